This design comes from an exercise in tuning for small area and a short achievable clock period on the open sky130 flow, not from production work. At most, simulation tests tie the RTL to the original design; equivalence was not proved. Runs are listed by start time; runs that overlapped did not see each other's results, and the first one shown may already differ from the original design. Not every run is shown, and edits may drop behaviour that the tests do not exercise. No functional check of the RTL was part of runs 4 to 9, 14 and 22. Power and IR drop assume default switching activity.

$ cat flow/run.sh
#!/bin/bash
# synth_recipe.tcl (not shown) runs the flow's synth.tcl, then flattens the netlist and writes it again
# the make line also repeats each setting of config.mk as NAME=value (left out here)
make -C /OpenROAD-flow-scripts/flow DESIGN_CONFIG=/design/flow/config.mk WORK_HOME=/design/flow/orfs CLKGATE_MAP_FILE= SYNTH_SCRIPT=/design/flow/synth_recipe.tcl finish
$ cat flow/config.mk
export PLATFORM = sky130hd
export DESIGN_NAME = tdc_time_accum_top
export DESIGN_NICKNAME = tdc_time_accum_top
export VERILOG_FILES = /design/flow/design.v
export SDC_FILE = /design/flow/constraint.sdc
export NUM_CORES = 4
export LEC_CHECK = 0
export CAP_MARGIN = 20
export CORE_MARGIN = 2
export CORE_UTILIZATION = 40
export PLACE_DENSITY = 0.6
export SLEW_MARGIN = 20
$ cat flow/constraint.sdc
create_clock -name core_clock -period 4.0 [get_ports {clk}]
set_input_delay 0.8000 -clock core_clock [delete_from_list [all_inputs] [get_ports {clk}]]
set_output_delay 0.8000 -clock core_clock [all_outputs]
set_load 0.01 [all_outputs]
$ cat flow/design.v
package tdc_pkg;
   localparam int DEFAULT_SCALE = 50;
   typedef enum logic {
      IDLE,
      ACC
   } acc_state_e;
   function automatic integer scale_w(input integer scale);
      scale_w = $clog2(scale + 1);
   endfunction
   function automatic integer term_w(input integer int_w, input integer frac_w, input integer scale);
      integer prodW;
      prodW = int_w + scale_w(scale);
      term_w = ((prodW > frac_w) ? prodW : frac_w) + 1;
   endfunction
   function automatic integer tree_st(input integer n);
      tree_st = (n <= 1) ? 0 : $clog2(n);
   endfunction
   function automatic integer sum_w(input integer termW, input integer n);
      sum_w = termW + tree_st(n);
   endfunction
   function automatic integer out_w(input integer sumW, input integer accW);
      out_w = sumW + accW;
   endfunction
   function automatic integer lvl_cnt(input integer n, input integer k);
      integer c;
      c = n;
      for (integer i = 0; i < k; i++) begin
         c = (c + 1) / 2;
      end
      lvl_cnt = c;
   endfunction
endpackage
module tdc_add_tree #(
   parameter int N    = 8,
   parameter int IN_W = 18,
   parameter int SB_W = 16
) (
   input  logic                        clk,
   input  logic                        rst,
   input  logic                        vld_i,
   input  logic [SB_W-1:0]             sb_i,
   input  logic [N-1:0][IN_W-1:0]      data_i,
   output logic                        vld_o,
   output logic [SB_W-1:0]             sb_o,
   output logic [IN_W+tdc_pkg::tree_st(N)-1:0]  sum_o,
   output logic                        busy_o
);
   localparam int ST = tdc_pkg::tree_st(N);
   localparam int OW = IN_W + ST;
   generate
      if (ST == 0) begin : g_pass
         assign vld_o  = vld_i;
         assign sb_o   = sb_i;
         assign sum_o  = data_i[0];
         assign busy_o = 1'b0;
      end else begin : g_tree
         logic [(ST+1)*N*OW-1:0] lv;
         logic [ST-1:0]          vld_q;
         logic [ST*SB_W-1:0]     sb_q;
         for (genvar j = 0; j < N; j++) begin : g_in
            assign lv[j*OW +: OW] = OW'(data_i[j]);
         end
         for (genvar k = 0; k < ST; k++) begin : g_lvl
            for (genvar j = 0; j < N; j++) begin : g_node
               logic [OW-1:0] node_d;
               logic [OW-1:0] node_q;
               if (2 * j + 1 < tdc_pkg::lvl_cnt(N, k)) begin : g_add
                  assign node_d = lv[(k*N + 2*j)*OW +: OW] + lv[(k*N + 2*j + 1)*OW +: OW];
               end else if (2 * j < tdc_pkg::lvl_cnt(N, k)) begin : g_carry
                  assign node_d = lv[(k*N + 2*j)*OW +: OW];
               end else begin : g_zero
                  assign node_d = '0;
               end
               always_ff @(posedge clk or posedge rst) begin
                  if (rst) begin
                     node_q <= '0;
                  end else begin
                     node_q <= node_d;
                  end
               end
               assign lv[((k+1)*N + j)*OW +: OW] = node_q;
            end
         end
         always_ff @(posedge clk or posedge rst) begin
            if (rst) begin
               vld_q <= '0;
               sb_q  <= '0;
            end else begin
               vld_q <= {vld_q[ST-2:0], vld_i};
               sb_q  <= {sb_q[(ST-1)*SB_W-1:0], sb_i};
            end
         end
         assign vld_o  = vld_q[ST-1];
         assign sb_o   = sb_q[(ST-1)*SB_W +: SB_W];
         assign sum_o  = lv[(ST*N)*OW +: OW];
         assign busy_o = |vld_q;
      end
   endgenerate
endmodule
module tdc_time_accum #(
   parameter  int N_CH   = 8,
   parameter  int INT_W  = 11,
   parameter  int FRAC_W = 11,
   parameter  int SCALE  = tdc_pkg::DEFAULT_SCALE,
   parameter  int ACC_W  = 16,
   localparam int TERM_W = tdc_pkg::term_w(INT_W, FRAC_W, SCALE),
   localparam int SUM_W  = tdc_pkg::sum_w(TERM_W, N_CH),
   localparam int OUT_W  = tdc_pkg::out_w(SUM_W, ACC_W)
) (
   input  logic              clk,
   input  logic              rst,
   input  logic [N_CH-1:0][INT_W-1:0]  int_data,
   input  logic [N_CH-1:0][FRAC_W-1:0] frac_data,
   input  logic [N_CH-1:0]   ch_mask,
   input  logic              start,
   input  logic [ACC_W-1:0]  acc_len,
   input  logic              acc_clear,
   output logic [OUT_W-1:0]  out_sum,
   output logic [ACC_W-1:0]  out_cnt,
   output logic              out_dval,
   output logic              busy
);
   logic [N_CH-1:0][INT_W-1:0]  int0_q;
   logic [N_CH-1:0][FRAC_W-1:0] frac0_q;
   logic              vld0_q;
   logic [ACC_W-1:0]  len0_q;
   logic [N_CH-1:0][TERM_W-1:0] term1_q;
   logic              vld1_q;
   logic [ACC_W-1:0]  len1_q;
   logic              tree_vld;
   logic [ACC_W-1:0]  tree_len;
   logic [SUM_W-1:0]  tree_sum;
   logic              tree_busy;
   logic [OUT_W-1:0]  tree_ext;
   tdc_pkg::acc_state_e        state_q, state_d;
   logic [OUT_W-1:0]  acc_q, acc_d;
   logic [ACC_W-1:0]  cnt_q, cnt_d;
   logic [ACC_W-1:0]  len_q, len_d;
   logic [OUT_W-1:0]  sum_q, sum_d;
   logic [ACC_W-1:0]  ocnt_q, ocnt_d;
   logic              dval_q, dval_d;
   always_ff @(posedge clk or posedge rst) begin
      if (rst) begin
         vld0_q <= 1'b0;
         len0_q <= '0;
         for (int i = 0; i < N_CH; i++) begin
            int0_q[i]  <= '0;
            frac0_q[i] <= '0;
         end
      end else begin
         vld0_q <= start;
         len0_q <= acc_len;
         for (int i = 0; i < N_CH; i++) begin
            int0_q[i]  <= ch_mask[i] ? int_data[i]  : '0;
            frac0_q[i] <= ch_mask[i] ? frac_data[i] : '0;
         end
      end
   end
   always_ff @(posedge clk or posedge rst) begin
      if (rst) begin
         vld1_q <= 1'b0;
         len1_q <= '0;
         for (int i = 0; i < N_CH; i++) begin
            term1_q[i] <= '0;
         end
      end else begin
         vld1_q <= vld0_q;
         len1_q <= len0_q;
         for (int i = 0; i < N_CH; i++) begin
            term1_q[i] <= TERM_W'(int0_q[i]) * TERM_W'(SCALE) + TERM_W'(frac0_q[i]);
         end
      end
   end
   tdc_add_tree #(
      .N    (N_CH),
      .IN_W (TERM_W),
      .SB_W (ACC_W)
   ) u_tree (
      .clk    (clk),
      .rst    (rst),
      .vld_i  (vld1_q),
      .sb_i   (len1_q),
      .data_i (term1_q),
      .vld_o  (tree_vld),
      .sb_o   (tree_len),
      .sum_o  (tree_sum),
      .busy_o (tree_busy)
   );
   assign tree_ext = OUT_W'(tree_sum);
   always_comb begin
      state_d = state_q;
      acc_d   = acc_q;
      cnt_d   = cnt_q;
      len_d   = len_q;
      sum_d   = sum_q;
      ocnt_d  = ocnt_q;
      dval_d  = 1'b0;
      if (acc_clear) begin
         state_d = tdc_pkg::IDLE;
         acc_d   = '0;
         cnt_d   = '0;
      end else if (tree_vld) begin
         case (state_q)
            tdc_pkg::IDLE: begin
               if (tree_len <= ACC_W'(1)) begin
                  sum_d  = tree_ext;
                  ocnt_d = ACC_W'(1);
                  dval_d = 1'b1;
               end else begin
                  acc_d   = tree_ext;
                  cnt_d   = ACC_W'(1);
                  len_d   = tree_len;
                  state_d = tdc_pkg::ACC;
               end
            end
            tdc_pkg::ACC: begin
               if (cnt_q + ACC_W'(1) == len_q) begin
                  sum_d   = acc_q + tree_ext;
                  ocnt_d  = len_q;
                  dval_d  = 1'b1;
                  acc_d   = '0;
                  cnt_d   = '0;
                  state_d = tdc_pkg::IDLE;
               end else begin
                  acc_d = acc_q + tree_ext;
                  cnt_d = cnt_q + ACC_W'(1);
               end
            end
            default: begin
               state_d = tdc_pkg::IDLE;
            end
         endcase
      end
   end
   always_ff @(posedge clk or posedge rst) begin
      if (rst) begin
         state_q <= tdc_pkg::IDLE;
         acc_q   <= '0;
         cnt_q   <= '0;
         len_q   <= '0;
         sum_q   <= '0;
         ocnt_q  <= '0;
         dval_q  <= 1'b0;
      end else begin
         state_q <= state_d;
         acc_q   <= acc_d;
         cnt_q   <= cnt_d;
         len_q   <= len_d;
         sum_q   <= sum_d;
         ocnt_q  <= ocnt_d;
         dval_q  <= dval_d;
      end
   end
   assign out_sum  = sum_q;
   assign out_cnt  = ocnt_q;
   assign out_dval = dval_q;
   assign busy     = (state_q == tdc_pkg::ACC) | vld0_q | vld1_q | tree_busy;
endmodule
module tdc_time_accum_top (
   input  logic         clk,
   input  logic         rst,
   input  logic [87:0]  int_data,
   input  logic [87:0]  frac_data,
   input  logic [7:0]   ch_mask,
   input  logic         start,
   input  logic [15:0]  acc_len,
   input  logic         acc_clear,
   output logic [36:0]  out_sum,
   output logic [15:0]  out_cnt,
   output logic         out_dval,
   output logic         busy
);
   logic [7:0][10:0] int_a;
   logic [7:0][10:0] frac_a;
   for (genvar i = 0; i < 8; i++) begin : g_ch
      assign int_a[i]  = int_data[11*i +: 11];
      assign frac_a[i] = frac_data[11*i +: 11];
   end
   tdc_time_accum #(
      .N_CH   (8),
      .INT_W  (11),
      .FRAC_W (11),
      .SCALE  (50),
      .ACC_W  (16)
   ) u_accum (
      .clk       (clk),
      .rst       (rst),
      .int_data  (int_a),
      .frac_data (frac_a),
      .ch_mask   (ch_mask),
      .start     (start),
      .acc_len   (acc_len),
      .acc_clear (acc_clear),
      .out_sum   (out_sum),
      .out_cnt   (out_cnt),
      .out_dval  (out_dval),
      .busy      (busy)
   );
endmodule
==> flow_metrics.tcl, run 1 <==
set metrics [dict create \
    drt-vias-per-instance 4.91 \
    worst_setup_slack_post_dpl_ps -22.1 \
    placement_rows 114 \
    setup.worst_path.class "register to register" \
    post_synth_fa_ha_maj_area_fraction_pct 20.2 \
    switching_share_pct 35.4 \
    critPathMostFrequentCell "ha_1" \
    synth.cell_area_um2 39300 \
    worst_pin_slew_ps 706 \
    route.final.wire_length_um 80300 \
    synth_simple_gate_area_share_pct 12.6 \
    finish.utilization_pct 47.9 \
    setup_tns_ps 0 \
    final-hold-violation-count 0 \
    min_path_type "register to register" \
    setup_viol_count_final 0 \
    antenna_left 0 \
    total_global_route_track_usage_pct 16.3 \
    die_h_um 317 \
    cts_max_path_buffers 3 \
    finalNetCount 4902 \
    inst_count_dp 5297 \
    area.growth.synth_to_final_pct 18.3 \
    h-tree-depth 3 \
    max_cap_violations 0 \
    fillers 9025 \
    worst_path_fanout_max 5 \
    regToRegSetupSlack_ps 200 \
    clkSlewWorstSetupHoldPaths_ps 70 \
    final_critical_path_setup_slack_ps 199 \
    post-route-min-period_ps 3800 \
    gp_congestion 0.820 \
    async_flop_share_pct 100 \
    grt_antenna_before_repair 1 \
    route.detailed.drc 0 \
    fin_worst_skew_ps 40.2 \
    clock_insertion_delay_worst_skew_ps 660 \
    synth-compound-area-share_pct 12.5 \
    critical_path.cell_chain "ha_1 > ha_1 > fa_1 > ha_1 > nor2b_1 > o21a_1 > nor2_1 > xnor2_1 > ha_1 > and4_1 > a2111oi_1 > buf_4 > nor3_1 > xnor2_1" \
    synthesis.yosys.warnings 2 \
    critical_path.slowest_cell "fa_1" \
    timing.fmax_ghz 0.263 \
    post_route_cells_drive_above_1_share_pct 5.98 \
    synth_sequential_area_ratio_pct 42.4 \
    final_cells 5438 \
    worstSetupPathDepth 14 \
    pwr-share-seq_pct 33.0 \
    detail_route.wl_per_cell_um 14.8 \
    design.die.area_um2 101000 \
    antenna_diode_count 0 \
    clock_sink_count 666 \
    synth.area.mux_share_pct 0.847 \
    post_synth_inst_count 3776 \
    post_synth.cell_area_avg_um2 10.4 \
    wire_length_of_the_first_global_routing_pass_um 133000 \
    power.share.clock_pct 27.3 \
    pwr_density_cell_nw_per_um2 578 \
    peakVddDrop_mv 0.335 \
    cellLeakagePower_uw 0.0226 \
    clock_tree.root_cell "clkbuf_16" \
    layout.cells.most_common_list "665 x dfrtp_1, 530 x ha_1, 351 x inv_1, 258 x clkdlybuf4s50_1, 237 x a21oi_1" \
    synth.lib_cells_used.distinct 72 \
    power.switching_uw 9510 \
    combinationalPowerShare_pct 39.7 \
    tritoncts.num_buffers 76 \
    die_width_um 317 \
    timing.critical_path.buf_inv 1 \
    post-dp-hpwl_um 62200 \
    grt_pass1_vias 26800 \
    timing.slew.headroom_pct 52.9 \
    power_report.internal_total_uw 17400 \
    initial_utilization_pct 40.5 \
    timing.hold.worst_path_depth 0 \
    grt_start_max_net_pins 91 \
    crit_path_end_kind "register" \
    detail_route.iter0.violations 1158 \
    slew_violations 0 \
    cpLargestDelayFamily "adder cells" \
    core_region_area_um2 97000 \
    cts_hold_buf 0 \
    final.period_utilization_pct 95.0 \
    peak_per_stage_delay_on_the_critical_path_ps 460 \
    worst-r2r-cell-count 14 \
    synth-xor-area-share_pct 7.22 \
    first_pass_iters 5 \
    leading_cell_type_in_the_layout_fill_and_taps_excluded "dfrtp_1" \
    fin_worst_hold_slack_ps 338 \
    cp_data_arrival_time_ps 4320 \
    critPathRequiredTime_ps 4520 \
    yosys_most_used_dff "dfrtp_1" \
    synth_enable_flop_cells 0 \
    ys_seq_elements 666 \
    io_pins 259 \
    detailroute.via_count 26700 \
    result_of_the_run "finished clean" \
    critical_path.startpoint_type "register" \
    cts_tree "built" \
    global_route.overflow_total 0 \
    synth_comb_area_leader "adder cells" \
    placement.io_buffers 258 \
]
-- Yosys cell counts (9+ instances only) --
cell | n | area (um2)
nor3b_1 | 9 | 67.6
mux2_2 | 18 | 203
nand4_1 | 11 | 68.8
nor2_1 | 168 | 631
a211oi_1 | 26 | 195
and2_1 | 193 | 1210
o21ai_1 | 26 | 130
fa_1 | 64 | 1280
mux2i_1 | 13 | 130
xor2_1 | 94 | 823
o211ai_1 | 11 | 82.6
nor2b_1 | 75 | 469
nor4_1 | 24 | 150
nand2b_1 | 35 | 219
a21o_1 | 83 | 623
a21boi_0 | 20 | 150
or2_2 | 9 | 56.3
and3_1 | 44 | 275
xnor2_1 | 230 | 2010
o31ai_1 | 14 | 105
nand3_1 | 59 | 295
and4_1 | 10 | 87.6
o21ai_0 | 170 | 851
o21a_1 | 44 | 330
ha_1 | 533 | 6670
dfrtp_1 | 666 | 16700
o21bai_1 | 23 | 173
a31oi_1 | 32 | 200
nand2_1 | 212 | 796
inv_1 | 352 | 1320
a21oi_1 | 246 | 1230
buf_2 | 10 | 50.1
or3_1 | 30 | 188
clkbuf_1 | 39 | 146
nor3_1 | 64 | 320
-- per-stage QoR --
| stage | total power [uW] | cell area (um2) |
|---|---|---|
| floorplan | 17000 | 39300 |
| global placement | 19600 | 43600 |
| detailed placement | 19600 | 43600 |
| CTS | 27200 | 46300 |
| global route | 29000 | 46500 |
| finish | 26900 | 46500 |
-- logic make-up (layout without fill, tap and decap cells) --
| group | count (synthesis) | count (layout) |
|---|---|---|
| AO/OA/AOI/OAI | 788 | 788 |
| XOR/XNOR | 324 | 324 |
| adder cells (fa/ha/maj) | 597 | 597 |
| buffers and inverters | 412 | 798 |
| flip-flops | 666 | 666 |
| multiplexers | 31 | 31 |
| AND/OR/NAND/NOR | 958 | 958 |
-- power by group through the flow --
stage	Sequential, uW	Clock, uW	Combinational [uW]
6_report	8870	7340	10700
5_1_grt	9000	7880	12200
4_1_cts	8900	7590	10700
3_5_place_dp	9000	0	10600
3_3_place_gp	9010	0	10600
2_1_floorplan	8630	0	8400
-- per-layer routing --
layer | vias to the layer above | share of wire (%) | wire length (um) | global-route usage (%)
li1 | 13700 | - | - | -
met1 | 12600 | 48 | 38400 | 22.2
met2 | 383 | 46 | 37300 | 27.0
met3 | 99 | 3.5 | 2810 | 2.86
met4 | 0 | 2.1 | 1720 | 4.16
met5 | - | 0 | 0 | 0
-- state kept, by name, summed over array words and instances, names as in the netlist --
signal and count:
u_accum.term1_q 144, u_accum.dval_q 1, u_accum.ocnt_q 16, u_accum.acc_q 37, u_accum.frac0_q 88, u_accum.len_q 16, u_accum.state_q 1, u_accum.sum_q 37
u_accum.u_tree.g_tree.vld_q 3, u_accum.len1_q 16, u_accum.len0_q 16, u_accum.vld0_q 1, u_accum.u_tree.g_tree.sb_q 48, u_accum.vld1_q 1, u_accum.u_tree.g_tree.g_lvl.g_node.node_q 137, u_accum.cnt_q 16
u_accum.int0_q 88
-- final timing paths --
path,endpoint,startpoint
setup / recovery,u_accum.term1_q[106],u_accum.int0_q[57]
hold reg to reg,u_accum.u_tree.g_tree.sb_q[45],u_accum.u_tree.g_tree.sb_q[29]
hold / removal,u_accum.u_tree.g_tree.sb_q[45],u_accum.u_tree.g_tree.sb_q[29]
min in group asynchronous,u_accum.len_q[8],rst
max in group asynchronous,asynchronous set/reset pin,rst
setup reg to reg,u_accum.term1_q[106],u_accum.int0_q[57]
-- layout make-up --
cell class                      instances  area, um2  area share, %
Multi-Input combinational cell       2698      21200           45.5
Sequential cell                       666      16700           35.9
Tap cell                             1276       1600           3.44
Clock buffer                           95       2050           4.42
Inverter                              352       1330           2.85
Clock inverter                         44        637           1.37
Timing Repair Buffer                  307       3040           6.54
-- what timing repair did --
action | 4_1_cts | 5_1_grt
setup endpoints to repair | 3 | 38
resized for setup | 4 | 44
pin swaps | 0 | 7
setup buffers | 0 | 2
==> inputs of run 2 (changes only) <==
==> flow/design.v (replaced) <==
package tdc_pkg;
   localparam int N_CH   = 8;
   localparam int INT_W  = 11;
   localparam int FRAC_W = 11;
   localparam int SCALE  = 50;
   localparam int ACC_W  = 16;
   localparam int EV_W   = 20;
   localparam int ACC_SW = 36;
   localparam int OUT_W  = 37;
endpackage
module tdc_add_tree (
   input  logic        clk,
   input  logic        rst,
   input  logic [87:0] int_data,
   input  logic [87:0] frac_data,
   input  logic [7:0]  ch_mask,
   input  logic        v3,
   output logic [19:0] ev_o
);
   logic [3:0][11:0] pi_q, pf_q;
   logic [13:0]      si_q, sf_q;
   logic [19:0]      e2_q, e3_q, e4_q;
   always_ff @(posedge clk) begin
      for (int j = 0; j < 4; j++) begin
         pi_q[j] <= 12'(ch_mask[2*j]   ? int_data[22*j      +: 11] : 11'd0)
                  + 12'(ch_mask[2*j+1] ? int_data[22*j + 11 +: 11] : 11'd0);
         pf_q[j] <= 12'(ch_mask[2*j]   ? frac_data[22*j      +: 11] : 11'd0)
                  + 12'(ch_mask[2*j+1] ? frac_data[22*j + 11 +: 11] : 11'd0);
      end
      si_q <= 14'(pi_q[0]) + 14'(pi_q[1]) + 14'(pi_q[2]) + 14'(pi_q[3]);
      sf_q <= 14'(pf_q[0]) + 14'(pf_q[1]) + 14'(pf_q[2]) + 14'(pf_q[3]);
      e2_q <= {si_q, 5'd0} + {1'b0, si_q, 4'd0} + {5'd0, si_q, 1'b0} + {6'd0, sf_q};
      e3_q <= e2_q;
   end
   always_ff @(posedge clk or posedge rst) begin
      if (rst) begin
         e4_q <= '0;
      end else begin
         e4_q <= v3 ? e3_q : 20'd0;
      end
   end
   assign ev_o = e4_q;
endmodule
module tdc_time_accum (
   input  logic        clk,
   input  logic        rst,
   input  logic [87:0] int_data,
   input  logic [87:0] frac_data,
   input  logic [7:0]  ch_mask,
   input  logic        start,
   input  logic [15:0] acc_len,
   input  logic        acc_clear,
   output logic [36:0] out_sum,
   output logic [15:0] out_cnt,
   output logic        out_dval,
   output logic        busy
);
   logic [4:0]       vld_q;
   logic [4:0][15:0] len_q;
   logic             le1_q;     
   logic [19:0]      ev;        
   tdc_add_tree u_tree (
      .clk       (clk),
      .rst       (rst),
      .int_data  (int_data),
      .frac_data (frac_data),
      .ch_mask   (ch_mask),
      .v3        (vld_q[3]),
      .ev_o      (ev)
   );
   always_ff @(posedge clk or posedge rst) begin
      if (rst) begin
         vld_q <= '0;
      end else begin
         vld_q <= {vld_q[3:0], start};
      end
   end
   always_ff @(posedge clk) begin
      len_q <= {len_q[3:0], acc_len};
      le1_q <= (len_q[3][15:1] == 15'd0);
   end
   logic        acc_st_q;    
   logic [35:0] acc_q;
   logic [15:0] rem_q;       
   logic [15:0] blen_q;      
   logic [35:0] sum_q;
   logic [15:0] ocnt_q;
   logic        dval_q;
   logic [35:0] add;
   logic        last, finish, done;
   assign add    = acc_q + 36'(ev);
   assign last   = (rem_q == 16'd2);
   assign finish = acc_st_q ? last : le1_q;
   assign done   = vld_q[4] & finish & ~acc_clear;
   always_ff @(posedge clk or posedge rst) begin
      if (rst) begin
         acc_st_q <= 1'b0;
         acc_q    <= '0;
         sum_q    <= '0;
         ocnt_q   <= '0;
         dval_q   <= 1'b0;
      end else begin
         if (acc_clear) begin
            acc_st_q <= 1'b0;
         end else if (vld_q[4]) begin
            acc_st_q <= ~finish;
         end
         acc_q <= (acc_clear | (vld_q[4] & finish)) ? 36'd0 : add;
         if (done) begin
            sum_q  <= add;
            ocnt_q <= acc_st_q ? blen_q : 16'd1;
         end
         dval_q <= done;
      end
   end
   always_ff @(posedge clk) begin
      if (vld_q[4]) begin
         rem_q <= acc_st_q ? rem_q - 16'd1 : len_q[4];
      end
      if (vld_q[4] & ~acc_st_q) begin
         blen_q <= len_q[4];
      end
   end
   assign out_sum  = {1'b0, sum_q};
   assign out_cnt  = ocnt_q;
   assign out_dval = dval_q;
   assign busy     = acc_st_q | (|vld_q);
endmodule
module tdc_time_accum_top (
   input  logic         clk,
   input  logic         rst,
   input  logic [87:0]  int_data,
   input  logic [87:0]  frac_data,
   input  logic [7:0]   ch_mask,
   input  logic         start,
   input  logic [15:0]  acc_len,
   input  logic         acc_clear,
   output logic [36:0]  out_sum,
   output logic [15:0]  out_cnt,
   output logic         out_dval,
   output logic         busy
);
   tdc_time_accum u_accum (
      .clk       (clk),
      .rst       (rst),
      .int_data  (int_data),
      .frac_data (frac_data),
      .ch_mask   (ch_mask),
      .start     (start),
      .acc_len   (acc_len),
      .acc_clear (acc_clear),
      .out_sum   (out_sum),
      .out_cnt   (out_cnt),
      .out_dval  (out_dval),
      .busy      (busy)
   );
endmodule
==> run 2 against run 1 <==
- worst setup slack improved by 100 ps
- hold slack got worse by 16 ps
- sequential share of layout area fell by 0.85 points
- clock skew fell by 20 ps
- synthesized cell count fell by 45%
- largest cell class unchanged
- largest power group unchanged
==> flow_metrics.tcl, run 2 <==
set metrics [dict create \
    registers.top_by_ff_count "u_accum.len_q" \
    gp_congestion 0.896 \
    post-cts-setup-buffer-count 0 \
    grt_start_max_net_pins 67 \
    cp_data_arrival_time_ps 4150 \
    fillers 4609 \
    cts_tree "built" \
    final_cells 3042 \
    global_route.overflow_total 0 \
    detail_route.iter0.violations 520 \
    peakVddDrop_mv 0.583 \
    grt_pass1_vias 14700 \
    leading_cell_type_in_the_layout_fill_and_taps_excluded "clkdlybuf4s50_1" \
    pwr_density_cell_nw_per_um2 688 \
    peak_per_stage_delay_on_the_critical_path_ps 510 \
    detail_route.wl_per_cell_um 14.7 \
    yosysMostFrequentCell "inv_1" \
    clkSlewWorstSetupHoldPaths_ps 60 \
    setup_tns_ps 0 \
    final.period_utilization_pct 92.5 \
    critPathRequiredTime_ps 4450 \
    route.detailed.drc 0 \
    die_width_um 228 \
    synthesis.yosys.warnings 2 \
    post_cts_resized 0 \
    ys_seq_elements 392 \
    critical_path.cell_chain "inv_1 > fa_1 > fa_1 > inv_1 > ha_1 > fa_1 > a21o_1 > a21oi_1 > nor2b_1 > o21a_1 > o41ai_1 > o211ai_1 > o31a_1" \
    critPathMostFrequentCell "fa_1" \
    clock_insertion_delay_worst_skew_ps 570 \
    sequential_cell_area_um2 8740 \
    cpLargestDelayFamily "adder cells" \
    post_synth_main_area_contributors "dfxtp_1 24%, dfrtp_1 14%, ha_1 10%" \
    design.die.area_um2 52200 \
    synth-xor-area-share_pct 4.95 \
    post_synth.cell_area_avg_um2 9.77 \
    cts_max_path_buffers 3 \
    first_pass_iters 5 \
    die_h_um 228 \
    worst-r2r-cell-count 13 \
    multi_input_comb_area_um2 10300 \
    timing.critical_path.buf_inv 2 \
    inst_count_dp 2963 \
    post-route-min-period_ps 3700 \
    largest_register_ffs 80 \
    yosys_most_used_dff "dfxtp_1" \
    cts_hold_buf 0 \
    wire_length_of_the_first_global_routing_pass_um 72700 \
    io_pins 259 \
    crit_start "u_accum.u_tree.pi_q[1]" \
    end_of_the_critical_path "u_accum.u_tree.si_q[13]" \
    top_regs "u_accum.len_q x80, u_accum.u_tree.pf_q x48, u_accum.u_tree.pi_q x48" \
    netlist.top_cell.by_area "dfxtp_1" \
    critical_path.slowest_cell "fa_1" \
    synth_sequential_area_ratio_pct 43.4 \
    critical_path.startpoint_type "register" \
    finalNetCount 2783 \
    timing.slew.headroom_pct 48.0 \
    synth-compound-area-share_pct 10.4 \
    post_synth_top_area_share_pct 24.3 \
    placement_rows 82 \
    antenna_left 0 \
    setup_viol_count_final 0 \
    worst_pin_slew_ps 780 \
    clock_tree.root_cell "clkbuf_16" \
    result_of_the_run "finished clean" \
    regToRegSetupSlack_ps 300 \
    post-dp-hpwl_um 36700 \
    synth_comb_area_leader "adder cells" \
    core_region_area_um2 50000 \
    cellLeakagePower_uw 0.0115 \
    h-tree-depth 2 \
    final-hold-violation-count 0 \
    grt_antenna_before_repair 7 \
    post_synth_fa_ha_maj_area_fraction_pct 18.1 \
    area.growth.synth_to_final_pct 23.9 \
    synth.lib_cells_used.distinct 59 \
    initial_utilization_pct 40.3 \
    drt-vias-per-instance 4.70 \
    min_path_type "register to register" \
    clock_sink_count 392 \
    finish.utilization_pct 50.0 \
    rsz0062_at_grt "no" \
    timing.fmax_ghz 0.270 \
    critical_path.reg2reg.endpoint "u_accum.u_tree.si_q[13]" \
    post_synth_inst_count 2062 \
    synth_simple_gate_area_share_pct 17.2 \
    detailroute.via_count 14300 \
    worst_path_fanout_max 2 \
    tritoncts.num_buffers 42 \
    synth.cell_area_um2 20200 \
    layout.cells.most_common_list "257 x clkdlybuf4s50_1, 256 x inv_1, 245 x dfxtp_1, 189 x and2_1, 166 x ha_1" \
    fin_worst_skew_ps 20.0 \
    synth_enable_flop_cells 32 \
    worstSetupPathDepth 13 \
    synth.area.mux_share_pct 0.155 \
    route.final.wire_length_um 44600 \
    max_cap_violations 0 \
    synth.top_cells.by_count "257 x inv_1, 245 x dfxtp_1, 189 x and2_1, 166 x ha_1, 153 x nand2_1" \
    total_global_route_track_usage_pct 17.2 \
    setup.worst_path.class "register to register" \
    placement.io_buffers 257 \
    async_flop_share_pct 29.3 \
    slew_violations 0 \
    r2r_start "u_accum.u_tree.pi_q[1]" \
    post_route_cells_drive_above_1_share_pct 4.22 \
    crit_path_end_kind "register" \
]
==> run 2: how the worst min path moves through the flow <==
stage,cells past startpoint,startpoint,endpoint
after floorplan,0,u_accum.len_q[0],u_accum.len_q[16]
after global placement,0,u_accum.u_tree.e2_q[9],u_accum.u_tree.e3_q[9]
after detailed placement,0,u_accum.len_q[33],u_accum.len_q[49]
after CTS,0,u_accum.len_q[15],u_accum.len_q[31]
after global routing,0,u_accum.len_q[38],u_accum.len_q[54]
final,0,u_accum.len_q[15],u_accum.len_q[31]
==> run 2: through the flow <==
stage / instance area (um2) / total power [uW] / setup slack, ps / hold slack (ps)
floorplan: 20200 / 11500 / 156 / 310
global placement: 23500 / 13100 / 249 / 310
detailed placement: 23500 / 13300 / 157 / 312
CTS: 25000 / 17300 / 274 / 324
global route: 25000 / 18700 / 7.10 / 325
finish: 25000 / 17200 / 299 / 322
==> run 2: power breakdown <==
| part | switching (uW) | internal [uW] |
|---|---|---|
| sequential | 227 | 4820 |
| combinational | 4500 | 3710 |
| clock | 1580 | 2350 |
| total | 6310 | 10900 |
==> run 2: logic make-up (layout without fill, tap and decap cells) <==
group,count (synthesis),after routing
other,1,2
xor gates and xnor gates,114,114
AOI/OAI and AO/OA,328,328
adders and majority gates,244,244
buffers and inverters,306,613
muxes,3,3
and+or+nand+nor,674,674
DFF,392,392
==> run 2: layer usage <==
layer | GRT usage (%) | up-vias | part of all wire, %
met1 | 21.7 | 6528 | 45
met3 | 3.83 | 82 | 5.1
met5 | 0 | - | 0.18
met2 | 28.9 | 304 | 46
li1 | - | 7363 | -
met4 | 6.27 | 12 | 2.8
==> run 2: layout make-up <==
type,instances,area share [%]
clock buffer,64,5.07
tap,672,3.37
clock inverter,14,0.686
antenna,1,0.0100
inverter,257,3.87
multi-input combinational,1364,41.0
sequential,392,35.0
timing repair buffer,278,10.9
==> inputs of run 3 (changes only) <==
--- a/flow/config.mk
+++ b/flow/config.mk
@@ -5,8 +5,10 @@
 export SDC_FILE = /design/flow/constraint.sdc
 export NUM_CORES = 4
 export LEC_CHECK = 0
+export ABC_CLOCK_PERIOD_IN_PS = 2000
 export CAP_MARGIN = 20
 export CORE_MARGIN = 2
 export CORE_UTILIZATION = 40
 export PLACE_DENSITY = 0.6
+export SETUP_SLACK_MARGIN = 1.8
 export SLEW_MARGIN = 20
==> run 3 against run 2 <==
- still clean
- clock power shrank 3%
- sequential share of layout area down 4.6 points
- critical path depth unchanged
- die area unchanged
- global-route usage is 2.3 points higher
- first-iteration DRC count rose by 43%
- via count increased by 9.0%
==> flow_metrics.tcl, run 3 <==
set metrics [dict create \
    combinationalPowerShare_pct 54.9 \
    route.final.wire_length_um 51300 \
    design.die.area_um2 52200 \
    worst_pin_slew_ps 756 \
    post_synth_inst_count 2062 \
    cts_max_path_buffers 3 \
    critPathRequiredTime_ps 4440 \
    h-tree-depth 2 \
    critical_path.cell_chain "inv_2 > fa_1 > inv_2 > fa_2 > ha_4 > fa_2 > a21o_1 > a21oi_2 > nor2b_1 > o21a_1 > o41a_1 > a311oi_2 > a21oi_1" \
    post_route_cells_drive_above_1_share_pct 28.3 \
    yosysMostFrequentCell "inv_1" \
    switching_share_pct 37.4 \
    setup.worst_path.class "register to register" \
    clkSlewWorstSetupHoldPaths_ps 60 \
    post_synth.cell_area_avg_um2 9.77 \
    wire_length_of_the_first_global_routing_pass_um 82700 \
    synth.top_cells.by_count "257 x inv_1, 245 x dfxtp_1, 189 x and2_1, 166 x ha_1, 153 x nand2_1" \
    top_regs "u_accum.len_q x80, u_accum.u_tree.pf_q x48, u_accum.u_tree.pi_q x48" \
    clock_sink_count 392 \
    global_route.overflow_total 0 \
    rsz0062_at_grt "yes" \
    area.growth.synth_to_final_pct 43.2 \
    post_synth_main_area_contributors "dfxtp_1 24%, dfrtp_1 14%, ha_1 10%" \
    clock_insertion_delay_worst_skew_ps 580 \
    peakVddDrop_mv 0.617 \
    initial_utilization_pct 40.3 \
    synth_enable_flop_cells 32 \
    placement.io_buffers 257 \
    pwr-share-seq_pct 25.8 \
    crit_path_end_kind "register" \
    layout.cells.most_common_list "236 x dfxtp_1, 212 x inv_1, 138 x clkdlybuf4s50_1, 136 x and2_1, 120 x buf_4" \
    detail_route.wl_per_cell_um 16.0 \
    core_region_area_um2 50000 \
    sequential_cell_area_um2 8760 \
    grt_start_max_net_pins 36 \
    final-hold-violation-count 0 \
    async_flop_share_pct 29.3 \
    cp_data_arrival_time_ps 3850 \
    synthesis.yosys.warnings 2 \
    detail_route.iter0.violations 741 \
    fin_worst_skew_ps 32.9 \
    timing.fmax_ghz 0.293 \
    leading_cell_type_in_the_layout_fill_and_taps_excluded "dfxtp_1" \
    slew_violations 0 \
    detailroute.via_count 15600 \
    synth.cell_area_um2 20200 \
    die_h_um 228 \
    grt_antenna_before_repair 17 \
    setup_viol_count_final 0 \
    fin_worst_hold_slack_ps 313 \
    regToRegSetupSlack_ps 580 \
    cellLeakagePower_uw 0.0131 \
    power_report.internal_total_uw 12300 \
    cts_hold_buf 0 \
    grt_pass1_vias 16400 \
    power.share.clock_pct 19.3 \
    tritoncts.num_buffers 42 \
    total_global_route_track_usage_pct 19.5 \
    gp_congestion 0.878 \
    io_pins 259 \
    cts_tree "built" \
    setup_tns_ps 0 \
    yosys_most_used_dff "dfxtp_1" \
    synth_sequential_area_ratio_pct 43.4 \
    largest_register_ffs 80 \
    netlist.top_cell.by_area "dfxtp_1" \
    post-dp-hpwl_um 36100 \
    power.switching_uw 7360 \
    finalNetCount 2952 \
    worst_path_fanout_max 2 \
    placement_rows 82 \
    multi_input_comb_area_um2 12500 \
    timing.slew.headroom_pct 49.5 \
    clock_tree.root_cell "clkbuf_16" \
    final.period_utilization_pct 85.4 \
    result_of_the_run "finished clean" \
    fillers 4177 \
    pwr_density_cell_nw_per_um2 682 \
    antenna_left 0 \
    min_path_type "register to register" \
    route.detailed.drc 0 \
    power_uw 19700 \
    peak_per_stage_delay_on_the_critical_path_ps 560 \
    post_synth_top_area_share_pct 24.3 \
    post-route-min-period_ps 3420 \
    critical_path.startpoint_type "register" \
    registers.top_by_ff_count "u_accum.len_q" \
    finish.utilization_pct 57.7 \
    die_width_um 228 \
    max_cap_violations 0 \
    ys_seq_elements 392 \
    drt-vias-per-instance 4.85 \
    first_pass_iters 5 \
    synth.lib_cells_used.distinct 59 \
    critical_path.slowest_cell "fa_1" \
]
## run 3: metal layers
metal	wire length [um]	vias up	global-route usage [%]
li1	-	7733	-
met1	20800	7365	22.6
met2	26300	345	35.4
met3	2880	109	5.01
met4	1110	26	5.27
met5	168	-	0
## run 3: cell type report
cell class / count / area share [%]
multi-input combinational: 1373 / 43.3
sequential: 392 / 30.4
timing repair buffer: 438 / 15.2
clock buffer: 62 / 4.19
inverter: 257 / 3.41
tap: 672 / 2.91
clock inverter: 16 / 0.559
antenna: 4 / 0.0347
## run 3: kinds of logic (layout without fill, tap and decap cells)
kind of cell | after synthesis | after routing | synth area share [%]
buffers and inverters | 306 | 773 | 5.77
XOR/XNOR | 114 | 114 | 4.95
other | 1 | 5 | 0.0186
flip-flops | 392 | 392 | 43.4
adder cells (fa/ha/maj) | 244 | 244 | 18.1
AND/OR/NAND/NOR | 674 | 683 | 17.2
AO/OA/AOI/OAI | 328 | 328 | 10.4
multiplexers | 3 | 3 | 0.155
## run 3: timing repair
item / CTS / global route
setup endpoints to repair: 258 / 170
setup buffers: 110 / 30
cloned: 26 / 0
pin swaps: 246 / 152
gates resized for setup: 541 / 162
## run 3: final timing paths
kind	startpoint	endpoint	depth (start not counted)
max	u_accum.u_tree.pf_q[1]	u_accum.u_tree.sf_q[13]	13
min	u_accum.len_q[19]	u_accum.len_q[35]	0
max reg2reg	u_accum.u_tree.pf_q[1]	u_accum.u_tree.sf_q[13]	13
min reg2reg	u_accum.len_q[19]	u_accum.len_q[35]	0
max in group asynchronous	rst	u_accum.vld_q[4]	3
min in group asynchronous	rst	u_accum.acc_q[20]	2
## run 3: power groups by stage
stage                     clock network [uW]  registers, uW  logic [uW]
after floorplan                            0           5070        7050
after global placement                     0           5140        8620
after detailed placement                   0           5160        8860
after CTS                               3900           5090       10300
after global routing                    4070           5160       12100
final                                   3790           5080       10800
## run 3: worst max-delay path, delay by kind of cell (launching register included)
kind | cells | cell delay [ps]
and+or+nand+nor | 1 | 60
buffers and inverters | 2 | 80
AOI/OAI and AO/OA | 6 | 1290
adders and majority gates | 4 | 1540
DFF | 1 | 320
## run 3: through the flow
step	std cells	area [um2]	worst slack, ps
6_report	3214	28900	584
3_5_place_dp	2966	24200	305
4_1_cts	3180	28100	573
3_3_place_gp	2966	24200	375
5_1_grt	3213	28800	432
2_1_floorplan	2062	21100	682
==> inputs of run 4 (changes only) <==
--- a/flow/design.v
+++ b/flow/design.v
@@ -17,29 +17,83 @@
    input  logic        v3,
    output logic [19:0] ev_o
 );
-   logic [3:0][11:0] pi_q, pf_q;
-   logic [13:0]      si_q, sf_q;
-   logic [19:0]      e2_q, e3_q, e4_q;
+   logic [7:0][10:0] mi, mf;
+   for (genvar i = 0; i < 8; i++) begin : g_mask
+      assign mi[i] = int_data[11*i +: 11]  & {11{ch_mask[i]}};
+      assign mf[i] = frac_data[11*i +: 11] & {11{ch_mask[i]}};
+   end
+   logic [3:0][13:0] r0i_d, r0f_d, r0i_q, r0f_q;
+   csa8to4 u_c0i (.m(mi), .r(r0i_d));
+   csa8to4 u_c0f (.m(mf), .r(r0f_d));
+   logic [13:0] s1i, c1i, s1f, c1f;
+   logic [13:0] s1i_q, c1i_q, s1f_q, c1f_q;
+   csa4to2 u_c1i (.r(r0i_q), .s(s1i), .c(c1i));
+   csa4to2 u_c1f (.r(r0f_q), .s(s1f), .c(c1f));
+   logic [13:0] si_q, sf_q;
+   logic [19:0] a3, b3, c3, d3, t3s, t3c, e3s, e3c, e3s_q, e3c_q;
+   assign a3  = {1'b0, si_q, 5'd0};
+   assign b3  = {2'b0, si_q, 4'd0};
+   assign c3  = {5'b0, si_q, 1'b0};
+   assign d3  = {6'b0, sf_q};
+   assign t3s = a3 ^ b3 ^ c3;
+   assign t3c = {((a3[18:0] & b3[18:0]) | (a3[18:0] & c3[18:0]) | (b3[18:0] & c3[18:0])), 1'b0};
+   assign e3s = t3s ^ t3c ^ d3;
+   assign e3c = {((t3s[18:0] & t3c[18:0]) | (t3s[18:0] & d3[18:0]) | (t3c[18:0] & d3[18:0])), 1'b0};
+   logic [19:0] e4_q;
    always_ff @(posedge clk) begin
-      for (int j = 0; j < 4; j++) begin
-         pi_q[j] <= 12'(ch_mask[2*j]   ? int_data[22*j      +: 11] : 11'd0)
-                  + 12'(ch_mask[2*j+1] ? int_data[22*j + 11 +: 11] : 11'd0);
-         pf_q[j] <= 12'(ch_mask[2*j]   ? frac_data[22*j      +: 11] : 11'd0)
-                  + 12'(ch_mask[2*j+1] ? frac_data[22*j + 11 +: 11] : 11'd0);
-      end
-      si_q <= 14'(pi_q[0]) + 14'(pi_q[1]) + 14'(pi_q[2]) + 14'(pi_q[3]);
-      sf_q <= 14'(pf_q[0]) + 14'(pf_q[1]) + 14'(pf_q[2]) + 14'(pf_q[3]);
-      e2_q <= {si_q, 5'd0} + {1'b0, si_q, 4'd0} + {5'd0, si_q, 1'b0} + {6'd0, sf_q};
-      e3_q <= e2_q;
+      r0i_q <= r0i_d;
+      r0f_q <= r0f_d;
+      s1i_q <= s1i;
+      c1i_q <= c1i;
+      s1f_q <= s1f;
+      c1f_q <= c1f;
+      si_q  <= s1i_q + c1i_q;
+      sf_q  <= s1f_q + c1f_q;
+      e3s_q <= e3s;
+      e3c_q <= e3c;
    end
    always_ff @(posedge clk or posedge rst) begin
       if (rst) begin
          e4_q <= '0;
       end else begin
-         e4_q <= v3 ? e3_q : 20'd0;
+         e4_q <= v3 ? (e3s_q + e3c_q) : 20'd0;
       end
    end
    assign ev_o = e4_q;
+endmodule
+module csa8to4 (
+   input  logic [7:0][10:0] m,
+   output logic [3:0][13:0] r
+);
+   logic [13:0] x0, x1, x2, x3, x4, x5, x6, x7;
+   logic [13:0] sa, ca, sb, cb;
+   assign x0 = 14'(m[0]);
+   assign x1 = 14'(m[1]);
+   assign x2 = 14'(m[2]);
+   assign x3 = 14'(m[3]);
+   assign x4 = 14'(m[4]);
+   assign x5 = 14'(m[5]);
+   assign x6 = 14'(m[6]);
+   assign x7 = 14'(m[7]);
+   assign sa = x0 ^ x1 ^ x2;
+   assign ca = {((x0[12:0] & x1[12:0]) | (x0[12:0] & x2[12:0]) | (x1[12:0] & x2[12:0])), 1'b0};
+   assign sb = x3 ^ x4 ^ x5;
+   assign cb = {((x3[12:0] & x4[12:0]) | (x3[12:0] & x5[12:0]) | (x4[12:0] & x5[12:0])), 1'b0};
+   assign r[0] = sa ^ ca ^ sb;
+   assign r[1] = {((sa[12:0] & ca[12:0]) | (sa[12:0] & sb[12:0]) | (ca[12:0] & sb[12:0])), 1'b0};
+   assign r[2] = cb ^ x6 ^ x7;
+   assign r[3] = {((cb[12:0] & x6[12:0]) | (cb[12:0] & x7[12:0]) | (x6[12:0] & x7[12:0])), 1'b0};
+endmodule
+module csa4to2 (
+   input  logic [3:0][13:0] r,
+   output logic [13:0]      s,
+   output logic [13:0]      c
+);
+   logic [13:0] t, u;
+   assign t = r[0] ^ r[1] ^ r[2];
+   assign u = {((r[0][12:0] & r[1][12:0]) | (r[0][12:0] & r[2][12:0]) | (r[1][12:0] & r[2][12:0])), 1'b0};
+   assign s = t ^ u ^ r[3];
+   assign c = {((t[12:0] & u[12:0]) | (t[12:0] & r[3][12:0]) | (u[12:0] & r[3][12:0])), 1'b0};
 endmodule
 module tdc_time_accum (
    input  logic        clk,
@@ -80,18 +134,28 @@
       le1_q <= (len_q[3][15:1] == 15'd0);
    end
    logic        acc_st_q;    
+   logic        acc_st_d;
    logic [35:0] acc_q;
    logic [15:0] rem_q;       
    logic [15:0] blen_q;      
    logic [35:0] sum_q;
    logic [15:0] ocnt_q;
    logic        dval_q;
+   logic        busy_q;
    logic [35:0] add;
    logic        last, finish, done;
    assign add    = acc_q + 36'(ev);
    assign last   = (rem_q == 16'd2);
    assign finish = acc_st_q ? last : le1_q;
    assign done   = vld_q[4] & finish & ~acc_clear;
+   always_comb begin
+      acc_st_d = acc_st_q;
+      if (acc_clear) begin
+         acc_st_d = 1'b0;
+      end else if (vld_q[4]) begin
+         acc_st_d = ~finish;
+      end
+   end
    always_ff @(posedge clk or posedge rst) begin
       if (rst) begin
          acc_st_q <= 1'b0;
@@ -99,18 +163,16 @@
          sum_q    <= '0;
          ocnt_q   <= '0;
          dval_q   <= 1'b0;
+         busy_q   <= 1'b0;
       end else begin
-         if (acc_clear) begin
-            acc_st_q <= 1'b0;
-         end else if (vld_q[4]) begin
-            acc_st_q <= ~finish;
-         end
-         acc_q <= (acc_clear | (vld_q[4] & finish)) ? 36'd0 : add;
+         acc_st_q <= acc_st_d;
+         acc_q    <= (acc_clear | (vld_q[4] & finish)) ? 36'd0 : add;
          if (done) begin
             sum_q  <= add;
             ocnt_q <= acc_st_q ? blen_q : 16'd1;
          end
          dval_q <= done;
+         busy_q <= acc_st_d | start | (|vld_q[3:0]);
       end
    end
    always_ff @(posedge clk) begin
@@ -124,7 +186,7 @@
    assign out_sum  = {1'b0, sum_q};
    assign out_cnt  = ocnt_q;
    assign out_dval = dval_q;
-   assign busy     = acc_st_q | (|vld_q);
+   assign busy     = busy_q;
 endmodule
 module tdc_time_accum_top (
    input  logic         clk,
==> run 4 against run 3 <==
- still clean on timing, DRC and antenna
- wire length decreased by 18%
- die area decreased by 7.6%
- utilization decreased by 4.3 points
- sequential share of layout area increased by 8.5 points
- non-clock buffer count decreased by 125
- clock power increased by 24%
- combinational power decreased by 49%
- clock-buffer cell count decreased by 1
- via count decreased by 23%
- hold slack improved by 2.8 ps
- critical path type unchanged
==> flow_metrics.tcl, run 4 <==
set metrics [dict create \
    result_of_the_run "finished clean" \
    pwr_density_cell_nw_per_um2 653 \
    route.final.wire_length_um 42000 \
    cellLeakagePower_uw 0.0109 \
    post_synth_top_area_share_pct 30.8 \
    ys_seq_elements 434 \
    drt-vias-per-instance 4.70 \
    worst-r2r-cell-count 8 \
    worstHoldStart "u_accum.len_q[2]" \
    regToRegSetupSlack_ps 1610 \
    final-hold-violation-count 0 \
    netlist.top_cell.by_area "dfxtp_1" \
    yosysMostFrequentCell "dfxtp_1" \
    multi_input_comb_area_um2 9100 \
    critical_path.cell_chain "ha_4 > nand3_4 > nor4_4 > nand2_1 > a31oi_4 > o21ai_2 > or4_4 > a31oi_1" \
    yosys_most_used_dff "dfxtp_1" \
    critPathRequiredTime_ps 4500 \
    sequential_cell_area_um2 9600 \
    registers.top_by_ff_count "u_accum.len_q" \
    hold_path_end "u_accum.len_q[18]" \
    total_global_route_track_usage_pct 17.0 \
    synth.top_cells.by_count "286 x dfxtp_1, 162 x nand2_1, 151 x fa_1, 132 x and2_1, 116 x dfrtp_1" \
    die_h_um 220 \
    post-route-min-period_ps 2390 \
    synth.lib_cells_used.distinct 72 \
    antenna_left 0 \
    cpLargestDelayFamily "simple AND/OR/NAND/NOR gates" \
    max_cap_violations 0 \
    placement.io_buffers 257 \
    critical_path.slowest_cell "or4_4" \
    timing.fmax_ghz 0.419 \
    finalNetCount 2328 \
    core_region_area_um2 46300 \
    timing.hold.worst_path_depth 0 \
    largest_register_ffs 80 \
    r2r_start "u_accum.u_tree.e4_q[11]" \
    placement_rows 79 \
    worst_path_fanout_max 4 \
    die_width_um 220 \
    fin_worst_skew_ps 13.9 \
    cp_data_arrival_time_ps 2880 \
    setup_viol_count_final 0 \
    antenna_diode_count 0 \
    power_uw 16100 \
    setup_tns_ps 0 \
    async_flop_share_pct 26.7 \
    design.die.area_um2 48200 \
    rsz0062_at_grt "yes" \
    clock_sink_count 434 \
    synthesis.yosys.warnings 2 \
    post-dp-hpwl_um 30200 \
    wire_length_of_the_first_global_routing_pass_um 64500 \
    place_area_um2 21800 \
    post_synth_inst_count 1578 \
    detail_route.wl_per_cell_um 16.6 \
    cts_hold_buf 0 \
    initial_utilization_pct 40.2 \
    clock_tree.root_cell "clkbuf_16" \
    gp_congestion 0.884 \
    crit_path_end_kind "register" \
    grt_antenna_before_repair 1 \
    final_cells 2538 \
    h-tree-depth 2 \
    clock_insertion_delay_worst_skew_ps 570 \
    peak_per_stage_delay_on_the_critical_path_ps 430 \
    clkSlewWorstSetupHoldPaths_ps 60 \
    tritoncts.num_buffers 46 \
    final.period_utilization_pct 59.6 \
    slew_violations 0 \
    synth_sequential_area_ratio_pct 51.6 \
    post_synth.cell_area_avg_um2 11.8 \
    cts_max_path_buffers 3 \
    inst_count_dp 2401 \
    critical_path.reg2reg.endpoint "u_accum.sum_q[35]" \
    leading_cell_type_in_the_layout_fill_and_taps_excluded "dfxtp_1" \
    first_pass_iters 5 \
    global_route.overflow_total 0 \
    detail_route.iter0.violations 580 \
    timing.critical_path.buf_inv 0 \
    min_path_type "register to register" \
    post_route_cells_drive_above_1_share_pct 14.1 \
    post_synth_main_area_contributors "dfxtp_1 31%, fa_1 16%, dfrtp_1 16%" \
    synth_enable_flop_cells 32 \
    worst_pin_slew_ps 991 \
    final_design_area_no_fill_um2 24700 \
    peakVddDrop_mv 0.304 \
    cts_tree "built" \
    io_pins 259 \
    worstSetupPathDepth 8 \
    route.detailed.drc 0 \
    detailroute.via_count 11900 \
    critical_path.startpoint_type "register" \
    top_regs "u_accum.len_q x80, u_accum.u_tree.r0f_q x46, u_accum.u_tree.r0i_q x46" \
    synth.cell_area_um2 18600 \
    grt_start_max_net_pins 84 \
    setup.worst_path.class "register to register" \
    fillers 3929 \
    grt_pass1_vias 12400 \
    layout.cells.most_common_list "284 x dfxtp_1, 195 x clkdlybuf4s50_1, 159 x nand2_1, 147 x fa_1, 132 x and2_1" \
    timing.slew.headroom_pct 34.0 \
    area.growth.synth_to_final_pct 32.9 \
]
-- run 4: repair_timing --
action / CTS / global route
cloned: 0 / 9
endpoints found under the hold margin: 0 / 0
setup buffers: 18 / 24
endpoints found under the setup margin: 237 / 105
resized for setup: 158 / 94
pin swaps: 42 / 51
-- run 4: routing by layer --
layer  wire length, um  global-route usage, %  vias up
met5                 0                      0        -
li1                  -                      -     5809
met3              2470                   4.07       71
met1             18700                   22.1     5709
met4               919                   4.18        0
met2             20000                   28.7      330
-- run 4: cell families after synthesis --
group	Yosys count	synth area share, %
simple gates	488	13.1
flops	434	51.6
fa+ha+maj	231	21.6
compound gates	209	6.99
buf+inv	145	3.38
xor+xnor	66	3.11
mux	4	0.222
other cells	1	0.0202
-- run 4: per-stage QoR --
| step | hold WS [ps] | utilization, % | worst slack (ps) |
|---|---|---|---|
| finish | 315 | 53.4 | 1610 |
| CTS | 320 | 51.8 | 1640 |
| floorplan | 310 | - | 1740 |
| global placement | 311 | 47.2 | 559 |
| global route | 324 | 53.4 | 1490 |
| detailed placement | 312 | 47.2 | 495 |
-- run 4: worst max path at each step --
stage                                 start                  endpoint  slack, ps
detailed placement               ch_mask[5]  u_accum.u_tree.r0f_q[10]        500
global route               u_accum.acc_q[6]         u_accum.sum_q[35]       1490
floorplan           u_accum.u_tree.e4_q[11]         u_accum.sum_q[26]       1740
CTS                  u_accum.u_tree.e4_q[0]         u_accum.sum_q[20]       1640
finish              u_accum.u_tree.e4_q[11]         u_accum.sum_q[35]       1610
global placement                 ch_mask[5]   u_accum.u_tree.r0i_q[1]        560
-- run 4: power by group --
part           switching (uW)  internal, uW  leakage, uW
Combinational            2840          2610      0.00580
Clock                    1770          2940     0.000843
Sequential                531          5440      0.00427
Total                    5140         11000       0.0109
-- run 4: layout make-up --
| cell class | instances | area share, % |
|---|---|---|
| clock buffers | 61 | 5.52 |
| clock inverters | 25 | 1.46 |
| inverters | 98 | 1.53 |
| multi-input cells | 999 | 36.8 |
| flip-flops and latches | 434 | 38.8 |
| well taps | 607 | 3.07 |
| repair buffers | 313 | 12.7 |
| repair inverters | 1 | 0.0304 |
==> inputs of run 5 (changes only) <==
==> flow/flow/run.sh (new file) <==
#!/bin/bash
set -e
export BUFFER_PORTS_ARGS="-buffer_cell sky130_fd_sc_hd__buf_2"


bash standard.sh > standard_flow.log 2>&1
==> flow/standard.sh (new file) <==
#!/bin/bash
# synth_recipe.tcl (not shown) runs the flow's synth.tcl, then flattens the netlist and writes it again
# the make line also repeats each setting of config.mk as NAME=value (left out here)
make -C /OpenROAD-flow-scripts/flow DESIGN_CONFIG=/design/flow/config.mk WORK_HOME=/design/flow/orfs CLKGATE_MAP_FILE= SYNTH_SCRIPT=/design/flow/synth_recipe.tcl "${@:-finish}"
--- a/flow/config.mk
+++ b/flow/config.mk
@@ -9,6 +9,7 @@
 export CAP_MARGIN = 20
 export CORE_MARGIN = 2
 export CORE_UTILIZATION = 40
+export CTS_BUF_LIST = sky130_fd_sc_hd__clkbuf_4 sky130_fd_sc_hd__clkbuf_8
 export PLACE_DENSITY = 0.6
 export SETUP_SLACK_MARGIN = 1.8
 export SLEW_MARGIN = 20
removed: flow/run.sh
==> run 5 against run 4 <==
- still clean
- worst setup slack better by 26 ps
- maximum frequency up 1.1%
- via count about the same
- synthesized cell count unchanged
- total power down 7.0%
- first-iteration DRC count down 12%
- die area unchanged
- clock-buffer cell count up 47
- wire length down 6.4%
- clock skew up 24 ps
- sequential share of layout area up 2.6 points
- register-to-register slack better by 30 ps
- critical endpoint is now u_accum.sum_q[34]
- largest cell class unchanged
==> flow_metrics.tcl, run 5 <==
set metrics [dict create \
    result_of_the_run "finished clean" \
    critical_path.reg2reg.endpoint "u_accum.sum_q[34]" \
    final-hold-violation-count 0 \
    async_flop_share_pct 26.7 \
    regToRegSetupSlack_ps 1640 \
    peakVddDrop_mv 0.268 \
    post_synth_top_area_share_pct 30.8 \
    inst_count_dp 2401 \
    post_synth.cell_area_avg_um2 11.8 \
    fillers 4145 \
    critical_path.slowest_cell "dfrtp_1" \
    placement.io_buffers 257 \
    rsz0062_at_grt "yes" \
    gp_congestion 0.894 \
    post-dp-hpwl_um 28800 \
    cts_hold_buf 0 \
    setup_tns_ps 0 \
    largest_register_ffs 80 \
    antenna_left 0 \
    registers.top_by_ff_count "u_accum.len_q" \
    met2_length_um 18800 \
    critPathRequiredTime_ps 4480 \
    drt-met1-wl_um 17300 \
    finalNetCount 2364 \
    route.final.wire_length_um 39300 \
    min_path_type "input port to asynchronous set/reset pin" \
    tritoncts.num_buffers 69 \
    initial_utilization_pct 40.2 \
    detailroute.via_count 11900 \
    r2r_start "u_accum.acc_q[11]" \
    detail_route.wl_per_cell_um 15.2 \
    netlist.top_cell.by_area "dfxtp_1" \
    h-tree-depth 3 \
    worst-r2r-cell-count 9 \
    leading_cell_type_in_the_layout_fill_and_taps_excluded "dfxtp_1" \
    grt_pass1_vias 12700 \
    setup_viol_count_final 0 \
    route.detailed.drc 0 \
    layout.cells.most_common_list "284 x dfxtp_1, 257 x buf_2, 154 x nand2_1, 148 x fa_1, 132 x and2_1" \
    core_region_area_um2 46300 \
    fin_worst_hold_slack_ps 158 \
    grt_start_max_net_pins 63 \
    fin_worst_skew_ps 37.4 \
    cpLargestDelayFamily "compound AO/OA/AOI/OAI gates" \
    first_pass_iters 4 \
    setup.worst_path.class "register to register" \
    yosysMostFrequentCell "dfxtp_1" \
    synth.top_cells.by_count "286 x dfxtp_1, 162 x nand2_1, 151 x fa_1, 132 x and2_1, 116 x dfrtp_1" \
    yosys_most_used_dff "dfxtp_1" \
    critical_path.cell_chain "ha_4 > a21o_1 > a2111o_1 > a211o_1 > nand4_1 > buf_6 > a21oi_4 > xnor2_2 > o21ai_1" \
    detail_route.iter0.violations 513 \
    design.die.area_um2 48200 \
    slew_violations 0 \
    post-route-min-period_ps 2360 \
    post_synth_main_area_contributors "dfxtp_1 31%, fa_1 16%, dfrtp_1 16%" \
    cts_tree "built" \
    post_route_cells_drive_above_1_share_pct 28.7 \
    timing.critical_path.buf_inv 1 \
    top_regs "u_accum.len_q x80, u_accum.u_tree.r0f_q x46, u_accum.u_tree.r0i_q x46" \
    peak_per_stage_delay_on_the_critical_path_ps 400 \
    pwr_density_cell_nw_per_um2 648 \
    clock_sink_count 434 \
    grt_antenna_before_repair 4 \
    timing.slew.headroom_pct 48.1 \
    wl_met3_um 2250 \
    critical_path.startpoint_type "register" \
    multi_input_comb_area_um2 9080 \
    final.period_utilization_pct 59.0 \
    crit_path_end_kind "register" \
    die_width_um 220 \
    wire_length_of_the_first_global_routing_pass_um 62200 \
    final_cells 2585 \
    highest-signal-layer "met5" \
    max_cap_violations 0 \
    sequential_cell_area_um2 9600 \
    synth.cell_area_um2 18600 \
    ys_seq_elements 434 \
    synth_enable_flop_cells 32 \
    worst_path_fanout_max 5 \
    clock_tree.root_cell "clkbuf_8" \
    clkSlewWorstSetupHoldPaths_ps 60 \
    clock_insertion_delay_worst_skew_ps 600 \
    cp_data_arrival_time_ps 2840 \
    global_route.overflow_total 0 \
    total_global_route_track_usage_pct 16.3 \
    post_synth_inst_count 1578 \
    placement_rows 79 \
    worst_pin_slew_ps 779 \
    die_h_um 220 \
    timing.fmax_ghz 0.424 \
    io_pins 259 \
    cts_max_path_buffers 3 \
    synth_sequential_area_ratio_pct 51.6 \
    synthesis.yosys.warnings 2 \
    area.growth.synth_to_final_pct 24.4 \
    drt-vias-per-instance 4.61 \
    synth.lib_cells_used.distinct 72 \
    cellLeakagePower_uw 0.0107 \
]
==> run 5: cell families after synthesis <==
| group | synth area share [%] |
|---|---|
| AO/OA/AOI/OAI | 6.99 |
| flip-flops | 51.6 |
| other | 0.0202 |
| adder cells (fa/ha/maj) | 21.6 |
| AND/OR/NAND/NOR | 13.1 |
| buffers and inverters | 3.38 |
| multiplexers | 0.222 |
| XOR/XNOR | 3.11 |
==> run 5: cell type report <==
type,instances,share of cell area [%]
Inverter,98,1.63
Antenna cell,1,0.0108
Timing Repair Buffer,322,8.27
Timing Repair inverter,2,0.0649
Multi-Input combinational cell,1002,39.2
Sequential cell,434,41.5
Clock buffer,108,5.72
Tap cell,607,3.28
Clock inverter,11,0.324
==> run 5: where the power goes <==
part | internal (uW) | switching, uW | leakage [uW] | total [uW]
Combinational | 2520 | 2770 | 0.00569 | 5290
Clock | 2100 | 1640 | 0.000748 | 3740
Sequential | 5440 | 523 | 0.00427 | 5970
==> run 5: repair_timing <==
item                                    in CTS  in global routing
setup buffers                               35                 20
cloned                                       3                  6
resized for setup                           86                 74
pin swaps                                   47                 53
endpoints found under the setup margin      99                 98
endpoints found under the hold margin        0                  0
==> run 5: worst max path at each step <==
stage                             from                end  slack, ps  cells after the start
6_report             u_accum.acc_q[11]  u_accum.sum_q[34]       1640                      9
2_1_floorplan  u_accum.u_tree.e4_q[11]  u_accum.sum_q[26]       1740                      9
5_1_grt        u_accum.u_tree.e4_q[11]  u_accum.sum_q[31]       1560                      9
3_3_place_gp          u_accum.rem_q[6]  u_accum.sum_q[24]        980                      8
4_1_cts               u_accum.acc_q[0]  u_accum.sum_q[22]       1640                      9
3_5_place_dp          u_accum.vld_q[4]  u_accum.sum_q[24]        870                      8
==> run 5: routing by layer <==
metal  vias to the layer above  global-route usage, %
li1                       5889                      -
met1                      5658                   20.2
met2                       295                   27.7
met3                        80                   4.25
met4                         4                   5.46
met5                         -                      0
==> run 5: worst register-to-register path, cell delays in order (launching register included) <==
cell,delay (ps)
dfrtp_1,400
ha_4,280
a21o_1,210
a2111o_1,370
a211o_1,370
nand4_1,130
buf_6,170
a21oi_4,70
xnor2_2,180
o21ai_1,90
==> run 5: through the flow <==
stage	utilization [%]	setup slack (ps)	power, uW	cell area (um2)
after global placement	44.3	981	10500	20500
after CTS	48.8	1640	14900	22600
after global routing	50.0	1560	16200	23100
after detailed placement	44.3	872	10700	20500
after floorplan	-	1740	9490	18700
final	50.0	1640	15000	23100
==> inputs of run 6 (changes only) <==
==> flow/config.mk (replaced) <==
export PLATFORM = sky130hd
export DESIGN_NAME = tdc_time_accum_top
export DESIGN_NICKNAME = tdc_time_accum_top
export VERILOG_FILES = /design/flow/design.v
export SDC_FILE = /design/flow/constraint.sdc
export NUM_CORES = 4
export LEC_CHECK = 0
export ABC_CLOCK_PERIOD_IN_PS = 1200
export CAP_MARGIN = 20
export CORE_MARGIN = 2
export CORE_UTILIZATION = 40
export PLACE_DENSITY = 0.6
export SETUP_SLACK_MARGIN = 2.2
export SLEW_MARGIN = 20
==> run 6 against run 5 <==
- total power is 10% higher
- register-to-register slack got worse by 70 ps
- hold slack improved by 140 ps
- maximum frequency is 2.9% lower
==> flow_metrics.tcl, run 6 <==
set metrics [dict create \
    result_of_the_run "finished clean" \
    regToRegSetupSlack_ps 1570 \
    synth_enable_flop_cells 32 \
    post-dp-hpwl_um 28900 \
    r2r_start "u_accum.u_tree.e4_q[15]" \
    worst-r2r-cell-count 8 \
    largest_register_ffs 80 \
    clock_tree.root_cell "clkbuf_16" \
    clock_sink_count 434 \
    layout.cells.most_common_list "270 x dfxtp_1, 241 x buf_2, 116 x buf_4, 114 x dfrtp_1, 107 x fa_1" \
    antenna_left 0 \
    gp_congestion 0.892 \
    critical_path.reg2reg.endpoint "u_accum.sum_q[35]" \
    critical_path.startpoint_type "register" \
    cp_data_arrival_time_ps 2930 \
    pwr_density_cell_nw_per_um2 643 \
    post_route_cells_drive_above_1_share_pct 42.8 \
    timing.fmax_ghz 0.412 \
    async_flop_share_pct 26.7 \
    yosysMostFrequentCell "dfxtp_1" \
    global_route.overflow_total 0 \
    max_cap_violations 0 \
    cts_hold_buf 0 \
    post_synth_main_area_contributors "dfxtp_1 31%, fa_1 16%, dfrtp_1 16%" \
    netlist.top_cell.by_area "dfxtp_1" \
    hold_path_end "u_accum.len_q[49]" \
    timing.slew.headroom_pct 56.2 \
    registers.top_by_ff_count "u_accum.len_q" \
    synthesis.yosys.warnings 2 \
    drt-vias-per-instance 4.71 \
    detail_route.wl_per_cell_um 16.2 \
    critical_path.cell_chain "ha_4 > nand2_4 > nor4_4 > o211ai_2 > a31oi_4 > o21ai_2 > or4_4 > a31oi_1" \
    route.detailed.drc 0 \
    worst_pin_slew_ps 657 \
    first_pass_iters 5 \
    peak_per_stage_delay_on_the_critical_path_ps 450 \
    io_pins 259 \
    final.period_utilization_pct 60.7 \
    synth.top_cells.by_count "286 x dfxtp_1, 162 x nand2_1, 151 x fa_1, 132 x and2_1, 116 x dfrtp_1" \
    finalNetCount 2447 \
    place_area_um2 21100 \
    worst_path_fanout_max 4 \
    antenna_diode_count 0 \
    final_design_area_no_fill_um2 25800 \
    synth.lib_cells_used.distinct 72 \
    crit_path_end_kind "register" \
    worstHoldStart "u_accum.len_q[33]" \
    cpLargestDelayFamily "simple AND/OR/NAND/NOR gates" \
    wire_length_of_the_first_global_routing_pass_um 66700 \
    ys_seq_elements 434 \
    synth_sequential_area_ratio_pct 51.6 \
    route.final.wire_length_um 43100 \
    cellLeakagePower_uw 0.0118 \
    final-hold-violation-count 0 \
    post_synth_top_area_share_pct 30.8 \
    setup_viol_count_final 0 \
    peakVddDrop_mv 0.346 \
    top_regs "u_accum.len_q x80, u_accum.u_tree.r0f_q x46, u_accum.u_tree.r0i_q x46" \
    grt_start_max_net_pins 117 \
    worst_setup_slack_post_dpl_ps 1020 \
    grt_antenna_before_repair 1 \
    design.die.area_um2 48200 \
    setup_tns_ps 0 \
    tritoncts.num_buffers 44 \
    critPathRequiredTime_ps 4500 \
    h-tree-depth 2 \
    initial_utilization_pct 40.2 \
    setup.worst_path.class "register to register" \
    placement_rows 79 \
    synth.cell_area_um2 18600 \
    slew_violations 0 \
    die_h_um 220 \
    post_synth_inst_count 1578 \
    total_global_route_track_usage_pct 17.4 \
    post-route-min-period_ps 2430 \
    clkSlewWorstSetupHoldPaths_ps 60 \
    die_width_um 220 \
    cts_max_path_buffers 3 \
    clock_insertion_delay_worst_skew_ps 580 \
    grt_pass1_vias 13300 \
    critical_path.slowest_cell "or4_4" \
    post_synth.cell_area_avg_um2 11.8 \
    cts_tree "built" \
    timing.critical_path.buf_inv 0 \
    min_path_type "register to register" \
    rsz0062_at_grt "yes" \
    detail_route.iter0.violations 573 \
    fin_worst_skew_ps 31.8 \
    placement.io_buffers 257 \
    final_critical_path_setup_slack_ps 1570 \
    area.growth.synth_to_final_pct 38.6 \
    timing.hold.worst_path_depth 0 \
    detailroute.via_count 12500 \
    core_region_area_um2 46300 \
    leading_cell_type_in_the_layout_fill_and_taps_excluded "dfxtp_1" \
    yosys_most_used_dff "dfxtp_1" \
]
-- run 6: power by group --
part | switching, uW | internal (uW)
clock network | 1680 | 2410
logic | 3280 | 3150
registers | 578 | 5460
total | 5540 | 11000
-- run 6: what timing repair did --
item	in CTS	in global routing
endpoints found under the setup margin	249	191
gates cloned	13	1
resized for setup	249	156
pin swaps	118	105
setup buffers	114	42
-- run 6: cell type report --
type	instances	area (um2)
Inverter	98	375
Multi-Input combinational cell	1000	10300
Timing Repair Buffer	432	3250
Tap cell	607	759
Timing Repair inverter	2	15.0
Clock buffer	64	1310
Fill cell	3727	20500
Clock inverter	13	153
Sequential cell	434	9610
-- run 6: per-layer routing --
metal,vias to the layer above,wire length (um),GRT usage (%)
met5,-,7,0
met2,333,21400,30.4
met4,2,1060,5.55
met3,75,2140,3.26
met1,6042,18500,21.9
li1,6040,-,-
-- run 6: how the worst max path moves through the flow --
stage	to	cells past startpoint	start
2_1_floorplan	u_accum.sum_q[22]	9	u_accum.acc_q[11]
6_report	u_accum.sum_q[35]	8	u_accum.u_tree.e4_q[15]
4_1_cts	u_accum.acc_q[24]	11	u_accum.u_tree.e4_q[0]
5_1_grt	u_accum.sum_q[35]	8	u_accum.u_tree.e4_q[6]
3_3_place_gp	u_accum.u_tree.r0f_q[4]	6	ch_mask[5]
3_5_place_dp	u_accum.u_tree.r0f_q[5]	6	ch_mask[5]
-- run 6: kinds of logic after synthesis --
group | share of synthesized area (%)
buf+inv | 3.38
other cells | 0.0202
simple gates | 13.1
compound gates | 6.99
mux | 0.222
fa+ha+maj | 21.6
xor+xnor | 3.11
flops | 51.6
-- run 6: per-stage QoR --
| stage | power [uW] | cells | util (%) | hold WS (ps) |
|---|---|---|---|---|
| after floorplan | 9650 | 1578 | - | 310 |
| after global placement | 10700 | 2403 | 45.6 | 310 |
| after detailed placement | 10800 | 2403 | 45.6 | 312 |
| after CTS | 15900 | 2607 | 53.4 | 299 |
| after global routing | 17700 | 2650 | 55.7 | 307 |
| final | 16600 | 2650 | 55.7 | 298 |
-- run 6: worst reg2reg max path: stages (launching register included) --
cell      delay [ps]
dfrtp_1          410
ha_4             310
nand2_4           60
nor4_4           330
o211ai_2         210
a31oi_4          310
o21ai_2          120
or4_4            450
a31oi_1          170
==> inputs of run 7 (changes only) <==
--- a/flow/design.v
+++ b/flow/design.v
@@ -10,7 +10,6 @@
 endpackage
 module tdc_add_tree (
    input  logic        clk,
-   input  logic        rst,
    input  logic [87:0] int_data,
    input  logic [87:0] frac_data,
    input  logic [7:0]  ch_mask,
@@ -52,12 +51,8 @@
       e3s_q <= e3s;
       e3c_q <= e3c;
    end
-   always_ff @(posedge clk or posedge rst) begin
-      if (rst) begin
-         e4_q <= '0;
-      end else begin
-         e4_q <= v3 ? (e3s_q + e3c_q) : 20'd0;
-      end
+   always_ff @(posedge clk) begin
+      e4_q <= v3 ? (e3s_q + e3c_q) : 20'd0;
    end
    assign ev_o = e4_q;
 endmodule
@@ -115,7 +110,6 @@
    logic [19:0]      ev;        
    tdc_add_tree u_tree (
       .clk       (clk),
-      .rst       (rst),
       .int_data  (int_data),
       .frac_data (frac_data),
       .ch_mask   (ch_mask),
@@ -144,7 +138,11 @@
    logic        busy_q;
    logic [35:0] add;
    logic        last, finish, done;
-   assign add    = acc_q + 36'(ev);
+   logic [20:0] add_lo;
+   logic [15:0] acc_hi_inc;
+   assign add_lo     = {1'b0, acc_q[19:0]} + {1'b0, ev};
+   assign acc_hi_inc = acc_q[35:20] + 16'd1;
+   assign add        = {add_lo[20] ? acc_hi_inc : acc_q[35:20], add_lo[19:0]};
    assign last   = (rem_q == 16'd2);
    assign finish = acc_st_q ? last : le1_q;
    assign done   = vld_q[4] & finish & ~acc_clear;
@@ -159,14 +157,12 @@
    always_ff @(posedge clk or posedge rst) begin
       if (rst) begin
          acc_st_q <= 1'b0;
-         acc_q    <= '0;
          sum_q    <= '0;
          ocnt_q   <= '0;
          dval_q   <= 1'b0;
          busy_q   <= 1'b0;
       end else begin
          acc_st_q <= acc_st_d;
-         acc_q    <= (acc_clear | (vld_q[4] & finish)) ? 36'd0 : add;
          if (done) begin
             sum_q  <= add;
             ocnt_q <= acc_st_q ? blen_q : 16'd1;
@@ -176,6 +172,7 @@
       end
    end
    always_ff @(posedge clk) begin
+      acc_q <= (~acc_clear & (vld_q[4] ? ~finish : acc_st_q)) ? add : 36'd0;
       if (vld_q[4]) begin
          rem_q <= acc_st_q ? rem_q - 16'd1 : len_q[4];
       end
==> flow/flow/run.sh (replaced) <==
#!/bin/bash
set -e
export BUFFER_PORTS_ARGS="-buffer_cell sky130_fd_sc_hd__buf_2"
bash standard.sh > standard_flow.log 2>&1
--- a/flow/config.mk
+++ b/flow/config.mk
@@ -5,10 +5,13 @@
 export SDC_FILE = /design/flow/constraint.sdc
 export NUM_CORES = 4
 export LEC_CHECK = 0
-export ABC_CLOCK_PERIOD_IN_PS = 1200
+export ABC_CLOCK_PERIOD_IN_PS = 2000
 export CAP_MARGIN = 20
 export CORE_MARGIN = 2
 export CORE_UTILIZATION = 40
+export CTS_BUF_LIST = sky130_fd_sc_hd__clkbuf_8 sky130_fd_sc_hd__clkbuf_16
+export CTS_CLUSTER_DIAMETER = 100
+export CTS_CLUSTER_SIZE = 30
 export PLACE_DENSITY = 0.6
-export SETUP_SLACK_MARGIN = 2.2
+export SETUP_SLACK_MARGIN = 1.8
 export SLEW_MARGIN = 20
==> run 7 against run 6 <==
- cell count is 8.3% lower
- synthesized area is 3.4% lower
- critical endpoint is now u_accum.sum_q[23]
- die area is 3.3% lower
- clock skew is 0.84 ps higher
- register-to-register slack worse by 270 ps
- critical path depth is 3 higher
- first-iteration DRC count is 2.6% higher
==> flow_metrics.tcl, run 7 <==
set metrics [dict create \
    fin_worst_skew_ps 32.7 \
    synthesis.yosys.warnings 2 \
    tritoncts.num_buffers 19 \
    post_synth_inst_count 1531 \
    post_synth.cell_area_avg_um2 11.7 \
    route.detailed.drc 0 \
    place_area_um2 19900 \
    route.final.wire_length_um 37100 \
    detail_route.wl_per_cell_um 15.3 \
    yosys_most_used_dff "dfxtp_1" \
    clock_tree.root_cell "clkbuf_16" \
    setup_viol_count_final 0 \
    critical_path.cell_chain "ha_1 > nand2_1 > or3b_4 > and3_4 > o31a_4 > nor4b_4 > buf_4 > buf_12 > o2111ai_4 > xor2_2 > o21ai_1" \
    post_synth_main_area_contributors "dfxtp_1 38%, fa_1 17%, dfrtp_1 8.4%" \
    clock_insertion_delay_worst_skew_ps 540 \
    worst_path_fanout_max 8 \
    min_path_type "register to register" \
    clkSlewWorstSetupHoldPaths_ps 120 \
    worst-r2r-cell-count 11 \
    detailroute.via_count 11100 \
    final.period_utilization_pct 67.6 \
    io_pins 259 \
    placement.io_buffers 257 \
    leading_cell_type_in_the_layout_fill_and_taps_excluded "dfxtp_1" \
    yosysMostFrequentCell "dfxtp_1" \
    peakVddDrop_mv 0.343 \
    registers.top_by_ff_count "u_accum.len_q" \
    total_global_route_track_usage_pct 15.1 \
    crit_path_end_kind "register" \
    h-tree-depth 1 \
    worst_setup_slack_post_dpl_ps 790 \
    max_cap_violations 0 \
    drt-vias-per-instance 4.56 \
    critical_path.startpoint_type "register" \
    critical_path.reg2reg.endpoint "u_accum.sum_q[23]" \
    timing.slew.headroom_pct 45.2 \
    largest_register_ffs 80 \
    ys_seq_elements 434 \
    grt_antenna_before_repair 4 \
    cts_max_path_buffers 3 \
    gp_congestion 0.878 \
    timing.fmax_ghz 0.370 \
    core_region_area_um2 44300 \
    setup_tns_ps 0 \
    clock_sink_count 434 \
    post_synth_top_area_share_pct 38.1 \
    post_route_cells_drive_above_1_share_pct 25.4 \
    setup.worst_path.class "register to register" \
    placement_rows 77 \
    wire_length_of_the_first_global_routing_pass_um 57600 \
    result_of_the_run "finished clean" \
    cts_tree "built" \
    grt_pass1_vias 11500 \
    slew_violations 0 \
    r2r_start "u_accum.acc_q[5]" \
    pwr_density_cell_nw_per_um2 604 \
    end_of_the_critical_path "u_accum.sum_q[23]" \
    cts_hold_buf 0 \
    critPathRequiredTime_ps 4470 \
    final_design_area_no_fill_um2 21800 \
    synth_enable_flop_cells 32 \
    crit_start "u_accum.acc_q[5]" \
    netlist.top_cell.by_area "dfxtp_1" \
    grt_start_max_net_pins 71 \
    die_width_um 216 \
    post-dp-hpwl_um 27700 \
    post-route-min-period_ps 2700 \
    top_regs "u_accum.len_q x80, u_accum.u_tree.r0f_q x46, u_accum.u_tree.r0i_q x46" \
    critical_path.slowest_cell "or3b_4" \
    cellLeakagePower_uw 0.00995 \
    antenna_left 0 \
    layout.cells.most_common_list "332 x dfxtp_1, 257 x buf_2, 151 x nand2_1, 147 x fa_1, 124 x and2_1" \
    detail_route.iter0.violations 588 \
    async_flop_share_pct 13.8 \
    worst_pin_slew_ps 820 \
    regToRegSetupSlack_ps 1300 \
    rsz0062_at_grt "yes" \
    synth.cell_area_um2 18000 \
    finalNetCount 2262 \
    synth.lib_cells_used.distinct 68 \
    global_route.overflow_total 0 \
    initial_utilization_pct 40.6 \
    first_pass_iters 5 \
    peak_per_stage_delay_on_the_critical_path_ps 410 \
    fillers 3990 \
    final_critical_path_setup_slack_ps 1300 \
    cp_data_arrival_time_ps 3180 \
    power_uw 13200 \
    synth_sequential_area_ratio_pct 51.8 \
    final-hold-violation-count 0 \
    die_h_um 216 \
    synth.top_cells.by_count "342 x dfxtp_1, 164 x nand2_1, 151 x fa_1, 124 x and2_1, 103 x inv_1" \
    design.die.area_um2 46600 \
    area.growth.synth_to_final_pct 21.4 \
]
==> run 7: final cells by class <==
cell class	count	area, um2	area share (%)
Tap cell	592	741	3.40
Sequential cell	434	9320	42.7
Timing Repair Buffer	316	1980	9.09
Inverter	104	399	1.83
Clock inverter	9	77.6	0.356
Clock buffer	19	475	2.18
Antenna cell	5	12.5	0.0574
Multi-Input combinational cell	951	8800	40.4
==> run 7: how the worst min path moves through the flow <==
stage	startpoint	endpoint	slack [ps]	cells past startpoint
final	u_accum.len_q[2]	u_accum.len_q[18]	310	0
after global routing	u_accum.len_q[2]	u_accum.len_q[18]	300	0
after CTS	u_accum.len_q[2]	u_accum.len_q[18]	310	0
after detailed placement	u_accum.len_q[9]	u_accum.len_q[25]	310	0
after global placement	u_accum.len_q[48]	u_accum.len_q[64]	310	0
after floorplan	u_accum.len_q[0]	u_accum.len_q[16]	310	0
==> run 7: repair_timing <==
| item | 4_1_cts | 5_1_grt |
|---|---|---|
| endpoints found under the setup margin | 107 | 110 |
| pin swaps | 36 | 66 |
| gates resized for setup | 65 | 120 |
| gates cloned | 1 | 10 |
| setup buffers | 26 | 16 |
==> run 7: cells by family (layout without fill, tap and decap cells) <==
family / Yosys count / count (layout) / share of synthesized area, %
AOI/OAI and AO/OA: 178 / 178 / 6.17
muxes: 3 / 3 / 0.181
and+or+nand+nor: 463 / 463 / 12.6
DFF: 434 / 434 / 51.8
other: 1 / 6 / 0.0209
buffers and inverters: 146 / 448 / 3.13
xor gates and xnor gates: 74 / 74 / 3.61
adders and majority gates: 232 / 232 / 22.5
==> run 7: power by group <==
part / leakage (uW) / switching (uW) / total (uW) / internal (uW)
sequential: 0.00390 / 507 / 5940 / 5430
clock: 0.000289 / 1320 / 2220 / 901
combinational: 0.00576 / 2570 / 5020 / 2440
total: 0.00995 / 4400 / 13200 / 8780
==> run 7: worst max-delay path, delay by kind of cell, from the launching register on <==
kind | cells | cell delay [ps]
compound gates | 3 | 590
xor+xnor | 1 | 190
fa+ha+maj | 1 | 330
buf+inv | 2 | 300
flops | 1 | 320
simple gates | 4 | 900
==> run 7: per-stage QoR <==
step                cells  utilization (%)  hold slack [ps]
finish               2430             49.2              310
global route         2428             49.2              303
CTS                  2399             47.3              306
detailed placement   2344             44.9              312
global placement     2344             44.9              310
floorplan            1531                -              310
==> run 7: routing by layer <==
layer	track usage, %	part of all wire (%)	vias to the layer above
met5	0	0	-
met4	3.70	1.9	0
met3	2.69	5.2	43
met2	25.5	47	305
met1	20.1	46	5219
li1	-	-	5523
==> inputs of run 8 (changes only) <==
--- a/flow/config.mk
+++ b/flow/config.mk
@@ -9,9 +9,7 @@
 export CAP_MARGIN = 20
 export CORE_MARGIN = 2
 export CORE_UTILIZATION = 40
-export CTS_BUF_LIST = sky130_fd_sc_hd__clkbuf_8 sky130_fd_sc_hd__clkbuf_16
-export CTS_CLUSTER_DIAMETER = 100
-export CTS_CLUSTER_SIZE = 30
+export CTS_BUF_LIST = sky130_fd_sc_hd__clkbuf_4 sky130_fd_sc_hd__clkbuf_8
 export PLACE_DENSITY = 0.6
 export SETUP_SLACK_MARGIN = 1.8
 export SLEW_MARGIN = 20
==> run 8 against run 7 <==
- still clean on timing, DRC and antenna
- hold slack worse by 40 ps
- final area up 4.0%
- utilization increased by 2.0 points
- critical endpoint unchanged
- largest cell class unchanged
==> flow_metrics.tcl, run 8 <==
set metrics [dict create \
    synth.lib_cells_used.distinct 68 \
    post_synth_main_area_contributors "dfxtp_1 38%, fa_1 17%, dfrtp_1 8.4%" \
    initial_utilization_pct 40.6 \
    grt_pass1_vias 12100 \
    gp_congestion 0.878 \
    synth.top_cells.by_count "342 x dfxtp_1, 164 x nand2_1, 151 x fa_1, 124 x and2_1, 103 x inv_1" \
    final.period_utilization_pct 67.5 \
    cts_hold_buf 0 \
    tritoncts.num_buffers 71 \
    post_synth_inst_count 1531 \
    cts_tree "built" \
    area.growth.synth_to_final_pct 26.2 \
    h-tree-depth 3 \
    route.final.wire_length_um 37700 \
    die_h_um 216 \
    finalNetCount 2312 \
    clock_sink_count 434 \
    worst_path_fanout_max 3 \
    drt-vias-per-instance 4.52 \
    max_cap_violations 0 \
    yosysMostFrequentCell "dfxtp_1" \
    final-hold-violation-count 0 \
    fin_worst_skew_ps 30.6 \
    first_pass_iters 5 \
    critical_path.startpoint_type "register" \
    yosys_most_used_dff "dfxtp_1" \
    timing.slew.headroom_pct 54.9 \
    synth.cell_area_um2 18000 \
    critPathRequiredTime_ps 4500 \
    peakVddDrop_mv 0.310 \
    post-dp-hpwl_um 27700 \
    netlist.top_cell.by_area "dfxtp_1" \
    die_width_um 216 \
    place_area_um2 19900 \
    rsz0062_at_grt "yes" \
    post-route-min-period_ps 2700 \
    peak_per_stage_delay_on_the_critical_path_ps 380 \
    detail_route.wl_per_cell_um 14.9 \
    synth_enable_flop_cells 32 \
    async_flop_share_pct 13.8 \
    clkSlewWorstSetupHoldPaths_ps 70 \
    largest_register_ffs 80 \
    wire_length_of_the_first_global_routing_pass_um 59700 \
    clock_tree.root_cell "clkbuf_8" \
    setup.worst_path.class "register to register" \
    synth_sequential_area_ratio_pct 51.8 \
    result_of_the_run "finished clean" \
    critical_path.cell_chain "ha_4 > fa_2 > a21oi_2 > or3b_4 > and3_4 > o31a_4 > nor4b_4 > buf_4 > o2111ai_1 > xor2_1 > o21ai_1" \
    clock_insertion_delay_worst_skew_ps 620 \
    io_pins 259 \
    route.detailed.drc 0 \
    grt_start_max_net_pins 71 \
    detail_route.iter0.violations 458 \
    placement.io_buffers 257 \
    crit_path_end_kind "register" \
    post_synth_top_area_share_pct 38.1 \
    placement_rows 77 \
    cellLeakagePower_uw 0.0105 \
    cp_data_arrival_time_ps 3200 \
    ys_seq_elements 434 \
    pwr_density_cell_nw_per_um2 662 \
    critical_path.slowest_cell "or3b_4" \
    total_global_route_track_usage_pct 15.9 \
    post_route_cells_drive_above_1_share_pct 29.7 \
    setup_tns_ps 0 \
    global_route.overflow_total 0 \
    timing.fmax_ghz 0.371 \
    worst_pin_slew_ps 675 \
    leading_cell_type_in_the_layout_fill_and_taps_excluded "dfxtp_1" \
    grt_antenna_before_repair 4 \
    final_design_area_no_fill_um2 22700 \
    top_regs "u_accum.len_q x80, u_accum.u_tree.r0f_q x46, u_accum.u_tree.r0i_q x46" \
    design.die.area_um2 46600 \
    layout.cells.most_common_list "332 x dfxtp_1, 257 x buf_2, 147 x fa_1, 141 x nand2_1, 124 x and2_1" \
    slew_violations 0 \
    registers.top_by_ff_count "u_accum.len_q" \
    synthesis.yosys.warnings 2 \
    fin_worst_hold_slack_ps 270 \
    core_region_area_um2 44300 \
    antenna_left 0 \
    cts_max_path_buffers 3 \
    setup_viol_count_final 0 \
    post_synth.cell_area_avg_um2 11.7 \
    detailroute.via_count 11400 \
    finish.utilization_pct 51.2 \
    min_path_type "input port to asynchronous set/reset pin" \
]
run 8: cell counts after synthesis:
Identical to the previous run, type by type.
run 8: timing repair:
item / CTS / global route
gates resized for setup: 73 / 110
cloned: 0 / 8
pin swaps: 45 / 86
endpoints found under the setup margin: 107 / 108
endpoints found under the hold margin: 0 / 0
setup buffers: 29 / 14
run 8: final timing paths:
check,from,endpoint,slack (ps),depth (start not counted)
worst max-delay path,u_accum.u_tree.e4_q[0],u_accum.sum_q[23],1300,11
min in group core_clock,u_accum.len_q[35],u_accum.len_q[51],300,0
worst min-delay path,rst,u_accum.ocnt_q[10],270,2
worst min register to register,u_accum.len_q[35],u_accum.len_q[51],300,0
max in group asynchronous,rst,u_accum.sum_q[14],3040,3
worst max register to register,u_accum.u_tree.e4_q[0],u_accum.sum_q[23],1300,11
run 8: metal layers:
layer / part of all wire (%) / GRT usage, % / up-vias
li1: - / - / 5666
met1: 45 / 20.1 / 5342
met2: 47 / 26.0 / 347
met3: 6.1 / 4.00 / 74
met4: 2.5 / 6.60 / 0
met5: 0 / 0 / -
run 8: power by group:
| part | leakage (uW) | internal (uW) | total (uW) | switching (uW) |
|---|---|---|---|---|
| clock network | 0.000817 | 2260 | 3980 | 1720 |
| logic | 0.00574 | 2470 | 5080 | 2610 |
| registers | 0.00390 | 5450 | 5950 | 508 |
run 8: per-stage QoR:
step	setup slack, ps	cells	power (uW)
6_report	1300	2529	15000
5_1_grt	1170	2527	16200
4_1_cts	1260	2502	14800
3_5_place_dp	790	2344	10300
3_3_place_gp	867	2344	10200
2_1_floorplan	1430	1531	9100
run 8: critical path: cells and delay by family, from the launching register on:
| family | cells | cell delay, ps |
|---|---|---|
| flops | 1 | 340 |
| fa+ha+maj | 2 | 350 |
| buf+inv | 1 | 180 |
| compound gates | 4 | 620 |
| xor+xnor | 1 | 230 |
| simple gates | 3 | 850 |
run 8: final cells by class:
type                       instances  area (um2)
sequential                       434        9320
clock inverter                    15         110
timing repair buffer             314        1940
fill                            3930       21600
clock buffer                     114        1410
tap                              592         741
inverter                         104         399
multi-input combinational        951        8750
antenna                            5        12.5
run 8: kinds of logic (layout without fill, tap and decap cells):
family                   after synthesis  in the layout  synth area share, %
AO/OA/AOI/OAI                        178            178                 6.17
XOR/XNOR                              74             74                 3.61
adder cells (fa/ha/maj)              232            232                 22.5
buffers and inverters                146            547                 3.13
flip-flops                           434            434                 51.8
multiplexers                           3              3                0.181
other                                  1              6               0.0209
AND/OR/NAND/NOR                      463            463                 12.6
==> inputs of run 9 (changes only) <==
--- a/flow/design.v
+++ b/flow/design.v
@@ -138,11 +138,7 @@
    logic        busy_q;
    logic [35:0] add;
    logic        last, finish, done;
-   logic [20:0] add_lo;
-   logic [15:0] acc_hi_inc;
-   assign add_lo     = {1'b0, acc_q[19:0]} + {1'b0, ev};
-   assign acc_hi_inc = acc_q[35:20] + 16'd1;
-   assign add        = {add_lo[20] ? acc_hi_inc : acc_q[35:20], add_lo[19:0]};
+   tdc_acc_add u_add (.a(acc_q), .b(ev), .s(add));
    assign last   = (rem_q == 16'd2);
    assign finish = acc_st_q ? last : le1_q;
    assign done   = vld_q[4] & finish & ~acc_clear;
@@ -185,6 +181,13 @@
    assign out_dval = dval_q;
    assign busy     = busy_q;
 endmodule
+module tdc_acc_add (
+   input  logic [35:0] a,
+   input  logic [19:0] b,
+   output logic [35:0] s
+);
+   assign s = a + 36'(b);
+endmodule
 module tdc_time_accum_top (
    input  logic         clk,
    input  logic         rst,
--- a/flow/config.mk
+++ b/flow/config.mk
@@ -9,7 +9,11 @@
 export CAP_MARGIN = 20
 export CORE_MARGIN = 2
 export CORE_UTILIZATION = 40
-export CTS_BUF_LIST = sky130_fd_sc_hd__clkbuf_4 sky130_fd_sc_hd__clkbuf_8
+export CTS_BUF_LIST = sky130_fd_sc_hd__clkbuf_8 sky130_fd_sc_hd__clkbuf_16
+export CTS_CLUSTER_DIAMETER = 80
+export CTS_CLUSTER_SIZE = 20
 export PLACE_DENSITY = 0.6
 export SETUP_SLACK_MARGIN = 1.8
 export SLEW_MARGIN = 20
+export SYNTH_HIERARCHICAL = 1
+export SYNTH_MINIMUM_KEEP_SIZE = 0
==> run 9 against run 8 <==
- clock power decreased by 24%
- global-route usage down 0.75 points
- wire length up 15%
- total power is 0.24% higher
- die area up 19%
- largest cell class is now multi-input gates
- sequential power is 6.2% higher
- non-clock buffer count increased by 13
- still clean
- largest power group unchanged
- via count increased by 23%
- utilization is 2.7 points lower
==> flow_metrics.tcl, run 9 <==
set metrics [dict create \
    post_synth_fa_ha_maj_area_fraction_pct 19.5 \
    route.detailed.drc 0 \
    layout.cells.most_common_list "358 x dfxtp_1, 257 x buf_2, 232 x inv_1, 214 x and2_1, 154 x fa_1" \
    antenna_left 0 \
    async_flop_share_pct 13.0 \
    final-hold-violation-count 0 \
    sequential_cell_area_um2 9890 \
    core_region_area_um2 52900 \
    setup.worst_path.class "register to register" \
    synth_enable_flop_cells 32 \
    clock_tree.root_cell "clkbuf_16" \
    detail_route.wl_per_cell_um 14.5 \
    result_of_the_run "finished clean" \
    synth_comb_area_leader "adder cells" \
    clock_insertion_delay_worst_skew_ps 590 \
    post-route-min-period_ps 2650 \
    setup_tns_ps 0 \
    cts_tree "built" \
    tritoncts.num_buffers 30 \
    post_synth_main_area_contributors "dfxtp_1 34%, fa_1 15%, dfrtp_1 7.0%" \
    total_global_route_track_usage_pct 15.1 \
    finalNetCount 2737 \
    synth_sequential_area_ratio_pct 45.9 \
    largest_register_ffs 80 \
    clock_sink_count 462 \
    netlist.top_cell.by_area "dfxtp_1" \
    area.growth.synth_to_final_pct 19.3 \
    ys_seq_elements 462 \
    cellLeakagePower_uw 0.0116 \
    max_cap_violations 0 \
    crit_path_end_kind "register" \
    first_pass_iters 5 \
    pwr_density_cell_nw_per_um2 587 \
    worst_path_fanout_max 4 \
    h-tree-depth 1 \
    setup_viol_count_final 0 \
    placement_rows 84 \
    synth-xor-area-share_pct 3.51 \
    post_synth.cell_area_avg_um2 10.7 \
    io_pins 259 \
    post-dp-hpwl_um 31400 \
    timing.fmax_ghz 0.378 \
    initial_utilization_pct 40.7 \
    min_path_type "register to register" \
    gp_congestion 0.842 \
    synth.area.mux_share_pct 1.12 \
    post_synth_inst_count 2010 \
    multi_input_comb_area_um2 11100 \
    cts_max_path_buffers 3 \
    synth.cell_area_um2 21500 \
    synth.lib_cells_used.distinct 78 \
    cp_data_arrival_time_ps 3110 \
    placement.io_buffers 257 \
    design.die.area_um2 55600 \
    fin_worst_skew_ps 25.9 \
    final.period_utilization_pct 66.2 \
    route.final.wire_length_um 43300 \
    fin_worst_hold_slack_ps 322 \
    global_route.overflow_total 0 \
    fillers 4805 \
    top_regs "u_accum.len_q x80, u_accum.u_tree.r0f_q x56, u_accum.u_tree.r0i_q x56" \
    yosysMostFrequentCell "dfxtp_1" \
    synth.top_cells.by_count "370 x dfxtp_1, 227 x and2_1, 226 x inv_1, 157 x fa_1, 151 x nand2_1" \
    synth_simple_gate_area_share_pct 15.0 \
    timing.slew.headroom_pct 36.4 \
    die_width_um 236 \
    slew_violations 0 \
    drt-vias-per-instance 4.68 \
    finish.utilization_pct 48.5 \
    rsz0062_at_grt "yes" \
    clkSlewWorstSetupHoldPaths_ps 80 \
    critPathRequiredTime_ps 4460 \
    post_route_cells_drive_above_1_share_pct 22.9 \
    die_h_um 236 \
    grt_antenna_before_repair 1 \
    yosys_most_used_dff "dfxtp_1" \
    worst_pin_slew_ps 954 \
    wire_length_of_the_first_global_routing_pass_um 69900 \
    synthesis.yosys.warnings 8 \
    leading_cell_type_in_the_layout_fill_and_taps_excluded "dfxtp_1" \
    grt_start_max_net_pins 110 \
    critical_path.startpoint_type "register" \
    power_uw 15000 \
    detail_route.iter0.violations 712 \
    post_synth_top_area_share_pct 34.5 \
    grt_pass1_vias 14100 \
    detailroute.via_count 14000 \
    registers.top_by_ff_count "u_accum.len_q" \
    peakVddDrop_mv 0.370 \
    synth-compound-area-share_pct 8.65 \
]
-- run 9: cell count changes in the layout (fill, tap and decap cells not counted), sizes merged, moves of 17 or more --
cell,previous run,this run
dfxtp,342,370
inv,105,235
and2,124,227
conb,1,23
nor3,18,52
nor2,86,54
o211ai,9,44
nor2b,6,23
a31oi,4,41
clkbuf,118,34
nand2b,2,43
-- run 9: per-stage QoR --
stage                     instance area, um2  worst slack [ps]  std cells
after floorplan                        21700              1450       2028
after global placement                 23400              1090       2887
after detailed placement               23400              1050       2887
after CTS                              25000              1400       2962
after global routing                   25700              1190       2995
final                                  25700              1350       2995
-- run 9: where the power goes --
| group | internal [uW] | total, uW | switching [uW] |
|---|---|---|---|
| combinational | 2730 | 5710 | 2990 |
| sequential | 5770 | 6320 | 551 |
| clock | 1470 | 3010 | 1550 |
-- run 9: final cells by class --
type,count,area share (%)
clock buffer,32,3.12
sequential,462,38.6
tap,688,3.36
clock inverter,14,0.463
timing repair buffer,327,7.78
inverter,226,3.32
antenna,1,0.00976
multi-input combinational,1245,43.4
-- run 9: path summary, 6_finish.rpt --
path / startpoint / endpoint / slack, ps / depth (start not counted)
worst max register to register: u_accum.acc_q[0] / u_accum.sum_q[28] / 1350 / 15
worst min register to register: u_accum.len_q[10] / u_accum.len_q[26] / 320 / 0
worst max-delay path: u_accum.acc_q[0] / u_accum.sum_q[28] / 1350 / 15
worst min-delay path: u_accum.len_q[10] / u_accum.len_q[26] / 320 / 0
max in group asynchronous: rst / u_accum.sum_q[19] / 2790 / 3
min in group asynchronous: rst / u_accum.sum_q[1] / 370 / 2
-- run 9: cell families after synthesis --
kind of cell,after synthesis
AOI/OAI and AO/OA,272
buffers and inverters,322
and+or+nand+nor,603
muxes,22
adders and majority gates,241
other,5
xor gates and xnor gates,83
DFF,462
-- run 9: routing by layer --
layer / up-vias / routed length [um] / GRT usage (%)
met2: 352 / 20300 / 25.3
met4: 0 / 738 / 3.63
met3: 44 / 2060 / 2.00
met5: - / 0 / 0
met1: 6623 / 20200 / 20.9
li1: 6998 / - / -
-- run 9: what timing repair did --
action | in CTS | in global routing
pin swaps | 25 | 65
cloned | 4 | 4
hold buffers | 0 | 0
gates resized for setup | 77 | 110
setup buffers | 25 | 28
endpoints found under the setup margin | 98 | 99
-- run 9: modules after synthesis (local to each module, per instance), a selection --
module,times used,area (um2)
csa4to2,2,564
tdc_acc_add,1,1290
csa8to4,2,1320
tdc_add_tree,1,8820
tdc_time_accum,1,7620
-- run 9: worst max-delay path, stage by stage (launching register included) --
cell	delay [ps]
dfxtp_2	350
ha_4	140
fa_2	190
a21o_1	130
nand4_1	140
a21oi_2	290
o21ai_4	100
buf_4	150
o21ai_4	210
buf_12	140
nand3_2	90
xnor2_2	150
nand2b_1	120
o21ai_1	80
a31oi_1	160
o211ai_1	100
==> inputs of run 10 (changes only) <==
--- a/flow/design.v
+++ b/flow/design.v
@@ -138,7 +138,7 @@
    logic        busy_q;
    logic [35:0] add;
    logic        last, finish, done;
-   tdc_acc_add u_add (.a(acc_q), .b(ev), .s(add));
+   assign add    = acc_q + 36'(ev);
    assign last   = (rem_q == 16'd2);
    assign finish = acc_st_q ? last : le1_q;
    assign done   = vld_q[4] & finish & ~acc_clear;
@@ -181,13 +181,6 @@
    assign out_dval = dval_q;
    assign busy     = busy_q;
 endmodule
-module tdc_acc_add (
-   input  logic [35:0] a,
-   input  logic [19:0] b,
-   output logic [35:0] s
-);
-   assign s = a + 36'(b);
-endmodule
 module tdc_time_accum_top (
    input  logic         clk,
    input  logic         rst,
--- a/flow/config.mk
+++ b/flow/config.mk
@@ -15,5 +15,3 @@
 export PLACE_DENSITY = 0.6
 export SETUP_SLACK_MARGIN = 1.8
 export SLEW_MARGIN = 20
-export SYNTH_HIERARCHICAL = 1
-export SYNTH_MINIMUM_KEEP_SIZE = 0
==> run 10 against run 9 <==
- worst setup slack improved by 190 ps
- wire length shrank 11%
- utilization barely moved
- global-route usage rose by 0.69 points
- via count decreased by 16%
- largest power group unchanged
- cell count shrank 17%
- clock-buffer cell count decreased by 4
- total power fell by 11%
- still clean on timing, DRC and antenna
- combinational power shrank 15%
- critical path depth shrank 5
==> flow_metrics.tcl, run 10 <==
set metrics [dict create \
    synth.lib_cells_used.distinct 59 \
    route.final.wire_length_um 38500 \
    clock_sink_count 434 \
    cellLeakagePower_uw 0.00996 \
    cts_tree "built" \
    fin_worst_hold_slack_ps 325 \
    detail_route.wl_per_cell_um 15.5 \
    top_regs "u_accum.len_q x80, u_accum.u_tree.r0f_q x46, u_accum.u_tree.r0i_q x46" \
    worst_setup_slack_post_dpl_ps 966 \
    layout.cells.most_common_list "332 x dfxtp_1, 257 x buf_2, 172 x nand2_1, 148 x fa_1, 130 x and2_1" \
    worst_path_fanout_max 7 \
    max_cap_violations 0 \
    post-route-min-period_ps 2460 \
    synth.top_cells.by_count "342 x dfxtp_1, 173 x nand2_1, 151 x fa_1, 131 x and2_1, 101 x inv_1" \
    post-dp-hpwl_um 29000 \
    design.die.area_um2 47600 \
    clock_tree.root_cell "clkbuf_16" \
    cts_max_path_buffers 3 \
    final_critical_path_setup_slack_ps 1540 \
    area.growth.synth_to_final_pct 19.7 \
    antenna_left 0 \
    crit_path_end_kind "register" \
    timing.slew.headroom_pct 51.3 \
    yosys_most_used_dff "dfxtp_1" \
    clock_insertion_delay_worst_skew_ps 550 \
    yosysMostFrequentCell "dfxtp_1" \
    synth_enable_flop_cells 32 \
    detailroute.via_count 11800 \
    timing.fmax_ghz 0.407 \
    total_global_route_track_usage_pct 15.8 \
    synth_sequential_area_ratio_pct 50.7 \
    fin_worst_skew_ps 18.5 \
    result_of_the_run "finished clean" \
    leading_cell_type_in_the_layout_fill_and_taps_excluded "dfxtp_1" \
    detail_route.iter0.violations 551 \
    critPathRequiredTime_ps 4430 \
    global_route.overflow_total 0 \
    pwr_density_cell_nw_per_um2 611 \
    wire_length_of_the_first_global_routing_pass_um 60800 \
    final-hold-violation-count 0 \
    grt_antenna_before_repair 2 \
    die_h_um 218 \
    core_region_area_um2 45300 \
    final.period_utilization_pct 61.4 \
    post_synth_inst_count 1601 \
    netlist.top_cell.by_area "dfxtp_1" \
    route.detailed.drc 0 \
    tritoncts.num_buffers 27 \
    placement.io_buffers 257 \
    synth.cell_area_um2 18300 \
    h-tree-depth 1 \
    post_route_cells_drive_above_1_share_pct 23.8 \
    cp_data_arrival_time_ps 2880 \
    finalNetCount 2311 \
    setup.worst_path.class "register to register" \
    post_synth_main_area_contributors "dfxtp_1 37%, fa_1 16%, dfrtp_1 8.2%" \
    grt_start_max_net_pins 73 \
    setup_tns_ps 0 \
    clkSlewWorstSetupHoldPaths_ps 90 \
    min_path_type "input port to asynchronous set/reset pin" \
    setup_viol_count_final 0 \
    drt-vias-per-instance 4.74 \
    worst-r2r-cell-count 10 \
    post_synth.cell_area_avg_um2 11.5 \
    ys_seq_elements 434 \
    grt_pass1_vias 12000 \
    worst_pin_slew_ps 731 \
    die_width_um 218 \
    placement_rows 78 \
    largest_register_ffs 80 \
    async_flop_share_pct 13.8 \
    io_pins 259 \
    rsz0062_at_grt "yes" \
    post_synth_top_area_share_pct 37.3 \
    first_pass_iters 4 \
    registers.top_by_ff_count "u_accum.len_q" \
    fillers 4150 \
    gp_congestion 0.896 \
    initial_utilization_pct 40.5 \
    critical_path.startpoint_type "register" \
    synthesis.yosys.warnings 2 \
    peakVddDrop_mv 0.394 \
    slew_violations 0 \
]
## run 10: cell types whose count changed after synthesis, moves of 25 or more
cell,change
nand2b_1,-25
xnor2_1,-26
and2_1,-96
o211ai_1,-36
inv_1,-125
dfxtp_1,-28
a31oi_1,-28
nor3_1,-27
## run 10: path summary, 6_finish.rpt
check	endpoint	slack [ps]	from
worst max-delay path	u_accum.sum_q[28]	1540	u_accum.u_tree.e4_q[0]
worst min-delay path	u_accum.dval_q	330	rst
worst max register to register	u_accum.sum_q[28]	1540	u_accum.u_tree.e4_q[0]
worst min register to register	u_accum.len_q[42]	330	u_accum.len_q[26]
max in group asynchronous	u_accum.ocnt_q[11]	2820	rst
min in group core_clock	u_accum.len_q[42]	330	u_accum.len_q[26]
## run 10: per-stage QoR
stage / utilization, % / power [uW] / instances / instance area (um2)
final: 48.5 / 13400 / 2487 / 22000
after floorplan: - / 9040 / 1601 / 18400
after detailed placement: 44.7 / 10200 / 2410 / 20200
after CTS: 47.7 / 13200 / 2477 / 21600
after global routing: 48.5 / 14500 / 2487 / 22000
after global placement: 44.7 / 10200 / 2410 / 20200
## run 10: kinds of logic (layout without fill, tap and decap cells)
family	count (synthesis)	in the layout	synth area share [%]
muxes	8	8	0.443
and+or+nand+nor	527	527	14.5
other	1	2	0.0204
xor gates and xnor gates	47	47	2.24
DFF	434	434	50.7
buffers and inverters	155	438	3.29
AOI/OAI and AO/OA	198	200	6.85
adders and majority gates	231	231	21.9
## run 10: timing repair
item | CTS | global route
gates cloned | 2 | 0
gates resized for setup | 77 | 78
pin swaps | 27 | 37
setup buffers | 26 | 9
setup endpoints to repair | 105 | 64
hold buffers | 0 | 0
## run 10: critical path, cell delays in order (launching register included)
cell     delay (ps)
dfxtp_2         350
ha_4            140
fa_2            210
a211o_4         140
a21oi_4          50
or4_4           510
a21oi_4         240
buf_6           150
a21oi_4         110
o31ai_2         310
a31oi_2         130
## run 10: final cells by class
cell class / count / area, um2 / area share (%)
Clock inverter: 11 / 76.3 / 0.348
Timing Repair Buffer: 297 / 1670 / 7.59
Antenna cell: 1 / 2.50 / 0.0114
Multi-Input combinational cell: 1014 / 9040 / 41.2
Sequential cell: 434 / 9320 / 42.5
Clock buffer: 28 / 701 / 3.19
Tap cell: 600 / 751 / 3.42
Inverter: 102 / 395 / 1.80
## run 10: per-layer routing
metal	up-vias	wire [um]	global-route usage (%)
met2	316	17500	25.3
met5	-	7	0
met3	60	2030	2.78
li1	5782	-	-
met4	2	931	4.44
met1	5633	18000	22.0
## run 10: power breakdown
| part | switching [uW] | leakage (uW) | total [uW] | internal (uW) |
|---|---|---|---|---|
| combinational | 2520 | 0.00557 | 4830 | 2310 |
| sequential | 503 | 0.00399 | 5920 | 5420 |
| clock | 1400 | 0.000405 | 2670 | 1270 |
==> inputs of run 11 (changes only) <==
--- a/flow/config.mk
+++ b/flow/config.mk
@@ -5,6 +5,7 @@
 export SDC_FILE = /design/flow/constraint.sdc
 export NUM_CORES = 4
 export LEC_CHECK = 0
+export ABC_AREA = 1
 export ABC_CLOCK_PERIOD_IN_PS = 2000
 export CAP_MARGIN = 20
 export CORE_MARGIN = 2
==> run 11 against run 10 <==
- still clean on timing, DRC and antenna
- maximum frequency rose by 21%
- utilization fell by 2.3 points
- total power fell by 1.1%
- die area rose by 4.2%
- via count rose by 11%
- register-to-register slack improved by 430 ps
- worst setup slack improved by 420 ps
- sequential power barely moved
- largest cell class unchanged
==> flow_metrics.tcl, run 11 <==
set metrics [dict create \
    critPathRequiredTime_ps 4430 \
    sequential_cell_area_um2 9310 \
    wire_length_of_the_first_global_routing_pass_um 68300 \
    h-tree-depth 1 \
    final_critical_path_setup_slack_ps 1960 \
    timing.slew.headroom_pct 53.2 \
    registers.top_by_ff_count "u_accum.len_q" \
    fillers 4579 \
    gp_congestion 0.880 \
    core_region_area_um2 47400 \
    design.die.area_um2 49600 \
    global_route.overflow_total 0 \
    detail_route.iter0.violations 536 \
    rsz0062_at_grt "yes" \
    layout.cells.most_common_list "517 x nand2_1, 342 x dfxtp_1, 317 x inv_1, 257 x buf_2, 150 x fa_1" \
    route.detailed.drc 0 \
    detail_route.wl_per_cell_um 14.7 \
    ys_seq_elements 434 \
    total_global_route_track_usage_pct 17.1 \
    grt_antenna_before_repair 0 \
    setup_viol_count_final 0 \
    antenna_diode_count 0 \
    slew_violations 0 \
    clock_tree.root_cell "clkbuf_16" \
    pwr_density_cell_nw_per_um2 605 \
    grt_start_max_net_pins 95 \
    io_pins 259 \
    worst_setup_slack_post_dpl_ps 1270 \
    peakVddDrop_mv 0.332 \
    synth_enable_flop_cells 32 \
    peak_per_stage_delay_on_the_critical_path_ps 560 \
    setup_tns_ps 0 \
    synth_sequential_area_ratio_pct 48.7 \
    crit_path_end_kind "register" \
    post-dp-hpwl_um 33900 \
    detailroute.via_count 13100 \
    cpLargestDelayFamily "adder cells" \
    critical_path.slowest_cell "fa_1" \
    min_path_type "register to register" \
    synth.top_cells.by_count "520 x nand2_1, 342 x dfxtp_1, 311 x inv_1, 151 x fa_1, 134 x nor2_1" \
    final-hold-violation-count 0 \
    post_synth_main_area_contributors "dfxtp_1 36%, fa_1 16%, nand2_1 10%" \
    tritoncts.num_buffers 27 \
    placement.io_buffers 257 \
    synthesis.yosys.warnings 2 \
    critPathMostFrequentCell "fa_1" \
    synth.lib_cells_used.distinct 43 \
    post_synth.cell_area_avg_um2 9.54 \
    critical_path.startpoint_type "input port" \
    clkSlewWorstSetupHoldPaths_ps 80 \
    result_of_the_run "finished clean" \
    leading_cell_type_in_the_layout_fill_and_taps_excluded "nand2_1" \
    cellLeakagePower_uw 0.0113 \
    antenna_left 0 \
    clock_sink_count 434 \
    yosysMostFrequentCell "nand2_1" \
    critical_path.cell_chain "buf_2 > nand2_1 > fa_1 > inv_1 > fa_1" \
    clock_insertion_delay_worst_skew_ps 570 \
    drt-vias-per-instance 4.53 \
    async_flop_share_pct 13.8 \
    multi_input_comb_area_um2 8540 \
    grt_pass1_vias 13600 \
    timing.fmax_ghz 0.491 \
    post_route_cells_drive_above_1_share_pct 14.4 \
    area.growth.synth_to_final_pct 14.6 \
    netlist.top_cell.by_area "dfxtp_1" \
    yosys_most_used_dff "dfxtp_1" \
    route.final.wire_length_um 42400 \
    worst_pin_slew_ps 701 \
    worst_path_fanout_max 22 \
    cp_data_arrival_time_ps 2470 \
    cts_max_path_buffers 3 \
    finalNetCount 2698 \
    largest_register_ffs 80 \
    top_regs "u_accum.len_q x80, u_accum.u_tree.r0f_q x46, u_accum.u_tree.r0i_q x46" \
    post_synth_inst_count 2006 \
    post-route-min-period_ps 2040 \
    synth.cell_area_um2 19100 \
    max_cap_violations 0 \
    initial_utilization_pct 40.3 \
    first_pass_iters 7 \
    timing.critical_path.buf_inv 2 \
    post_synth_top_area_share_pct 35.8 \
    placement_rows 80 \
    die_h_um 223 \
    fin_worst_skew_ps 20.3 \
    final.period_utilization_pct 50.9 \
    setup.worst_path.class "input port to register" \
    cts_tree "built" \
    die_width_um 223 \
]
## run 11: cell types whose count changed in the layout (fill, tap and decap cells not counted), moves of 18 or more
cell and delta:
nand2_1 +345, inv_1 +212, and2_1 -129, nor2_1 +57, o21ai_1 +28, nand3_1 +27, a21oi_1 +23, buf_4 -22
o21ai_0 +18
## run 11: cell type report
| type | instances | share of cell area (%) |
|---|---|---|
| Clock inverter | 12 | 0.388 |
| Tap cell | 615 | 3.51 |
| Timing Repair Buffer | 266 | 6.23 |
| Sequential cell | 434 | 42.5 |
| Clock buffer | 27 | 3.08 |
| Inverter | 313 | 5.39 |
| Multi-Input combinational cell | 1221 | 38.9 |
## run 11: metrics by stage
| step | hold WS, ps | cells | util, % | power, uW | instance area (um2) |
|---|---|---|---|---|---|
| 2_1_floorplan | 310 | 2006 | - | 9300 | 19200 |
| 3_3_place_gp | 310 | 2843 | 44.3 | 10600 | 21000 |
| 3_5_place_dp | 312 | 2843 | 44.3 | 10700 | 21000 |
| 4_1_cts | 307 | 2882 | 46.0 | 13400 | 21800 |
| 5_1_grt | 307 | 2888 | 46.2 | 14400 | 21900 |
| 6_report | 322 | 2888 | 46.2 | 13300 | 21900 |
## run 11: worst paths after layout
check | from | to | slack, ps | depth (start not counted)
worst max-delay path | ch_mask[5] | u_accum.u_tree.r0f_q[5] | 1960 | 5
worst min-delay path | u_accum.len_q[46] | u_accum.len_q[62] | 320 | 0
worst max register to register | u_accum.acc_q[0] | u_accum.sum_q[30] | 1970 | 11
worst min register to register | u_accum.len_q[46] | u_accum.len_q[62] | 320 | 0
max in group asynchronous | rst | u_accum.sum_q[13] | 2800 | 3
min in group asynchronous | rst | u_accum.ocnt_q[7] | 330 | 2
## run 11: kinds of logic (layout without fill, tap and decap cells)
| logic type | after synthesis | after routing | share of synthesized area (%) |
|---|---|---|---|
| AO/OA/AOI/OAI | 181 | 181 | 5.09 |
| flip-flops | 434 | 434 | 48.7 |
| adder cells (fa/ha/maj) | 231 | 231 | 21.0 |
| XOR/XNOR | 40 | 40 | 1.83 |
| AND/OR/NAND/NOR | 767 | 768 | 16.1 |
| buffers and inverters | 352 | 618 | 7.23 |
| other | 1 | 1 | 0.0196 |
## run 11: metal layers
metal | part of all wire (%) | vias to the layer above | GRT usage [%]
li1 | - | 6678 | -
met1 | 45 | 6070 | 22.0
met2 | 49 | 298 | 30.6
met3 | 4.3 | 48 | 2.27
met4 | 1.5 | 0 | 3.59
met5 | 0 | - | 0
## run 11: repair_timing
action | CTS | global route
endpoints found under the hold margin | 0 | 0
gates resized for setup | 6 | 19
endpoints found under the setup margin | 91 | 44
gates cloned | 0 | 1
setup buffers | 0 | 5
hold buffers | 0 | 0
pin swaps | 1 | 2
## run 11: where the power goes
part / switching (uW) / total (uW) / internal [uW] / leakage [uW]
clock: 1400 / 2640 / 1240 / 0.000397
combinational: 2850 / 4740 / 1890 / 0.00695
sequential: 471 / 5890 / 5420 / 0.00398
total: 4720 / 13300 / 8540 / 0.0113
==> inputs of run 12 (changes only) <==
--- a/flow/config.mk
+++ b/flow/config.mk
@@ -9,10 +9,10 @@
 export ABC_CLOCK_PERIOD_IN_PS = 2000
 export CAP_MARGIN = 20
 export CORE_MARGIN = 2
-export CORE_UTILIZATION = 40
+export CORE_UTILIZATION = 65
 export CTS_BUF_LIST = sky130_fd_sc_hd__clkbuf_8 sky130_fd_sc_hd__clkbuf_16
 export CTS_CLUSTER_DIAMETER = 80
 export CTS_CLUSTER_SIZE = 20
-export PLACE_DENSITY = 0.6
+export PLACE_DENSITY = 0.75
 export SETUP_SLACK_MARGIN = 1.8
 export SLEW_MARGIN = 20
==> run 12 against run 11 <==
- still clean
- sequential power barely moved
- first-iteration DRC count up 43%
- clock skew down 4.2 ps
- flip-flop and latch count is the same
- cell count down 8.2%
- critical path depth rose by 6
- sequential share of layout area increased by 0.74 points
- wire length is 6.3% lower
- critical endpoint is now u_accum.sum_q[34]
==> flow_metrics.tcl, run 12 <==
set metrics [dict create \
    result_of_the_run "finished clean" \
    grt_antenna_before_repair 0 \
    synth_enable_flop_cells 32 \
    cts_tree "built" \
    cts_max_path_buffers 3 \
    synth.lib_cells_used.distinct 43 \
    placement_rows 62 \
    crit_path_end_kind "register" \
    power.share.clock_pct 19.4 \
    io_pins 259 \
    pwr_density_cell_nw_per_um2 611 \
    largest_register_ffs 80 \
    fin_worst_skew_ps 16.1 \
    die_width_um 176 \
    leading_cell_type_in_the_layout_fill_and_taps_excluded "nand2_1" \
    switching_share_pct 35.5 \
    total_global_route_track_usage_pct 26.6 \
    antenna_left 0 \
    critical_path.cell_chain "ha_1 > nand2_1 > inv_1 > a21oi_1 > nand3_1 > nand2_1 > nand2_1 > nand2_1 > nand3_1 > nand3_1 > nand2_1" \
    pwr-share-seq_pct 44.8 \
    worst_path_fanout_max 4 \
    final.period_utilization_pct 52.8 \
    combinationalPowerShare_pct 35.8 \
    worst-r2r-cell-count 11 \
    grt_pass1_vias 14100 \
    detail_route.wl_per_cell_um 15.0 \
    synth.top_cells.by_count "520 x nand2_1, 342 x dfxtp_1, 311 x inv_1, 151 x fa_1, 134 x nor2_1" \
    power_report.internal_total_uw 8490 \
    peakVddDrop_mv 0.494 \
    async_flop_share_pct 13.8 \
    post_synth_inst_count 2006 \
    detail_route.iter0.violations 768 \
    core_region_area_um2 28900 \
    cellLeakagePower_uw 0.0113 \
    clock_insertion_delay_worst_skew_ps 560 \
    cp_data_arrival_time_ps 2580 \
    layout.cells.most_common_list "518 x nand2_1, 342 x dfxtp_1, 320 x inv_1, 257 x buf_2, 150 x fa_1" \
    final-hold-violation-count 0 \
    placement.io_buffers 257 \
    tritoncts.num_buffers 25 \
    min_path_type "input port to asynchronous set/reset pin" \
    finish.utilization_pct 74.7 \
    h-tree-depth 1 \
    post_synth_top_area_share_pct 35.8 \
    post_route_cells_drive_above_1_share_pct 13.8 \
    global_route.overflow_total 0 \
    slew_violations 0 \
    max_cap_violations 0 \
    registers.top_by_ff_count "u_accum.len_q" \
    post_synth_main_area_contributors "dfxtp_1 36%, fa_1 16%, nand2_1 10%" \
    critical_path.startpoint_type "register" \
    place_area_um2 20800 \
    netlist.top_cell.by_area "dfxtp_1" \
    post_synth.cell_area_avg_um2 9.54 \
    rsz0062_at_grt "yes" \
    first_pass_iters 7 \
    clock_tree.root_cell "clkbuf_16" \
    post-cts-setup-buffer-count 0 \
    post_cts_resized 3 \
    peak_per_stage_delay_on_the_critical_path_ps 350 \
    grt_start_max_net_pins 43 \
    design.die.area_um2 30800 \
    critPathMostFrequentCell "nand2_1" \
    power.switching_uw 4670 \
    drt-vias-per-instance 5.11 \
    antenna_diode_count 0 \
    final_critical_path_setup_slack_ps 1890 \
    worst_setup_slack_post_dpl_ps 1360 \
    finalNetCount 2692 \
    ys_seq_elements 434 \
    critical_path.slowest_cell "ha_1" \
    gp_congestion 0.908 \
    timing.fmax_ghz 0.473 \
    setup.worst_path.class "register to register" \
    initial_utilization_pct 66.3 \
    cts_hold_buf 0 \
    setup_tns_ps 0 \
    clkSlewWorstSetupHoldPaths_ps 90 \
    top_regs "u_accum.len_q x80, u_accum.u_tree.r0f_q x46, u_accum.u_tree.r0i_q x46" \
    area.growth.synth_to_final_pct 12.6 \
    yosysMostFrequentCell "nand2_1" \
    critPathRequiredTime_ps 4460 \
    synth_sequential_area_ratio_pct 48.7 \
    power_uw 13200 \
    timing.slew.headroom_pct 57.1 \
    wire_length_of_the_first_global_routing_pass_um 65900 \
    route.final.wire_length_um 39700 \
    clock_sink_count 434 \
    setup_viol_count_final 0 \
    synthesis.yosys.warnings 2 \
    yosys_most_used_dff "dfxtp_1" \
    fillers 2126 \
    post-dp-hpwl_um 31300 \
    synth.cell_area_um2 19100 \
    final_design_area_no_fill_um2 21500 \
    die_h_um 176 \
    post-route-min-period_ps 2110 \
    detailroute.via_count 13600 \
    route.detailed.drc 0 \
    worst_pin_slew_ps 642 \
]
[run 12: per-stage QoR]
step / cells / hold slack [ps]
finish: 2652 / 316
global route: 2652 / 328
CTS: 2652 / 308
detailed placement: 2614 / 312
global placement: 2614 / 311
floorplan: 2006 / 310
[run 12: layout make-up]
class	count	area (um2)	area share (%)
Clock inverter	11	57.6	0.267
Clock buffer	27	664	3.08
Inverter	313	1180	5.48
Tap cell	384	480	2.23
Multi-Input combinational cell	1220	8490	39.4
Sequential cell	434	9310	43.2
Timing Repair Buffer	263	1360	6.32
[run 12: final timing paths]
kind	from	end	slack, ps
min reg2reg	u_accum.u_tree.s1i_q[0]	u_accum.u_tree.si_q[0]	320
min	rst	u_accum.sum_q[19]	320
max reg2reg	u_accum.acc_q[9]	u_accum.sum_q[34]	1890
max in group asynchronous	rst	u_accum.vld_q[4]	2860
max	u_accum.acc_q[9]	u_accum.sum_q[34]	1890
min in group core_clock	u_accum.u_tree.s1i_q[0]	u_accum.u_tree.si_q[0]	320
[run 12: kinds of logic after synthesis]
family | count (synthesis) | share of synthesized area [%]
XOR/XNOR | 40 | 1.83
flip-flops | 434 | 48.7
buffers and inverters | 352 | 7.23
AND/OR/NAND/NOR | 767 | 16.1
other | 1 | 0.0196
AO/OA/AOI/OAI | 181 | 5.09
adder cells (fa/ha/maj) | 231 | 21.0
[run 12: worst max-delay path, delay by kind of cell, from the launching register on]
kind                     cells  cell delay [ps]
flip-flops                   1              310
buffers and inverters        1               50
AO/OA/AOI/OAI                1              290
adder cells (fa/ha/maj)      1              350
AND/OR/NAND/NOR              8             1020
[run 12: per-layer routing]
| metal | share of wire, % | vias up | global-route usage [%] |
|---|---|---|---|
| met4 | 3.0 | 0 | 8.57 |
| met3 | 5.4 | 86 | 2.99 |
| li1 | - | 6681 | - |
| met5 | 0 | - | 0 |
| met1 | 40 | 6326 | 31.5 |
| met2 | 52 | 461 | 50.2 |
[run 12: power by group through the flow]
stage	registers, uW	clock network, uW	logic (uW)
6_report	5900	2550	4710
5_1_grt	6000	2760	5470
4_1_cts	5920	2630	4700
3_5_place_dp	6010	0	4660
3_3_place_gp	5990	0	4470
2_1_floorplan	5850	0	3450
==> inputs of run 13 (changes only) <==
--- a/flow/config.mk
+++ b/flow/config.mk
@@ -13,6 +13,7 @@
 export CTS_BUF_LIST = sky130_fd_sc_hd__clkbuf_8 sky130_fd_sc_hd__clkbuf_16
 export CTS_CLUSTER_DIAMETER = 80
 export CTS_CLUSTER_SIZE = 20
+export GPL_TIMING_DRIVEN = 1
 export PLACE_DENSITY = 0.75
 export SETUP_SLACK_MARGIN = 1.8
 export SLEW_MARGIN = 20
==> run 13 against run 12 <==
- still clean on timing, DRC and antenna
- final area unchanged
- utilization unchanged
- flip-flop and latch count unchanged
- worst setup slack unchanged
- combinational power about the same
- synthesized cell count unchanged
- critical path depth unchanged
- via count unchanged
- wire length unchanged
- clock-buffer cell count unchanged
- clock skew unchanged
- die area unchanged
- largest power group unchanged
- highest routed layer unchanged
==> flow_metrics.tcl, run 13 <==
set metrics [dict create \
    result_of_the_run "finished clean" \
    final_design_area_no_fill_um2 21500 \
    post_route_cells_drive_above_1_share_pct 13.8 \
    switching_share_pct 35.5 \
    cp_data_arrival_time_ps 2580 \
    synth_enable_flop_cells 32 \
    total_global_route_track_usage_pct 26.6 \
    fillers 2126 \
    post_synth_inst_count 2006 \
    synth.top_cells.by_count "520 x nand2_1, 342 x dfxtp_1, 311 x inv_1, 151 x fa_1, 134 x nor2_1" \
    io_pins 259 \
    power.share.clock_pct 19.4 \
    h-tree-depth 1 \
    yosys_most_used_dff "dfxtp_1" \
    post-route-min-period_ps 2110 \
    final-hold-violation-count 0 \
    top_regs "u_accum.len_q x80, u_accum.u_tree.r0f_q x46, u_accum.u_tree.r0i_q x46" \
    detail_route.iter0.violations 768 \
    synthesis.yosys.warnings 2 \
    post-dp-hpwl_um 31300 \
    worst_pin_slew_ps 642 \
    slew_violations 0 \
    power_report.internal_total_uw 8490 \
    final_critical_path_setup_slack_ps 1890 \
    cts_hold_buf 0 \
    detail_route.wl_per_cell_um 15.0 \
    timing.fmax_ghz 0.473 \
    setup_tns_ps 0 \
    registers.top_by_ff_count "u_accum.len_q" \
    async_flop_share_pct 13.8 \
    critical_path.reg2reg.endpoint "u_accum.sum_q[34]" \
    area.growth.synth_to_final_pct 12.6 \
    clock_tree.root_cell "clkbuf_16" \
    crit_path_end_kind "register" \
    critPathRequiredTime_ps 4460 \
    finalNetCount 2692 \
    combinationalPowerShare_pct 35.8 \
    finish.utilization_pct 74.7 \
    worst_path_fanout_max 4 \
    power_uw 13200 \
    setup.worst_path.class "register to register" \
    fin_worst_skew_ps 16.1 \
    die_width_um 176 \
    worst_setup_slack_post_dpl_ps 1360 \
    power.switching_uw 4670 \
    synth.lib_cells_used.distinct 43 \
    min_path_type "input port to asynchronous set/reset pin" \
    cts_tree "built" \
    crit_start "u_accum.acc_q[9]" \
    grt_antenna_before_repair 0 \
    placement.io_buffers 257 \
    critical_path.startpoint_type "register" \
    end_of_the_critical_path "u_accum.sum_q[34]" \
    grt_pass1_vias 14100 \
    clock_insertion_delay_worst_skew_ps 560 \
    synth_sequential_area_ratio_pct 48.7 \
    rsz0062_at_grt "yes" \
    ys_seq_elements 434 \
    antenna_diode_count 0 \
    first_pass_iters 7 \
    pwr-share-seq_pct 44.8 \
    post-cts-setup-buffer-count 0 \
    post_cts_resized 3 \
    worst-r2r-cell-count 11 \
    timing.slew.headroom_pct 57.1 \
    peakVddDrop_mv 0.494 \
    wire_length_of_the_first_global_routing_pass_um 65900 \
    post_synth.cell_area_avg_um2 9.54 \
    route.detailed.drc 0 \
    core_region_area_um2 28900 \
    placement_rows 62 \
    detailroute.via_count 13600 \
    clkSlewWorstSetupHoldPaths_ps 90 \
    netlist.top_cell.by_area "dfxtp_1" \
    place_area_um2 20800 \
    cts_max_path_buffers 3 \
    initial_utilization_pct 66.3 \
    max_cap_violations 0 \
    grt_start_max_net_pins 43 \
    die_h_um 176 \
    drt-vias-per-instance 5.11 \
    leading_cell_type_in_the_layout_fill_and_taps_excluded "nand2_1" \
    tritoncts.num_buffers 25 \
    gp_congestion 0.908 \
    post_synth_main_area_contributors "dfxtp_1 36%, fa_1 16%, nand2_1 10%" \
    layout.cells.most_common_list "518 x nand2_1, 342 x dfxtp_1, 320 x inv_1, 257 x buf_2, 150 x fa_1" \
    yosysMostFrequentCell "nand2_1" \
    regToRegSetupSlack_ps 1890 \
    design.die.area_um2 30800 \
    global_route.overflow_total 0 \
    synth.cell_area_um2 19100 \
    cellLeakagePower_uw 0.0113 \
    final.period_utilization_pct 52.8 \
    pwr_density_cell_nw_per_um2 611 \
    route.final.wire_length_um 39700 \
    setup_viol_count_final 0 \
    r2r_start "u_accum.acc_q[9]" \
    antenna_left 0 \
    clock_sink_count 434 \
    largest_register_ffs 80 \
    post_synth_top_area_share_pct 35.8 \
]
-- run 13: power by group through the flow --
stage	clock, uW	combinational [uW]	sequential [uW]
floorplan	0	3450	5850
global placement	0	4470	5990
detailed placement	0	4660	6010
CTS	2630	4700	5920
global route	2760	5470	6000
finish	2550	4710	5900
-- run 13: worst min-delay path by stage --
stage                            from  depth (start not counted)  slack [ps]                end
floorplan            u_accum.len_q[0]                          0         310  u_accum.len_q[16]
global placement    u_accum.len_q[38]                          0         310  u_accum.len_q[54]
detailed placement   u_accum.len_q[6]                          0         310  u_accum.len_q[22]
CTS                               rst                          2         310  u_accum.sum_q[26]
global route              acc_len[11]                          1         330  u_accum.len_q[11]
finish                            rst                          2         320  u_accum.sum_q[19]
-- run 13: stage by stage --
stage	std cells	hold slack [ps]
after floorplan	2006	310
after global placement	2614	311
after detailed placement	2614	312
after CTS	2652	308
after global routing	2652	328
final	2652	316
-- run 13: cell type report --
type,count,area [um2],area share [%]
clock buffers,27,664,3.08
clock inverters,11,57.6,0.267
inverters,313,1180,5.48
multi-input cells,1220,8490,39.4
flip-flops and latches,434,9310,43.2
well taps,384,480,2.23
repair buffers,263,1360,6.32
-- run 13: routing by layer --
| layer | global-route usage (%) | routed length, um | vias up |
|---|---|---|---|
| met4 | 8.57 | 1210 | 0 |
| met2 | 50.2 | 20600 | 461 |
| li1 | - | - | 6681 |
| met3 | 2.99 | 2150 | 86 |
| met1 | 31.5 | 15800 | 6326 |
| met5 | 0 | 0 | - |
-- run 13: cells by family (layout without fill, tap and decap cells) --
family	after synthesis	count (layout)	share of synthesized area, %
and+or+nand+nor	767	767	16.1
DFF	434	434	48.7
buffers and inverters	352	614	7.23
adders and majority gates	231	231	21.0
AOI/OAI and AO/OA	181	181	5.09
xor gates and xnor gates	40	40	1.83
other	1	1	0.0196
-- run 13: worst max-delay path, stage by stage (launching register included) --
cell and delay, ps:
dfxtp_1 310, ha_1 350, nand2_1 170, inv_1 50, a21oi_1 290, nand3_1 260, nand2_1 120, nand2_1 120
nand2_1 120, nand3_1 90, nand3_1 90, nand2_1 50
==> inputs of run 14 (changes only) <==
--- a/flow/design.v
+++ b/flow/design.v
@@ -56,39 +56,41 @@
    end
    assign ev_o = e4_q;
 endmodule
+module cmp42 (
+   input  logic [13:0] x0,
+   input  logic [13:0] x1,
+   input  logic [13:0] x2,
+   input  logic [13:0] x3,
+   output logic [13:0] s,
+   output logic [13:0] c
+);
+   logic [13:0] t, u, v, co, ci;
+   assign t  = x0 ^ x1;
+   assign u  = x2 ^ x3;
+   assign v  = t ^ u;
+   for (genvar i = 0; i < 14; i++) begin : g_co
+      assign co[i] = t[i] ? x2[i] : x0[i];
+   end
+   assign ci = {co[12:0], 1'b0};
+   assign s  = v ^ ci;
+   for (genvar i = 0; i < 13; i++) begin : g_c
+      assign c[i+1] = v[i] ? ci[i] : x3[i];
+   end
+   assign c[0] = 1'b0;
+endmodule
 module csa8to4 (
    input  logic [7:0][10:0] m,
    output logic [3:0][13:0] r
 );
-   logic [13:0] x0, x1, x2, x3, x4, x5, x6, x7;
-   logic [13:0] sa, ca, sb, cb;
-   assign x0 = 14'(m[0]);
-   assign x1 = 14'(m[1]);
-   assign x2 = 14'(m[2]);
-   assign x3 = 14'(m[3]);
-   assign x4 = 14'(m[4]);
-   assign x5 = 14'(m[5]);
-   assign x6 = 14'(m[6]);
-   assign x7 = 14'(m[7]);
-   assign sa = x0 ^ x1 ^ x2;
-   assign ca = {((x0[12:0] & x1[12:0]) | (x0[12:0] & x2[12:0]) | (x1[12:0] & x2[12:0])), 1'b0};
-   assign sb = x3 ^ x4 ^ x5;
-   assign cb = {((x3[12:0] & x4[12:0]) | (x3[12:0] & x5[12:0]) | (x4[12:0] & x5[12:0])), 1'b0};
-   assign r[0] = sa ^ ca ^ sb;
-   assign r[1] = {((sa[12:0] & ca[12:0]) | (sa[12:0] & sb[12:0]) | (ca[12:0] & sb[12:0])), 1'b0};
-   assign r[2] = cb ^ x6 ^ x7;
-   assign r[3] = {((cb[12:0] & x6[12:0]) | (cb[12:0] & x7[12:0]) | (x6[12:0] & x7[12:0])), 1'b0};
+   cmp42 u_a (.x0(14'(m[0])), .x1(14'(m[1])), .x2(14'(m[2])), .x3(14'(m[3])), .s(r[0]), .c(r[1]));
+   cmp42 u_b (.x0(14'(m[4])), .x1(14'(m[5])), .x2(14'(m[6])), .x3(14'(m[7])), .s(r[2]), .c(r[3]));
 endmodule
 module csa4to2 (
    input  logic [3:0][13:0] r,
    output logic [13:0]      s,
    output logic [13:0]      c
 );
-   logic [13:0] t, u;
-   assign t = r[0] ^ r[1] ^ r[2];
-   assign u = {((r[0][12:0] & r[1][12:0]) | (r[0][12:0] & r[2][12:0]) | (r[1][12:0] & r[2][12:0])), 1'b0};
-   assign s = t ^ u ^ r[3];
-   assign c = {((t[12:0] & u[12:0]) | (t[12:0] & r[3][12:0]) | (u[12:0] & r[3][12:0])), 1'b0};
+   cmp42 u_a (.x0(r[0]), .x1(r[1]), .x2(r[2]), .x3(r[3]), .s(s), .c(c));
 endmodule
 module tdc_time_accum (
    input  logic        clk,
--- a/flow/config.mk
+++ b/flow/config.mk
@@ -9,11 +9,10 @@
 export ABC_CLOCK_PERIOD_IN_PS = 2000
 export CAP_MARGIN = 20
 export CORE_MARGIN = 2
-export CORE_UTILIZATION = 65
+export CORE_UTILIZATION = 40
 export CTS_BUF_LIST = sky130_fd_sc_hd__clkbuf_8 sky130_fd_sc_hd__clkbuf_16
 export CTS_CLUSTER_DIAMETER = 80
 export CTS_CLUSTER_SIZE = 20
-export GPL_TIMING_DRIVEN = 1
-export PLACE_DENSITY = 0.75
+export PLACE_DENSITY = 0.6
 export SETUP_SLACK_MARGIN = 1.8
 export SLEW_MARGIN = 20
==> run 14 against run 13 <==
- still clean
- register-to-register slack hardly changed
- clock-buffer cell count is 1 higher
- wire length is 14% higher
- total power is 4.8% higher
- maximum frequency hardly changed
- final area is 4.7% higher
- sequential share of layout area is 1.9 points lower
- critical path depth is 3 lower
- global-route usage is 9.3 points lower
- non-clock buffer count is 4 higher
- cell count is 17% higher
- via count is 9.9% higher
- critical path type unchanged
- critical endpoint is now u_accum.acc_q[13]
==> flow_metrics.tcl, run 14 <==
set metrics [dict create \
    route.detailed.drc 0 \
    design.die.area_um2 51200 \
    synth_enable_flop_cells 32 \
    r2r_start "u_accum.acc_q[7]" \
    synth.lib_cells_used.distinct 49 \
    min_path_type "input port to asynchronous set/reset pin" \
    yosys_most_used_dff "dfxtp_1" \
    clock_tree.root_cell "clkbuf_16" \
    cts_max_path_buffers 3 \
    ys_seq_elements 434 \
    pwr_density_cell_nw_per_um2 611 \
    total_global_route_track_usage_pct 17.3 \
    largest_register_ffs 80 \
    async_flop_share_pct 13.8 \
    tritoncts.num_buffers 27 \
    synth.top_cells.by_count "519 x nand2_1, 342 x dfxtp_1, 151 x xor2_1, 135 x xnor2_1, 128 x nor2_1" \
    critical_path.slowest_cell "ha_1" \
    critical_path.cell_chain "ha_1 > nand2_2 > inv_1 > a21oi_1 > o21ai_0 > a21oi_1 > xor2_1 > nor2_1" \
    final.period_utilization_pct 52.8 \
    leading_cell_type_in_the_layout_fill_and_taps_excluded "nand2_1" \
    clock_sink_count 434 \
    regToRegSetupSlack_ps 1890 \
    detail_route.wl_per_cell_um 14.6 \
    antenna_left 0 \
    io_pins 259 \
    first_pass_iters 4 \
    placement_rows 81 \
    fillers 4801 \
    post_synth.cell_area_avg_um2 9.09 \
    h-tree-depth 1 \
    slew_violations 0 \
    worst-r2r-cell-count 8 \
    die_width_um 226 \
    grt_antenna_before_repair 2 \
    die_h_um 226 \
    result_of_the_run "finished clean" \
    cp_data_arrival_time_ps 2540 \
    clkSlewWorstSetupHoldPaths_ps 80 \
    core_region_area_um2 48800 \
    final_cells 3098 \
    layout.cells.most_common_list "511 x nand2_1, 342 x dfxtp_1, 257 x buf_2, 151 x xor2_1, 134 x xnor2_1" \
    detail_route.iter0.violations 668 \
    cts_tree "built" \
    synth.cell_area_um2 19800 \
    critPathMostFrequentCell "a21oi_1" \
    place_area_um2 21600 \
    rsz0062_at_grt "yes" \
    fin_worst_hold_slack_ps 164 \
    critical_path.reg2reg.endpoint "u_accum.acc_q[13]" \
    post_route_cells_drive_above_1_share_pct 14.7 \
    global_route.overflow_total 0 \
    worst_path_fanout_max 5 \
    netlist.top_cell.by_area "dfxtp_1" \
    peakVddDrop_mv 0.402 \
    detailroute.via_count 14900 \
    area.growth.synth_to_final_pct 14.1 \
    post-dp-hpwl_um 35700 \
    clock_insertion_delay_worst_skew_ps 570 \
    critPathRequiredTime_ps 4430 \
    registers.top_by_ff_count "u_accum.len_q" \
    wire_length_of_the_first_global_routing_pass_um 71400 \
    post_synth_main_area_contributors "dfxtp_1 35%, nand2_1 9.9%, dfrtp_1 7.6%" \
    cts_hold_buf 0 \
    grt_pass1_vias 14500 \
    final_design_area_no_fill_um2 22500 \
    end_of_the_critical_path "u_accum.acc_q[13]" \
    critical_path.startpoint_type "register" \
    crit_start "u_accum.acc_q[7]" \
    post_synth_inst_count 2174 \
    gp_congestion 0.886 \
    fin_worst_skew_ps 14.5 \
    timing.fmax_ghz 0.474 \
    setup.worst_path.class "register to register" \
    top_regs "u_accum.len_q x80, u_accum.u_tree.r0f_q x46, u_accum.u_tree.r0i_q x46" \
    initial_utilization_pct 40.4 \
    synthesis.yosys.warnings 2 \
    timing.slew.headroom_pct 44.2 \
    max_cap_violations 0 \
    final-hold-violation-count 0 \
    post-route-min-period_ps 2110 \
    route.final.wire_length_um 45200 \
    drt-vias-per-instance 4.81 \
    inst_count_dp 3048 \
    synth_sequential_area_ratio_pct 47.1 \
    yosysMostFrequentCell "nand2_1" \
    finalNetCount 2724 \
    worst_pin_slew_ps 837 \
    setup_viol_count_final 0 \
    grt_start_max_net_pins 47 \
    cellLeakagePower_uw 0.0104 \
    setup_tns_ps 0 \
    placement.io_buffers 257 \
    crit_path_end_kind "register" \
    peak_per_stage_delay_on_the_critical_path_ps 370 \
    post_synth_top_area_share_pct 34.7 \
]
-- run 14: changes by cell type after synthesis, sizes merged, moves of 14 or more --
cell,before,now
fa,151,23
inv,313,128
xor2,22,151
maj3,0,21
o21ai,84,164
a22o,0,48
xnor2,18,135
clkbuf,23,6
a21oi,66,80
buf,16,46
nand4,20,67
-- run 14: cell type report --
type	count	area [um2]	share of cell area [%]
multi-input combinational	1562	9720	43.1
sequential	434	9310	41.3
timing repair buffer	267	1390	6.16
tap	664	831	3.68
clock buffer	28	701	3.11
inverter	129	490	2.18
clock inverter	13	110	0.488
antenna	1	2.50	0.0111
-- run 14: stage by stage --
stage / utilization, % / worst slack [ps] / total power [uW]
floorplan: - / 1920 / 9760
global placement: 44.1 / 1430 / 11000
detailed placement: 44.1 / 1320 / 11100
CTS: 45.8 / 1790 / 13900
global route: 46.2 / 1780 / 14900
finish: 46.2 / 1890 / 13800
-- run 14: where the power goes --
| group | internal, uW | switching, uW |
|---|---|---|
| combinational | 2120 | 3000 |
| clock | 1340 | 1420 |
| sequential | 5410 | 491 |
| total | 8870 | 4910 |
-- run 14: kinds of logic (layout without fill, tap and decap cells) --
group / count (synthesis) / count (layout) / share of synthesized area (%)
adder cells (fa/ha/maj): 120 / 120 / 8.21
AND/OR/NAND/NOR: 818 / 821 / 17.5
buffers and inverters: 181 / 437 / 4.31
multiplexers: 13 / 13 / 0.741
XOR/XNOR: 286 / 286 / 12.7
other: 1 / 2 / 0.0190
flip-flops: 434 / 434 / 47.1
AO/OA/AOI/OAI: 321 / 321 / 9.42
-- run 14: how the worst min path moves through the flow --
stage	startpoint	end	cells after the start
2_1_floorplan	u_accum.len_q[0]	u_accum.len_q[16]	0
3_3_place_gp	u_accum.len_q[32]	u_accum.len_q[48]	0
3_5_place_dp	u_accum.len_q[30]	u_accum.len_q[46]	0
4_1_cts	acc_len[0]	u_accum.len_q[0]	1
5_1_grt	rst	u_accum.ocnt_q[6]	2
6_report	rst	u_accum.ocnt_q[12]	2
-- run 14: repair_timing --
| item | in CTS | in global routing |
|---|---|---|
| pin swaps | 1 | 3 |
| gates cloned | 1 | 2 |
| setup buffers | 0 | 4 |
| resized for setup | 4 | 22 |
| endpoints found under the setup margin | 45 | 82 |
-- run 14: worst max-delay path: cells and delay by family (launching register included) --
| kind | cells | cell delay (ps) |
|---|---|---|
| fa+ha+maj | 1 | 370 |
| buf+inv | 1 | 50 |
| xor+xnor | 1 | 360 |
| compound gates | 3 | 630 |
| simple gates | 2 | 240 |
| flops | 1 | 330 |
-- run 14: layer usage --
layer,vias up,share of wire [%],track usage (%)
li1,7676,-,-
met4,2,1.7,3.99
met5,-,0.029,0
met1,6792,44,21.8
met2,369,49,30.9
met3,57,5.1,2.45
==> inputs of run 15 (changes only) <==
--- a/flow/design.v
+++ b/flow/design.v
@@ -18,8 +18,8 @@
 );
    logic [7:0][10:0] mi, mf;
    for (genvar i = 0; i < 8; i++) begin : g_mask
-      assign mi[i] = int_data[11*i +: 11]  & {11{ch_mask[i]}};
-      assign mf[i] = frac_data[11*i +: 11] & {11{ch_mask[i]}};
+      assign mi[i] = ~(int_data[11*i +: 11]  & {11{ch_mask[i]}});
+      assign mf[i] = ~(frac_data[11*i +: 11] & {11{ch_mask[i]}});
    end
    logic [3:0][13:0] r0i_d, r0f_d, r0i_q, r0f_q;
    csa8to4 u_c0i (.m(mi), .r(r0i_d));
@@ -46,8 +46,8 @@
       c1i_q <= c1i;
       s1f_q <= s1f;
       c1f_q <= c1f;
-      si_q  <= s1i_q + c1i_q;
-      sf_q  <= s1f_q + c1f_q;
+      si_q  <= ~(s1i_q + c1i_q + 14'd1);
+      sf_q  <= ~(s1f_q + c1f_q + 14'd1);
       e3s_q <= e3s;
       e3c_q <= e3c;
    end
@@ -55,42 +55,40 @@
       e4_q <= v3 ? (e3s_q + e3c_q) : 20'd0;
    end
    assign ev_o = e4_q;
-endmodule
-module cmp42 (
-   input  logic [13:0] x0,
-   input  logic [13:0] x1,
-   input  logic [13:0] x2,
-   input  logic [13:0] x3,
-   output logic [13:0] s,
-   output logic [13:0] c
-);
-   logic [13:0] t, u, v, co, ci;
-   assign t  = x0 ^ x1;
-   assign u  = x2 ^ x3;
-   assign v  = t ^ u;
-   for (genvar i = 0; i < 14; i++) begin : g_co
-      assign co[i] = t[i] ? x2[i] : x0[i];
-   end
-   assign ci = {co[12:0], 1'b0};
-   assign s  = v ^ ci;
-   for (genvar i = 0; i < 13; i++) begin : g_c
-      assign c[i+1] = v[i] ? ci[i] : x3[i];
-   end
-   assign c[0] = 1'b0;
 endmodule
 module csa8to4 (
    input  logic [7:0][10:0] m,
    output logic [3:0][13:0] r
 );
-   cmp42 u_a (.x0(14'(m[0])), .x1(14'(m[1])), .x2(14'(m[2])), .x3(14'(m[3])), .s(r[0]), .c(r[1]));
-   cmp42 u_b (.x0(14'(m[4])), .x1(14'(m[5])), .x2(14'(m[6])), .x3(14'(m[7])), .s(r[2]), .c(r[3]));
+   logic [13:0] x0, x1, x2, x3, x4, x5, x6, x7;
+   logic [13:0] sa, ca, sb, cb;
+   assign x0 = {3'b111, m[0]};
+   assign x1 = {3'b111, m[1]};
+   assign x2 = {3'b111, m[2]};
+   assign x3 = {3'b111, m[3]};
+   assign x4 = {3'b111, m[4]};
+   assign x5 = {3'b111, m[5]};
+   assign x6 = {3'b111, m[6]};
+   assign x7 = {3'b111, m[7]};
+   assign sa = x0 ^ x1 ^ x2;
+   assign ca = {((x0[12:0] & x1[12:0]) | (x0[12:0] & x2[12:0]) | (x1[12:0] & x2[12:0])), 1'b1};
+   assign sb = x3 ^ x4 ^ x5;
+   assign cb = {((x3[12:0] & x4[12:0]) | (x3[12:0] & x5[12:0]) | (x4[12:0] & x5[12:0])), 1'b1};
+   assign r[0] = sa ^ ca ^ sb;
+   assign r[1] = {((sa[12:0] & ca[12:0]) | (sa[12:0] & sb[12:0]) | (ca[12:0] & sb[12:0])), 1'b1};
+   assign r[2] = cb ^ x6 ^ x7;
+   assign r[3] = {((cb[12:0] & x6[12:0]) | (cb[12:0] & x7[12:0]) | (x6[12:0] & x7[12:0])), 1'b1};
 endmodule
 module csa4to2 (
    input  logic [3:0][13:0] r,
    output logic [13:0]      s,
    output logic [13:0]      c
 );
-   cmp42 u_a (.x0(r[0]), .x1(r[1]), .x2(r[2]), .x3(r[3]), .s(s), .c(c));
+   logic [13:0] t, u;
+   assign t = r[0] ^ r[1] ^ r[2];
+   assign u = {((r[0][12:0] & r[1][12:0]) | (r[0][12:0] & r[2][12:0]) | (r[1][12:0] & r[2][12:0])), 1'b1};
+   assign s = t ^ u ^ r[3];
+   assign c = {((t[12:0] & u[12:0]) | (t[12:0] & r[3][12:0]) | (u[12:0] & r[3][12:0])), 1'b1};
 endmodule
 module tdc_time_accum (
    input  logic        clk,
==> run 15 against run 14 <==
- still clean on timing, DRC and antenna
- clock skew rose by 5.6 ps
- combinational power fell by 2%
- first-iteration DRC count fell by 13%
- sequential power barely moved
- critical path type unchanged
- largest cell class is now sequential cells
- highest routed layer is now met4
==> flow_metrics.tcl, run 15 <==
set metrics [dict create \
    registers.top_by_ff_count "u_accum.len_q" \
    post_synth_top_area_share_pct 36.3 \
    initial_utilization_pct 40.6 \
    synthesis.yosys.warnings 2 \
    async_flop_share_pct 13.8 \
    die_h_um 221 \
    post_route_cells_drive_above_1_share_pct 16.0 \
    core_region_area_um2 46600 \
    critPathRequiredTime_ps 4440 \
    total_global_route_track_usage_pct 16.7 \
    synth.top_cells.by_count "494 x nand2_1, 342 x dfxtp_1, 251 x inv_1, 151 x fa_1, 126 x nor2_1" \
    top_regs "u_accum.len_q x80, u_accum.u_tree.r0f_q x46, u_accum.u_tree.r0i_q x46" \
    route.final.wire_length_um 41200 \
    final_critical_path_setup_slack_ps 1860 \
    clock_insertion_delay_worst_skew_ps 570 \
    synth.lib_cells_used.distinct 42 \
    post-dp-hpwl_um 33100 \
    final_cells 2813 \
    synth_enable_flop_cells 32 \
    rsz0062_at_grt "no" \
    post-route-min-period_ps 2140 \
    grt_start_max_net_pins 91 \
    grt_antenna_before_repair 1 \
    tritoncts.num_buffers 27 \
    post_synth_main_area_contributors "dfxtp_1 36%, fa_1 16%, nand2_1 9.8%" \
    clock_tree.root_cell "clkbuf_16" \
    largest_register_ffs 80 \
    setup_viol_count_final 0 \
    grt_pass1_vias 13400 \
    result_of_the_run "finished clean" \
    detail_route.iter0.violations 578 \
    post_synth_inst_count 1928 \
    worst_pin_slew_ps 751 \
    io_pins 259 \
    global_route.overflow_total 0 \
    yosysMostFrequentCell "nand2_1" \
    h-tree-depth 1 \
    worstHoldStart "u_accum.len_q[34]" \
    wire_length_of_the_first_global_routing_pass_um 67000 \
    drt-vias-per-instance 4.56 \
    cpLargestDelayFamily "adder cells" \
    worst_setup_slack_post_dpl_ps 1340 \
    peak_per_stage_delay_on_the_critical_path_ps 420 \
    place_area_um2 20800 \
    finalNetCount 2625 \
    multi_input_comb_area_um2 8520 \
    first_pass_iters 5 \
    timing.critical_path.buf_inv 0 \
    cts_max_path_buffers 3 \
    clkSlewWorstSetupHoldPaths_ps 80 \
    cts_tree "built" \
    critical_path.reg2reg.endpoint "u_accum.sum_q[14]" \
    design.die.area_um2 49000 \
    setup_tns_ps 0 \
    netlist.top_cell.by_area "dfxtp_1" \
    synth.cell_area_um2 18900 \
    gp_congestion 0.899 \
    sequential_cell_area_um2 9310 \
    placement_rows 79 \
    timing.slew.headroom_pct 49.8 \
    timing.hold.worst_path_depth 0 \
    detailroute.via_count 12800 \
    cellLeakagePower_uw 0.0105 \
    synth_sequential_area_ratio_pct 49.3 \
    critical_path.cell_chain "ha_1 > fa_2 > nand3_2 > nor2_2 > nor2_1 > o21ai_1 > xnor2_1 > o21ai_1" \
    final-hold-violation-count 0 \
    r2r_start "u_accum.u_tree.e4_q[0]" \
    area.growth.synth_to_final_pct 15.2 \
    min_path_type "register to register" \
    die_width_um 221 \
    critical_path.slowest_cell "xnor2_1" \
    critical_path.startpoint_type "register" \
    peakVddDrop_mv 0.353 \
    final.period_utilization_pct 53.6 \
    final_design_area_no_fill_um2 21800 \
    leading_cell_type_in_the_layout_fill_and_taps_excluded "nand2_1" \
    yosys_most_used_dff "dfxtp_1" \
    antenna_left 0 \
    regToRegSetupSlack_ps 1860 \
    post_synth.cell_area_avg_um2 9.79 \
    route.detailed.drc 0 \
    worst-r2r-cell-count 8 \
    pwr_density_cell_nw_per_um2 629 \
    hold_path_end "u_accum.len_q[50]" \
    placement.io_buffers 257 \
    inst_count_dp 2760 \
    max_cap_violations 0 \
    ys_seq_elements 434 \
    crit_path_end_kind "register" \
    fin_worst_skew_ps 20.1 \
    fillers 4393 \
    layout.cells.most_common_list "490 x nand2_1, 342 x dfxtp_1, 258 x inv_1, 257 x buf_2, 150 x fa_1" \
    clock_sink_count 434 \
    worst_path_fanout_max 3 \
    setup.worst_path.class "register to register" \
    timing.fmax_ghz 0.466 \
    critPathMostFrequentCell "o21ai_1" \
    slew_violations 0 \
    detail_route.wl_per_cell_um 14.6 \
    cp_data_arrival_time_ps 2580 \
]
run 15: cell count changes after synthesis, moves of 7 or more:
cell      delta
buf_2       -14
xnor2_1    -121
clkbuf_1    +18
xor2_1     -126
nand4_1     -54
nand2_1     -25
a22o_1      -48
fa_1       +128
buf_4        -7
mux2_2      -13
maj3_1      -21
o21ai_0     -76
inv_1      +125
buf_6       -11
run 15: area by class of cell:
type / instances / share of cell area [%]
clock buffers: 29 / 3.28
diodes: 1 / 0.0115
inverters: 256 / 4.47
repair buffers: 268 / 6.33
multi-input cells: 1203 / 39.2
well taps: 607 / 3.49
clock inverters: 15 / 0.460
flip-flops and latches: 434 / 42.8
run 15: how the worst max path moves through the flow:
stage                            start                  endpoint  slack, ps  cells after the start
6_report        u_accum.u_tree.e4_q[0]         u_accum.sum_q[14]       1860                      8
3_5_place_dp          u_accum.acc_st_q         u_accum.sum_q[23]       1340                      9
2_1_floorplan               ch_mask[2]  u_accum.u_tree.r0f_q[10]       1800                      4
3_3_place_gp          u_accum.acc_st_q         u_accum.sum_q[23]       1440                      9
4_1_cts         u_accum.u_tree.e4_q[0]         u_accum.sum_q[16]       1770                     12
5_1_grt        u_accum.u_tree.e3s_q[2]   u_accum.u_tree.e4_q[14]       1800                     13
run 15: kinds of logic after synthesis:
group | Yosys count | share of synthesized area [%]
fa+ha+maj | 231 | 21.3
other cells | 1 | 0.0199
flops | 434 | 49.3
simple gates | 741 | 16.1
compound gates | 189 | 5.43
xor+xnor | 39 | 1.81
buf+inv | 293 | 6.06
run 15: per-stage QoR:
stage	total power (uW)	hold slack [ps]	util, %
6_report	13700	324	46.7
5_1_grt	14900	292	46.7
4_1_cts	13800	293	46.5
3_5_place_dp	11000	312	44.7
3_3_place_gp	10900	310	44.7
2_1_floorplan	9590	310	-
run 15: routing by layer:
layer	vias to the layer above	GRT usage [%]	wire, um
met5	-	0	0
met4	0	3.75	709
met3	41	2.43	1830
met2	300	28.8	19500
met1	5944	22.2	19100
li1	6530	-	-
run 15: where the power goes:
group	switching, uW	internal [uW]	total [uW]	leakage, uW
clock	1450	1310	2760	0.000428
combinational	3020	1990	5010	0.00606
sequential	469	5440	5910	0.00399
run 15: repair_timing:
item	CTS	global route
resized for setup	8	15
setup buffers	1	5
hold buffers	0	0
pin swaps	1	2
gates cloned	0	2
setup endpoints to repair	74	56
==> inputs of run 16 (changes only) <==
==> flow/flow/run.sh (replaced) <==
#!/bin/bash
set -e
export BUFFER_PORTS_ARGS="-buffer_cell sky130_fd_sc_hd__buf_1"
bash standard.sh > standard_flow.log 2>&1
==> run 16 against run 15 <==
- maximum frequency hardly changed
- combinational power shrank 1%
- flip-flop and latch count did not move
- critical path depth is the same
- clock power down 3%
- non-clock buffer count grew 2
- cell count hardly changed
- critical endpoint unchanged
- largest power group unchanged
==> flow_metrics.tcl, run 16 <==
set metrics [dict create \
    placement_rows 79 \
    detailroute.via_count 13000 \
    result_of_the_run "finished clean" \
    cpLargestDelayFamily "adder cells" \
    top_regs "u_accum.len_q x80, u_accum.u_tree.r0f_q x46, u_accum.u_tree.r0i_q x46" \
    post_synth_fa_ha_maj_area_fraction_pct 21.3 \
    synth.lib_cells_used.distinct 42 \
    placement.io_buffers 257 \
    max_cap_violations 0 \
    critical_path.startpoint_type "register" \
    peakVddDrop_mv 0.354 \
    initial_utilization_pct 40.6 \
    final-hold-violation-count 0 \
    timing.slew.headroom_pct 47.9 \
    cellLeakagePower_uw 0.00967 \
    fin_worst_skew_ps 23.5 \
    post-dp-hpwl_um 32000 \
    post-route-min-period_ps 2140 \
    setup.worst_path.class "register to register" \
    synth_comb_area_leader "adder cells" \
    antenna_left 0 \
    final.period_utilization_pct 53.6 \
    core_region_area_um2 46600 \
    critPathRequiredTime_ps 4450 \
    worst_setup_slack_post_dpl_ps 1510 \
    worst_path_fanout_max 3 \
    post_synth.cell_area_avg_um2 9.79 \
    io_pins 259 \
    grt_start_max_net_pins 91 \
    detail_route.wl_per_cell_um 14.3 \
    rsz0062_at_grt "yes" \
    peak_per_stage_delay_on_the_critical_path_ps 390 \
    synth_sequential_area_ratio_pct 49.3 \
    post_synth_top_area_share_pct 36.3 \
    tritoncts.num_buffers 27 \
    global_route.overflow_total 0 \
    synth.area.mux_share_pct 0 \
    layout.cells.most_common_list "491 x nand2_1, 342 x dfxtp_1, 258 x inv_1, 257 x buf_1, 150 x fa_1" \
    timing.critical_path.buf_inv 0 \
    synth.cell_area_um2 18900 \
    clock_insertion_delay_worst_skew_ps 580 \
    worst_pin_slew_ps 780 \
    cts_tree "built" \
    crit_path_end_kind "register" \
    total_global_route_track_usage_pct 16.1 \
    synth-compound-area-share_pct 5.43 \
    synth_enable_flop_cells 32 \
    grt_pass1_vias 12900 \
    cts_max_path_buffers 3 \
    synth-xor-area-share_pct 1.81 \
    timing.fmax_ghz 0.467 \
    netlist.top_cell.by_area "dfxtp_1" \
    antenna_diode_count 0 \
    leading_cell_type_in_the_layout_fill_and_taps_excluded "nand2_1" \
    yosysMostFrequentCell "nand2_1" \
    critical_path.slowest_cell "xnor2_1" \
    yosys_most_used_dff "dfxtp_1" \
    place_area_um2 20500 \
    detail_route.iter0.violations 745 \
    critical_path.cell_chain "ha_1 > fa_2 > nand3_1 > nor2_1 > nor2_1 > o21ai_1 > xnor2_1 > o21ai_1" \
    cts_hold_buf 0 \
    min_path_type "input port to register" \
    setup_viol_count_final 0 \
    first_pass_iters 5 \
    post_route_cells_drive_above_1_share_pct 4.17 \
    synth.top_cells.by_count "494 x nand2_1, 342 x dfxtp_1, 251 x inv_1, 151 x fa_1, 126 x nor2_1" \
    h-tree-depth 1 \
    post_synth_main_area_contributors "dfxtp_1 36%, fa_1 16%, nand2_1 9.8%" \
    final_design_area_no_fill_um2 21400 \
    setup_tns_ps 0 \
    ys_seq_elements 434 \
    registers.top_by_ff_count "u_accum.len_q" \
    finalNetCount 2627 \
    clock_tree.root_cell "clkbuf_16" \
    clkSlewWorstSetupHoldPaths_ps 90 \
    cp_data_arrival_time_ps 2590 \
    die_width_um 221 \
    grt_antenna_before_repair 0 \
    pwr_density_cell_nw_per_um2 633 \
    gp_congestion 0.901 \
    async_flop_share_pct 13.8 \
    design.die.area_um2 49000 \
    die_h_um 221 \
    route.detailed.drc 0 \
    synth_simple_gate_area_share_pct 16.1 \
    clock_sink_count 434 \
    route.final.wire_length_um 40100 \
    largest_register_ffs 80 \
    post_synth_inst_count 1928 \
    area.growth.synth_to_final_pct 13.4 \
    wire_length_of_the_first_global_routing_pass_um 64500 \
    slew_violations 0 \
    synthesis.yosys.warnings 2 \
    final_critical_path_setup_slack_ps 1860 \
    drt-vias-per-instance 4.62 \
]
[run 16: cells by family (layout without fill, tap and decap cells)]
family	Yosys count	in the layout
simple gates	741	743
buf+inv	293	568
compound gates	189	189
xor+xnor	39	39
flops	434	434
other cells	1	1
fa+ha+maj	231	231
[run 16: worst reg2reg max path: stages, from the launching register on]
cell and delay [ps]:
dfxtp_1 310, ha_1 230, fa_2 360, nand3_1 140, nor2_1 90, nor2_1 220
o21ai_1 180, xnor2_1 390, o21ai_1 100
[run 16: worst paths after layout]
check                                   from            endpoint  slack, ps  cells past startpoint
setup reg to reg            u_accum.acc_q[0]   u_accum.sum_q[14]       1860                      8
min in group asynchronous                rst  u_accum.ocnt_q[13]        340                      2
hold / removal                   acc_len[12]   u_accum.len_q[12]        320                      1
setup / recovery            u_accum.acc_q[0]   u_accum.sum_q[14]       1860                      8
hold reg to reg            u_accum.len_q[32]   u_accum.len_q[48]        320                      0
max in group asynchronous                rst   u_accum.sum_q[20]       2860                      3
[run 16: routing by layer]
metal / part of all wire (%) / GRT usage (%)
met4: 1.6 / 3.44
met2: 48 / 27.5
met5: 0 / 0
met1: 45 / 21.6
met3: 5.4 / 2.30
[run 16: final cells by class]
type,instances,area [um2]
well taps,607,759
inverters,256,970
clock inverters,15,106
clock buffers,27,676
flip-flops and latches,434,9310
repair buffers,270,1080
multi-input cells,1203,8510
fillers,4438,25200
[run 16: per-stage QoR]
step / instances / hold WS [ps] / util (%) / power (uW)
2_1_floorplan: 1928 / 310 / - / 9590
3_3_place_gp: 2767 / 310 / 44.1 / 10900
3_5_place_dp: 2767 / 312 / 44.1 / 11000
4_1_cts: 2809 / 287 / 45.8 / 13700
5_1_grt: 2812 / 282 / 46.0 / 14800
6_report: 2812 / 316 / 46.0 / 13600
[run 16: repair_timing]
action | CTS | global route
gates resized for setup | 5 | 12
pin swaps | 0 | 2
setup buffers | 0 | 1
cloned | 0 | 2
setup endpoints to repair | 36 | 48
[run 16: where the power goes]
part           switching (uW)  internal [uW]  leakage, uW  total (uW)
logic                    3010           1960      0.00526        4960
clock network            1420           1250     0.000415        2670
registers                 481           5440      0.00399        5920
==> inputs of run 17 (changes only) <==
==> flow/flow/run.sh (replaced) <==
#!/bin/bash
set -e
export BUFFER_PORTS_ARGS="-buffer_cell sky130_fd_sc_hd__buf_2"
bash standard.sh > standard_flow.log 2>&1
--- a/flow/config.mk
+++ b/flow/config.mk
@@ -14,5 +14,5 @@
 export CTS_CLUSTER_DIAMETER = 80
 export CTS_CLUSTER_SIZE = 20
 export PLACE_DENSITY = 0.6
-export SETUP_SLACK_MARGIN = 1.8
+export SETUP_SLACK_MARGIN = 2.0
 export SLEW_MARGIN = 20
==> run 17 against run 16 <==
- first-iteration DRC count down 12%
- synthesized cell count unchanged
- register-to-register slack gained 210 ps
- via count barely moved
==> flow_metrics.tcl, run 17 <==
set metrics [dict create \
    setup_viol_count_final 0 \
    worst-r2r-cell-count 11 \
    drt-vias-per-instance 4.61 \
    max_cap_violations 0 \
    setup_tns_ps 0 \
    timing.slew.headroom_pct 50.4 \
    largest_register_ffs 80 \
    design.die.area_um2 49000 \
    route.final.wire_length_um 41600 \
    gp_congestion 0.888 \
    worst_path_fanout_max 22 \
    area.growth.synth_to_final_pct 18.7 \
    crit_path_end_kind "register" \
    crit_start "ch_mask[3]" \
    synth.top_cells.by_count "494 x nand2_1, 342 x dfxtp_1, 251 x inv_1, 151 x fa_1, 126 x nor2_1" \
    tritoncts.num_buffers 27 \
    synthesis.yosys.warnings 2 \
    r2r_start "u_accum.u_tree.e4_q[0]" \
    wire_length_of_the_first_global_routing_pass_um 66100 \
    post-route-min-period_ps 1980 \
    layout.cells.most_common_list "452 x nand2_1, 340 x dfxtp_1, 251 x buf_2, 242 x inv_1, 137 x fa_1" \
    clock_sink_count 434 \
    post_synth_inst_count 1928 \
    post_synth_top_area_share_pct 36.3 \
    post-dp-hpwl_um 32400 \
    core_region_area_um2 46600 \
    top_regs "u_accum.len_q x80, u_accum.u_tree.r0f_q x46, u_accum.u_tree.r0i_q x46" \
    finish.utilization_pct 48.1 \
    placement.io_buffers 257 \
    peakVddDrop_mv 0.302 \
    total_global_route_track_usage_pct 16.4 \
    route.detailed.drc 0 \
    synth_enable_flop_cells 32 \
    grt_pass1_vias 13300 \
    initial_utilization_pct 40.6 \
    fin_worst_skew_ps 23.3 \
    regToRegSetupSlack_ps 2070 \
    antenna_left 0 \
    worst_pin_slew_ps 742 \
    cellLeakagePower_uw 0.0106 \
    registers.top_by_ff_count "u_accum.len_q" \
    detail_route.iter0.violations 656 \
    finalNetCount 2631 \
    first_pass_iters 7 \
    critical_path.startpoint_type "input port" \
    h-tree-depth 1 \
    synth_sequential_area_ratio_pct 49.3 \
    ys_seq_elements 434 \
    post_synth.cell_area_avg_um2 9.79 \
    critPathRequiredTime_ps 4460 \
    netlist.top_cell.by_area "dfxtp_1" \
    cts_hold_buf 0 \
    final_cells 2817 \
    slew_violations 0 \
    die_h_um 221 \
    detail_route.wl_per_cell_um 14.8 \
    placement_rows 79 \
    leading_cell_type_in_the_layout_fill_and_taps_excluded "nand2_1" \
    die_width_um 221 \
    post_synth_main_area_contributors "dfxtp_1 36%, fa_1 16%, nand2_1 9.8%" \
    min_path_type "register to register" \
    io_pins 259 \
    detailroute.via_count 13000 \
    power_uw 14100 \
    cp_data_arrival_time_ps 2440 \
    rsz0062_at_grt "yes" \
    critical_path.reg2reg.endpoint "u_accum.sum_q[18]" \
    timing.fmax_ghz 0.505 \
    final-hold-violation-count 0 \
    async_flop_share_pct 13.8 \
    synth.cell_area_um2 18900 \
    global_route.overflow_total 0 \
    post_route_cells_drive_above_1_share_pct 21.5 \
    grt_start_max_net_pins 54 \
    synth.lib_cells_used.distinct 42 \
    cts_tree "built" \
    end_of_the_critical_path "u_accum.u_tree.r0f_q[9]" \
    clock_insertion_delay_worst_skew_ps 590 \
    grt_antenna_before_repair 1 \
    yosysMostFrequentCell "nand2_1" \
    yosys_most_used_dff "dfxtp_1" \
    setup.worst_path.class "input port to register" \
    clock_tree.root_cell "clkbuf_16" \
    fin_worst_hold_slack_ps 325 \
    inst_count_dp 2758 \
    result_of_the_run "finished clean" \
    final.period_utilization_pct 49.5 \
    clkSlewWorstSetupHoldPaths_ps 80 \
    pwr_density_cell_nw_per_um2 628 \
    cts_max_path_buffers 3 \
]
[run 17: cell types whose count changed in the layout (fill, tap and decap cells not counted), moves of 11 or more]
cell	change
buf_1	-257
ha_1	-18
nand2_4	+21
nand3_1	-11
inv_2	+15
buf_2	+251
fa_1	-13
nand2_1	-39
nand2_2	+18
fa_2	+13
inv_1	-16
[run 17: final cells by class]
cell class	count	area, um2
clock buffer	28	689
antenna	1	2.50
clock inverter	14	129
timing repair buffer	274	1470
sequential	434	9320
fill	4318	24100
multi-input combinational	1203	9070
tap	607	759
inverter	256	970
[run 17: metal layers]
layer  vias up  track usage (%)  share of wire (%)
li1       6540                -                  -
met1      6070             21.3                 45
met2       318             28.9                 49
met3        45             2.36                4.7
met4         0             3.90                2.1
met5         -                0                  0
[run 17: power breakdown]
part | internal [uW] | switching, uW
registers | 5440 | 512
logic | 2200 | 3150
clock network | 1330 | 1440
[run 17: critical path: stages]
cell and delay [ps]:
buf_4 430, nand2_1 160, fa_2 610, fa_2 420
[run 17: cell families (layout without fill, tap and decap cells)]
logic type               Yosys count  count (layout)  synth area share (%)
flip-flops                       434             434                  49.3
other                              1               2                0.0199
AO/OA/AOI/OAI                    189             189                  5.43
buffers and inverters            293             572                  6.06
AND/OR/NAND/NOR                  741             743                  16.1
XOR/XNOR                          39              39                  1.81
adder cells (fa/ha/maj)          231             231                  21.3
[run 17: per-stage QoR]
stage / setup WS, ps / cell area [um2]
after floorplan: 1840 / 19200
after global placement: 1130 / 20900
after detailed placement: 1100 / 20900
after CTS: 1990 / 21900
after global routing: 1950 / 22400
final: 2020 / 22400
[run 17: worst min path at each step]
stage                                  from                end  slack [ps]  cells after the start
after CTS                        acc_len[0]   u_accum.len_q[0]         290                      1
after global routing            acc_len[13]  u_accum.len_q[13]         290                      1
final                     u_accum.len_q[32]  u_accum.len_q[48]         320                      0
after detailed placement  u_accum.len_q[10]  u_accum.len_q[26]         310                      0
after floorplan            u_accum.len_q[0]  u_accum.len_q[16]         310                      0
after global placement    u_accum.len_q[16]  u_accum.len_q[32]         310                      0
[run 17: what timing repair did]
item                                    in CTS  in global routing
cloned                                       1                  2
resized for setup                           28                 90
endpoints found under the setup margin     119                 91
setup buffers                                3                 10
pin swaps                                    3                 22
endpoints found under the hold margin        0                  0
==> inputs of run 18 (changes only) <==
==> flow/flow/run.sh (replaced) <==
#!/bin/bash
set -e
export BUFFER_PORTS_ARGS="-buffer_cell sky130_fd_sc_hd__buf_1"
bash standard.sh > standard_flow.log 2>&1
--- a/flow/config.mk
+++ b/flow/config.mk
@@ -14,5 +14,5 @@
 export CTS_CLUSTER_DIAMETER = 80
 export CTS_CLUSTER_SIZE = 20
 export PLACE_DENSITY = 0.6
-export SETUP_SLACK_MARGIN = 2.0
+export SETUP_SLACK_MARGIN = 2.15
 export SLEW_MARGIN = 20
==> run 18 against run 17 <==
- global-route usage is 0.65 points higher
- via count is 4.5% higher
- flip-flop and latch count stayed put
- first-iteration DRC count is 8.2% lower
- clock power is 3% higher
- final area is 6.2% higher
- register-to-register slack better by 40 ps
- synthesized cell count stayed put
- total power is 5.6% higher
- hold slack worse by 7.2 ps
- worst setup slack better by 37 ps
==> flow_metrics.tcl, run 18 <==
set metrics [dict create \
    crit_path_end_kind "output port" \
    grt_pass1_vias 14000 \
    finalNetCount 2708 \
    top_regs "u_accum.len_q x80, u_accum.u_tree.r0f_q x46, u_accum.u_tree.r0i_q x46" \
    pwr_density_cell_nw_per_um2 625 \
    cp_data_arrival_time_ps 1140 \
    route.final.wire_length_um 44400 \
    critical_path.slowest_cell "dfrtp_1" \
    design.die.area_um2 49000 \
    area.growth.synth_to_final_pct 26.1 \
    worst_pin_slew_ps 858 \
    setup_tns_ps 0 \
    netlist.top_cell.by_area "dfxtp_1" \
    final.period_utilization_pct 48.6 \
    core_region_area_um2 46600 \
    worst_path_fanout_max 2 \
    peakVddDrop_mv 0.415 \
    slew_violations 0 \
    timing.critical_path.buf_inv 1 \
    fillers 4216 \
    largest_register_ffs 80 \
    layout.cells.most_common_list "408 x nand2_1, 323 x dfxtp_1, 233 x inv_1, 201 x buf_1, 132 x fa_1" \
    cpLargestDelayFamily "flip-flops" \
    synth_sequential_area_ratio_pct 49.3 \
    yosysMostFrequentCell "nand2_1" \
    fin_worst_skew_ps 16.5 \
    yosys_most_used_dff "dfxtp_1" \
    global_route.overflow_total 0 \
    cts_max_path_buffers 3 \
    post_synth.cell_area_avg_um2 9.79 \
    grt_antenna_before_repair 0 \
    tritoncts.num_buffers 28 \
    post_synth_inst_count 1928 \
    critical_path.startpoint_type "register" \
    synth.cell_area_um2 18900 \
    post-route-min-period_ps 1940 \
    h-tree-depth 1 \
    peak_per_stage_delay_on_the_critical_path_ps 420 \
    placement_rows 79 \
    timing.slew.headroom_pct 42.7 \
    detail_route.iter0.violations 602 \
    cellLeakagePower_uw 0.0108 \
    clock_tree.root_cell "clkbuf_16" \
    result_of_the_run "finished clean" \
    setup_viol_count_final 0 \
    clock_insertion_delay_worst_skew_ps 570 \
    grt_start_max_net_pins 41 \
    cts_hold_buf 0 \
    clock_sink_count 434 \
    worst_setup_slack_post_dpl_ps 1010 \
    critPathRequiredTime_ps 3200 \
    registers.top_by_ff_count "u_accum.len_q" \
    io_pins 259 \
    die_width_um 221 \
    setup.worst_path.class "register to output port" \
    antenna_left 0 \
    post_route_cells_drive_above_1_share_pct 21.0 \
    total_global_route_track_usage_pct 17.1 \
    synth.lib_cells_used.distinct 42 \
    final_design_area_no_fill_um2 23800 \
    critical_path.cell_chain "buf_2" \
    regToRegSetupSlack_ps 2110 \
    initial_utilization_pct 40.6 \
    antenna_diode_count 0 \
    clkSlewWorstSetupHoldPaths_ps 80 \
    synth_enable_flop_cells 32 \
    detailroute.via_count 13600 \
    ys_seq_elements 434 \
    post_synth_top_area_share_pct 36.3 \
    detail_route.wl_per_cell_um 15.3 \
    cts_tree "built" \
    place_area_um2 20800 \
    leading_cell_type_in_the_layout_fill_and_taps_excluded "nand2_1" \
    power_uw 14900 \
    gp_congestion 0.874 \
    synthesis.yosys.warnings 2 \
    rsz0062_at_grt "yes" \
    placement.io_buffers 257 \
    drt-vias-per-instance 4.68 \
    post-dp-hpwl_um 32200 \
    max_cap_violations 0 \
    timing.fmax_ghz 0.514 \
    final_critical_path_setup_slack_ps 2060 \
    min_path_type "register to register" \
    async_flop_share_pct 13.8 \
    die_h_um 221 \
    post_synth_main_area_contributors "dfxtp_1 36%, fa_1 16%, nand2_1 9.8%" \
    synth.top_cells.by_count "494 x nand2_1, 342 x dfxtp_1, 251 x inv_1, 151 x fa_1, 126 x nor2_1" \
    first_pass_iters 5 \
    wire_length_of_the_first_global_routing_pass_um 68900 \
    final-hold-violation-count 0 \
    route.detailed.drc 0 \
]
==> run 18: cell counts after synthesis <==
No cell type changed its count.
==> run 18: worst paths after layout <==
check,start,to,depth (start not counted)
min reg2reg,u_accum.len_q[24],u_accum.len_q[40],0
min,u_accum.len_q[24],u_accum.len_q[40],0
min in group asynchronous,rst,u_accum.ocnt_q[11],2
max reg2reg,u_accum.u_tree.e4_q[12],u_accum.sum_q[31],12
max in group asynchronous,rst,u_accum.sum_q[14],3
max,u_accum.ocnt_q[2],out_cnt[2],1
==> run 18: repair_timing <==
| action | CTS | global route |
|---|---|---|
| setup buffers | 30 | 44 |
| pin swaps | 30 | 41 |
| gates resized for setup | 140 | 212 |
| setup endpoints to repair | 217 | 164 |
| cloned | 3 | 7 |
| endpoints found under the hold margin | 0 | 0 |
==> run 18: metal layers <==
layer	part of all wire (%)	up-vias	GRT usage [%]
li1	-	6696	-
met2	50	328	30.0
met4	2.7	0	4.98
met5	0	-	0
met3	4.4	71	2.23
met1	43	6462	22.0
==> run 18: stage by stage <==
step / hold slack (ps) / utilization, % / instances
final: 317 / 51.1 / 2894
after floorplan: 310 / - / 1928
after global routing: 292 / 51.1 / 2894
after CTS: 286 / 48.4 / 2843
after detailed placement: 312 / 44.6 / 2766
after global placement: 313 / 44.6 / 2766
==> run 18: power by group <==
| part | internal, uW | switching [uW] |
|---|---|---|
| logic | 2560 | 3420 |
| clock network | 1380 | 1470 |
| registers | 5460 | 571 |
| total | 9410 | 5460 |
==> run 18: kinds of logic after synthesis <==
family | count (synthesis) | synth area share, %
buf+inv | 293 | 6.06
xor+xnor | 39 | 1.81
fa+ha+maj | 231 | 21.3
other cells | 1 | 0.0199
simple gates | 741 | 16.1
compound gates | 189 | 5.43
flops | 434 | 49.3
==> run 18: cell type report <==
type	instances	area, um2	area share, %
sequential	434	9340	39.2
timing repair buffer	349	2050	8.60
inverter	256	977	4.10
clock buffer	29	714	3.00
tap	607	759	3.19
clock inverter	15	145	0.610
multi-input combinational	1204	9820	41.3
==> inputs of run 19 (changes only) <==
--- a/flow/config.mk
+++ b/flow/config.mk
@@ -14,5 +14,5 @@
 export CTS_CLUSTER_DIAMETER = 80
 export CTS_CLUSTER_SIZE = 20
 export PLACE_DENSITY = 0.6
-export SETUP_SLACK_MARGIN = 2.15
+export SETUP_SLACK_MARGIN = 2.0
 export SLEW_MARGIN = 20
==> run 19 against run 18 <==
- die area unchanged
- worst setup slack worse by 32 ps
- global-route usage down 0.74 points
- non-clock buffer count down 67
- clock-buffer cell count unchanged
- final area down 7.2%
- flip-flop and latch count unchanged
- hold slack better by 0.69 ps
- cell count down 2.2%
- synthesized area unchanged
- sequential share of layout area up 2.9 points
- clock power about the same
==> flow_metrics.tcl, run 19 <==
set metrics [dict create \
    post_synth.cell_area_avg_um2 9.79 \
    setup.worst_path.class "input port to register" \
    cts_hold_buf 0 \
    global_route.overflow_total 0 \
    first_pass_iters 5 \
    drt-vias-per-instance 4.64 \
    worst_pin_slew_ps 807 \
    yosysMostFrequentCell "nand2_1" \
    netlist.top_cell.by_area "dfxtp_1" \
    clkSlewWorstSetupHoldPaths_ps 80 \
    antenna_diode_count 0 \
    synth.cell_area_um2 18900 \
    leading_cell_type_in_the_layout_fill_and_taps_excluded "nand2_1" \
    peakVddDrop_mv 0.375 \
    final-hold-violation-count 0 \
    antenna_left 0 \
    power.switching_uw 5160 \
    gp_congestion 0.915 \
    synth_sequential_area_ratio_pct 49.3 \
    grt_start_max_net_pins 60 \
    detailroute.via_count 13100 \
    layout.cells.most_common_list "454 x nand2_1, 340 x dfxtp_1, 254 x buf_1, 244 x inv_1, 137 x fa_1" \
    cellLeakagePower_uw 0.00988 \
    cts_max_path_buffers 3 \
    synth_enable_flop_cells 32 \
    route.final.wire_length_um 41200 \
    cp_data_arrival_time_ps 2440 \
    synthesis.yosys.warnings 2 \
    critical_path.startpoint_type "input port" \
    synth.lib_cells_used.distinct 42 \
    h-tree-depth 1 \
    finalNetCount 2641 \
    post_route_cells_drive_above_1_share_pct 9.99 \
    final_critical_path_setup_slack_ps 2020 \
    synth.top_cells.by_count "494 x nand2_1, 342 x dfxtp_1, 251 x inv_1, 151 x fa_1, 126 x nor2_1" \
    detail_route.iter0.violations 624 \
    setup_tns_ps 0 \
    pwr-share-seq_pct 42.3 \
    yosys_most_used_dff "dfxtp_1" \
    wire_length_of_the_first_global_routing_pass_um 66100 \
    combinationalPowerShare_pct 37.3 \
    slew_violations 0 \
    min_path_type "input port to register" \
    timing.slew.headroom_pct 46.1 \
    clock_sink_count 434 \
    grt_pass1_vias 13300 \
    ys_seq_elements 434 \
    power.share.clock_pct 20.4 \
    clock_tree.root_cell "clkbuf_16" \
    core_region_area_um2 46600 \
    timing.fmax_ghz 0.506 \
    top_regs "u_accum.len_q x80, u_accum.u_tree.r0f_q x46, u_accum.u_tree.r0i_q x46" \
    post_synth_top_area_share_pct 36.3 \
    post-route-min-period_ps 1980 \
    power_report.internal_total_uw 8940 \
    max_cap_violations 0 \
    io_pins 259 \
    total_global_route_track_usage_pct 16.3 \
    critPathRequiredTime_ps 4470 \
    switching_share_pct 36.6 \
    initial_utilization_pct 40.6 \
    post-dp-hpwl_um 32200 \
    grt_antenna_before_repair 0 \
    result_of_the_run "finished clean" \
    rsz0062_at_grt "yes" \
    post_synth_inst_count 1928 \
    fin_worst_skew_ps 25.5 \
    placement.io_buffers 257 \
    largest_register_ffs 80 \
    worst_setup_slack_post_dpl_ps 1020 \
    setup_viol_count_final 0 \
    design.die.area_um2 49000 \
    registers.top_by_ff_count "u_accum.len_q" \
    pwr_density_cell_nw_per_um2 638 \
    worst_path_fanout_max 22 \
    detail_route.wl_per_cell_um 14.6 \
    async_flop_share_pct 13.8 \
    die_h_um 221 \
    die_width_um 221 \
    placement_rows 79 \
    cts_tree "built" \
    route.detailed.drc 0 \
    final.period_utilization_pct 49.4 \
    tritoncts.num_buffers 29 \
    crit_path_end_kind "register" \
    clock_insertion_delay_worst_skew_ps 590 \
    area.growth.synth_to_final_pct 17.0 \
    fillers 4384 \
    post_synth_main_area_contributors "dfxtp_1 36%, fa_1 16%, nand2_1 9.8%" \
]
run 19: changes by cell type in the layout (fill, tap and decap cells not counted), sizes merged:
cell      previous run  this run
buf                306       281
nand2              504       503
clkinvlp             1         2
bufinv               1         0
inv                265       269
clkinv               4         3
clkbuf              72        30
run 19: cell families after synthesis:
kind of cell | share of synthesized area (%)
compound gates | 5.43
xor+xnor | 1.81
fa+ha+maj | 21.3
buf+inv | 6.06
flops | 49.3
other cells | 0.0199
simple gates | 16.1
run 19: power groups by stage:
stage               Combinational [uW]  Clock (uW)  Sequential [uW]
detailed placement                5000           0             6050
floorplan                         3740           0             5880
finish                            5270        2880             5960
global placement                  4870           0             6040
CTS                               5070        2990             5950
global route                      6140        3140             6070
run 19: layer usage:
metal	up-vias	track usage, %	routed length, um
met5	-	0	0
met4	0	3.53	630
met3	46	2.27	2010
met2	335	29.1	20400
met1	6194	21.1	18200
li1	6552	-	-
run 19: per-stage QoR:
step	instance area [um2]	utilization [%]	total power, uW	instances	hold WS, ps
after floorplan	19200	-	9620	1928	310
after detailed placement	20700	44.4	11000	2765	312
final	22100	47.5	14100	2829	318
after CTS	21600	46.5	14000	2817	281
after global placement	20700	44.4	10900	2765	310
after global routing	22100	47.5	15400	2829	285
run 19: final timing paths:
check | to | slack, ps | cells past startpoint | startpoint
hold reg to reg | u_accum.len_q[53] | 320 | 0 | u_accum.len_q[37]
min in group asynchronous | u_accum.ocnt_q[10] | 350 | 2 | rst
setup reg to reg | u_accum.sum_q[8] | 2060 | 9 | u_accum.u_tree.e4_q[0]
hold / removal | u_accum.len_q[0] | 320 | 1 | acc_len[0]
max in group asynchronous | u_accum.sum_q[15] | 2810 | 3 | rst
setup / recovery | u_accum.u_tree.r0f_q[9] | 2020 | 4 | ch_mask[3]
run 19: repair_timing:
item                       CTS  global route
setup buffers                5            10
setup endpoints to repair  154            57
cloned                       0             2
gates resized for setup     14            82
pin swaps                    2            19
run 19: area by class of cell:
| type | count | area [um2] | share of cell area, % |
|---|---|---|---|
| timing repair buffer | 282 | 1190 | 5.39 |
| inverter | 256 | 967 | 4.38 |
| multi-input combinational | 1203 | 8990 | 40.7 |
| tap | 607 | 759 | 3.44 |
| sequential | 434 | 9320 | 42.2 |
| clock buffer | 29 | 726 | 3.28 |
| clock inverter | 18 | 149 | 0.674 |
run 19: critical path: stages:
cell and delay (ps):
buf_4 440, nand2_1 170, fa_2 600, fa_2 420
==> inputs of run 20 (changes only) <==
--- a/flow/config.mk
+++ b/flow/config.mk
@@ -9,10 +9,10 @@
 export ABC_CLOCK_PERIOD_IN_PS = 2000
 export CAP_MARGIN = 20
 export CORE_MARGIN = 2
-export CORE_UTILIZATION = 40
+export CORE_UTILIZATION = 55
 export CTS_BUF_LIST = sky130_fd_sc_hd__clkbuf_8 sky130_fd_sc_hd__clkbuf_16
-export CTS_CLUSTER_DIAMETER = 80
-export CTS_CLUSTER_SIZE = 20
-export PLACE_DENSITY = 0.6
+export CTS_CLUSTER_DIAMETER = 100
+export CTS_CLUSTER_SIZE = 25
+export PLACE_DENSITY = 0.7
 export SETUP_SLACK_MARGIN = 2.0
 export SLEW_MARGIN = 20
==> run 20 against run 19 <==
- maximum frequency up 0.13%
- register-to-register slack worse by 30 ps
- synthesized cell count unchanged
- global-route usage up 5.7 points
- largest cell class unchanged
- first-iteration DRC count down 5.0%
- flip-flop and latch count unchanged
- clock-buffer cell count down 8
- cell count down 6.5%
==> flow_metrics.tcl, run 20 <==
set metrics [dict create \
    synth_sequential_area_ratio_pct 49.3 \
    min_path_type "register to register" \
    detail_route.iter0.violations 593 \
    synth_simple_gate_area_share_pct 16.1 \
    power_report.internal_total_uw 8580 \
    placement_rows 67 \
    critical_path.cell_chain "ha_2 > fa_2 > nand3_4 > nand3_4 > nand2_4 > nand2_4 > buf_4 > xnor2_1 > o21ai_0" \
    grt_antenna_before_repair 0 \
    tritoncts.num_buffers 21 \
    post_synth_inst_count 1928 \
    critical_path.reg2reg.endpoint "u_accum.sum_q[8]" \
    combinationalPowerShare_pct 39.1 \
    first_pass_iters 5 \
    layout.cells.most_common_list "455 x nand2_1, 339 x dfxtp_1, 255 x buf_1, 241 x inv_1, 137 x fa_1" \
    wire_length_of_the_first_global_routing_pass_um 63300 \
    h-tree-depth 1 \
    worstSetupPathDepth 9 \
    yosysMostFrequentCell "nand2_1" \
    registers.top_by_ff_count "u_accum.len_q" \
    peak_per_stage_delay_on_the_critical_path_ps 390 \
    detail_route.wl_per_cell_um 15.1 \
    synth.cell_area_um2 18900 \
    leading_cell_type_in_the_layout_fill_and_taps_excluded "nand2_1" \
    synth.lib_cells_used.distinct 42 \
    clock_tree.root_cell "clkbuf_16" \
    ys_seq_elements 434 \
    initial_utilization_pct 56.0 \
    worst_setup_slack_post_dpl_ps 1080 \
    yosys_most_used_dff "dfxtp_1" \
    cts_tree "built" \
    synth.top_cells.by_count "494 x nand2_1, 342 x dfxtp_1, 251 x inv_1, 151 x fa_1, 126 x nor2_1" \
    clock_insertion_delay_worst_skew_ps 540 \
    crit_path_end_kind "register" \
    end_of_the_critical_path "u_accum.sum_q[8]" \
    die_width_um 189 \
    finalNetCount 2626 \
    post_synth_main_area_contributors "dfxtp_1 36%, fa_1 16%, nand2_1 9.8%" \
    pwr-share-seq_pct 44.1 \
    cpLargestDelayFamily "adder cells" \
    rsz0062_at_grt "yes" \
    global_route.overflow_total 0 \
    cp_data_arrival_time_ps 2380 \
    fin_worst_skew_ps 11.3 \
    synth_comb_area_leader "adder cells" \
    worst-r2r-cell-count 9 \
    placement.io_buffers 257 \
    cts_hold_buf 0 \
    post-route-min-period_ps 1970 \
    post_route_cells_drive_above_1_share_pct 9.37 \
    gp_congestion 0.913 \
    route.final.wire_length_um 40000 \
    timing.critical_path.buf_inv 1 \
    setup_viol_count_final 0 \
    sequential_cell_area_um2 9320 \
    timing.fmax_ghz 0.507 \
    netlist.top_cell.by_area "dfxtp_1" \
    async_flop_share_pct 13.8 \
    setup.worst_path.class "register to register" \
    grt_pass1_vias 13100 \
    critical_path.slowest_cell "fa_2" \
    final-hold-violation-count 0 \
    post_synth.cell_area_avg_um2 9.79 \
    clock_sink_count 434 \
    regToRegSetupSlack_ps 2030 \
    area.growth.synth_to_final_pct 15.0 \
    total_global_route_track_usage_pct 22.0 \
    die_h_um 189 \
    switching_share_pct 36.7 \
    synth_enable_flop_cells 32 \
    worst_path_fanout_max 4 \
    fillers 2811 \
    synth.area.mux_share_pct 0 \
    post-dp-hpwl_um 31400 \
    top_regs "u_accum.len_q x80, u_accum.u_tree.r0f_q x46, u_accum.u_tree.r0i_q x46" \
    power.share.clock_pct 16.8 \
    route.detailed.drc 0 \
    critPathRequiredTime_ps 4410 \
    design.die.area_um2 35800 \
    final_critical_path_setup_slack_ps 2030 \
    clkSlewWorstSetupHoldPaths_ps 90 \
    crit_start "u_accum.acc_q[0]" \
    core_region_area_um2 33700 \
    post_synth_top_area_share_pct 36.3 \
    pwr_density_cell_nw_per_um2 625 \
    drt-vias-per-instance 4.93 \
    setup_tns_ps 0 \
    grt_start_max_net_pins 58 \
    cellLeakagePower_uw 0.00971 \
    synth-xor-area-share_pct 1.81 \
    power.switching_uw 4970 \
    max_cap_violations 0 \
    synth-compound-area-share_pct 5.43 \
    synthesis.yosys.warnings 2 \
    antenna_left 0 \
    post_synth_fa_ha_maj_area_fraction_pct 21.3 \
    final.period_utilization_pct 49.3 \
    slew_violations 0 \
    detailroute.via_count 13100 \
    multi_input_comb_area_um2 9120 \
    critical_path.startpoint_type "register" \
    peakVddDrop_mv 0.381 \
    result_of_the_run "finished clean" \
    largest_register_ffs 80 \
    cts_max_path_buffers 3 \
    worst_pin_slew_ps 734 \
    io_pins 259 \
    r2r_start "u_accum.acc_q[0]" \
    antenna_diode_count 0 \
    timing.slew.headroom_pct 51.0 \
]
[run 20: cell counts after synthesis]
Identical to the previous run, type by type.
[run 20: power groups by stage]
stage	logic [uW]	registers [uW]	clock network, uW
final	5300	5980	2280
after global routing	6110	6100	2510
after CTS	5010	5950	2340
after detailed placement	4950	6050	0
after global placement	4810	6030	0
after floorplan	3740	5880	0
[run 20: cell type report]
| cell class | instances | area share [%] |
|---|---|---|
| tap | 448 | 2.58 |
| inverter | 256 | 4.47 |
| timing repair buffer | 276 | 5.34 |
| clock inverter | 9 | 0.254 |
| multi-input combinational | 1202 | 42.0 |
| clock buffer | 21 | 2.42 |
| sequential | 434 | 42.9 |
[run 20: worst reg2reg max path: cells and delay by family, from the launching register on]
family	cells	cell delay, ps
simple gates	4	390
flops	1	310
fa+ha+maj	2	590
buf+inv	1	150
compound gates	1	140
xor+xnor	1	290
[run 20: how the worst min path moves through the flow]
stage / from / end / slack, ps / cells after the start
floorplan: u_accum.len_q[0] / u_accum.len_q[16] / 310 / 0
global placement: u_accum.len_q[33] / u_accum.len_q[49] / 310 / 0
detailed placement: u_accum.len_q[14] / u_accum.len_q[30] / 310 / 0
CTS: u_accum.len_q[42] / u_accum.len_q[58] / 330 / 0
global route: acc_len[3] / u_accum.len_q[3] / 330 / 1
finish: u_accum.len_q[42] / u_accum.len_q[58] / 330 / 0
[run 20: what timing repair did]
| item | 4_1_cts | 5_1_grt |
|---|---|---|
| pin swaps | 4 | 14 |
| setup buffers | 3 | 4 |
| hold endpoints to repair | 0 | 0 |
| resized for setup | 26 | 84 |
| setup endpoints to repair | 135 | 66 |
| cloned | 0 | 2 |
[run 20: logic make-up (layout without fill, tap and decap cells)]
kind of cell             Yosys count  in the layout
flip-flops                       434            434
AO/OA/AOI/OAI                    189            189
other                              1              1
XOR/XNOR                          39             39
adder cells (fa/ha/maj)          231            231
AND/OR/NAND/NOR                  741            742
buffers and inverters            293            562
[run 20: through the flow]
stage	total power, uW	util (%)	area [um2]	instances	hold WS, ps
2_1_floorplan	9620	-	19200	1928	310
3_3_place_gp	10800	60.8	20500	2607	311
3_5_place_dp	11000	60.8	20500	2607	312
4_1_cts	13300	62.9	21200	2640	329
5_1_grt	14700	64.4	21700	2646	329
6_report	13600	64.4	21700	2646	328
[run 20: routing by layer]
metal	up-vias	global-route usage (%)	wire, um
met5	-	0	0
met4	0	7.42	1300
met3	73	2.22	1710
met2	368	39.7	19900
met1	6108	27.7	17000
li1	6509	-	-
==> inputs of run 21 (changes only) <==
--- a/flow/config.mk
+++ b/flow/config.mk
@@ -9,10 +9,10 @@
 export ABC_CLOCK_PERIOD_IN_PS = 2000
 export CAP_MARGIN = 20
 export CORE_MARGIN = 2
-export CORE_UTILIZATION = 55
+export CORE_UTILIZATION = 40
 export CTS_BUF_LIST = sky130_fd_sc_hd__clkbuf_8 sky130_fd_sc_hd__clkbuf_16
 export CTS_CLUSTER_DIAMETER = 100
 export CTS_CLUSTER_SIZE = 25
-export PLACE_DENSITY = 0.7
+export PLACE_DENSITY = 0.6
 export SETUP_SLACK_MARGIN = 2.0
 export SLEW_MARGIN = 20
==> run 21 against run 20 <==
- still clean on timing, DRC and antenna
- global-route usage fell by 5.7 points
- first-iteration DRC count up 9.3%
- via count fell by 0.33%
- clock power about the same
- critical endpoint is now u_accum.u_tree.r0f_q[7]
==> flow_metrics.tcl, run 21 <==
set metrics [dict create \
    result_of_the_run "finished clean" \
    io_pins 259 \
    fillers 4409 \
    post_synth.cell_area_avg_um2 9.79 \
    pwr_density_cell_nw_per_um2 620 \
    clock_sink_count 434 \
    leading_cell_type_in_the_layout_fill_and_taps_excluded "nand2_1" \
    slew_violations 0 \
    largest_register_ffs 80 \
    gp_congestion 0.915 \
    timing.slew.headroom_pct 46.8 \
    synthesis.yosys.warnings 2 \
    peakVddDrop_mv 0.339 \
    finalNetCount 2632 \
    rsz0062_at_grt "yes" \
    placement_rows 79 \
    timing.critical_path.buf_inv 2 \
    cts_max_path_buffers 3 \
    top_regs "u_accum.len_q x80, u_accum.u_tree.r0f_q x46, u_accum.u_tree.r0i_q x46" \
    yosys_most_used_dff "dfxtp_1" \
    setup.worst_path.class "input port to register" \
    crit_path_end_kind "register" \
    critical_path.slowest_cell "fa_2" \
    registers.top_by_ff_count "u_accum.len_q" \
    h-tree-depth 1 \
    route.final.wire_length_um 40800 \
    synth.top_cells.by_count "494 x nand2_1, 342 x dfxtp_1, 251 x inv_1, 151 x fa_1, 126 x nor2_1" \
    synth.cell_area_um2 18900 \
    tritoncts.num_buffers 21 \
    yosysMostFrequentCell "nand2_1" \
    antenna_left 0 \
    placement.io_buffers 257 \
    critical_path.cell_chain "buf_1 > buf_4 > nand2_1 > fa_1 > fa_2" \
    detail_route.iter0.violations 648 \
    cellLeakagePower_uw 0.00970 \
    max_cap_violations 0 \
    area.growth.synth_to_final_pct 15.1 \
    drt-vias-per-instance 4.63 \
    first_pass_iters 5 \
    timing.fmax_ghz 0.510 \
    grt_pass1_vias 13300 \
    post_synth_inst_count 1928 \
    peak_per_stage_delay_on_the_critical_path_ps 580 \
    cts_tree "built" \
    total_global_route_track_usage_pct 16.3 \
    wire_length_of_the_first_global_routing_pass_um 66000 \
    clock_insertion_delay_worst_skew_ps 550 \
    critPathRequiredTime_ps 4490 \
    route.detailed.drc 0 \
    detailroute.via_count 13000 \
    async_flop_share_pct 13.8 \
    cp_data_arrival_time_ps 2450 \
    synth_enable_flop_cells 32 \
    global_route.overflow_total 0 \
    antenna_diode_count 0 \
    post_synth_top_area_share_pct 36.3 \
    synth_sequential_area_ratio_pct 49.3 \
    core_region_area_um2 46600 \
    netlist.top_cell.by_area "dfxtp_1" \
    synth.lib_cells_used.distinct 42 \
    die_width_um 221 \
    die_h_um 221 \
    setup_viol_count_final 0 \
    fin_worst_skew_ps 14.0 \
    ys_seq_elements 434 \
    post-route-min-period_ps 1960 \
    critical_path.startpoint_type "input port" \
    grt_start_max_net_pins 60 \
    setup_tns_ps 0 \
    post-dp-hpwl_um 32200 \
    place_area_um2 20700 \
    post_synth_main_area_contributors "dfxtp_1 36%, fa_1 16%, nand2_1 9.8%" \
    clock_tree.root_cell "clkbuf_16" \
    layout.cells.most_common_list "456 x nand2_1, 340 x dfxtp_1, 256 x buf_1, 241 x inv_1, 137 x fa_1" \
    worst_path_fanout_max 22 \
    detail_route.wl_per_cell_um 14.5 \
    final-hold-violation-count 0 \
    min_path_type "register to register" \
    grt_antenna_before_repair 0 \
    design.die.area_um2 49000 \
    post_route_cells_drive_above_1_share_pct 9.21 \
    final.period_utilization_pct 49.0 \
    worst_pin_slew_ps 796 \
    clkSlewWorstSetupHoldPaths_ps 90 \
    final_design_area_no_fill_um2 21700 \
    initial_utilization_pct 40.6 \
    cpLargestDelayFamily "adder cells" \
]
run 21: cell counts after synthesis:
Identical to the previous run, type by type.
run 21: cell families (layout without fill, tap and decap cells):
logic type	after synthesis	count (layout)	share of synthesized area [%]
adders and majority gates	231	231	21.3
and+or+nand+nor	741	743	16.1
AOI/OAI and AO/OA	189	189	5.43
xor gates and xnor gates	39	39	1.81
other	1	1	0.0199
DFF	434	434	49.3
buffers and inverters	293	568	6.06
run 21: final cells by class:
| class | instances | area (um2) | share of cell area, % |
|---|---|---|---|
| clock buffer | 21 | 526 | 2.42 |
| clock inverter | 10 | 53.8 | 0.247 |
| inverter | 256 | 970 | 4.46 |
| multi-input combinational | 1203 | 8930 | 41.1 |
| sequential | 434 | 9320 | 42.8 |
| tap | 607 | 759 | 3.49 |
| timing repair buffer | 281 | 1180 | 5.44 |
run 21: through the flow:
step | setup slack, ps | cells | power [uW] | hold WS, ps | utilization (%)
finish | 2040 | 2812 | 13500 | 329 | 46.7
global route | 1910 | 2812 | 14700 | 318 | 46.7
floorplan | 1840 | 1928 | 9620 | 310 | -
detailed placement | 1020 | 2765 | 11000 | 312 | 44.4
CTS | 2000 | 2802 | 13500 | 312 | 46.0
global placement | 1040 | 2765 | 10900 | 310 | 44.4
run 21: final timing paths:
kind                              startpoint                      end  slack, ps  cells after the start
setup / recovery                  ch_mask[0]  u_accum.u_tree.r0f_q[7]       2040                      5
hold / removal             u_accum.len_q[41]        u_accum.len_q[57]        330                      0
setup reg to reg            u_accum.acc_q[5]        u_accum.sum_q[31]       2060                     12
hold reg to reg            u_accum.len_q[41]        u_accum.len_q[57]        330                      0
max in group asynchronous                rst        u_accum.sum_q[13]       2810                      3
min in group asynchronous                rst       u_accum.ocnt_q[12]        370                      2
run 21: power by group:
group	switching [uW]	internal, uW	total (uW)	leakage [uW]
combinational	3110	2120	5240	0.00541
clock	1340	968	2310	0.000308
sequential	503	5440	5940	0.00399
total	4960	8530	13500	0.00970
run 21: layer usage:
metal	vias up	track usage [%]	wire length (um)
met5	-	0	0
met4	0	3.81	895
met3	54	1.97	1730
met2	303	29.1	20000
met1	6133	21.1	18200
li1	6525	-	-
run 21: what timing repair did:
item,CTS,global route
hold buffers,0,0
pin swaps,4,15
setup buffers,5,9
cloned,1,1
resized for setup,26,65
setup endpoints to repair,156,51
==> inputs of run 22 (changes only) <==
--- a/flow/design.v
+++ b/flow/design.v
@@ -138,7 +138,7 @@
    logic        busy_q;
    logic [35:0] add;
    logic        last, finish, done;
-   assign add    = acc_q + 36'(ev);
+   tdc_acc_add u_add (.a(acc_q), .b(ev), .s(add));
    assign last   = (rem_q == 16'd2);
    assign finish = acc_st_q ? last : le1_q;
    assign done   = vld_q[4] & finish & ~acc_clear;
@@ -181,6 +181,42 @@
    assign out_dval = dval_q;
    assign busy     = busy_q;
 endmodule
+module tdc_acc_add (
+   input  logic [35:0] a,
+   input  logic [19:0] b,
+   output logic [35:0] s
+);
+   logic [4:0][19:0] g, p;
+   logic [19:0]      c;         
+   logic [15:0]      hp;        
+   assign g[0] = a[19:0] & b;
+   assign p[0] = a[19:0] ^ b;
+   for (genvar k = 0; k < 4; k++) begin : g_lvl
+      for (genvar i = 0; i < 20; i++) begin : g_bit
+         if (i >= (1 << k)) begin : g_op
+            assign g[k+1][i] = g[k][i] | (p[k][i] & g[k][i - (1 << k)]);
+            assign p[k+1][i] = p[k][i] & p[k][i - (1 << k)];
+         end else begin : g_pass
+            assign g[k+1][i] = g[k][i];
+            assign p[k+1][i] = p[k][i];
+         end
+      end
+   end
+   for (genvar i = 0; i < 20; i++) begin : g_c
+      if (i >= 16) begin : g_op
+         assign c[i] = g[4][i] | (p[4][i] & g[4][i - 16]);
+      end else begin : g_pass
+         assign c[i] = g[4][i];
+      end
+   end
+   assign s[0]     = p[0][0];
+   assign s[19:1]  = p[0][19:1] ^ c[18:0];
+   assign hp[0]    = 1'b1;
+   for (genvar j = 1; j < 16; j++) begin : g_hp
+      assign hp[j] = &a[20 + j - 1 : 20];
+   end
+   assign s[35:20] = a[35:20] ^ ({16{c[19]}} & hp);
+endmodule
 module tdc_time_accum_top (
    input  logic         clk,
    input  logic         rst,
==> run 22 against run 21 <==
- critical path depth grew 8
- combinational power shrank 3%
- clock-buffer cell count grew 1
- cell count fell by 1.4%
- synthesized area is 0.78% lower
- largest cell class unchanged
- utilization fell by 0.22 points
==> flow_metrics.tcl, run 22 <==
set metrics [dict create \
    synth.area.mux_share_pct 0 \
    yosysMostFrequentCell "nand2_1" \
    post_synth.cell_area_avg_um2 9.91 \
    cp_data_arrival_time_ps 2430 \
    synth_comb_area_leader "adder cells" \
    wire_length_of_the_first_global_routing_pass_um 63600 \
    async_flop_share_pct 13.8 \
    die_width_um 220 \
    worst_setup_slack_post_dpl_ps 994 \
    yosys_most_used_dff "dfxtp_1" \
    post_synth_fa_ha_maj_area_fraction_pct 21.5 \
    crit_path_end_kind "register" \
    result_of_the_run "finished clean" \
    antenna_diode_count 0 \
    synth_simple_gate_area_share_pct 16.7 \
    timing.fmax_ghz 0.502 \
    clock_sink_count 434 \
    placement_rows 79 \
    route.detailed.drc 0 \
    final-hold-violation-count 0 \
    synth.top_cells.by_count "485 x nand2_1, 342 x dfxtp_1, 253 x inv_1, 151 x fa_1, 112 x nor2_1" \
    setup_tns_ps 0 \
    global_route.overflow_total 0 \
    synth.cell_area_um2 18700 \
    setup_viol_count_final 0 \
    initial_utilization_pct 40.4 \
    total_global_route_track_usage_pct 16.3 \
    post-route-min-period_ps 1990 \
    gp_congestion 0.883 \
    first_pass_iters 5 \
    fillers 4478 \
    critPathRequiredTime_ps 4430 \
    antenna_left 0 \
    setup.worst_path.class "register to register" \
    max_cap_violations 0 \
    clkSlewWorstSetupHoldPaths_ps 100 \
    grt_pass1_vias 13200 \
    post_synth_top_area_share_pct 36.5 \
    critical_path.startpoint_type "register" \
    fin_worst_skew_ps 30.2 \
    final.period_utilization_pct 49.8 \
    min_path_type "input port to asynchronous set/reset pin" \
    leading_cell_type_in_the_layout_fill_and_taps_excluded "nand2_1" \
    registers.top_by_ff_count "u_accum.len_q" \
    ys_seq_elements 434 \
    top_regs "u_accum.len_q x80, u_accum.u_tree.r0f_q x46, u_accum.u_tree.r0i_q x46" \
    cts_tree "built" \
    worst-r2r-cell-count 13 \
    clock_tree.root_cell "clkbuf_16" \
    worst_pin_slew_ps 613 \
    clock_insertion_delay_worst_skew_ps 560 \
    cts_hold_buf 0 \
    pwr_density_cell_nw_per_um2 620 \
    grt_start_max_net_pins 39 \
    post_route_cells_drive_above_1_share_pct 8.22 \
    detail_route.wl_per_cell_um 14.1 \
    inst_count_dp 2732 \
    multi_input_comb_area_um2 8690 \
    post_synth_main_area_contributors "dfxtp_1 37%, fa_1 16%, nand2_1 9.7%" \
    peakVddDrop_mv 0.288 \
    finalNetCount 2594 \
    fin_worst_hold_slack_ps 274 \
    grt_antenna_before_repair 0 \
    cellLeakagePower_uw 0.00988 \
    rsz0062_at_grt "yes" \
    finish.utilization_pct 46.5 \
    route.final.wire_length_um 39000 \
    sequential_cell_area_um2 9310 \
    synth_enable_flop_cells 32 \
    synth.lib_cells_used.distinct 43 \
    h-tree-depth 1 \
    slew_violations 0 \
    detail_route.iter0.violations 532 \
    core_region_area_um2 46400 \
    io_pins 259 \
    post-dp-hpwl_um 30700 \
    design.die.area_um2 48600 \
    drt-vias-per-instance 4.54 \
    synth-xor-area-share_pct 1.45 \
    netlist.top_cell.by_area "dfxtp_1" \
    post_synth_inst_count 1891 \
    largest_register_ffs 80 \
    die_h_um 220 \
    synthesis.yosys.warnings 2 \
    cts_max_path_buffers 3 \
    area.growth.synth_to_final_pct 15.0 \
    synth_sequential_area_ratio_pct 49.7 \
    layout.cells.most_common_list "446 x nand2_1, 341 x dfxtp_1, 255 x buf_1, 241 x inv_1, 148 x fa_1" \
    final_cells 2772 \
    tritoncts.num_buffers 21 \
    worst_path_fanout_max 5 \
    detailroute.via_count 12600 \
    timing.slew.headroom_pct 59.1 \
    synth-compound-area-share_pct 4.37 \
    placement.io_buffers 257 \
    final_critical_path_setup_slack_ps 2010 \
]
==> run 22: report_power, final <==
part / leakage (uW) / internal (uW) / total (uW) / switching, uW
clock network: 0.000311 / 1000 / 2340 / 1330
logic: 0.00562 / 2110 / 5070 / 2970
registers: 0.00395 / 5440 / 5960 / 516
==> run 22: critical path, cell delays in order, from the launching register on <==
cell and delay [ps]:
dfxtp_2 330, ha_2 190, fa_2 360, nand2_1 70
nand3_1 80, o21ai_2 90, inv_2 70, nand2_2 90
nand3_4 120, buf_4 220, nand2_2 70, nand2_1 60
nand3_1 90, nand2_1 50
==> run 22: worst paths after layout <==
kind	from	to	slack [ps]
max in group asynchronous	rst	u_accum.sum_q[16]	2870
hold reg to reg	u_accum.len_q[13]	u_accum.len_q[29]	330
setup reg to reg	u_accum.u_tree.e4_q[0]	u_accum.sum_q[22]	2010
setup / recovery	u_accum.u_tree.e4_q[0]	u_accum.sum_q[22]	2010
hold / removal	rst	u_accum.vld_q[1]	270
min in group core_clock	u_accum.len_q[13]	u_accum.len_q[29]	330
==> run 22: final cells by class <==
cell class / count / area share [%]
Sequential cell: 434 / 43.2
Timing Repair Buffer: 283 / 5.66
Clock inverter: 8 / 0.197
Multi-Input combinational cell: 1161 / 40.3
Inverter: 257 / 4.51
Clock buffer: 22 / 2.55
Tap cell: 607 / 3.52
==> run 22: kinds of logic after synthesis <==
group / Yosys count
and+or+nand+nor: 745
DFF: 434
buffers and inverters: 296
adders and majority gates: 232
AOI/OAI and AO/OA: 152
xor gates and xnor gates: 31
other: 1
==> run 22: timing repair <==
item / CTS / global route
setup buffers: 6 / 4
pin swaps: 2 / 3
endpoints found under the setup margin: 140 / 104
resized for setup: 16 / 56
==> run 22: metal layers <==
layer  up-vias  GRT usage (%)  wire (um)
li1       6378              -          -
met1      5902           21.3      17900
met2       264           28.8      18800
met3        54           1.69       1360
met4         0           4.27        886
met5         -              0          0
==> run 22: stage by stage <==
stage | area, um2 | power (uW)
finish | 21500 | 13400
detailed placement | 20600 | 11000
CTS | 21300 | 13400
global placement | 20600 | 10800
global route | 21500 | 14600
floorplan | 19100 | 9550
==> inputs of run 23 (changes only) <==
--- a/flow/design.v
+++ b/flow/design.v
@@ -138,7 +138,7 @@
    logic        busy_q;
    logic [35:0] add;
    logic        last, finish, done;
-   tdc_acc_add u_add (.a(acc_q), .b(ev), .s(add));
+   assign add    = acc_q + 36'(ev);
    assign last   = (rem_q == 16'd2);
    assign finish = acc_st_q ? last : le1_q;
    assign done   = vld_q[4] & finish & ~acc_clear;
@@ -181,42 +181,6 @@
    assign out_dval = dval_q;
    assign busy     = busy_q;
 endmodule
-module tdc_acc_add (
-   input  logic [35:0] a,
-   input  logic [19:0] b,
-   output logic [35:0] s
-);
-   logic [4:0][19:0] g, p;
-   logic [19:0]      c;         
-   logic [15:0]      hp;        
-   assign g[0] = a[19:0] & b;
-   assign p[0] = a[19:0] ^ b;
-   for (genvar k = 0; k < 4; k++) begin : g_lvl
-      for (genvar i = 0; i < 20; i++) begin : g_bit
-         if (i >= (1 << k)) begin : g_op
-            assign g[k+1][i] = g[k][i] | (p[k][i] & g[k][i - (1 << k)]);
-            assign p[k+1][i] = p[k][i] & p[k][i - (1 << k)];
-         end else begin : g_pass
-            assign g[k+1][i] = g[k][i];
-            assign p[k+1][i] = p[k][i];
-         end
-      end
-   end
-   for (genvar i = 0; i < 20; i++) begin : g_c
-      if (i >= 16) begin : g_op
-         assign c[i] = g[4][i] | (p[4][i] & g[4][i - 16]);
-      end else begin : g_pass
-         assign c[i] = g[4][i];
-      end
-   end
-   assign s[0]     = p[0][0];
-   assign s[19:1]  = p[0][19:1] ^ c[18:0];
-   assign hp[0]    = 1'b1;
-   for (genvar j = 1; j < 16; j++) begin : g_hp
-      assign hp[j] = &a[20 + j - 1 : 20];
-   end
-   assign s[35:20] = a[35:20] ^ ({16{c[19]}} & hp);
-endmodule
 module tdc_time_accum_top (
    input  logic         clk,
    input  logic         rst,
--- a/flow/config.mk
+++ b/flow/config.mk
@@ -14,5 +14,5 @@
 export CTS_CLUSTER_DIAMETER = 100
 export CTS_CLUSTER_SIZE = 25
 export PLACE_DENSITY = 0.6
-export SETUP_SLACK_MARGIN = 2.0
+export SETUP_SLACK_MARGIN = 2.05
 export SLEW_MARGIN = 20
==> run 23 against run 22 <==
- largest power group unchanged
- sequential share of layout area is 1.9 points lower
- worst setup slack better by 46 ps
- cell count is 2.8% higher
==> flow_metrics.tcl, run 23 <==
set metrics [dict create \
    die_h_um 221 \
    synth.lib_cells_used.distinct 42 \
    drt-vias-per-instance 4.62 \
    drt-met1-wl_um 18300 \
    layout.cells.most_common_list "442 x nand2_1, 337 x dfxtp_1, 239 x inv_1, 226 x buf_1, 136 x fa_1" \
    setup_viol_count_final 0 \
    route.final.wire_length_um 41600 \
    detail_route.iter0.violations 605 \
    highest-signal-layer "met4" \
    finalNetCount 2669 \
    sequential_cell_area_um2 9320 \
    fin_worst_hold_slack_ps 323 \
    clock_sink_count 434 \
    met2_length_um 21000 \
    switching_share_pct 36.9 \
    post_synth.cell_area_avg_um2 9.79 \
    timing.fmax_ghz 0.514 \
    critical_path.cell_chain "buf_2" \
    synth_sequential_area_ratio_pct 49.3 \
    critical_path.startpoint_type "register" \
    total_global_route_track_usage_pct 16.4 \
    leading_cell_type_in_the_layout_fill_and_taps_excluded "nand2_1" \
    core_region_area_um2 46600 \
    grt_start_max_net_pins 38 \
    die_width_um 221 \
    tritoncts.num_buffers 22 \
    final_design_area_no_fill_um2 22500 \
    power_uw 14000 \
    io_pins 259 \
    result_of_the_run "finished clean" \
    slew_violations 0 \
    post_route_cells_drive_above_1_share_pct 13.8 \
    synthesis.yosys.warnings 2 \
    yosys_most_used_dff "dfxtp_1" \
    final.period_utilization_pct 48.7 \
    final-hold-violation-count 0 \
    clkSlewWorstSetupHoldPaths_ps 100 \
    peakVddDrop_mv 0.450 \
    antenna_left 0 \
    worst_pin_slew_ps 788 \
    pwr_density_cell_nw_per_um2 620 \
    critPathRequiredTime_ps 3200 \
    route.detailed.drc 0 \
    max_cap_violations 0 \
    post-route-min-period_ps 1950 \
    largest_register_ffs 80 \
    placement_rows 79 \
    cts_tree "built" \
    grt_pass1_vias 13400 \
    power.switching_uw 5160 \
    area.growth.synth_to_final_pct 19.3 \
    top_regs "u_accum.len_q x80, u_accum.u_tree.r0f_q x46, u_accum.u_tree.r0i_q x46" \
    min_path_type "register to register" \
    combinationalPowerShare_pct 39.8 \
    gp_congestion 0.878 \
    netlist.top_cell.by_area "dfxtp_1" \
    cellLeakagePower_uw 0.0101 \
    clock_insertion_delay_worst_skew_ps 560 \
    clock_tree.root_cell "clkbuf_16" \
    cpLargestDelayFamily "flip-flops" \
    first_pass_iters 6 \
    timing.critical_path.buf_inv 1 \
    worst_setup_slack_post_dpl_ps 1070 \
    cts_max_path_buffers 3 \
    wl_met3_um 1800 \
    registers.top_by_ff_count "u_accum.len_q" \
    design.die.area_um2 49000 \
    post_synth_inst_count 1928 \
    synth.top_cells.by_count "494 x nand2_1, 342 x dfxtp_1, 251 x inv_1, 151 x fa_1, 126 x nor2_1" \
    fin_worst_skew_ps 18.8 \
    power_report.internal_total_uw 8800 \
    setup_tns_ps 0 \
    wire_length_of_the_first_global_routing_pass_um 66700 \
    initial_utilization_pct 40.6 \
    post_synth_top_area_share_pct 36.3 \
    cp_data_arrival_time_ps 1150 \
    post_synth_main_area_contributors "dfxtp_1 36%, fa_1 16%, nand2_1 9.8%" \
    place_area_um2 20700 \
    final_critical_path_setup_slack_ps 2050 \
    post-dp-hpwl_um 32100 \
    yosysMostFrequentCell "nand2_1" \
    synth.cell_area_um2 18900 \
    detailroute.via_count 13200 \
    pwr-share-seq_pct 42.9 \
    multi_input_comb_area_um2 9270 \
    rsz0062_at_grt "yes" \
    synth_enable_flop_cells 32 \
    cts_hold_buf 0 \
    peak_per_stage_delay_on_the_critical_path_ps 430 \
    h-tree-depth 1 \
    crit_path_end_kind "output port" \
    async_flop_share_pct 13.8 \
    critical_path.slowest_cell "dfrtp_1" \
    power.share.clock_pct 17.3 \
    timing.slew.headroom_pct 47.4 \
    ys_seq_elements 434 \
    worst_path_fanout_max 2 \
    detail_route.wl_per_cell_um 14.6 \
    placement.io_buffers 257 \
    antenna_diode_count 0 \
    setup.worst_path.class "register to output port" \
    fillers 4384 \
    grt_antenna_before_repair 1 \
    global_route.overflow_total 0 \
]
## run 23: cell count changes after synthesis, sizes merged, moves of 7 or more
cell,previous run,this run
nand3,85,58
o21ai,56,82
a21oi,68,75
xor2,13,25
nor2,118,132
## run 23: worst paths after layout
path | depth (start not counted) | endpoint | slack [ps] | start
setup / recovery | 1 | out_sum[34] | 2050 | u_accum.sum_q[34]
hold / removal | 0 | u_accum.len_q[58] | 320 | u_accum.len_q[42]
setup reg to reg | 11 | u_accum.sum_q[28] | 2070 | u_accum.vld_q[4]
hold reg to reg | 0 | u_accum.len_q[58] | 320 | u_accum.len_q[42]
max in group asynchronous | 3 | u_accum.sum_q[13] | 2810 | rst
min in group asynchronous | 2 | u_accum.ocnt_q[11] | 360 | rst
## run 23: logic make-up after synthesis
group                    synth area share [%]
XOR/XNOR                                 1.81
adder cells (fa/ha/maj)                  21.3
AO/OA/AOI/OAI                            5.43
flip-flops                               49.3
buffers and inverters                    6.06
other                                  0.0199
AND/OR/NAND/NOR                          16.1
## run 23: cell type report
cell class / instances / share of cell area, %
flip-flops and latches: 434 / 41.4
clock inverters: 11 / 0.405
repair buffers: 316 / 6.97
multi-input cells: 1204 / 41.1
clock buffers: 22 / 2.44
inverters: 256 / 4.32
well taps: 607 / 3.37
## run 23: routing by layer
layer / vias to the layer above / GRT usage [%]
met5: - / 0
met4: 0 / 2.90
met3: 38 / 2.20
met2: 311 / 29.6
met1: 6211 / 21.2
li1: 6607 / -
## run 23: timing repair
action,in CTS,in global routing
resized for setup,42,139
pin swaps,6,26
setup buffers,11,32
endpoints found under the setup margin,152,92
gates cloned,1,5
## run 23: through the flow
step           util (%)  instances
6_report           48.4       2850
5_1_grt            48.4       2850
4_1_cts            46.5       2813
3_5_place_dp       44.5       2768
3_3_place_gp       44.5       2768
2_1_floorplan         -       1928
## run 23: power groups by stage
stage               registers [uW]  logic [uW]  clock network [uW]
finish                        5990        5560                2410
global route                  6100        6450                2670
CTS                           5950        5130                2530
detailed placement            6040        5010                   0
global placement              6030        4870                   0
floorplan                     5880        3750                   0
## run 23: worst register-to-register path: stages, from the launching register on
cell	delay, ps
dfrtp_1	380
buf_12	140
inv_1	80
nor2_1	130
nand3_1	90
nor3_1	200
nand3_1	160
nand2_4	170
nand2_8	130
clkbuf_16	240
nand2_1	60
o21ai_1	50
==> inputs of run 24 (changes only) <==
--- a/flow/config.mk
+++ b/flow/config.mk
@@ -14,5 +14,5 @@
 export CTS_CLUSTER_DIAMETER = 100
 export CTS_CLUSTER_SIZE = 25
 export PLACE_DENSITY = 0.6
-export SETUP_SLACK_MARGIN = 2.05
+export SETUP_SLACK_MARGIN = 1.95
 export SLEW_MARGIN = 20
==> run 24 against run 23 <==
- critical path type is now input port to register
- synthesized cell count is the same
- total power down 4.3%
- still clean on timing, DRC and antenna
- via count down 2.2%
- worst setup slack lost 65 ps
==> flow_metrics.tcl, run 24 <==
set metrics [dict create \
    inst_count_dp 2767 \
    finalNetCount 2629 \
    cts_tree "built" \
    die_width_um 221 \
    final_cells 2809 \
    post-route-min-period_ps 2010 \
    final-hold-violation-count 0 \
    crit_path_end_kind "register" \
    post_synth.cell_area_avg_um2 9.79 \
    critPathRequiredTime_ps 4490 \
    detail_route.wl_per_cell_um 14.2 \
    clkSlewWorstSetupHoldPaths_ps 90 \
    gp_congestion 0.900 \
    worst_pin_slew_ps 819 \
    clock_tree.root_cell "clkbuf_16" \
    cts_max_path_buffers 3 \
    min_path_type "register to register" \
    yosysMostFrequentCell "nand2_1" \
    ys_seq_elements 434 \
    cellLeakagePower_uw 0.00966 \
    drt-vias-per-instance 4.58 \
    worst_path_fanout_max 12 \
    post_synth_fa_ha_maj_area_fraction_pct 21.3 \
    pwr_density_cell_nw_per_um2 620 \
    largest_register_ffs 80 \
    wire_length_of_the_first_global_routing_pass_um 64100 \
    route.final.wire_length_um 39800 \
    post-dp-hpwl_um 31700 \
    synth.top_cells.by_count "494 x nand2_1, 342 x dfxtp_1, 251 x inv_1, 151 x fa_1, 126 x nor2_1" \
    netlist.top_cell.by_area "dfxtp_1" \
    post_synth_top_area_share_pct 36.3 \
    h-tree-depth 1 \
    post_route_cells_drive_above_1_share_pct 7.58 \
    synth.cell_area_um2 18900 \
    post_synth_inst_count 1928 \
    slew_violations 0 \
    design.die.area_um2 49000 \
    timing.slew.headroom_pct 45.3 \
    clock_sink_count 434 \
    core_region_area_um2 46600 \
    initial_utilization_pct 40.6 \
    max_cap_violations 0 \
    result_of_the_run "finished clean" \
    registers.top_by_ff_count "u_accum.len_q" \
    yosys_most_used_dff "dfxtp_1" \
    antenna_diode_count 0 \
    grt_antenna_before_repair 1 \
    setup_tns_ps 0 \
    worst_setup_slack_post_dpl_ps 1240 \
    detail_route.iter0.violations 729 \
    synth_comb_area_leader "adder cells" \
    tritoncts.num_buffers 21 \
    antenna_left 0 \
    die_h_um 221 \
    leading_cell_type_in_the_layout_fill_and_taps_excluded "nand2_1" \
    global_route.overflow_total 0 \
    post_synth_main_area_contributors "dfxtp_1 36%, fa_1 16%, nand2_1 9.8%" \
    detailroute.via_count 12900 \
    layout.cells.most_common_list "462 x nand2_1, 340 x dfxtp_1, 256 x buf_1, 244 x inv_1, 146 x fa_1" \
    peakVddDrop_mv 0.367 \
    top_regs "u_accum.len_q x80, u_accum.u_tree.r0f_q x46, u_accum.u_tree.r0i_q x46" \
    power_uw 13400 \
    synth-xor-area-share_pct 1.81 \
    synthesis.yosys.warnings 2 \
    synth_simple_gate_area_share_pct 16.1 \
    synth-compound-area-share_pct 5.43 \
    synth_enable_flop_cells 32 \
    area.growth.synth_to_final_pct 14.2 \
    placement_rows 79 \
    setup_viol_count_final 0 \
    synth.area.mux_share_pct 0 \
    synth.lib_cells_used.distinct 42 \
    cts_hold_buf 0 \
    setup.worst_path.class "input port to register" \
    grt_start_max_net_pins 59 \
    synth_sequential_area_ratio_pct 49.3 \
    async_flop_share_pct 13.8 \
    timing.fmax_ghz 0.497 \
    placement.io_buffers 257 \
    clock_insertion_delay_worst_skew_ps 550 \
    route.detailed.drc 0 \
    final.period_utilization_pct 50.3 \
    cp_data_arrival_time_ps 2500 \
    final_critical_path_setup_slack_ps 1990 \
    critical_path.startpoint_type "input port" \
    fin_worst_skew_ps 12.6 \
    io_pins 259 \
    first_pass_iters 7 \
    rsz0062_at_grt "yes" \
    total_global_route_track_usage_pct 15.9 \
    grt_pass1_vias 13000 \
]
-- run 24: cell families after synthesis --
family	after synthesis
compound gates	189
flops	434
fa+ha+maj	231
xor+xnor	39
buf+inv	293
simple gates	741
other cells	1
-- run 24: report_power, final --
part           internal (uW)  switching, uW  total [uW]  leakage [uW]
Combinational           2080           3060        5140       0.00536
Sequential              5440            497        5940       0.00399
Clock                    968           1320        2290      0.000310
Total                   8490           4880       13400       0.00966
-- run 24: critical path, stage by stage --
cell and delay [ps]:
clkbuf_4 240, buf_4 250, nand2_4 70, inv_2 30, fa_1 530, inv_1 60, fa_2 520
-- run 24: cell type report --
type	count	area [um2]
fill	4400	25000
sequential	434	9320
multi-input combinational	1203	8810
timing repair buffer	278	1140
inverter	256	970
tap	607	759
clock buffer	21	526
clock inverter	10	52.6
-- run 24: stage by stage --
step	hold WS, ps	utilization (%)	cell area, um2
after floorplan	310	-	19200
after global placement	310	44.4	20600
after detailed placement	312	44.4	20600
after CTS	307	45.8	21300
after global routing	306	46.3	21600
final	330	46.3	21600
-- run 24: path summary, 6_finish.rpt --
kind,start,end,slack [ps],cells after the start
worst min-delay path,u_accum.len_q[27],u_accum.len_q[43],330,0
worst min register to register,u_accum.len_q[27],u_accum.len_q[43],330,0
worst max-delay path,ch_mask[3],u_accum.u_tree.r0f_q[2],1990,7
max in group asynchronous,rst,u_accum.sum_q[29],2820,3
min in group asynchronous,rst,u_accum.ocnt_q[0],370,2
worst max register to register,u_accum.acc_q[2],u_accum.sum_q[21],2080,10
-- run 24: what timing repair did --
item	CTS	global route
endpoints found under the setup margin	100	56
resized for setup	16	47
pin swaps	1	6
gates cloned	0	2
setup buffers	3	6
-- run 24: layer usage --
metal | wire, um | global-route usage (%) | vias up
met1 | 17900 | 20.6 | 6019
met5 | 0 | 0 | -
met3 | 1710 | 1.93 | 47
met4 | 792 | 3.92 | 0
met2 | 19400 | 28.1 | 293
li1 | - | - | 6520
==> inputs of run 25 (changes only) <==
--- a/flow/config.mk
+++ b/flow/config.mk
@@ -14,5 +14,6 @@
 export CTS_CLUSTER_DIAMETER = 100
 export CTS_CLUSTER_SIZE = 25
 export PLACE_DENSITY = 0.6
-export SETUP_SLACK_MARGIN = 1.95
+export SETUP_SLACK_MARGIN = 2.0
 export SLEW_MARGIN = 20
+export TNS_END_PERCENT = 5
==> run 25 against run 24 <==
- synthesized area is the same
- global-route usage up 0.49 points
- worst setup slack better by 26 ps
- critical path depth up 3
- clock-buffer cell count increased by 2
- total power grew 2.7%
- sequential share of layout area decreased by 0.61 points
- non-clock buffer count is 10 higher
- sequential power about the same
- utilization rose by 0.64 points
- maximum frequency up 1.3%
- critical endpoint is now u_accum.sum_q[19]
==> flow_metrics.tcl, run 25 <==
set metrics [dict create \
    result_of_the_run "finished clean" \
    rsz0062_at_grt "yes" \
    fillers 4412 \
    global_route.overflow_total 0 \
    gp_congestion 0.908 \
    h-tree-depth 1 \
    cellLeakagePower_uw 0.00976 \
    post_synth_inst_count 1928 \
    worstSetupPathDepth 10 \
    antenna_left 0 \
    yosys_most_used_dff "dfxtp_1" \
    post_synth_fa_ha_maj_area_fraction_pct 21.3 \
    timing.critical_path.buf_inv 2 \
    post_synth_main_area_contributors "dfxtp_1 36%, fa_1 16%, nand2_1 9.8%" \
    synth_sequential_area_ratio_pct 49.3 \
    timing.slew.headroom_pct 38.4 \
    pwr_density_cell_nw_per_um2 628 \
    synth-xor-area-share_pct 1.81 \
    post_synth_top_area_share_pct 36.3 \
    core_region_area_um2 46600 \
    worst_path_fanout_max 4 \
    finalNetCount 2640 \
    sequential_cell_area_um2 9310 \
    power_report.internal_total_uw 8690 \
    synth.top_cells.by_count "494 x nand2_1, 342 x dfxtp_1, 251 x inv_1, 151 x fa_1, 126 x nor2_1" \
    design.die.area_um2 49000 \
    cts_tree "built" \
    initial_utilization_pct 40.6 \
    post-route-min-period_ps 1990 \
    setup_tns_ps 0 \
    placement.io_buffers 257 \
    power.switching_uw 5030 \
    synth.area.mux_share_pct 0 \
    io_pins 259 \
    timing.fmax_ghz 0.503 \
    cts_hold_buf 0 \
    largest_register_ffs 80 \
    synth_simple_gate_area_share_pct 16.1 \
    placement_rows 79 \
    clkSlewWorstSetupHoldPaths_ps 110 \
    grt_antenna_before_repair 0 \
    total_global_route_track_usage_pct 16.4 \
    synth.cell_area_um2 18900 \
    clock_insertion_delay_worst_skew_ps 560 \
    cp_data_arrival_time_ps 2440 \
    cts_max_path_buffers 3 \
    synth-compound-area-share_pct 5.43 \
    timing.hold.worst_path_depth 0 \
    layout.cells.most_common_list "470 x nand2_1, 341 x dfxtp_1, 256 x inv_1, 256 x buf_1, 150 x fa_1" \
    yosysMostFrequentCell "nand2_1" \
    grt_pass1_vias 13400 \
    peakVddDrop_mv 0.364 \
    detail_route.iter0.violations 695 \
    final.period_utilization_pct 49.7 \
    synthesis.yosys.warnings 2 \
    detailroute.via_count 13000 \
    clock_tree.root_cell "clkbuf_16" \
    peak_per_stage_delay_on_the_critical_path_ps 400 \
    setup_viol_count_final 0 \
    worst_pin_slew_ps 923 \
    final_design_area_no_fill_um2 21900 \
    synth_comb_area_leader "adder cells" \
    die_h_um 221 \
    registers.top_by_ff_count "u_accum.len_q" \
    power.share.clock_pct 18.3 \
    combinationalPowerShare_pct 38.4 \
    route.detailed.drc 0 \
    switching_share_pct 36.6 \
    area.growth.synth_to_final_pct 15.8 \
    max_cap_violations 0 \
    fin_worst_skew_ps 25.5 \
    synth.lib_cells_used.distinct 42 \
    route.final.wire_length_um 41500 \
    tritoncts.num_buffers 22 \
    min_path_type "register to register" \
    final-hold-violation-count 0 \
    multi_input_comb_area_um2 8850 \
    clock_sink_count 434 \
    critical_path.startpoint_type "register" \
    ys_seq_elements 434 \
    cpLargestDelayFamily "simple AND/OR/NAND/NOR gates" \
    post-dp-hpwl_um 32400 \
    critical_path.cell_chain "ha_2 > nand2_1 > inv_1 > nand2_1 > nor2_1 > nand4_1 > nand3_2 > buf_4 > xor2_2 > o21ai_1" \
    top_regs "u_accum.len_q x80, u_accum.u_tree.r0f_q x46, u_accum.u_tree.r0i_q x46" \
    post_route_cells_drive_above_1_share_pct 7.90 \
    pwr-share-seq_pct 43.3 \
    place_area_um2 20500 \
    worst-r2r-cell-count 10 \
    grt_start_max_net_pins 58 \
    first_pass_iters 5 \
    async_flop_share_pct 13.8 \
    drt-vias-per-instance 4.61 \
    wire_length_of_the_first_global_routing_pass_um 65800 \
    critical_path.slowest_cell "ha_2" \
    antenna_diode_count 0 \
    critPathMostFrequentCell "nand2_1" \
    synth_enable_flop_cells 32 \
    detail_route.wl_per_cell_um 14.7 \
    netlist.top_cell.by_area "dfxtp_1" \
    die_width_um 221 \
    critPathRequiredTime_ps 4460 \
    slew_violations 0 \
    leading_cell_type_in_the_layout_fill_and_taps_excluded "nand2_1" \
    post_synth.cell_area_avg_um2 9.79 \
    setup.worst_path.class "register to register" \
    crit_path_end_kind "register" \
]
[run 25: changes by cell type in the layout (fill, tap and decap cells not counted), moves of 6 or more]
| cell | previous run | this run |
|---|---|---|
| ha_1 | 68 | 62 |
| inv_1 | 244 | 256 |
| inv_2 | 16 | 3 |
| nand2_1 | 462 | 470 |
| buf_4 | 18 | 25 |
| nand2_4 | 17 | 6 |
[run 25: power groups by stage]
| stage | logic [uW] | registers (uW) | clock network, uW |
|---|---|---|---|
| global route | 6080 | 6050 | 2760 |
| finish | 5270 | 5940 | 2520 |
| floorplan | 3710 | 5880 | 0 |
| global placement | 4890 | 6030 | 0 |
| detailed placement | 4970 | 6040 | 0 |
| CTS | 5060 | 5940 | 2610 |
[run 25: cell type report]
class / count / area share [%]
Clock buffer: 23 / 2.63
Clock inverter: 10 / 0.446
Inverter: 256 / 4.46
Multi-Input combinational cell: 1203 / 40.5
Sequential cell: 434 / 42.6
Tap cell: 607 / 3.47
Timing Repair Buffer: 288 / 5.92
[run 25: final timing paths]
check,start,to,slack [ps]
setup / recovery,u_accum.acc_q[16],u_accum.sum_q[19],2010
hold / removal,u_accum.len_q[11],u_accum.len_q[27],320
setup reg to reg,u_accum.acc_q[16],u_accum.sum_q[19],2010
hold reg to reg,u_accum.len_q[11],u_accum.len_q[27],320
max in group asynchronous,rst,u_accum.sum_q[6],2800
min in group asynchronous,rst,u_accum.ocnt_q[13],410
[run 25: metal layers]
layer / GRT usage, % / vias to the layer above / share of wire (%)
met4: 4.55 / 0 / 2.3
met1: 21.0 / 6061 / 45
met3: 2.63 / 55 / 5.0
met5: 0 / - / 0
li1: - / 6540 / -
met2: 28.6 / 344 / 48
[run 25: repair_timing]
action	4_1_cts	5_1_grt
setup buffers	2	15
pin swaps	6	6
endpoints found under the setup margin	148	92
cloned	1	3
gates resized for setup	36	77
[run 25: kinds of logic (layout without fill, tap and decap cells)]
group,Yosys count,count (layout)
adders and majority gates,231,231
buffers and inverters,293,577
AOI/OAI and AO/OA,189,189
other,1,1
xor gates and xnor gates,39,39
and+or+nand+nor,741,743
DFF,434,434
[run 25: through the flow]
stage / util [%] / setup WS (ps) / cells / hold slack, ps / power (uW)
2_1_floorplan: - / 1740 / 1928 / 310 / 9590
3_3_place_gp: 44.1 / 959 / 2767 / 310 / 10900
3_5_place_dp: 44.1 / 925 / 2767 / 312 / 11000
4_1_cts: 45.9 / 1940 / 2803 / 306 / 13600
5_1_grt: 47.0 / 1910 / 2821 / 302 / 14900
6_report: 47.0 / 2010 / 2821 / 323 / 13700
==> inputs of run 26 (changes only) <==
--- a/flow/config.mk
+++ b/flow/config.mk
@@ -16,4 +16,4 @@
 export PLACE_DENSITY = 0.6
 export SETUP_SLACK_MARGIN = 2.0
 export SLEW_MARGIN = 20
-export TNS_END_PERCENT = 5
+export TNS_END_PERCENT = 20
==> run 26 against run 25 <==
- largest cell class unchanged
- utilization is 0.37 points higher
- worst setup slack gained 15 ps
- highest routed layer unchanged
- critical path depth did not move
- sequential power barely moved
- wire length rose by 0.94%
==> flow_metrics.tcl, run 26 <==
set metrics [dict create \
    result_of_the_run "finished clean" \
    async_flop_share_pct 13.8 \
    post-route-min-period_ps 1970 \
    placement.io_buffers 257 \
    cts_tree "built" \
    timing.critical_path.buf_inv 0 \
    synth.top_cells.by_count "494 x nand2_1, 342 x dfxtp_1, 251 x inv_1, 151 x fa_1, 126 x nor2_1" \
    min_path_type "register to register" \
    critical_path.slowest_cell "fa_2" \
    clock_tree.root_cell "clkbuf_16" \
    wire_length_of_the_first_global_routing_pass_um 65800 \
    slew_violations 0 \
    critPathRequiredTime_ps 4450 \
    initial_utilization_pct 40.6 \
    registers.top_by_ff_count "u_accum.len_q" \
    h-tree-depth 1 \
    place_area_um2 20500 \
    synthesis.yosys.warnings 2 \
    critical_path.cell_chain "ha_2 > fa_2 > nand3_4 > nand3_4 > nand2_2 > nand2_4 > nand3_2 > nand3_4 > xor2_4 > and2_1" \
    yosysMostFrequentCell "nand2_1" \
    setup_tns_ps 0 \
    clock_sink_count 434 \
    final_cells 2827 \
    post_synth.cell_area_avg_um2 9.79 \
    post_synth_main_area_contributors "dfxtp_1 36%, fa_1 16%, nand2_1 9.8%" \
    peak_per_stage_delay_on_the_critical_path_ps 370 \
    worst-r2r-cell-count 10 \
    total_global_route_track_usage_pct 16.4 \
    clock_insertion_delay_worst_skew_ps 570 \
    post-dp-hpwl_um 32400 \
    clkSlewWorstSetupHoldPaths_ps 100 \
    antenna_diode_count 0 \
    core_region_area_um2 46600 \
    fillers 4379 \
    timing.hold.worst_path_depth 0 \
    cp_data_arrival_time_ps 2420 \
    detail_route.wl_per_cell_um 14.8 \
    gp_congestion 0.908 \
    worstSetupPathDepth 10 \
    route.final.wire_length_um 41900 \
    layout.cells.most_common_list "469 x nand2_1, 339 x dfxtp_1, 256 x inv_1, 256 x buf_1, 149 x fa_1" \
    cts_max_path_buffers 3 \
    power_uw 13900 \
    crit_path_end_kind "register" \
    wl_met3_um 2090 \
    setup_viol_count_final 0 \
    cts_hold_buf 0 \
    leading_cell_type_in_the_layout_fill_and_taps_excluded "nand2_1" \
    first_pass_iters 5 \
    post_route_cells_drive_above_1_share_pct 8.51 \
    highest-signal-layer "met4" \
    max_cap_violations 0 \
    area.growth.synth_to_final_pct 16.7 \
    synth.lib_cells_used.distinct 42 \
    cellLeakagePower_uw 0.00982 \
    largest_register_ffs 80 \
    critPathMostFrequentCell "nand3_4" \
    placement_rows 79 \
    global_route.overflow_total 0 \
    timing.slew.headroom_pct 37.3 \
    met2_length_um 20000 \
    grt_antenna_before_repair 0 \
    final-hold-violation-count 0 \
    final_design_area_no_fill_um2 22000 \
    rsz0062_at_grt "yes" \
    detail_route.iter0.violations 671 \
    peakVddDrop_mv 0.366 \
    synth.cell_area_um2 18900 \
    drt-vias-per-instance 4.62 \
    worst_pin_slew_ps 938 \
    die_width_um 221 \
    grt_pass1_vias 13400 \
    inst_count_dp 2767 \
    cpLargestDelayFamily "simple AND/OR/NAND/NOR gates" \
    critical_path.startpoint_type "register" \
    design.die.area_um2 49000 \
    io_pins 259 \
    fin_worst_skew_ps 28.6 \
    timing.fmax_ghz 0.507 \
    netlist.top_cell.by_area "dfxtp_1" \
    tritoncts.num_buffers 22 \
    route.detailed.drc 0 \
    antenna_left 0 \
    yosys_most_used_dff "dfxtp_1" \
    synth_enable_flop_cells 32 \
    ys_seq_elements 434 \
    detailroute.via_count 13100 \
    top_regs "u_accum.len_q x80, u_accum.u_tree.r0f_q x46, u_accum.u_tree.r0i_q x46" \
    final.period_utilization_pct 49.3 \
    setup.worst_path.class "register to register" \
    post_synth_top_area_share_pct 36.3 \
    post_synth_inst_count 1928 \
    finalNetCount 2646 \
    drt-met1-wl_um 18900 \
    grt_start_max_net_pins 58 \
    worst_path_fanout_max 4 \
    die_h_um 221 \
    synth_sequential_area_ratio_pct 49.3 \
    pwr_density_cell_nw_per_um2 629 \
]
run 26: cell counts after synthesis:
No cell type changed its count.
run 26: worst paths after layout:
check | from | endpoint | slack, ps
max in group asynchronous | rst | u_accum.sum_q[16] | 2800
min in group asynchronous | rst | u_accum.ocnt_q[13] | 420
max reg2reg | u_accum.acc_q[0] | u_accum.acc_q[16] | 2030
min | u_accum.len_q[11] | u_accum.len_q[27] | 320
max | u_accum.acc_q[0] | u_accum.acc_q[16] | 2030
min reg2reg | u_accum.len_q[11] | u_accum.len_q[27] | 320
run 26: repair_timing:
action	in CTS	in global routing
gates cloned	1	5
pin swaps	6	9
gates resized for setup	39	94
setup endpoints to repair	148	88
setup buffers	2	19
run 26: per-stage QoR:
| step | util, % | worst slack, ps | hold slack, ps |
|---|---|---|---|
| 5_1_grt | 47.3 | 1930 | 302 |
| 3_3_place_gp | 44.1 | 959 | 310 |
| 3_5_place_dp | 44.1 | 925 | 312 |
| 4_1_cts | 45.9 | 1950 | 306 |
| 2_1_floorplan | - | 1740 | 310 |
| 6_report | 47.3 | 2030 | 323 |
run 26: layout make-up:
cell class / instances / area [um2] / area share, %
inverters: 256 / 975 / 4.42
well taps: 607 / 759 / 3.45
clock buffers: 23 / 576 / 2.61
clock inverters: 10 / 97.6 / 0.443
flip-flops and latches: 434 / 9320 / 42.3
multi-input cells: 1204 / 9000 / 40.8
repair buffers: 293 / 1320 / 6.00
run 26: logic make-up after synthesis:
family / after synthesis / share of synthesized area, %
AND/OR/NAND/NOR: 741 / 16.1
flip-flops: 434 / 49.3
buffers and inverters: 293 / 6.06
adder cells (fa/ha/maj): 231 / 21.3
AO/OA/AOI/OAI: 189 / 5.43
XOR/XNOR: 39 / 1.81
other: 1 / 0.0199
run 26: power breakdown:
part | leakage [uW] | internal, uW | switching [uW]
Clock | 0.000351 | 1130 | 1390
Combinational | 0.00548 | 2210 | 3170
Sequential | 0.00399 | 5440 | 531
run 26: metal layers:
metal | GRT usage [%] | vias up
li1 | - | 6560
met1 | 21.0 | 6114
met2 | 28.6 | 344
met3 | 2.63 | 56
met4 | 4.55 | 0
met5 | 0 | -
==> inputs of run 27 (changes only) <==
--- a/flow/config.mk
+++ b/flow/config.mk
@@ -13,7 +13,6 @@
 export CTS_BUF_LIST = sky130_fd_sc_hd__clkbuf_8 sky130_fd_sc_hd__clkbuf_16
 export CTS_CLUSTER_DIAMETER = 100
 export CTS_CLUSTER_SIZE = 25
-export PLACE_DENSITY = 0.6
+export PLACE_DENSITY = 0.5
 export SETUP_SLACK_MARGIN = 2.0
 export SLEW_MARGIN = 20
-export TNS_END_PERCENT = 20
==> run 27 against run 26 <==
- highest routed layer unchanged
- non-clock buffer count down 9
- worst setup slack better by 12 ps
- total power down 2.3%
- maximum frequency up 0.64%
==> flow_metrics.tcl, run 27 <==
set metrics [dict create \
    result_of_the_run "finished clean" \
    post_synth_inst_count 1928 \
    placement.io_buffers 257 \
    tritoncts.num_buffers 21 \
    final-hold-violation-count 0 \
    setup.worst_path.class "input port to register" \
    pwr_density_cell_nw_per_um2 616 \
    synth.top_cells.by_count "494 x nand2_1, 342 x dfxtp_1, 251 x inv_1, 151 x fa_1, 126 x nor2_1" \
    gp_congestion 0.867 \
    post_synth_main_area_contributors "dfxtp_1 36%, fa_1 16%, nand2_1 9.8%" \
    cellLeakagePower_uw 0.00977 \
    worst-r2r-cell-count 12 \
    synth.cell_area_um2 18900 \
    leading_cell_type_in_the_layout_fill_and_taps_excluded "nand2_1" \
    timing.slew.headroom_pct 40.2 \
    cts_tree "built" \
    critPathRequiredTime_ps 4430 \
    cp_data_arrival_time_ps 2390 \
    clock_tree.root_cell "clkbuf_16" \
    regToRegSetupSlack_ps 2100 \
    placement_rows 79 \
    timing.fmax_ghz 0.511 \
    antenna_left 0 \
    io_pins 259 \
    netlist.top_cell.by_area "dfxtp_1" \
    inst_count_dp 2769 \
    fin_worst_skew_ps 14.8 \
    finalNetCount 2635 \
    post_synth_top_area_share_pct 36.3 \
    largest_register_ffs 80 \
    synth.lib_cells_used.distinct 42 \
    post_synth.cell_area_avg_um2 9.79 \
    synth_sequential_area_ratio_pct 49.3 \
    max_cap_violations 0 \
    final_cells 2815 \
    registers.top_by_ff_count "u_accum.len_q" \
    first_pass_iters 5 \
    ys_seq_elements 434 \
    grt_pass1_vias 13500 \
    yosys_most_used_dff "dfxtp_1" \
    end_of_the_critical_path "u_accum.u_tree.r0i_q[10]" \
    route.final.wire_length_um 42200 \
    cts_max_path_buffers 3 \
    critical_path.startpoint_type "input port" \
    slew_violations 0 \
    wire_length_of_the_first_global_routing_pass_um 67900 \
    h-tree-depth 1 \
    post-dp-hpwl_um 32800 \
    crit_start "ch_mask[3]" \
    grt_antenna_before_repair 0 \
    post_route_cells_drive_above_1_share_pct 10.4 \
    fillers 4510 \
    setup_viol_count_final 0 \
    peakVddDrop_mv 0.351 \
    area.growth.synth_to_final_pct 16.6 \
    worst_path_fanout_max 14 \
    crit_path_end_kind "register" \
    async_flop_share_pct 13.8 \
    clkSlewWorstSetupHoldPaths_ps 90 \
    post-route-min-period_ps 1960 \
    final.period_utilization_pct 49.0 \
    clock_sink_count 434 \
    synth_enable_flop_cells 32 \
    clock_insertion_delay_worst_skew_ps 550 \
    detailroute.via_count 12900 \
    route.detailed.drc 0 \
    synthesis.yosys.warnings 2 \
    fin_worst_hold_slack_ps 329 \
    worst_setup_slack_post_dpl_ps 974 \
    worst_pin_slew_ps 896 \
    yosysMostFrequentCell "nand2_1" \
    drt-vias-per-instance 4.58 \
    detail_route.wl_per_cell_um 15.0 \
    rsz0062_at_grt "yes" \
    die_h_um 221 \
    setup_tns_ps 0 \
    min_path_type "register to register" \
    top_regs "u_accum.len_q x80, u_accum.u_tree.r0f_q x46, u_accum.u_tree.r0i_q x46" \
    die_width_um 221 \
    grt_start_max_net_pins 57 \
    total_global_route_track_usage_pct 16.9 \
    r2r_start "u_accum.u_tree.e4_q[5]" \
    global_route.overflow_total 0 \
    initial_utilization_pct 40.6 \
    layout.cells.most_common_list "450 x nand2_1, 338 x dfxtp_1, 255 x buf_1, 242 x inv_1, 137 x fa_1" \
    detail_route.iter0.violations 568 \
    core_region_area_um2 46600 \
    antenna_diode_count 0 \
    final_critical_path_setup_slack_ps 2040 \
    design.die.area_um2 49000 \
    critical_path.reg2reg.endpoint "u_accum.sum_q[31]" \
]
==> run 27: cell counts after synthesis <==
No cell type changed its count.
==> run 27: cell type report <==
cell class,count,area (um2),share of cell area [%]
repair buffers,284,1290,5.84
clock inverters,10,55.1,0.250
flip-flops and latches,434,9310,42.3
well taps,607,759,3.45
clock buffers,21,526,2.39
multi-input cells,1203,9090,41.3
inverters,256,977,4.44
==> run 27: metrics by stage <==
stage          total power, uW  utilization [%]  instance area, um2
5_1_grt                  14900             47.3               22000
3_5_place_dp             11000             44.5               20700
4_1_cts                  13400             46.0               21400
3_3_place_gp             11000             44.5               20700
6_report                 13500             47.3               22000
2_1_floorplan             9620                -               19200
==> run 27: kinds of logic after synthesis <==
family | synth area share [%]
AO/OA/AOI/OAI | 5.43
XOR/XNOR | 1.81
adder cells (fa/ha/maj) | 21.3
buffers and inverters | 6.06
flip-flops | 49.3
other | 0.0199
AND/OR/NAND/NOR | 16.1
==> run 27: metal layers <==
layer	wire [um]	global-route usage (%)
met1	18600	21.2
met2	21100	31.0
met3	1460	2.06
met4	990	3.72
met5	0	0
==> run 27: repair_timing <==
item / 4_1_cts / 5_1_grt
setup buffers: 2 / 8
hold buffers: 0 / 0
pin swaps: 5 / 20
endpoints found under the setup margin: 145 / 82
resized for setup: 34 / 98
cloned: 0 / 5
hold endpoints to repair: 0 / 0
==> run 27: worst min path at each step <==
stage / from / endpoint / depth (start not counted)
6_report: u_accum.len_q[26] / u_accum.len_q[42] / 0
5_1_grt: acc_len[1] / u_accum.len_q[1] / 1
4_1_cts: acc_len[1] / u_accum.len_q[1] / 1
3_5_place_dp: u_accum.len_q[35] / u_accum.len_q[51] / 0
3_3_place_gp: u_accum.len_q[32] / u_accum.len_q[48] / 0
2_1_floorplan: u_accum.len_q[0] / u_accum.len_q[16] / 0
==> run 27: where the power goes <==
group          total [uW]  switching [uW]  leakage (uW)  internal, uW
clock network        2310            1340      0.000311           968
registers            5970             525       0.00399          5440
logic                5280            3110       0.00547          2160
total               13500            4980       0.00977          8570
==> run 27: worst max-delay path: stages <==
cell	delay, ps
buf_4	270
buf_4	240
nand2_1	90
fa_1	560
fa_1	420
==> inputs of run 28 (changes only) <==
--- a/flow/config.mk
+++ b/flow/config.mk
@@ -13,6 +13,7 @@
 export CTS_BUF_LIST = sky130_fd_sc_hd__clkbuf_8 sky130_fd_sc_hd__clkbuf_16
 export CTS_CLUSTER_DIAMETER = 100
 export CTS_CLUSTER_SIZE = 25
-export PLACE_DENSITY = 0.5
+export GPL_ROUTABILITY_DRIVEN = 0
+export PLACE_DENSITY = 0.6
 export SETUP_SLACK_MARGIN = 2.0
 export SLEW_MARGIN = 20
==> run 28 against run 27 <==
- non-clock buffer count is 3 lower
- wire length down 3.2%
- sequential power about the same
- critical path depth fell by 4
- total power rose by 0.66%
- still clean on timing, DRC and antenna
- critical path type is now register to output port
- combinational power is essentially flat
- worst setup slack improved by 9.4 ps
==> flow_metrics.tcl, run 28 <==
set metrics [dict create \
    result_of_the_run "finished clean" \
    drt-vias-per-instance 4.62 \
    largest_register_ffs 80 \
    synth_simple_gate_area_share_pct 16.1 \
    core_region_area_um2 46600 \
    worstHoldStart "u_accum.len_q[11]" \
    clkSlewWorstSetupHoldPaths_ps 100 \
    fin_worst_skew_ps 26.4 \
    clock_insertion_delay_worst_skew_ps 570 \
    setup_viol_count_final 0 \
    switching_share_pct 36.8 \
    initial_utilization_pct 40.6 \
    timing.fmax_ghz 0.513 \
    post_synth_top_area_share_pct 36.3 \
    finalNetCount 2634 \
    max_cap_violations 0 \
    yosys_most_used_dff "dfxtp_1" \
    critical_path.startpoint_type "register" \
    post_route_cells_drive_above_1_share_pct 9.55 \
    detailroute.via_count 13000 \
    post-route-min-period_ps 1950 \
    final-hold-violation-count 0 \
    power.share.clock_pct 17.8 \
    antenna_diode_count 0 \
    final.period_utilization_pct 48.7 \
    setup.worst_path.class "register to output port" \
    antenna_left 0 \
    layout.cells.most_common_list "451 x nand2_1, 339 x dfxtp_1, 255 x buf_1, 241 x inv_1, 137 x fa_1" \
    yosysMostFrequentCell "nand2_1" \
    worst_path_fanout_max 2 \
    synth.area.mux_share_pct 0 \
    synth-compound-area-share_pct 5.43 \
    h-tree-depth 1 \
    io_pins 259 \
    cts_tree "built" \
    area.growth.synth_to_final_pct 15.7 \
    finish.utilization_pct 46.9 \
    die_width_um 221 \
    post-dp-hpwl_um 32000 \
    placement.io_buffers 257 \
    detail_route.iter0.violations 654 \
    power.switching_uw 5020 \
    timing.critical_path.buf_inv 1 \
    setup_tns_ps 0 \
    synth_enable_flop_cells 32 \
    post_synth_inst_count 1928 \
    async_flop_share_pct 13.8 \
    cellLeakagePower_uw 0.00974 \
    clock_tree.root_cell "clkbuf_16" \
    first_pass_iters 5 \
    route.detailed.drc 0 \
    cts_max_path_buffers 3 \
    post_synth_main_area_contributors "dfxtp_1 36%, fa_1 16%, nand2_1 9.8%" \
    worstSetupPathDepth 1 \
    rsz0062_at_grt "yes" \
    tritoncts.num_buffers 22 \
    synth.lib_cells_used.distinct 42 \
    final_design_area_no_fill_um2 21800 \
    route.final.wire_length_um 40900 \
    cts_hold_buf 0 \
    placement_rows 79 \
    timing.slew.headroom_pct 45.4 \
    grt_antenna_before_repair 0 \
    die_h_um 221 \
    global_route.overflow_total 0 \
    detail_route.wl_per_cell_um 14.5 \
    crit_start "u_accum.sum_q[4]" \
    combinationalPowerShare_pct 38.6 \
    wire_length_of_the_first_global_routing_pass_um 65900 \
    synth_comb_area_leader "adder cells" \
    min_path_type "register to register" \
    critical_path.slowest_cell "dfrtp_1" \
    top_regs "u_accum.len_q x80, u_accum.u_tree.r0f_q x46, u_accum.u_tree.r0i_q x46" \
    cpLargestDelayFamily "flip-flops" \
    registers.top_by_ff_count "u_accum.len_q" \
    worst-r2r-cell-count 10 \
    slew_violations 0 \
    synth_sequential_area_ratio_pct 49.3 \
    inst_count_dp 2765 \
    pwr_density_cell_nw_per_um2 624 \
    r2r_start "u_accum.u_tree.e4_q[0]" \
    crit_path_end_kind "output port" \
    peakVddDrop_mv 0.388 \
    synth.top_cells.by_count "494 x nand2_1, 342 x dfxtp_1, 251 x inv_1, 151 x fa_1, 126 x nor2_1" \
    post_synth.cell_area_avg_um2 9.79 \
    timing.hold.worst_path_depth 0 \
    design.die.area_um2 49000 \
    synth.cell_area_um2 18900 \
    critical_path.cell_chain "clkbuf_2" \
    power_uw 13600 \
    final_cells 2816 \
    synth-xor-area-share_pct 1.81 \
    netlist.top_cell.by_area "dfxtp_1" \
    total_global_route_track_usage_pct 16.3 \
    grt_start_max_net_pins 62 \
    ys_seq_elements 434 \
    worst_pin_slew_ps 818 \
    leading_cell_type_in_the_layout_fill_and_taps_excluded "nand2_1" \
    fillers 4406 \
    synthesis.yosys.warnings 2 \
    peak_per_stage_delay_on_the_critical_path_ps 440 \
    clock_sink_count 434 \
    post_synth_fa_ha_maj_area_fraction_pct 21.3 \
    critPathRequiredTime_ps 3200 \
    pwr-share-seq_pct 43.6 \
    cp_data_arrival_time_ps 1150 \
    power_report.internal_total_uw 8620 \
    place_area_um2 20700 \
    grt_pass1_vias 13400 \
]
-- run 28: changes by cell type in the layout (fill, tap and decap cells not counted), moves of 4 or more --
cell and delta:
nand3_2 -5, ha_2 -4, nand3_1 +6, ha_1 +7
-- run 28: what timing repair did --
| action | 4_1_cts | 5_1_grt |
|---|---|---|
| endpoints found under the setup margin | 157 | 66 |
| resized for setup | 20 | 72 |
| setup buffers | 3 | 11 |
| pin swaps | 2 | 16 |
| gates cloned | 0 | 3 |
-- run 28: cell families (layout without fill, tap and decap cells) --
group | Yosys count | after routing
simple gates | 741 | 744
flops | 434 | 434
buf+inv | 293 | 571
fa+ha+maj | 231 | 231
compound gates | 189 | 189
xor+xnor | 39 | 39
other cells | 1 | 1
-- run 28: area by class of cell --
cell class	count	area [um2]	share of cell area, %
sequential	434	9320	42.7
multi-input combinational	1204	8970	41.1
timing repair buffer	281	1180	5.41
inverter	256	967	4.43
tap	607	759	3.48
clock buffer	23	564	2.58
clock inverter	11	85.1	0.389
-- run 28: per-stage QoR --
stage,hold slack [ps],setup slack (ps)
2_1_floorplan,310,1840
3_3_place_gp,310,1040
3_5_place_dp,312,961
4_1_cts,285,2000
5_1_grt,289,1950
6_report,327,2050
-- run 28: worst register-to-register path: stages (launching register included) --
cell	delay, ps
dfxtp_1	320
ha_2	180
fa_2	420
nand3_4	90
nand3_2	90
nand2_2	70
nand2_2	90
nand2_1	90
nand2_2	90
xnor2_2	280
o21ai_1	90
-- run 28: per-layer routing --
metal  up-vias  wire length, um  share of wire, %  track usage [%]
met3        53             2010               4.9             2.24
met2       359            20000                49             28.9
met1      6046            18100                44             21.1
met4         0              712               1.7             3.64
li1       6547                -                 -                -
met5         -                0                 0                0
-- run 28: worst paths after layout --
check | to | slack [ps]
max | out_sum[4] | 2050
min | u_accum.len_q[27] | 330
max reg2reg | u_accum.sum_q[12] | 2070
min reg2reg | u_accum.len_q[27] | 330
max in group asynchronous | u_accum.sum_q[13] | 2830
min in group asynchronous | u_accum.ocnt_q[8] | 360
-- run 28: power groups by stage --
stage               Combinational, uW  Clock, uW  Sequential [uW]
floorplan                        3740          0             5880
global placement                 4840          0             6040
detailed placement               4970          0             6050
CTS                              5080       2530             5950
global route                     6100       2690             6060
finish                           5260       2430             5950
==> inputs of run 29 (changes only) <==
--- a/flow/config.mk
+++ b/flow/config.mk
@@ -7,13 +7,12 @@
 export LEC_CHECK = 0
 export ABC_AREA = 1
 export ABC_CLOCK_PERIOD_IN_PS = 2000
-export CAP_MARGIN = 20
+export CAP_MARGIN = 5
 export CORE_MARGIN = 2
 export CORE_UTILIZATION = 40
 export CTS_BUF_LIST = sky130_fd_sc_hd__clkbuf_8 sky130_fd_sc_hd__clkbuf_16
 export CTS_CLUSTER_DIAMETER = 100
 export CTS_CLUSTER_SIZE = 25
-export GPL_ROUTABILITY_DRIVEN = 0
 export PLACE_DENSITY = 0.6
 export SETUP_SLACK_MARGIN = 2.0
-export SLEW_MARGIN = 20
+export SLEW_MARGIN = 5
==> run 29 against run 28 <==
- first-iteration DRC count fell by 0.92%
- total power fell by 1.1%
- synthesized cell count did not move
- non-clock buffer count did not move
- sequential power barely moved
- sequential share of layout area rose by 0.20 points
- utilization fell by 0.22 points
- combinational power barely moved
- register-to-register slack barely moved
- critical path depth rose by 4
- largest power group unchanged
==> flow_metrics.tcl, run 29 <==
set metrics [dict create \
    core_region_area_um2 46600 \
    grt_start_max_net_pins 60 \
    synth.lib_cells_used.distinct 42 \
    detail_route.wl_per_cell_um 14.5 \
    peak_per_stage_delay_on_the_critical_path_ps 580 \
    synth.top_cells.by_count "494 x nand2_1, 342 x dfxtp_1, 251 x inv_1, 151 x fa_1, 126 x nor2_1" \
    largest_register_ffs 80 \
    layout.cells.most_common_list "456 x nand2_1, 340 x dfxtp_1, 256 x buf_1, 241 x inv_1, 137 x fa_1" \
    cellLeakagePower_uw 0.00970 \
    crit_path_end_kind "register" \
    finalNetCount 2632 \
    critical_path.slowest_cell "fa_2" \
    leading_cell_type_in_the_layout_fill_and_taps_excluded "nand2_1" \
    fin_worst_skew_ps 14.0 \
    multi_input_comb_area_um2 8930 \
    timing.hold.worst_path_depth 0 \
    critPathRequiredTime_ps 4490 \
    synth_sequential_area_ratio_pct 49.3 \
    setup.worst_path.class "input port to register" \
    max_cap_violations 0 \
    first_pass_iters 5 \
    fin_worst_hold_slack_ps 329 \
    die_width_um 221 \
    grt_pass1_vias 13300 \
    fillers 4409 \
    total_global_route_track_usage_pct 16.3 \
    inst_count_dp 2765 \
    gp_congestion 0.915 \
    peakVddDrop_mv 0.339 \
    clkSlewWorstSetupHoldPaths_ps 90 \
    registers.top_by_ff_count "u_accum.len_q" \
    critical_path.reg2reg.endpoint "u_accum.sum_q[31]" \
    setup_viol_count_final 0 \
    post_synth_top_area_share_pct 36.3 \
    tritoncts.num_buffers 21 \
    final_cells 2812 \
    result_of_the_run "finished clean" \
    placement_rows 79 \
    timing.fmax_ghz 0.510 \
    setup_tns_ps 0 \
    worst_pin_slew_ps 796 \
    route.final.wire_length_um 40800 \
    min_path_type "register to register" \
    wire_length_of_the_first_global_routing_pass_um 66000 \
    drt-vias-per-instance 4.63 \
    critical_path.cell_chain "buf_1 > buf_4 > nand2_1 > fa_1 > fa_2" \
    final-hold-violation-count 0 \
    synth.cell_area_um2 18900 \
    ys_seq_elements 434 \
    area.growth.synth_to_final_pct 15.1 \
    die_h_um 221 \
    top_regs "u_accum.len_q x80, u_accum.u_tree.r0f_q x46, u_accum.u_tree.r0i_q x46" \
    rsz0062_at_grt "yes" \
    final_critical_path_setup_slack_ps 2040 \
    cp_data_arrival_time_ps 2450 \
    post_synth_main_area_contributors "dfxtp_1 36%, fa_1 16%, nand2_1 9.8%" \
    post_route_cells_drive_above_1_share_pct 9.21 \
    initial_utilization_pct 40.6 \
    worstHoldStart "u_accum.len_q[41]" \
    critical_path.startpoint_type "input port" \
    io_pins 259 \
    placement.io_buffers 257 \
    slew_violations 0 \
    grt_antenna_before_repair 0 \
    regToRegSetupSlack_ps 2060 \
    h-tree-depth 1 \
    route.detailed.drc 0 \
    r2r_start "u_accum.acc_q[5]" \
    cts_max_path_buffers 3 \
    synthesis.yosys.warnings 2 \
    hold_path_end "u_accum.len_q[57]" \
    cts_hold_buf 0 \
    worst-r2r-cell-count 12 \
    antenna_left 0 \
    worst_setup_slack_post_dpl_ps 1020 \
    pwr_density_cell_nw_per_um2 620 \
    async_flop_share_pct 13.8 \
    timing.slew.headroom_pct 46.8 \
    post-dp-hpwl_um 32200 \
    synth_enable_flop_cells 32 \
    netlist.top_cell.by_area "dfxtp_1" \
    post_synth_inst_count 1928 \
    design.die.area_um2 49000 \
    worst_path_fanout_max 22 \
    detailroute.via_count 13000 \
    clock_sink_count 434 \
    detail_route.iter0.violations 648 \
    yosys_most_used_dff "dfxtp_1" \
    global_route.overflow_total 0 \
    final.period_utilization_pct 49.0 \
    post_synth.cell_area_avg_um2 9.79 \
    cts_tree "built" \
    yosysMostFrequentCell "nand2_1" \
    clock_insertion_delay_worst_skew_ps 550 \
    antenna_diode_count 0 \
    clock_tree.root_cell "clkbuf_16" \
    sequential_cell_area_um2 9320 \
    post-route-min-period_ps 1960 \
]
==> run 29: changes by cell type in the layout (fill, tap and decap cells not counted), sizes merged <==
cell      previous run  this run
inv                264       263
clkbuf              25        22
clkinv               1         2
buf                279       280
nand2              504       503
clkinvlp             2         1
==> run 29: stage by stage <==
stage	total power, uW	util (%)	instance area (um2)
after CTS	13500	46.0	21400
after floorplan	9620	-	19200
final	13500	46.7	21700
after global routing	14700	46.7	21700
after global placement	10900	44.4	20700
after detailed placement	11000	44.4	20700
==> run 29: area by class of cell <==
cell class	count	area share, %
inverter	256	4.46
timing repair buffer	281	5.44
sequential	434	42.8
tap	607	3.49
clock buffer	21	2.42
clock inverter	10	0.247
multi-input combinational	1203	41.1
==> run 29: worst max-delay path by stage <==
stage / from / endpoint
floorplan: ch_mask[3] / u_accum.u_tree.r0i_q[3]
global placement: ch_mask[3] / u_accum.u_tree.r0f_q[9]
detailed placement: ch_mask[3] / u_accum.u_tree.r0f_q[9]
CTS: u_accum.rem_q[0] / u_accum.sum_q[23]
global route: u_accum.u_tree.e4_q[18] / u_accum.sum_q[31]
finish: ch_mask[0] / u_accum.u_tree.r0f_q[7]
==> run 29: worst max-delay path: cells and delay by family <==
| kind | cells | cell delay, ps |
|---|---|---|
| adders and majority gates | 2 | 1130 |
| buffers and inverters | 2 | 360 |
| and+or+nand+nor | 1 | 140 |
==> run 29: report_power, final <==
| part | leakage, uW | total, uW | switching [uW] | internal (uW) |
|---|---|---|---|---|
| sequential | 0.00399 | 5940 | 503 | 5440 |
| combinational | 0.00541 | 5240 | 3110 | 2120 |
| clock | 0.000308 | 2310 | 1340 | 968 |
==> run 29: repair_timing <==
| action | 4_1_cts | 5_1_grt |
|---|---|---|
| cloned | 1 | 1 |
| setup buffers | 5 | 9 |
| endpoints found under the setup margin | 156 | 51 |
| gates resized for setup | 26 | 65 |
| endpoints found under the hold margin | 0 | 0 |
| pin swaps | 4 | 15 |
==> run 29: cell families after synthesis <==
kind of cell | Yosys count | synth area share, %
AOI/OAI and AO/OA | 189 | 5.43
xor gates and xnor gates | 39 | 1.81
adders and majority gates | 231 | 21.3
buffers and inverters | 293 | 6.06
DFF | 434 | 49.3
other | 1 | 0.0199
and+or+nand+nor | 741 | 16.1
==> run 29: routing by layer <==
layer	GRT usage (%)	wire, um	up-vias
met5	0	0	-
met4	3.81	895	0
met3	1.97	1730	54
met2	29.1	20000	303
met1	21.1	18200	6133
li1	-	-	6525

re-timing with driven ports:
In the flow no input, the clock included, has a driving cell. The finished layouts below were timed again as built, in two steps. Step 1: set_driving_cell puts a clkbuf_16 on clk and a buf_2 on each other input, an assumption about the parent block. Step 2 also shifts input and output timing later by t, the mid clock arrival at the registers, as if the neighbouring blocks saw the same clock. a / b / c = ideal / step 1 / step 2; a / b = the first two.
run | t (ns) | setup WS [ns] | worst hold slack (ns) | worst register clock-pin slew, ns
run 1 | 0.703 | 0.199 / 0.199 / 0.199 | 0.338 / 0.338 / 0.338 | 0.07 / 0.07
run 2 | 0.614 | 0.299 / 0.299 / 0.146 | 0.322 / 0.322 / 0.322 | 0.06 / 0.06
run 3 | 0.615 | 0.584 / 0.584 / 0.584 | 0.313 / 0.313 / 0.313 | 0.06 / 0.06
run 4 | 0.621 | 1.614 / 1.614 / 1.257 | 0.315 / 0.315 / 0.315 | 0.07 / 0.07
run 5 | 0.635 | 1.640 / 1.640 / 1.393 | 0.158 / 0.125 / 0.313 | 0.07 / 0.07
run 6 | 0.629 | 1.570 / 1.570 / 1.557 | 0.298 / 0.290 / 0.298 | 0.06 / 0.06
run 7 | 0.574 | 1.297 / 1.297 / 1.297 | 0.310 / 0.310 / 0.310 | 0.12 / 0.12
run 8 | 0.657 | 1.302 / 1.302 / 1.302 | 0.270 / 0.235 / 0.295 | 0.07 / 0.07
run 9 | 0.630 | 1.353 / 1.353 / 1.353 | 0.322 / 0.290 / 0.322 | 0.09 / 0.09
run 10 | 0.591 | 1.544 / 1.544 / 1.426 | 0.325 / 0.302 / 0.325 | 0.09 / 0.09
run 11 | 0.618 | 1.965 / 1.968 / 1.384 | 0.322 / 0.285 / 0.322 | 0.08 / 0.08
run 12 | 0.603 | 1.887 / 1.887 / 1.368 | 0.316 / 0.287 / 0.324 | 0.09 / 0.09
run 13 | 0.603 | 1.887 / 1.887 / 1.368 | 0.316 / 0.287 / 0.324 | 0.09 / 0.09
run 14 | 0.612 | 1.888 / 1.888 / 1.490 | 0.164 / 0.131 / 0.320 | 0.09 / 0.09
run 15 | 0.620 | 1.856 / 1.856 / 1.463 | 0.324 / 0.301 / 0.324 | 0.08 / 0.08
run 16 | 0.618 | 1.858 / 1.858 / 1.524 | 0.316 / 0.286 / 0.323 | 0.09 / 0.09
run 17 | 0.627 | 2.019 / 2.004 / 1.419 | 0.325 / 0.298 / 0.325 | 0.10 / 0.10
run 18 | 0.616 | 2.056 / 2.004 / 1.544 | 0.317 / 0.298 / 0.317 | 0.09 / 0.09
run 19 | 0.625 | 2.024 / 1.978 / 1.427 | 0.318 / 0.289 / 0.321 | 0.09 / 0.09
run 20 | 0.579 | 2.026 / 2.026 / 1.474 | 0.328 / 0.328 / 0.328 | 0.10 / 0.10
run 21 | 0.592 | 2.040 / 2.019 / 1.477 | 0.329 / 0.316 / 0.329 | 0.10 / 0.10
run 22 | 0.597 | 2.007 / 2.007 / 1.478 | 0.274 / 0.242 / 0.331 | 0.11 / 0.11
run 23 | 0.603 | 2.053 / 2.000 / 1.503 | 0.323 / 0.300 / 0.323 | 0.10 / 0.10
run 24 | 0.602 | 1.988 / 2.009 / 1.423 | 0.330 / 0.308 / 0.330 | 0.10 / 0.10
run 25 | 0.595 | 2.014 / 2.014 / 1.487 | 0.323 / 0.311 / 0.323 | 0.11 / 0.11
run 26 | 0.597 | 2.029 / 2.018 / 1.489 | 0.323 / 0.311 / 0.323 | 0.11 / 0.11
run 27 | 0.603 | 2.042 / 2.007 / 1.473 | 0.329 / 0.307 / 0.329 | 0.10 / 0.10
run 28 | 0.603 | 2.051 / 2.001 / 1.484 | 0.327 / 0.299 / 0.327 | 0.10 / 0.10
run 29 | 0.592 | 2.040 / 2.019 / 1.477 | 0.329 / 0.316 / 0.329 | 0.10 / 0.10
After both steps every run listed still meets setup and hold. For run 17, which loses most, drivers alone change the setup slack by -0.015 ns; drivers and shift together by -0.600 ns.
